From an optimization exercise on the open Yosys and OpenROAD flow, aimed at small area and few clock cycles; shortcuts taken in it are not production practice. RTL that was checked went through simulation tests only; none was proved equivalent to the original. The runs stand in the order in which they began. Some may have run side by side, so a run need not build on the results above it, and the first need not be the original design. Some runs may be left out. An edit can pass the tests and still lose a function that they never use. For runs 4 and 5, only the layout was checked, not whether the RTL still works. The clock cells of runs 9 to 23 come from the design's own scripts or RTL, not from TritonCTS. No driver is modelled on the clock port, so clock power and skew are understated where the tree is cut down; a real chip needs a root buffer or a tree.

==> flow/design.v <==
`timescale 1ns / 1ps
package nrmc_pkg;
    typedef enum logic [1:0] {
        KIND_START = 2'd0,
        KIND_END   = 2'd1,
        KIND_COMMA = 2'd2,
        KIND_CHAR  = 2'd3
    } kind_t;
    typedef struct packed {
        kind_t      kind;
        logic [7:0] ch;
        logic       too_long;
        logic       is_digit;
        logic [3:0] digit;
        logic       hex_ok;
        logic [3:0] hex_val;
    } item_t;
    typedef struct packed {
        logic        too_long;
        logic        bad_digit;
        logic        header_match;
        logic [3:0]  field_index;
        logic        fmt_bad;
        logic [6:0]  char_in_field;
        logic        after_star;
        logic [7:0]  mode_char;
        logic [7:0]  received_check;
        logic [7:0]  running_xor;
        logic [12:0] minute;
        logic [26:0] lat;
        logic [27:0] lon;
        logic        south;
        logic        west;
        logic [6:0]  dd;
        logic [6:0]  mm;
        logic [6:0]  yy;
    } snap_t;
    localparam logic [7:0] CH_DOLLAR = 8'h24;
    localparam logic [7:0] CH_CR     = 8'h0D;
    localparam logic [7:0] CH_COMMA  = 8'h2C;
    localparam logic [7:0] CH_STAR   = 8'h2A;
    localparam logic [7:0] CH_POINT  = 8'h2E;
    localparam logic [7:0] CH_N      = 8'h4E;
    localparam logic [7:0] CH_S_UP   = 8'h53;
    localparam logic [7:0] CH_S_LO   = 8'h73;
    localparam logic [7:0] CH_W_UP   = 8'h57;
    localparam logic [7:0] CH_W_LO   = 8'h77;
    localparam logic [3:0] FIELD_HEADER = 4'd0;
    localparam logic [3:0] FIELD_TIME   = 4'd1;
    localparam logic [3:0] FIELD_LAT    = 4'd3;
    localparam logic [3:0] FIELD_NS     = 4'd4;
    localparam logic [3:0] FIELD_LON    = 4'd5;
    localparam logic [3:0] FIELD_EW     = 4'd6;
    localparam logic [3:0] FIELD_DATE   = 4'd9;
    localparam logic [3:0] FIELD_CHECK  = 4'd12;
    localparam logic [3:0] FIELD_MAX    = 4'd15;
    localparam logic [28:0] LAT_LIMIT = 29'd90000000;
    localparam logic [28:0] LON_LIMIT = 29'd180000000;
    localparam logic [2:0] FAIL_OK       = 3'd0;
    localparam logic [2:0] FAIL_NOT_RMC  = 3'd1;
    localparam logic [2:0] FAIL_FIELDS   = 3'd2;
    localparam logic [2:0] FAIL_FORMAT   = 3'd3;
    localparam logic [2:0] FAIL_MODE_N   = 3'd4;
    localparam logic [2:0] FAIL_CHECKSUM = 3'd5;
    localparam logic [2:0] FAIL_DIGIT    = 3'd6;
    localparam logic [2:0] FAIL_LONG     = 3'd7;
    function automatic logic [7:0] header_char(input logic [2:0] p);
        case (p)
            3'd0:    header_char = 8'h24;
            3'd1:    header_char = 8'h47;
            3'd2:    header_char = 8'h50;
            3'd3:    header_char = 8'h52;
            3'd4:    header_char = 8'h4D;
            3'd5:    header_char = 8'h43;
            default: header_char = 8'h00;
        endcase
    endfunction
    function automatic logic [9:0] minute_weight(input logic [1:0] p);
        case (p)
            2'd0:    minute_weight = 10'd600;
            2'd1:    minute_weight = 10'd60;
            2'd2:    minute_weight = 10'd10;
            default: minute_weight = 10'd1;
        endcase
    endfunction
    function automatic logic [19:0] pow10(input logic [2:0] k);
        case (k)
            3'd0:    pow10 = 20'd1;
            3'd1:    pow10 = 20'd10;
            3'd2:    pow10 = 20'd100;
            3'd3:    pow10 = 20'd1000;
            3'd4:    pow10 = 20'd10000;
            3'd5:    pow10 = 20'd100000;
            default: pow10 = 20'd1000000;
        endcase
    endfunction
    function automatic logic [8:0] month_base(input logic [3:0] m);
        case (m)
            4'd2:    month_base = 9'd31;
            4'd3:    month_base = 9'd59;
            4'd4:    month_base = 9'd90;
            4'd5:    month_base = 9'd120;
            4'd6:    month_base = 9'd151;
            4'd7:    month_base = 9'd181;
            4'd8:    month_base = 9'd212;
            4'd9:    month_base = 9'd243;
            4'd10:   month_base = 9'd273;
            4'd11:   month_base = 9'd304;
            4'd12:   month_base = 9'd334;
            default: month_base = 9'd0;
        endcase
    endfunction
endpackage
`timescale 1ns / 1ps
module nmea_rmc_sentence_parser #(
    parameter int MAX_SENTENCE_LEN = 100,
    parameter int FRACTION_DIGITS  = 4
) (
    input  logic        aclk,
    input  logic        aresetn,
    input  logic        s_tvalid,
    output logic        s_tready,
    input  logic [7:0]  s_tdata,    
    output logic        m_tvalid,
    input  logic        m_tready,
    output logic [87:0] m_tdata
);
    localparam int LW = $clog2(MAX_SENTENCE_LEN + 2);
    localparam logic [LW-1:0] LEN_OVER = LW'(MAX_SENTENCE_LEN + 1);
    localparam int FW = $clog2(FRACTION_DIGITS + 1);
    localparam logic [FW-1:0] FD = FW'(FRACTION_DIGITS);
    localparam logic [26:0] LAT_LIMIT = 27'd90000000;
    localparam logic [27:0] LON_LIMIT = 28'd180000000;
    logic          in_s_reg, out_v_reg;
    logic [LW-1:0] len_reg;
    logic [3:0]    fi_reg;       
    logic [2:0]    cif_reg;      
    logic          hdr_reg, fmt_reg, mode_n_reg, ck_bad_reg, bad_reg, sp_reg;
    logic [7:0]    xor_reg;
    logic [12:0]   min_reg;
    logic [26:0]   lat_reg;
    logic [27:0]   lon_reg;
    logic [FW-1:0] lat_fc_reg, lon_fc_reg;
    logic          south_reg, west_reg;
    logic [6:0]    dd_reg;
    logic [3:0]    mon_reg;      
    logic          leap_reg;
    logic [7:0] c;
    logic [3:0] d;
    logic       take, is_dollar, is_cr, is_comma, is_star, is_point, is_digit, is_hex;
    logic       start, step, fin, comma, ch;
    logic       f0, f1, f3, f5, f9, f12;
    assign c         = s_tdata;
    assign d         = s_tdata[3:0];
    assign s_tready  = !out_v_reg || m_tready;
    assign take      = s_tvalid && s_tready;
    assign is_dollar = (c == 8'h24);
    assign is_cr     = (c == 8'h0D);
    assign is_comma  = (c == 8'h2C);
    assign is_star   = (c == 8'h2A);
    assign is_point  = (c == 8'h2E);
    assign is_digit  = (c >= 8'h30) && (c <= 8'h39);
    assign is_hex    = is_digit || (((c & 8'hDF) >= 8'h41) && ((c & 8'hDF) <= 8'h46));
    assign start = take && is_dollar;
    assign step  = take && in_s_reg && !is_dollar;
    assign fin   = step && is_cr;
    assign comma = step && is_comma;
    assign ch    = step && !is_cr && !is_comma;
    assign f0  = (fi_reg == 4'd0);
    assign f1  = (fi_reg == 4'd1);
    assign f3  = (fi_reg == 4'd3);
    assign f5  = (fi_reg == 4'd5);
    assign f9  = (fi_reg == 4'd9);
    assign f12 = (fi_reg == 4'd12);
    function automatic logic [7:0] header_char(input logic [2:0] p);
        case (p)
            3'd1:    header_char = 8'h47;
            3'd2:    header_char = 8'h50;
            3'd3:    header_char = 8'h52;
            3'd4:    header_char = 8'h4D;
            3'd5:    header_char = 8'h43;
            default: header_char = 8'h00;
        endcase
    endfunction
    always_ff @(posedge aclk) begin
        if (!aresetn) begin
            in_s_reg  <= 1'b0;
            out_v_reg <= 1'b0;
        end else begin
            if (take) in_s_reg <= is_dollar || (in_s_reg && !is_cr);
            if (fin) out_v_reg <= 1'b1;
            else if (m_tready) out_v_reg <= 1'b0;
        end
    end
    always_ff @(posedge aclk) begin
        if (start) len_reg <= LW'(1);
        else if (step && (len_reg != LEN_OVER)) len_reg <= len_reg + LW'(1);
    end
    always_ff @(posedge aclk) begin
        if (start) begin
            fi_reg  <= '0;
            cif_reg <= 3'd1;
        end else if (comma) begin
            if (fi_reg != 4'd15) fi_reg <= fi_reg + 4'd1;
            cif_reg <= '0;
        end else if (ch) begin
            if (cif_reg != 3'd7) cif_reg <= cif_reg + 3'd1;
        end
    end
    always_ff @(posedge aclk) begin
        if (start) begin
            hdr_reg    <= 1'b1;
            fmt_reg    <= 1'b0;
            mode_n_reg <= 1'b0;
            ck_bad_reg <= 1'b0;
            xor_reg    <= '0;
        end else if (comma) begin
            if (f0 && (cif_reg != 3'd6)) hdr_reg <= 1'b0;
            xor_reg <= xor_reg ^ 8'h2C;
        end else if (ch) begin
            if (f0 && ((cif_reg[2:1] == 2'b11) || (header_char(cif_reg) != c))) hdr_reg <= 1'b0;
            if (!(f12 && (cif_reg != 3'd0))) xor_reg <= xor_reg ^ c;
            if (f12 && (cif_reg == 3'd1)) begin
                if (!is_star) fmt_reg <= 1'b1;
            end else if (is_star) begin
                fmt_reg <= 1'b1;
            end
            if (f12 && (cif_reg[2:1] == 2'b01) && !is_hex) fmt_reg <= 1'b1;
            if (f12 && (cif_reg == 3'd0)) mode_n_reg <= (c == 8'h4E);
            if (f12 && (cif_reg[2:1] == 2'b01))
                ck_bad_reg <= (cif_reg[0] && ck_bad_reg)
                            || ((d + (c[6] ? 4'd9 : 4'd0))
                                != (cif_reg[0] ? xor_reg[3:0] : xor_reg[7:4]));
        end
    end
    always_ff @(posedge aclk) begin
        if (start) begin
            bad_reg <= 1'b0;
        end else if (comma) begin
            if ((f1 && !cif_reg[2]) || (f9 && (cif_reg[2:1] != 2'b11))) bad_reg <= 1'b1;
        end else if (ch) begin
            if (((f1 && !cif_reg[2]) || (f9 && (cif_reg[2:1] != 2'b11))) && !is_digit)
                bad_reg <= 1'b1;
            if ((f3 || f5) && !is_digit && !(is_point && !sp_reg)) bad_reg <= 1'b1;
        end
        if (comma) sp_reg <= 1'b0;
        else if (ch && is_point) sp_reg <= 1'b1;
    end
    always_ff @(posedge aclk) begin
        if (ch && f1 && !cif_reg[2]) begin
            if (cif_reg[1:0] == 2'd0) min_reg <= 13'(d);
            else min_reg <= (min_reg << 1) + ((cif_reg[1:0] == 2'd2) ? (min_reg << 2) : (min_reg << 3))
                          + 13'(d);
        end
    end
    always_ff @(posedge aclk) begin
        if (ch && f9) begin
            case (cif_reg)
                3'd0: dd_reg <= 7'(d);
                3'd1: dd_reg <= (dd_reg << 3) + (dd_reg << 1) + 7'(d);
                3'd2: mon_reg <= {2'b00, (d == 4'd1), (d == 4'd0)};
                3'd3: begin
                    if (mon_reg[0]) mon_reg <= d;
                    else if (mon_reg[1] && (d <= 4'd2)) mon_reg <= 4'd10 + d;
                    else mon_reg <= 4'd0;
                end
                3'd4: leap_reg <= d[0];
                3'd5: leap_reg <= !d[0] && (leap_reg == d[1]);
                default: ;
            endcase
        end
    end
    always_ff @(posedge aclk) begin
        if (start) begin
            south_reg <= 1'b0;
            west_reg  <= 1'b0;
        end else if (ch && (cif_reg == 3'd0)) begin
            if (fi_reg == 4'd4) south_reg <= ((c & 8'hDF) == 8'h53);
            if (fi_reg == 4'd6) west_reg  <= ((c & 8'hDF) == 8'h57);
        end
    end
    logic        lat_push, lat_pad, lon_push, lon_pad;
    logic [3:0]  lat_d, lon_d;
    logic        lat_over, lon_over;
    logic [26:0] lat_sum;
    logic [27:0] lon_sum;
    assign lat_push = ch && f3 && is_digit && (!sp_reg || (lat_fc_reg < FD));
    assign lon_push = ch && f5 && is_digit && (!sp_reg || (lon_fc_reg < FD));
    assign lat_pad  = (fi_reg > 4'd3) && (lat_fc_reg < FD);
    assign lon_pad  = (fi_reg > 4'd5) && (lon_fc_reg < FD);
    assign lat_d    = f3 ? d : 4'd0;
    assign lon_d    = f5 ? d : 4'd0;
    assign lat_sum  = (lat_reg << 3) + (lat_reg << 1) + 27'(lat_d);
    assign lon_sum  = (lon_reg << 3) + (lon_reg << 1) + 28'(lon_d);
    assign lat_over = (lat_reg > 27'd9000000) || ((lat_reg == 27'd9000000) && (lat_d != 4'd0));
    assign lon_over = (lon_reg > 28'd18000000) || ((lon_reg == 28'd18000000) && (lon_d != 4'd0));
    always_ff @(posedge aclk) begin
        if (start) begin
            lat_reg    <= '0;
            lat_fc_reg <= '0;
        end else if (lat_push || lat_pad) begin
            lat_reg <= lat_over ? LAT_LIMIT : lat_sum;
            if (lat_pad || sp_reg) lat_fc_reg <= lat_fc_reg + FW'(1);
        end
    end
    always_ff @(posedge aclk) begin
        if (start) begin
            lon_reg    <= '0;
            lon_fc_reg <= '0;
        end else if (lon_push || lon_pad) begin
            lon_reg <= lon_over ? LON_LIMIT : lon_sum;
            if (lon_pad || sp_reg) lon_fc_reg <= lon_fc_reg + FW'(1);
        end
    end
    logic [2:0]  code;
    logic        ok;
    logic [8:0]  doy;
    logic [27:0] lat_o;
    logic [28:0] lon_o;
    always_comb begin
        if (len_reg == LEN_OVER)                         code = 3'd7;
        else if (!hdr_reg || (f0 && (cif_reg != 3'd6)))  code = 3'd1;
        else if (!f12)                                   code = 3'd2;
        else if (fmt_reg || (cif_reg != 3'd4))           code = 3'd3;
        else if (mode_n_reg)                             code = 3'd4;
        else if (ck_bad_reg)                             code = 3'd5;
        else if (bad_reg)                                code = 3'd6;
        else                                             code = 3'd0;
        ok = (code == 3'd0);
        doy = 9'(dd_reg) + nrmc_pkg::month_base(mon_reg)
            + 9'((mon_reg >= 4'd3) && leap_reg);
        lat_o = south_reg ? (28'd0 - {1'b0, lat_reg}) : {1'b0, lat_reg};
        lon_o = west_reg  ? (29'd0 - {1'b0, lon_reg}) : {1'b0, lon_reg};
        m_tdata        = '0;
        m_tdata[3:1]   = code;
        if (ok) begin
            m_tdata[0]     = 1'b1;
            m_tdata[16:4]  = min_reg;
            m_tdata[44:17] = lat_o;
            m_tdata[73:45] = lon_o;
            m_tdata[82:74] = doy;
        end
    end
    assign m_tvalid = out_v_reg;
endmodule
==> flow/run.sh <==
#!/bin/bash
# synth_recipe.tcl (not shown) runs the flow's synth.tcl, then flattens the netlist and writes it again
# the make line also repeats each setting of config.mk as NAME=value (left out here)
make -C /OpenROAD-flow-scripts/flow DESIGN_CONFIG=/design/flow/config.mk WORK_HOME=/design/flow/orfs CLKGATE_MAP_FILE= SYNTH_SCRIPT=/design/flow/synth_recipe.tcl finish
==> flow/config.mk <==
export PLATFORM = sky130hd
export DESIGN_NAME = nmea_rmc_sentence_parser
export DESIGN_NICKNAME = nmea_rmc_sentence_parser
export VERILOG_FILES = /design/flow/design.v
export SDC_FILE = /design/flow/constraint.sdc
export NUM_CORES = 4
export LEC_CHECK = 0
export CAP_MARGIN = 20
export CORE_MARGIN = 2
export CORE_UTILIZATION = 40
export SLEW_MARGIN = 20
==> flow/constraint.sdc <==
create_clock -name core_clock -period 12.0 [get_ports {aclk}]
set_input_delay 2.4000 -clock core_clock [delete_from_list [all_inputs] [get_ports {aclk}]]
set_output_delay 2.4000 -clock core_clock [all_outputs]
set_load 0.01 [all_outputs]
==> impl_metrics.tcl, run 1 <==
set metrics [dict create \
    drt_iter0_drc 630 \
    finalHoldViolations 0 \
    die_y_um 176 \
    cts_resized 0 \
    track_usage 0.199 \
    synthCells 1429 \
    grt_pass1_wl_mm 50.6 \
    cp.required_ns 9.60 \
    dr.pass1.iters 5 \
    fill_cells 2845 \
    synthArstFlopShare 0 \
    yosys.cell_count.top_type "nor2_1" \
    drt_wl_total_mm 30.4 \
    path_clk_slew_ns 0.06 \
    antenna_found_initial 0 \
    cap_violations 0 \
    yosysWarnings 1 \
    yosys-top-cells-area "ha_1 (17%), dfxtp_1 (17%), edfxtp_1 (6.4%)" \
    cts_tree "built" \
    fin_skew_ns 0.00809 \
    syn_area_per_cell_um2 8.26 \
    crit_path_end "m_tdata[73]" \
    synth_edf_count 25 \
    diodes 0 \
    synth_commonest_cells "nor2_1 (175), ha_1 (165), dfxtp_1 (102), a21oi_1 (101), nand2_1 (96)" \
    crit_start "cif_reg[0]" \
    regArea_um2 2790 \
    area_delta_synth_final_pct 15.8 \
    worst_ep_arrival_time_ns 4.29 \
    synth_seq_cells 127 \
    dr_total_vias 10464 \
    htreeDepth 4 \
    r2r_cells 15 \
    grt_setup_unrepaired "false" \
    fin_area_um2 13700 \
    tightest_slew_ns 1.05 \
    die_w_um 176 \
    synth_top_flop_cell "dfxtp_1" \
    clockBufferDepth 2 \
    cts-root-buf "clkbuf_16" \
    maxSlewViolCount 0 \
    core_um2 28900 \
    initial_core_util 0.409 \
    fin_util 0.474 \
    final_antenna_net_count 0 \
    place.gp.congestion 0.879 \
    worst_setup_path_start_kind "flop" \
    viasPerCell 5.55 \
    path_class "reg -> out" \
    finalSetupViolations 0 \
    dieArea_um2 30900 \
    netlist_area_um2 11800 \
    largest_reg_flops 28 \
    post_dp_cell_area_um2 13100 \
    drive_gt1_frac 0.0566 \
    portBuffers 96 \
    overflow 0 \
    hold_path_class "reg -> reg" \
    multi_input_area_um2 8580 \
    synth_cell_type_count 77 \
    fin_nets 1677 \
    reg2reg_slack_ns 7.44 \
    post-cts-setup-buffers 0 \
    finalCritPeriodShare 0.558 \
    pin_count 102 \
    cp_max_fo 16 \
    finalCriticalPeriod_ns 6.69 \
    numCtsBuffers 17 \
    max_freq_mhz 149 \
    post_drt_wl_per_cell_um 16.1 \
    setup_ws_ns 5.31 \
    dpl.hpwl_mm 22.3 \
    grt_max_degree 65 \
    grt_pass1_vias 10026 \
    status "timing/DRC/antenna clean" \
    yosys.area.top_type "ha_1" \
    postCtsHoldBufs 0 \
    drc_errors 0 \
    clk_latency_ns 0.42 \
    clock_sinks 127 \
    yosysTopAreaCellShare 0.175 \
    timing.setup.tns_ns 0 \
    dp_slack_ns 5.64 \
    r2r_end "lon_reg[27]" \
    ys_seq_area_frac 0.236 \
    reg2reg_from "fi_reg[2]" \
    row_count 62 \
    cp-end-kind "output pin" \
    slew_headroom 0.296 \
]
## layer usage
layer  GRT usage  wire length (µm)
met2       0.329             13900
met4      0.0489               467
met3      0.0294              1240
met5           0                 0
met1       0.274             14800
## worst max-delay path, stage by stage (launching register included)
cell             delay, ns
dfxtp_1               0.45
inv_1                 0.14
ha_1                  0.50
inv_1                 0.20
or4_1                 0.50
a21oi_1               0.17
nand2_1               0.09
or3_2                 0.47
inv_1                 0.47
nand2_1               0.20
nor2_1                0.13
clkdlybuf4s50_1       0.55
## cell families (layout without fill, tap and decap cells)
| logic type | after synthesis | count (layout) | share of synthesized area |
|---|---|---|---|
| muxes | 33 | 33 | 0.0315 |
| AOI/OAI and AO/OA | 353 | 353 | 0.191 |
| DFF | 127 | 127 | 0.236 |
| buffers and inverters | 117 | 186 | 0.0397 |
| other | 1 | 5 | 0.000318 |
| adders and majority gates | 176 | 176 | 0.193 |
| xor gates and xnor gates | 142 | 142 | 0.105 |
| and+or+nand+nor | 480 | 480 | 0.202 |
## final cells by class
type                            instances  share of cell area
Multi-Input combinational cell       1189               0.627
Sequential cell                       127               0.204
Timing Repair Buffer                  108              0.0768
Tap cell                              384              0.0351
Clock buffer                           19              0.0317
Inverter                               46              0.0126
Clock inverter                         13              0.0124
## per-stage QoR
step,hold WS (ns),cells
6_report,0.467,1886
5_1_grt,0.476,1886
4_1_cts,0.465,1886
3_5_place_dp,0.458,1854
3_3_place_gp,0.452,1854
2_1_floorplan,0.440,1433
## how the worst min path moves through the flow
stage | startpoint | to | slack (ns) | cells past startpoint
2_1_floorplan | hdr_reg | hdr_reg | 0.44 | 2
3_3_place_gp | hdr_reg | hdr_reg | 0.45 | 2
3_5_place_dp | hdr_reg | hdr_reg | 0.46 | 2
4_1_cts | hdr_reg | hdr_reg | 0.47 | 2
5_1_grt | hdr_reg | hdr_reg | 0.48 | 2
6_report | hdr_reg | hdr_reg | 0.47 | 2
## cells in the final DEF, fill, tap and decap left out, types with 13 or more instances in the layout
cell type        count
nor2_1             174
ha_1               165
a21oi_1            101
dfxtp_1            101
nand2_1             96
clkdlybuf4s50_1     96
o21ai_0             90
xor2_1              83
xnor2_1             59
inv_1               45
a21o_1              40
nand3_1             29
edfxtp_1            25
and2_1              21
nor3_1              21
nor2b_1             18
o31ai_1             18
or3_1               18
mux2i_1             17
a22oi_1             17
clkbuf_16           17
nand2b_1            16
and3_1              14
mux2_2              13
a31oi_1             13
nand4_1             13
Testbench counts, summed over its fixed seeds: cycles 117,293.
Power of run 1 is not shown: the default activity estimate is doubtful for this run.
==> inputs of run 2 (changes only) <==
==> flow/design.v (replaced) <==
`timescale 1ns / 1ps
package nrmc_pkg;
    typedef enum logic [1:0] {
        KIND_START = 2'd0,
        KIND_END   = 2'd1,
        KIND_COMMA = 2'd2,
        KIND_CHAR  = 2'd3
    } kind_t;
    typedef struct packed {
        kind_t      kind;
        logic [7:0] ch;
        logic       too_long;
        logic       is_digit;
        logic [3:0] digit;
        logic       hex_ok;
        logic [3:0] hex_val;
    } item_t;
    typedef struct packed {
        logic        too_long;
        logic        bad_digit;
        logic        header_match;
        logic [3:0]  field_index;
        logic        fmt_bad;
        logic [6:0]  char_in_field;
        logic        after_star;
        logic [7:0]  mode_char;
        logic [7:0]  received_check;
        logic [7:0]  running_xor;
        logic [12:0] minute;
        logic [26:0] lat;
        logic [27:0] lon;
        logic        south;
        logic        west;
        logic [6:0]  dd;
        logic [6:0]  mm;
        logic [6:0]  yy;
    } snap_t;
    localparam logic [7:0] CH_DOLLAR = 8'h24;
    localparam logic [7:0] CH_CR     = 8'h0D;
    localparam logic [7:0] CH_COMMA  = 8'h2C;
    localparam logic [7:0] CH_STAR   = 8'h2A;
    localparam logic [7:0] CH_POINT  = 8'h2E;
    localparam logic [7:0] CH_N      = 8'h4E;
    localparam logic [7:0] CH_S_UP   = 8'h53;
    localparam logic [7:0] CH_S_LO   = 8'h73;
    localparam logic [7:0] CH_W_UP   = 8'h57;
    localparam logic [7:0] CH_W_LO   = 8'h77;
    localparam logic [3:0] FIELD_HEADER = 4'd0;
    localparam logic [3:0] FIELD_TIME   = 4'd1;
    localparam logic [3:0] FIELD_LAT    = 4'd3;
    localparam logic [3:0] FIELD_NS     = 4'd4;
    localparam logic [3:0] FIELD_LON    = 4'd5;
    localparam logic [3:0] FIELD_EW     = 4'd6;
    localparam logic [3:0] FIELD_DATE   = 4'd9;
    localparam logic [3:0] FIELD_CHECK  = 4'd12;
    localparam logic [3:0] FIELD_MAX    = 4'd15;
    localparam logic [28:0] LAT_LIMIT = 29'd90000000;
    localparam logic [28:0] LON_LIMIT = 29'd180000000;
    localparam logic [2:0] FAIL_OK       = 3'd0;
    localparam logic [2:0] FAIL_NOT_RMC  = 3'd1;
    localparam logic [2:0] FAIL_FIELDS   = 3'd2;
    localparam logic [2:0] FAIL_FORMAT   = 3'd3;
    localparam logic [2:0] FAIL_MODE_N   = 3'd4;
    localparam logic [2:0] FAIL_CHECKSUM = 3'd5;
    localparam logic [2:0] FAIL_DIGIT    = 3'd6;
    localparam logic [2:0] FAIL_LONG     = 3'd7;
    function automatic logic [7:0] header_char(input logic [2:0] p);
        case (p)
            3'd0:    header_char = 8'h24;
            3'd1:    header_char = 8'h47;
            3'd2:    header_char = 8'h50;
            3'd3:    header_char = 8'h52;
            3'd4:    header_char = 8'h4D;
            3'd5:    header_char = 8'h43;
            default: header_char = 8'h00;
        endcase
    endfunction
    function automatic logic [9:0] minute_weight(input logic [1:0] p);
        case (p)
            2'd0:    minute_weight = 10'd600;
            2'd1:    minute_weight = 10'd60;
            2'd2:    minute_weight = 10'd10;
            default: minute_weight = 10'd1;
        endcase
    endfunction
    function automatic logic [19:0] pow10(input logic [2:0] k);
        case (k)
            3'd0:    pow10 = 20'd1;
            3'd1:    pow10 = 20'd10;
            3'd2:    pow10 = 20'd100;
            3'd3:    pow10 = 20'd1000;
            3'd4:    pow10 = 20'd10000;
            3'd5:    pow10 = 20'd100000;
            default: pow10 = 20'd1000000;
        endcase
    endfunction
    function automatic logic [8:0] month_base(input logic [3:0] m);
        case (m)
            4'd2:    month_base = 9'd31;
            4'd3:    month_base = 9'd59;
            4'd4:    month_base = 9'd90;
            4'd5:    month_base = 9'd120;
            4'd6:    month_base = 9'd151;
            4'd7:    month_base = 9'd181;
            4'd8:    month_base = 9'd212;
            4'd9:    month_base = 9'd243;
            4'd10:   month_base = 9'd273;
            4'd11:   month_base = 9'd304;
            4'd12:   month_base = 9'd334;
            default: month_base = 9'd0;
        endcase
    endfunction
endpackage
`timescale 1ns / 1ps
module nmea_rmc_sentence_parser #(
    parameter int MAX_SENTENCE_LEN = 100,
    parameter int FRACTION_DIGITS  = 4
) (
    input  logic        aclk,
    input  logic        aresetn,
    input  logic        s_tvalid,
    output logic        s_tready,
    input  logic [7:0]  s_tdata,    
    output logic        m_tvalid,
    input  logic        m_tready,
    output logic [87:0] m_tdata
);
    localparam logic [26:0] LAT_LIMIT = 27'd90000000;
    localparam logic [27:0] LON_LIMIT = 28'd180000000;
    function automatic logic [6:0] lfsr_next(input logic [6:0] s);
        lfsr_next = {s[5:0], s[6] ^ s[5]};
    endfunction
    function automatic logic [6:0] lfsr_after(input int n);
        logic [6:0] s;
        s = 7'd1;
        for (int i = 0; i < n; i++) s = lfsr_next(s);
        lfsr_after = s;
    endfunction
    localparam logic [6:0] LEN_ONE  = 7'd1;
    localparam logic [6:0] LEN_OVER = lfsr_after(MAX_SENTENCE_LEN);
    function automatic logic [29:0] mul10_add(input logic [29:0] x, input logic [3:0] d);
        logic [29:0] s;
        logic        c;
        logic        c2, c3;
        s[0] = d[0];
        s[1] = x[0] ^ d[1];
        c2   = x[0] & d[1];
        s[2] = x[1] ^ d[2] ^ c2;
        c3   = (x[1] & d[2]) | (x[1] & c2) | (d[2] & c2);
        s[3] = x[2] ^ x[0] ^ d[3] ^ c3;
        c    = (x[2] & x[0]) | (x[2] & d[3]) | (x[2] & c3)
             | (x[0] & d[3]) | (x[0] & c3) | (d[3] & c3);
        for (int i = 4; i < 30; i++) begin
            s[i] = x[i-1] ^ x[i-3] ^ c;
            c    = (x[i-1] & x[i-3]) | (x[i-1] & c) | (x[i-3] & c);
        end
        mul10_add = s;
    endfunction
    function automatic logic [15:0] add16(input logic [15:0] a, input logic [15:0] b);
        logic c;
        c = 1'b0;
        for (int i = 0; i < 16; i++) begin
            add16[i] = a[i] ^ b[i] ^ c;
            c        = (a[i] & b[i]) | (a[i] & c) | (b[i] & c);
        end
    endfunction
    function automatic logic gt_const(input logic [29:0] x, input logic [29:0] k);
        logic gt, eq;
        gt = 1'b0;
        eq = 1'b1;
        for (int i = 29; i >= 0; i--) begin
            if (!k[i]) gt = gt | (eq & x[i]);
            eq = eq & (x[i] == k[i]);
        end
        gt_const = gt;
    endfunction
    function automatic logic [7:0] header_char(input logic [2:0] p);
        case (p)
            3'd1:    header_char = 8'h47;
            3'd2:    header_char = 8'h50;
            3'd3:    header_char = 8'h52;
            3'd4:    header_char = 8'h4D;
            3'd5:    header_char = 8'h43;
            default: header_char = 8'h00;
        endcase
    endfunction
    function automatic logic [8:0] month_off(input logic [3:0] m, input logic leap);
        case ({leap, m})
            5'd2:    month_off = 9'd31;
            5'd3:    month_off = 9'd59;
            5'd4:    month_off = 9'd90;
            5'd5:    month_off = 9'd120;
            5'd6:    month_off = 9'd151;
            5'd7:    month_off = 9'd181;
            5'd8:    month_off = 9'd212;
            5'd9:    month_off = 9'd243;
            5'd10:   month_off = 9'd273;
            5'd11:   month_off = 9'd304;
            5'd12:   month_off = 9'd334;
            5'd18:   month_off = 9'd31;
            5'd19:   month_off = 9'd60;
            5'd20:   month_off = 9'd91;
            5'd21:   month_off = 9'd121;
            5'd22:   month_off = 9'd152;
            5'd23:   month_off = 9'd182;
            5'd24:   month_off = 9'd213;
            5'd25:   month_off = 9'd244;
            5'd26:   month_off = 9'd274;
            5'd27:   month_off = 9'd305;
            5'd28:   month_off = 9'd335;
            default: month_off = 9'd0;
        endcase
    endfunction
    logic        in_s_reg, out_v_reg;
    logic [6:0]  len_reg;
    logic [3:0]  fi_reg;       
    logic [2:0]  cif_reg;      
    logic        hdr_reg, fmt_reg, mode_n_reg, ck_bad_reg, bad_reg, sp_reg;
    logic [7:0]  xor_reg;
    logic [12:0] min_reg;
    logic [26:0] lat_reg;
    logic [27:0] lon_reg;
    logic [2:0]  lat_fc_reg, lon_fc_reg;    
    logic        south_reg, west_reg;
    logic [6:0]  dd_reg;
    logic [3:0]  mon_reg;      
    logic        leap_reg;
    logic [7:0] c;
    logic [3:0] d;
    logic       take, is_dollar, is_cr, is_comma, is_star, is_point, is_digit, is_hex;
    logic       start, step, fin, comma, ch;
    logic       f0, f1, f3, f4, f5, f6, f9, f12, after3, after5;
    logic       p0, p1, p23, p_lt4, p_lt6;
    assign c         = s_tdata;
    assign d         = s_tdata[3:0];
    assign s_tready  = !out_v_reg || m_tready;
    assign take      = s_tvalid && s_tready;
    assign is_dollar = (c == 8'h24);
    assign is_cr     = (c == 8'h0D);
    assign is_comma  = (c == 8'h2C);
    assign is_star   = (c == 8'h2A);
    assign is_point  = (c == 8'h2E);
    assign is_digit  = (c[7:4] == 4'h3) && !(c[3] && (c[2] || c[1]));
    assign is_hex    = is_digit || ((c[7:6] == 2'b01) && (c[4:3] == 2'b00)
                                    && (c[2:0] != 3'd0) && (c[2:0] != 3'd7));
    assign start = take && is_dollar;
    assign step  = take && in_s_reg && !is_dollar;
    assign fin   = step && is_cr;
    assign comma = step && is_comma;
    assign ch    = step && !is_cr && !is_comma;
    assign f0     = (fi_reg == 4'd0);
    assign f1     = (fi_reg == 4'd1);
    assign f3     = (fi_reg == 4'd3);
    assign f4     = (fi_reg == 4'd4);
    assign f5     = (fi_reg == 4'd5);
    assign f6     = (fi_reg == 4'd6);
    assign f9     = (fi_reg == 4'd9);
    assign f12    = (fi_reg == 4'd12);
    assign after3 = fi_reg[3] || fi_reg[2];
    assign after5 = fi_reg[3] || (fi_reg[2] && fi_reg[1]);
    assign p0    = (cif_reg == 3'd0);
    assign p1    = (cif_reg == 3'd1);
    assign p23   = (cif_reg[2:1] == 2'b01);
    assign p_lt4 = !cif_reg[2];
    assign p_lt6 = (cif_reg[2:1] != 2'b11);
    always_ff @(posedge aclk) begin
        if (!aresetn) begin
            in_s_reg  <= 1'b0;
            out_v_reg <= 1'b0;
        end else begin
            if (take) in_s_reg <= is_dollar || (in_s_reg && !is_cr);
            if (fin) out_v_reg <= 1'b1;
            else if (m_tready) out_v_reg <= 1'b0;
        end
    end
    always_ff @(posedge aclk) begin
        if (start) len_reg <= LEN_ONE;
        else if (step && (len_reg != LEN_OVER)) len_reg <= lfsr_next(len_reg);
    end
    always_ff @(posedge aclk) begin
        if (start) begin
            fi_reg  <= 4'd0;
            cif_reg <= 3'd1;
        end else if (comma) begin
            case (fi_reg)
                4'd0:    fi_reg <= 4'd1;
                4'd1:    fi_reg <= 4'd2;
                4'd2:    fi_reg <= 4'd3;
                4'd3:    fi_reg <= 4'd4;
                4'd4:    fi_reg <= 4'd5;
                4'd5:    fi_reg <= 4'd6;
                4'd6:    fi_reg <= 4'd7;
                4'd7:    fi_reg <= 4'd8;
                4'd8:    fi_reg <= 4'd9;
                4'd9:    fi_reg <= 4'd10;
                4'd10:   fi_reg <= 4'd11;
                4'd11:   fi_reg <= 4'd12;
                default: fi_reg <= 4'd13;
            endcase
            cif_reg <= 3'd0;
        end else if (ch) begin
            case (cif_reg)
                3'd0:    cif_reg <= 3'd1;
                3'd1:    cif_reg <= 3'd2;
                3'd2:    cif_reg <= 3'd3;
                3'd3:    cif_reg <= 3'd4;
                3'd4:    cif_reg <= 3'd5;
                3'd5:    cif_reg <= 3'd6;
                default: cif_reg <= 3'd7;
            endcase
        end
    end
    logic [3:0] xor_nib;
    assign xor_nib = cif_reg[0] ? xor_reg[3:0] : xor_reg[7:4];
    always_ff @(posedge aclk) begin
        if (start) begin
            hdr_reg    <= 1'b1;
            fmt_reg    <= 1'b0;
            mode_n_reg <= 1'b0;
            ck_bad_reg <= 1'b0;
            xor_reg    <= '0;
        end else if (comma) begin
            if (f0 && (cif_reg != 3'd6)) hdr_reg <= 1'b0;
            xor_reg <= xor_reg ^ 8'h2C;
        end else if (ch) begin
            if (f0 && (!p_lt6 || (header_char(cif_reg) != c))) hdr_reg <= 1'b0;
            if (!(f12 && !p0)) xor_reg <= xor_reg ^ c;
            if (f12 && p1) begin
                if (!is_star) fmt_reg <= 1'b1;
            end else if (is_star) begin
                fmt_reg <= 1'b1;
            end
            if (f12 && p23 && !is_hex) fmt_reg <= 1'b1;
            if (f12 && p0) mode_n_reg <= (c == 8'h4E);
            if (f12 && p23)
                ck_bad_reg <= (cif_reg[0] && ck_bad_reg) || (hex_digit(c) != xor_nib);
        end
    end
    function automatic logic [3:0] hex_digit(input logic [7:0] ch_in);
        case ({ch_in[6], ch_in[2:0]})
            4'b1001: hex_digit = 4'd10;
            4'b1010: hex_digit = 4'd11;
            4'b1011: hex_digit = 4'd12;
            4'b1100: hex_digit = 4'd13;
            4'b1101: hex_digit = 4'd14;
            4'b1110: hex_digit = 4'd15;
            default: hex_digit = ch_in[3:0];
        endcase
    endfunction
    always_ff @(posedge aclk) begin
        if (start) begin
            bad_reg <= 1'b0;
        end else if (comma) begin
            if ((f1 && p_lt4) || (f9 && p_lt6)) bad_reg <= 1'b1;
        end else if (ch) begin
            if (((f1 && p_lt4) || (f9 && p_lt6)) && !is_digit) bad_reg <= 1'b1;
            if ((f3 || f5) && !is_digit && !(is_point && !sp_reg)) bad_reg <= 1'b1;
        end
        if (comma) sp_reg <= 1'b0;
        else if (ch && is_point) sp_reg <= 1'b1;
    end
    function automatic logic [12:0] minute_term(input logic [1:0] p, input logic [3:0] v);
        case ({p, v})
            6'd1: minute_term = 13'd600;
            6'd2: minute_term = 13'd1200;
            6'd3: minute_term = 13'd1800;
            6'd4: minute_term = 13'd2400;
            6'd5: minute_term = 13'd3000;
            6'd6: minute_term = 13'd3600;
            6'd7: minute_term = 13'd4200;
            6'd8: minute_term = 13'd4800;
            6'd9: minute_term = 13'd5400;
            6'd10: minute_term = 13'd6000;
            6'd11: minute_term = 13'd6600;
            6'd12: minute_term = 13'd7200;
            6'd13: minute_term = 13'd7800;
            6'd14: minute_term = 13'd208;
            6'd15: minute_term = 13'd808;
            6'd17: minute_term = 13'd60;
            6'd18: minute_term = 13'd120;
            6'd19: minute_term = 13'd180;
            6'd20: minute_term = 13'd240;
            6'd21: minute_term = 13'd300;
            6'd22: minute_term = 13'd360;
            6'd23: minute_term = 13'd420;
            6'd24: minute_term = 13'd480;
            6'd25: minute_term = 13'd540;
            6'd26: minute_term = 13'd600;
            6'd27: minute_term = 13'd660;
            6'd28: minute_term = 13'd720;
            6'd29: minute_term = 13'd780;
            6'd30: minute_term = 13'd840;
            6'd31: minute_term = 13'd900;
            6'd33: minute_term = 13'd10;
            6'd34: minute_term = 13'd20;
            6'd35: minute_term = 13'd30;
            6'd36: minute_term = 13'd40;
            6'd37: minute_term = 13'd50;
            6'd38: minute_term = 13'd60;
            6'd39: minute_term = 13'd70;
            6'd40: minute_term = 13'd80;
            6'd41: minute_term = 13'd90;
            6'd42: minute_term = 13'd100;
            6'd43: minute_term = 13'd110;
            6'd44: minute_term = 13'd120;
            6'd45: minute_term = 13'd130;
            6'd46: minute_term = 13'd140;
            6'd47: minute_term = 13'd150;
            6'd49: minute_term = 13'd1;
            6'd50: minute_term = 13'd2;
            6'd51: minute_term = 13'd3;
            6'd52: minute_term = 13'd4;
            6'd53: minute_term = 13'd5;
            6'd54: minute_term = 13'd6;
            6'd55: minute_term = 13'd7;
            6'd56: minute_term = 13'd8;
            6'd57: minute_term = 13'd9;
            6'd58: minute_term = 13'd10;
            6'd59: minute_term = 13'd11;
            6'd60: minute_term = 13'd12;
            6'd61: minute_term = 13'd13;
            6'd62: minute_term = 13'd14;
            6'd63: minute_term = 13'd15;
            default: minute_term = 13'd0;
        endcase
    endfunction
    logic [12:0] min_term;
    logic [15:0] min_sum;
    assign min_term = minute_term(cif_reg[1:0], d);
    assign min_sum  = add16({3'b000, min_reg}, {3'b000, min_term});
    always_ff @(posedge aclk) begin
        if (ch && f1 && p_lt4) begin
            if (p0) min_reg <= min_term;
            else min_reg <= min_sum[12:0];
        end
    end
    logic [29:0] dd_sum;
    assign dd_sum = mul10_add(30'(dd_reg), d);
    always_ff @(posedge aclk) begin
        if (ch && f9) begin
            case (cif_reg)
                3'd0: dd_reg <= 7'(d);
                3'd1: dd_reg <= dd_sum[6:0];
                3'd2: mon_reg <= {2'b00, (d == 4'd1), (d == 4'd0)};
                3'd3: begin
                    if (mon_reg[0]) mon_reg <= d;
                    else if (mon_reg[1] && (d == 4'd0)) mon_reg <= 4'd10;
                    else if (mon_reg[1] && (d == 4'd1)) mon_reg <= 4'd11;
                    else if (mon_reg[1] && (d == 4'd2)) mon_reg <= 4'd12;
                    else mon_reg <= 4'd0;
                end
                3'd4: leap_reg <= d[0];
                3'd5: leap_reg <= !d[0] && (leap_reg == d[1]);
                default: ;
            endcase
        end
    end
    always_ff @(posedge aclk) begin
        if (start) begin
            south_reg <= 1'b0;
            west_reg  <= 1'b0;
        end else if (ch && p0) begin
            if (f4) south_reg <= ((c & 8'hDF) == 8'h53);
            if (f6) west_reg  <= ((c & 8'hDF) == 8'h57);
        end
    end
    logic        lat_push, lat_pad, lon_push, lon_pad, lat_fd, lon_fd;
    logic [3:0]  lat_d, lon_d;
    logic        lat_over, lon_over;
    logic [29:0] lat_sum, lon_sum;
    assign lat_fd   = (lat_fc_reg == 3'd4);
    assign lon_fd   = (lon_fc_reg == 3'd4);
    assign lat_push = ch && f3 && is_digit && (!sp_reg || !lat_fd);
    assign lon_push = ch && f5 && is_digit && (!sp_reg || !lon_fd);
    assign lat_pad  = after3 && !lat_fd;
    assign lon_pad  = after5 && !lon_fd;
    assign lat_d    = f3 ? d : 4'd0;
    assign lon_d    = f5 ? d : 4'd0;
    assign lat_sum  = mul10_add(30'(lat_reg), lat_d);
    assign lon_sum  = mul10_add(30'(lon_reg), lon_d);
    assign lat_over = gt_const(30'(lat_reg), 30'd9000000)
                   || ((lat_reg == 27'd9000000) && (lat_d != 4'd0));
    assign lon_over = gt_const(30'(lon_reg), 30'd18000000)
                   || ((lon_reg == 28'd18000000) && (lon_d != 4'd0));
    function automatic logic [2:0] fc_next(input logic [2:0] f);
        case (f)
            3'd0:    fc_next = 3'd1;
            3'd1:    fc_next = 3'd2;
            3'd2:    fc_next = 3'd3;
            default: fc_next = 3'd4;
        endcase
    endfunction
    always_ff @(posedge aclk) begin
        if (start) begin
            lat_reg    <= '0;
            lat_fc_reg <= '0;
        end else if (lat_push || lat_pad) begin
            lat_reg <= lat_over ? LAT_LIMIT : lat_sum[26:0];
            if (lat_pad || sp_reg) lat_fc_reg <= fc_next(lat_fc_reg);
        end
    end
    always_ff @(posedge aclk) begin
        if (start) begin
            lon_reg    <= '0;
            lon_fc_reg <= '0;
        end else if (lon_push || lon_pad) begin
            lon_reg <= lon_over ? LON_LIMIT : lon_sum[27:0];
            if (lon_pad || sp_reg) lon_fc_reg <= fc_next(lon_fc_reg);
        end
    end
    logic [2:0]  code;
    logic        ok;
    logic [8:0]  doy;
    logic [15:0] doy_sum;
    logic [27:0] lat_o;
    logic [28:0] lon_o;
    logic        lat_any, lon_any;
    always_comb begin
        if (len_reg == LEN_OVER)                      code = 3'd7;
        else if (!hdr_reg || (f0 && (cif_reg != 3'd6))) code = 3'd1;
        else if (!f12)                                code = 3'd2;
        else if (fmt_reg || (cif_reg != 3'd4))        code = 3'd3;
        else if (mode_n_reg)                          code = 3'd4;
        else if (ck_bad_reg)                          code = 3'd5;
        else if (bad_reg)                             code = 3'd6;
        else                                          code = 3'd0;
        ok = (code == 3'd0);
        doy_sum = add16({9'd0, dd_reg}, {7'd0, month_off(mon_reg, leap_reg)});
        doy = doy_sum[8:0];
        lat_any = 1'b0;
        for (int i = 0; i < 27; i++) begin
            lat_o[i] = lat_reg[i] ^ (south_reg && lat_any);
            lat_any  = lat_any || lat_reg[i];
        end
        lat_o[27] = south_reg && lat_any;
        lon_any = 1'b0;
        for (int i = 0; i < 28; i++) begin
            lon_o[i] = lon_reg[i] ^ (west_reg && lon_any);
            lon_any  = lon_any || lon_reg[i];
        end
        lon_o[28] = west_reg && lon_any;
        m_tdata        = '0;
        m_tdata[3:1]   = code;
        if (ok) begin
            m_tdata[0]     = 1'b1;
            m_tdata[16:4]  = min_reg;
            m_tdata[44:17] = lat_o;
            m_tdata[73:45] = lon_o;
            m_tdata[82:74] = doy;
        end
    end
    assign m_tvalid = out_v_reg;
endmodule
==> run 2 against run 1 <==
Net effect:
- still clean
- critical path depth is 37 higher
- flip-flop and latch count is 9 lower
- wire length is 15% lower
- clock skew is 0.0015 ns higher
- via count is 20% lower
- cell count is 18% lower
- clock-buffer cell count is 5 higher
- sequential share of layout area is 1.8 points higher
- register-to-register slack worse by 5.4 ns
- synthesized cell count is 19% lower
- critical endpoint is now lon_reg[27]
==> impl_metrics.tcl, run 2 <==
set metrics [dict create \
    cp_max_fo 4 \
    synth_cell_type_count 84 \
    cts_resized 0 \
    drt_iter0_drc 565 \
    fin_area_um2 11700 \
    post-cts-setup-buffers 0 \
    yosys.cell_count.top_type "nor2_1" \
    grt_setup_unrepaired "false" \
    yosys-top-cells-area "dfxtp_1 (19%), fa_1 (14%), edfxtp_1 (7.6%)" \
    synth_top_flop_cell "dfxtp_1" \
    finalSetupViolations 0 \
    postCtsHoldBufs 0 \
    largest_reg_flops 28 \
    status "timing/DRC/antenna clean" \
    r2r_cells 50 \
    pin_count 102 \
    ys_seq_area_frac 0.263 \
    dp_cells 1515 \
    clock_sinks 118 \
    worst_ep_arrival_time_ns 11.71 \
    numCtsBuffers 17 \
    timing.setup.tns_ns 0 \
    initial_core_util 0.408 \
    reg2reg_from "fi_reg[1]" \
    grt_max_degree 62 \
    syn_area_per_cell_um2 8.61 \
    row_count 57 \
    post_dp_cell_area_um2 11100 \
    fin_nets 1318 \
    die_y_um 161 \
    drc_errors 0 \
    synthArstFlopShare 0 \
    hold_depth 2 \
    die_w_um 161 \
    path_class "in -> reg" \
    synthCells 1151 \
    cpPeakStageDelay_ns 0.49 \
    maxSlewViolCount 0 \
    area_delta_synth_final_pct 18.3 \
    clockBufferDepth 2 \
    cts-root-buf "clkbuf_16" \
    drive_gt1_frac 0.0998 \
    antenna_found_initial 0 \
    synth_seq_cells 118 \
    cp_slowest_cell "clkdlybuf4s50_1" \
    post_drt_wl_per_cell_um 16.6 \
    fin_skew_ns 0.00957 \
    layout_common_cells "nor2_1 (131), nand2_1 (97), inv_1 (96), clkdlybuf4s50_1 (96), dfxtp_1 (92)" \
    netlist_area_um2 9920 \
    dpl.hpwl_mm 18.4 \
    holdPathEnd "fmt_reg" \
    fill_cells 2352 \
    r2r_end "lon_reg[27]" \
    finalCriticalPeriod_ns 11.42 \
    finalHoldViolations 0 \
    crit_top_cell "fa_1" \
    viasPerCell 5.40 \
    fin_cells 1546 \
    core_um2 24300 \
    yosysWarnings 1 \
    dieArea_um2 26100 \
    mostFrequentLayoutCell "nor2_1" \
    synth_edf_count 25 \
    diodes 0 \
    worst_setup_path_start_kind "input port" \
    grt_pass1_wl_mm 42.4 \
    min_from "fmt_reg" \
    cp.required_ns 12.29 \
    cts_tree "built" \
    dr_total_vias 8346 \
    grt_pass1_vias 7965 \
    yosysTopAreaCellShare 0.188 \
    max_freq_mhz 87.5 \
    finalCritPeriodShare 0.952 \
    htreeDepth 4 \
    clk_latency_ns 0.42 \
    path_clk_slew_ns 0.06 \
    overflow 0 \
    final_antenna_net_count 0 \
    tightest_slew_ns 1.12 \
    synth_commonest_cells "nor2_1 (132), nand2_1 (97), inv_1 (96), dfxtp_1 (93), o21ai_0 (73)" \
    reg2reg_slack_ns 2.03 \
    cap_violations 0 \
    slew_headroom 0.254 \
    cp-end-kind "flop" \
    yosys.area.top_type "dfxtp_1" \
    drt_wl_total_mm 25.7 \
    dr.pass1.iters 5 \
    track_usage 0.202 \
    place.gp.congestion 0.841 \
    hold_path_class "reg -> reg" \
    portBuffers 96 \
]
[run 2: area by class of cell]
class,count,area (µm²),share of cell area
clock buffer,24,523,0.0446
sequential,118,2610,0.223
tap,324,405,0.0345
multi-input combinational,863,6630,0.565
inverter,97,364,0.0310
clock inverter,7,114,0.00970
timing repair buffer,113,1090,0.0928
[run 2: kinds of logic after synthesis]
kind of cell	share of synthesized area
AOI/OAI and AO/OA	0.186
buffers and inverters	0.0718
and+or+nand+nor	0.199
adders and majority gates	0.173
other	0.000378
xor gates and xnor gates	0.0795
DFF	0.263
muxes	0.0270
[run 2: critical path: cells and delay by family]
kind / cells / cell delay [ns]
fa+ha+maj: 25 / 6.73
buf+inv: 16 / 1.42
simple gates: 3 / 0.45
compound gates: 2 / 0.36
xor+xnor: 2 / 0.33
[run 2: routing by layer]
| metal | GRT usage | vias up | part of all wire |
|---|---|---|---|
| met2 | 0.331 | 189 | 0.48 |
| met4 | 0.0463 | 0 | 0.013 |
| met5 | 0 | - | 0 |
| met1 | 0.277 | 4079 | 0.46 |
| met3 | 0.0378 | 21 | 0.045 |
| li1 | - | 4057 | - |
[run 2: how the worst max path moves through the flow]
stage               slack (ns)          end       start
floorplan                 0.85  lat_reg[26]  s_tdata[3]
global placement          0.38  lon_reg[27]  s_tdata[1]
detailed placement        0.24  lon_reg[27]  s_tdata[1]
CTS                       0.66  lon_reg[27]  s_tdata[1]
global route              0.13  lon_reg[27]  s_tdata[1]
finish                    0.58  lon_reg[27]  s_tdata[1]
[run 2: stage by stage]
step,util,hold slack (ns),worst slack [ns]
3_5_place_dp,0.456,0.465,0.237
6_report,0.483,0.466,0.576
3_3_place_gp,0.456,0.457,0.382
5_1_grt,0.483,0.485,0.130
2_1_floorplan,-,0.438,0.850
4_1_cts,0.482,0.472,0.661
Testbench counts for the RTL of run 2, summed over its fixed seeds: cycles 117,293.
Power of run 2 is not shown: the default activity estimate is doubtful for this run.
==> inputs of run 3 (changes only) <==
--- a/flow/config.mk
+++ b/flow/config.mk
@@ -8,4 +8,5 @@
 export CAP_MARGIN = 20
 export CORE_MARGIN = 2
 export CORE_UTILIZATION = 40
+export CTS_BUF_LIST = sky130_fd_sc_hd__clkbuf_4
 export SLEW_MARGIN = 20
==> run 3 against run 2 <==
Net effect:
- via count fell by 0.65%
- flip-flop and latch count did not move
- register-to-register slack barely moved
- synthesized area did not move
- clock skew rose by 0.014 ns
- core utilization fell by 1.4 points
- worst setup slack improved by 0.14 ns
- die area did not move
==> impl_metrics.tcl, run 3 <==
set metrics [dict create \
    overflow 0 \
    core_um2 24300 \
    path_class "in -> reg" \
    yosys.cell_count.top_type "nor2_1" \
    cp_slowest_cell "clkdlybuf4s50_1" \
    synthArstFlopShare 0 \
    final_antenna_net_count 0 \
    synth_edf_count 25 \
    critPathTopFamily "adder cells" \
    layout_common_cells "nor2_1 (131), nand2_1 (97), inv_1 (96), clkdlybuf4s50_1 (96), dfxtp_1 (92)" \
    portBuffers 96 \
    yosysWarnings 1 \
    fin_nets 1318 \
    dr.pass1.iters 5 \
    die_y_um 161 \
    slew_headroom 0.238 \
    drt_wl_total_mm 25.5 \
    yosysTopAreaCellShare 0.188 \
    synth_seq_cells 118 \
    finalHoldViolations 0 \
    tightest_slew_ns 1.14 \
    htreeDepth 4 \
    row_count 57 \
    regArea_um2 2610 \
    grt_setup_unrepaired "false" \
    largest_reg_flops 28 \
    fin_skew_ns 0.0232 \
    synthCells 1151 \
    mostFrequentLayoutCell "nor2_1" \
    cts_resized 0 \
    clockBufferDepth 2 \
    path_clk_slew_ns 0.11 \
    post_drt_wl_per_cell_um 16.5 \
    cap_violations 0 \
    grt_pass1_vias 7896 \
    viasPerCell 5.35 \
    numCtsBuffers 17 \
    track_usage 0.199 \
    drc_errors 0 \
    die_w_um 161 \
    crit_top_cell "fa_1" \
    max_freq_mhz 88.6 \
    maxSlewViolCount 0 \
    ys_seq_area_frac 0.263 \
    status "timing/DRC/antenna clean" \
    cp-end-kind "flop" \
    post-cts-setup-buffers 0 \
    dr_total_vias 8292 \
    worst_ep_arrival_time_ns 11.71 \
    finalSetupViolations 0 \
    netlist_area_um2 9920 \
    postCtsHoldBufs 0 \
    cp.required_ns 12.43 \
    finalCriticalPeriod_ns 11.28 \
    yosys-top-cells-area "dfxtp_1 (19%), fa_1 (14%), edfxtp_1 (7.6%)" \
    synth_commonest_cells "nor2_1 (132), nand2_1 (97), inv_1 (96), dfxtp_1 (93), o21ai_0 (73)" \
    cts_tree "built" \
    fill_cells 2411 \
    yosys.area.top_type "dfxtp_1" \
    antenna_found_initial 1 \
    critPathBufInv 16 \
    timing.setup.tns_ns 0 \
    initial_core_util 0.408 \
    area_delta_synth_final_pct 15.0 \
    clock_sinks 118 \
    finalCritPeriodShare 0.940 \
    drt_iter0_drc 515 \
    cts-root-buf "clkbuf_4" \
    dieArea_um2 26100 \
    syn_area_per_cell_um2 8.61 \
    hold_path_class "reg -> reg" \
    dpl.hpwl_mm 18.4 \
    worst_setup_path_start_kind "input port" \
    cpPeakStageDelay_ns 0.49 \
    multi_input_area_um2 6630 \
    grt_pass1_wl_mm 42.0 \
    drive_gt1_frac 0.0974 \
    clk_latency_ns 0.56 \
    synth_top_flop_cell "dfxtp_1" \
    cp_max_fo 4 \
    place.gp.congestion 0.841 \
    synth_cell_type_count 84 \
    grt_max_degree 62 \
    pin_count 102 \
]
-- run 3: logic make-up after synthesis --
kind of cell	after synthesis	share of synthesized area
buffers and inverters	174	0.0718
AO/OA/AOI/OAI	250	0.186
multiplexers	24	0.0270
flip-flops	118	0.263
XOR/XNOR	90	0.0795
AND/OR/NAND/NOR	397	0.199
adder cells (fa/ha/maj)	97	0.173
other	1	0.000378
-- run 3: per-stage QoR --
| step | instances | worst slack, ns | util | cell area, µm² | hold WS [ns] |
|---|---|---|---|---|---|
| 2_1_floorplan | 1155 | 0.850 | - | 9930 | 0.438 |
| 4_1_cts | 1546 | 0.836 | 0.468 | 11400 | 0.468 |
| 5_1_grt | 1549 | 0.297 | 0.469 | 11400 | 0.476 |
| 6_report | 1549 | 0.717 | 0.469 | 11400 | 0.468 |
| 3_3_place_gp | 1515 | 0.382 | 0.456 | 11100 | 0.457 |
| 3_5_place_dp | 1515 | 0.237 | 0.456 | 11100 | 0.465 |
-- run 3: layer usage --
layer,vias up,part of all wire,wire length [µm],global-route usage
li1,4060,-,-,-
met1,4032,0.47,12000,0.276
met2,176,0.47,12100,0.327
met3,24,0.041,1040,0.0308
met4,0,0.014,366,0.0487
met5,-,0,0,0
-- run 3: layout make-up --
cell class | count | share of cell area
diodes | 3 | 0.000658
flip-flops and latches | 118 | 0.229
inverters | 97 | 0.0319
clock buffers | 18 | 0.0118
multi-input cells | 863 | 0.581
well taps | 324 | 0.0355
repair buffers | 113 | 0.0955
clock inverters | 13 | 0.0143
-- run 3: worst paths after layout --
path               from     endpoint  slack (ns)  cells after the start
max reg2reg   fi_reg[1]  lon_reg[27]        2.02                     50
min reg2reg  len_reg[0]   len_reg[1]        0.47                      2
max          s_tdata[1]  lon_reg[27]        0.72                     48
min          len_reg[0]   len_reg[1]        0.47                      2
-- run 3: worst reg2reg max path, delay by kind of cell (launching register included) --
family          cells  cell delay [ns]
buf+inv            16             1.03
flops               1             0.42
compound gates      2             0.36
simple gates        4             0.76
fa+ha+maj          26             6.97
xor+xnor            2             0.33
Power of run 3 is not shown: the default activity estimate is doubtful for this run.
==> inputs of run 4 (changes only) <==
--- a/flow/design.v
+++ b/flow/design.v
@@ -164,6 +164,15 @@
             c        = (a[i] & b[i]) | (a[i] & c) | (b[i] & c);
         end
     endfunction
+    function automatic logic [15:0] add16c(input logic [15:0] a, input logic [15:0] b,
+                                           input logic ci);
+        logic c;
+        c = ci;
+        for (int i = 0; i < 16; i++) begin
+            add16c[i] = a[i] ^ b[i] ^ c;
+            c         = (a[i] & b[i]) | (a[i] & c) | (b[i] & c);
+        end
+    endfunction
     function automatic logic gt_const(input logic [29:0] x, input logic [29:0] k);
         logic gt, eq;
         gt = 1'b0;
@@ -218,8 +227,8 @@
     logic        hdr_reg, fmt_reg, mode_n_reg, ck_bad_reg, bad_reg, sp_reg;
     logic [7:0]  xor_reg;
     logic [12:0] min_reg;
-    logic [26:0] lat_reg;
-    logic [27:0] lon_reg;
+    logic [26:0] lat_val;      
+    logic [27:0] lon_val;      
     logic [2:0]  lat_fc_reg, lon_fc_reg;    
     logic        south_reg, west_reg;
     logic [6:0]  dd_reg;
@@ -464,24 +473,26 @@
             if (f6) west_reg  <= ((c & 8'hDF) == 8'h57);
         end
     end
-    logic        lat_push, lat_pad, lon_push, lon_pad, lat_fd, lon_fd;
-    logic [3:0]  lat_d, lon_d;
-    logic        lat_over, lon_over;
-    logic [29:0] lat_sum, lon_sum;
+    logic        lat_fd, lon_fd, lon_mode, w_step, w_clear, swap;
+    logic [3:0]  w_d;
+    logic        w_over;
+    logic [29:0] w_sum;
+    logic [27:0] w_reg, st_reg;
+    logic        swapped_reg;
     assign lat_fd   = (lat_fc_reg == 3'd4);
     assign lon_fd   = (lon_fc_reg == 3'd4);
-    assign lat_push = ch && f3 && is_digit && (!sp_reg || !lat_fd);
-    assign lon_push = ch && f5 && is_digit && (!sp_reg || !lon_fd);
-    assign lat_pad  = after3 && !lat_fd;
-    assign lon_pad  = after5 && !lon_fd;
-    assign lat_d    = f3 ? d : 4'd0;
-    assign lon_d    = f5 ? d : 4'd0;
-    assign lat_sum  = mul10_add(30'(lat_reg), lat_d);
-    assign lon_sum  = mul10_add(30'(lon_reg), lon_d);
-    assign lat_over = gt_const(30'(lat_reg), 30'd9000000)
-                   || ((lat_reg == 27'd9000000) && (lat_d != 4'd0));
-    assign lon_over = gt_const(30'(lon_reg), 30'd18000000)
-                   || ((lon_reg == 28'd18000000) && (lon_d != 4'd0));
+    assign lon_mode = (f5 || after5) && !swapped_reg;
+    assign swap     = after5 && lon_fd && !swapped_reg;
+    assign w_step   = (ch && (f3 || f5) && is_digit && (!sp_reg || !(f3 ? lat_fd : lon_fd)))
+                   || (after5 && !swapped_reg && !lon_fd)
+                   || (swapped_reg && !lat_fd);
+    assign w_clear  = start || (comma && f3);
+    assign w_d      = (f3 || f5) ? d : 4'd0;
+    assign w_sum    = mul10_add(30'(w_reg), w_d);
+    assign w_over   = lon_mode ? (gt_const(30'(w_reg), 30'd18000000)
+                                  || ((w_reg == 28'd18000000) && (w_d != 4'd0)))
+                               : (gt_const(30'(w_reg), 30'd9000000)
+                                  || ((w_reg == 28'd9000000) && (w_d != 4'd0)));
     function automatic logic [2:0] fc_next(input logic [2:0] f);
         case (f)
             3'd0:    fc_next = 3'd1;
@@ -491,23 +502,26 @@
         endcase
     endfunction
     always_ff @(posedge aclk) begin
-        if (start) begin
-            lat_reg    <= '0;
-            lat_fc_reg <= '0;
-        end else if (lat_push || lat_pad) begin
-            lat_reg <= lat_over ? LAT_LIMIT : lat_sum[26:0];
-            if (lat_pad || sp_reg) lat_fc_reg <= fc_next(lat_fc_reg);
-        end
+        if (w_clear) w_reg <= '0;
+        else if (swap) w_reg <= st_reg;
+        else if (w_step) w_reg <= w_over ? (lon_mode ? LON_LIMIT : 28'(LAT_LIMIT)) : w_sum[27:0];
+        if ((comma && f3) || swap) st_reg <= w_reg;
     end
     always_ff @(posedge aclk) begin
         if (start) begin
-            lon_reg    <= '0;
-            lon_fc_reg <= '0;
-        end else if (lon_push || lon_pad) begin
-            lon_reg <= lon_over ? LON_LIMIT : lon_sum[27:0];
-            if (lon_pad || sp_reg) lon_fc_reg <= fc_next(lon_fc_reg);
+            swapped_reg <= 1'b0;
+            lat_fc_reg  <= '0;
+            lon_fc_reg  <= '0;
+        end else begin
+            if (swap) swapped_reg <= 1'b1;
+            if (w_step) begin
+                if (f3 ? sp_reg : swapped_reg) lat_fc_reg <= fc_next(lat_fc_reg);
+                if (f5 ? sp_reg : (after5 && !swapped_reg)) lon_fc_reg <= fc_next(lon_fc_reg);
+            end
         end
     end
+    assign lat_val = w_reg[26:0];
+    assign lon_val = st_reg;
     logic [2:0]  code;
     logic        ok;
     logic [8:0]  doy;
@@ -525,18 +539,19 @@
         else if (bad_reg)                             code = 3'd6;
         else                                          code = 3'd0;
         ok = (code == 3'd0);
-        doy_sum = add16({9'd0, dd_reg}, {7'd0, month_off(mon_reg, leap_reg)});
+        doy_sum = add16c({9'd0, dd_reg}, {7'd0, month_off(mon_reg, 1'b0)},
+                         leap_reg && (mon_reg[3] || mon_reg[2] || (mon_reg[1] && mon_reg[0])));
         doy = doy_sum[8:0];
         lat_any = 1'b0;
         for (int i = 0; i < 27; i++) begin
-            lat_o[i] = lat_reg[i] ^ (south_reg && lat_any);
-            lat_any  = lat_any || lat_reg[i];
+            lat_o[i] = lat_val[i] ^ (south_reg && lat_any);
+            lat_any  = lat_any || lat_val[i];
         end
         lat_o[27] = south_reg && lat_any;
         lon_any = 1'b0;
         for (int i = 0; i < 28; i++) begin
-            lon_o[i] = lon_reg[i] ^ (west_reg && lon_any);
-            lon_any  = lon_any || lon_reg[i];
+            lon_o[i] = lon_val[i] ^ (west_reg && lon_any);
+            lon_any  = lon_any || lon_val[i];
         end
         lon_o[28] = west_reg && lon_any;
         m_tdata        = '0;
--- a/flow/config.mk
+++ b/flow/config.mk
@@ -8,5 +8,4 @@
 export CAP_MARGIN = 20
 export CORE_MARGIN = 2
 export CORE_UTILIZATION = 40
-export CTS_BUF_LIST = sky130_fd_sc_hd__clkbuf_4
 export SLEW_MARGIN = 20
==> run 4 against run 3 <==
Net effect:
- still clean on timing, DRC and antenna
- non-clock buffer count rose by 1
- register-to-register slack got worse by 0.76 ns
- via count is essentially flat
- flip-flop and latch count increased by 11
- critical path depth fell by 11
- highest routed layer unchanged
- clock-buffer cell count down 1
- synthesized area down 1.2%
- wire length grew 7.1%
- core utilization is 0.72 points higher
- final area rose by 0.93%
==> impl_metrics.tcl, run 4 <==
set metrics [dict create \
    status "timing/DRC/antenna clean" \
    finalSetupViolations 0 \
    yosys.cell_count.top_type "nor2_1" \
    numCtsBuffers 17 \
    postCtsHoldBufs 0 \
    cp_slowest_cell "fa_1" \
    die_y_um 160 \
    drt_wl_total_mm 27.3 \
    netlist_area_um2 9800 \
    grt_pass1_wl_mm 43.7 \
    fill_cells 2310 \
    multi_input_area_um2 6160 \
    cp_max_fo 2 \
    slew_headroom 0.247 \
    final_antenna_net_count 0 \
    yosysTopAreaCellShare 0.162 \
    finalCritPeriodShare 0.980 \
    post_drt_wl_per_cell_um 18.4 \
    layout_common_cells "nor2_1 (118), clkdlybuf4s50_1 (94), nand2_1 (87)" \
    post_dp_cell_area_um2 10900 \
    dieArea_um2 25800 \
    portBuffers 96 \
    ys_seq_area_frac 0.318 \
    crit_top_cell "fa_2" \
    dp_cells 1452 \
    overflow 0 \
    dpl.hpwl_mm 19.5 \
    tightest_slew_ns 1.13 \
    cp.required_ns 12.35 \
    syn_area_per_cell_um2 8.95 \
    pin_count 102 \
    clockBufferDepth 2 \
    drc_errors 0 \
    grt_max_degree 67 \
    diodes 0 \
    synth_edf_count 53 \
    regArea_um2 3110 \
    cts_tree "built" \
    clk_latency_ns 0.43 \
    worst_ep_arrival_time_ns 12.11 \
    fin_nets 1229 \
    viasPerCell 5.58 \
    finalCriticalPeriod_ns 11.76 \
    synth_commonest_cells "nor2_1 (119), nand2_1 (87), dfxtp_1 (76), xor2_1 (59), o21ai_0 (57)" \
    cts-root-buf "clkbuf_16" \
    drive_gt1_frac 0.102 \
    fin_cells 1484 \
    synth_top_flop_cell "dfxtp_1" \
    drt_iter0_drc 782 \
    htreeDepth 4 \
    die_w_um 160 \
    cpPeakStageDelay_ns 0.40 \
    row_count 57 \
    cp-end-kind "flop" \
    dp_slack_ns -0.806 \
    maxSlewViolCount 0 \
    path_clk_slew_ns 0.06 \
    antenna_found_initial 0 \
    yosys.area.top_type "edfxtp_1" \
    hold_path_class "reg -> reg" \
    synthArstFlopShare 0 \
    grt_pass1_vias 7839 \
    synthCells 1095 \
    synth_seq_cells 129 \
    fin_area_um2 11500 \
    path_class "in -> reg" \
    yosys-top-cells-area "edfxtp_1 (16%), dfxtp_1 (16%), fa_1 (9.2%)" \
    fin_skew_ns 0.00988 \
    worst_setup_path_start_kind "input port" \
    setup_ws_ns 0.240 \
    dr.pass1.iters 5 \
    dr_total_vias 8288 \
    initial_core_util 0.405 \
    track_usage 0.214 \
    place.gp.congestion 0.878 \
    cap_violations 0 \
    yosysWarnings 1 \
    finalHoldViolations 0 \
    max_freq_mhz 85.0 \
    area_delta_synth_final_pct 17.5 \
    whs_ns 0.446 \
    clock_sinks 129 \
    core_um2 24200 \
    mostFrequentLayoutCell "nor2_1" \
    synth_cell_type_count 91 \
    grt_setup_unrepaired "false" \
]
[run 4: cell types whose count changed in the layout (fill, tap and decap cells not counted), moves of 18 or more]
| cell | before | now |
|---|---|---|
| inv_1 | 96 | 49 |
| fa_1 | 67 | 30 |
| edfxtp_1 | 25 | 53 |
| xnor2_1 | 50 | 26 |
| nand2b_1 | 5 | 24 |
| xor2_1 | 40 | 59 |
| clkbuf_4 | 18 | 0 |
[run 4: layer usage]
layer / GRT usage / up-vias / wire (µm)
met3: 0.0398 / 33 / 1710
li1: - / 3986 / -
met2: 0.319 / 271 / 12000
met4: 0.0627 / 0 / 493
met1: 0.316 / 3998 / 13100
met5: 0 / - / 0
[run 4: worst paths after layout]
check / startpoint / end / slack (ns) / cells past startpoint
worst max-delay path: s_tdata[1] / w_reg[27] / 0.24 / 37
worst min-delay path: hdr_reg / hdr_reg / 0.45 / 1
worst max register to register: fi_reg[1] / w_reg[27] / 1.26 / 39
worst min register to register: hdr_reg / hdr_reg / 0.45 / 1
[run 4: cell type report]
type	count	share of cell area
well taps	324	0.0352
multi-input cells	833	0.535
flip-flops and latches	129	0.270
inverters	52	0.0178
clock inverters	15	0.00913
clock buffers	17	0.0370
repair buffers	114	0.0950
[run 4: critical path, delay by kind of cell]
kind                       cells  cell delay, ns
adders and majority gates     26            8.51
buffers and inverters          5            0.50
xor gates and xnor gates       2            0.33
and+or+nand+nor                3            0.23
AOI/OAI and AO/OA              1            0.13
[run 4: stage by stage]
stage | util | TNS, ns
final | 0.476 | 0
after global routing | 0.476 | 0
after CTS | 0.475 | 0
after detailed placement | 0.453 | -1.59
after global placement | 0.453 | -1.03
after floorplan | - | 0
[run 4: repair_timing]
action / in CTS / in global routing
cloned: 0 / 0
pin swaps: 1 / 2
setup buffers: 0 / 0
resized for setup: 6 / 4
setup endpoints to repair: 2 / 2
[run 4: cells by family (layout without fill, tap and decap cells)]
kind of cell,after synthesis,after routing,synth area share
simple gates,399,399,0.220
compound gates,238,238,0.160
buf+inv,137,198,0.0612
flops,129,129,0.318
xor+xnor,85,85,0.0760
fa+ha+maj,72,72,0.126
mux,34,34,0.0381
other cells,1,5,0.000383
Power of run 4 is not shown: the default activity estimate is doubtful for this run.
==> inputs of run 5 (changes only) <==
--- a/flow/design.v
+++ b/flow/design.v
@@ -156,6 +156,12 @@
         end
         mul10_add = s;
     endfunction
+    function automatic logic [3:0] inc4(input logic [3:0] x);
+        inc4 = {x[3] ^ (x[2] & x[1] & x[0]), x[2] ^ (x[1] & x[0]), x[1] ^ x[0], !x[0]};
+    endfunction
+    function automatic logic [2:0] inc3(input logic [2:0] x);
+        inc3 = {x[2] ^ (x[1] & x[0]), x[1] ^ x[0], !x[0]};
+    endfunction
     function automatic logic [15:0] add16(input logic [15:0] a, input logic [15:0] b);
         logic c;
         c = 1'b0;
@@ -193,32 +199,20 @@
             default: header_char = 8'h00;
         endcase
     endfunction
-    function automatic logic [8:0] month_off(input logic [3:0] m, input logic leap);
-        case ({leap, m})
-            5'd2:    month_off = 9'd31;
-            5'd3:    month_off = 9'd59;
-            5'd4:    month_off = 9'd90;
-            5'd5:    month_off = 9'd120;
-            5'd6:    month_off = 9'd151;
-            5'd7:    month_off = 9'd181;
-            5'd8:    month_off = 9'd212;
-            5'd9:    month_off = 9'd243;
-            5'd10:   month_off = 9'd273;
-            5'd11:   month_off = 9'd304;
-            5'd12:   month_off = 9'd334;
-            5'd18:   month_off = 9'd31;
-            5'd19:   month_off = 9'd60;
-            5'd20:   month_off = 9'd91;
-            5'd21:   month_off = 9'd121;
-            5'd22:   month_off = 9'd152;
-            5'd23:   month_off = 9'd182;
-            5'd24:   month_off = 9'd213;
-            5'd25:   month_off = 9'd244;
-            5'd26:   month_off = 9'd274;
-            5'd27:   month_off = 9'd305;
-            5'd28:   month_off = 9'd335;
-            default: month_off = 9'd0;
-        endcase
+    function automatic logic [8:0] month_base(input logic [3:0] m);
+        month_base = 
+                           (m == 4'd2) ? 9'd31 :
+                           (m == 4'd3) ? 9'd59 :
+                           (m == 4'd4) ? 9'd90 :
+                           (m == 4'd5) ? 9'd120 :
+                           (m == 4'd6) ? 9'd151 :
+                           (m == 4'd7) ? 9'd181 :
+                           (m == 4'd8) ? 9'd212 :
+                           (m == 4'd9) ? 9'd243 :
+                           (m == 4'd10) ? 9'd273 :
+                           (m == 4'd11) ? 9'd304 :
+                           (m == 4'd12) ? 9'd334 :
+                           9'd0;
     endfunction
     logic        in_s_reg, out_v_reg;
     logic [6:0]  len_reg;
@@ -291,32 +285,10 @@
             fi_reg  <= 4'd0;
             cif_reg <= 3'd1;
         end else if (comma) begin
-            case (fi_reg)
-                4'd0:    fi_reg <= 4'd1;
-                4'd1:    fi_reg <= 4'd2;
-                4'd2:    fi_reg <= 4'd3;
-                4'd3:    fi_reg <= 4'd4;
-                4'd4:    fi_reg <= 4'd5;
-                4'd5:    fi_reg <= 4'd6;
-                4'd6:    fi_reg <= 4'd7;
-                4'd7:    fi_reg <= 4'd8;
-                4'd8:    fi_reg <= 4'd9;
-                4'd9:    fi_reg <= 4'd10;
-                4'd10:   fi_reg <= 4'd11;
-                4'd11:   fi_reg <= 4'd12;
-                default: fi_reg <= 4'd13;
-            endcase
+            if (fi_reg != 4'd15) fi_reg <= inc4(fi_reg);
             cif_reg <= 3'd0;
         end else if (ch) begin
-            case (cif_reg)
-                3'd0:    cif_reg <= 3'd1;
-                3'd1:    cif_reg <= 3'd2;
-                3'd2:    cif_reg <= 3'd3;
-                3'd3:    cif_reg <= 3'd4;
-                3'd4:    cif_reg <= 3'd5;
-                3'd5:    cif_reg <= 3'd6;
-                default: cif_reg <= 3'd7;
-            endcase
+            if (cif_reg != 3'd7) cif_reg <= inc3(cif_reg);
         end
     end
     logic [3:0] xor_nib;
@@ -493,14 +465,6 @@
                                   || ((w_reg == 28'd18000000) && (w_d != 4'd0)))
                                : (gt_const(30'(w_reg), 30'd9000000)
                                   || ((w_reg == 28'd9000000) && (w_d != 4'd0)));
-    function automatic logic [2:0] fc_next(input logic [2:0] f);
-        case (f)
-            3'd0:    fc_next = 3'd1;
-            3'd1:    fc_next = 3'd2;
-            3'd2:    fc_next = 3'd3;
-            default: fc_next = 3'd4;
-        endcase
-    endfunction
     always_ff @(posedge aclk) begin
         if (w_clear) w_reg <= '0;
         else if (swap) w_reg <= st_reg;
@@ -515,8 +479,8 @@
         end else begin
             if (swap) swapped_reg <= 1'b1;
             if (w_step) begin
-                if (f3 ? sp_reg : swapped_reg) lat_fc_reg <= fc_next(lat_fc_reg);
-                if (f5 ? sp_reg : (after5 && !swapped_reg)) lon_fc_reg <= fc_next(lon_fc_reg);
+                if (f3 ? sp_reg : swapped_reg) lat_fc_reg <= inc3(lat_fc_reg);
+                if (f5 ? sp_reg : (after5 && !swapped_reg)) lon_fc_reg <= inc3(lon_fc_reg);
             end
         end
     end
@@ -539,7 +503,7 @@
         else if (bad_reg)                             code = 3'd6;
         else                                          code = 3'd0;
         ok = (code == 3'd0);
-        doy_sum = add16c({9'd0, dd_reg}, {7'd0, month_off(mon_reg, 1'b0)},
+        doy_sum = add16c({9'd0, dd_reg}, {7'd0, month_base(mon_reg)},
                          leap_reg && (mon_reg[3] || mon_reg[2] || (mon_reg[1] && mon_reg[0])));
         doy = doy_sum[8:0];
         lat_any = 1'b0;
==> flow/flow/run.sh (new file) <==
#!/bin/bash
# The standard layout (standard.sh, standard synthesis included), with two changes:
# the port buffers use the smallest buffer cell, and the clock tree is built without dummy
# loads from the clock buffers listed below. Every tool's output is in orfs/logs; make's
# output in flow.log.
set -euo pipefail
bash standard.sh \
    BUFFER_PORTS_ARGS="-buffer_cell sky130_fd_sc_hd__buf_1" \
    CTS_ARGS="-sink_clustering_enable -repair_clock_nets -buf_list sky130_fd_sc_hd__clkbuf_8 -dont_use_dummy_load" \
    finish > flow.log 2>&1
==> flow/standard.sh (new file) <==
#!/bin/bash
# synth_recipe.tcl (not shown) runs the flow's synth.tcl, then flattens the netlist and writes it again
# the make line also repeats each setting of config.mk as NAME=value (left out here)
make -C /OpenROAD-flow-scripts/flow DESIGN_CONFIG=/design/flow/config.mk WORK_HOME=/design/flow/orfs CLKGATE_MAP_FILE= SYNTH_SCRIPT=/design/flow/synth_recipe.tcl "${@:-finish}"
removed: flow/run.sh
==> run 5 against run 4 <==
Net effect:
- still clean
- maximum frequency increased by 0.66%
- via count decreased by 2.3%
- synthesized area decreased by 1.9%
- first-iteration DRC count decreased by 14%
- worst hold slack improved by 0.013 ns
- wire length decreased by 5.9%
- clock skew increased by 0.029 ns
- sequential share of layout area increased by 0.91 points
- final area decreased by 8.8%
- highest routed layer unchanged
==> impl_metrics.tcl, run 5 <==
set metrics [dict create \
    grt_max_degree 65 \
    layout_common_cells "nor2_1 (131), buf_1 (96), nand2_1 (87)" \
    track_usage 0.206 \
    die_y_um 159 \
    cts_tree "built" \
    drt_wl_total_mm 25.7 \
    synth_seq_cells 120 \
    max_freq_mhz 85.6 \
    reg2reg_slack_ns 1.31 \
    ys_seq_area_frac 0.305 \
    yosysTopAreaCellShare 0.166 \
    fin_nets 1232 \
    place.gp.congestion 0.854 \
    mostFrequentLayoutCell "nor2_1" \
    numCtsBuffers 17 \
    dr_total_vias 8094 \
    cp-end-kind "flop" \
    post_dp_cell_area_um2 10200 \
    synthCells 1081 \
    fill_cells 2392 \
    synthArstFlopShare 0 \
    synth_commonest_cells "nor2_1 (133), nand2_1 (87), dfxtp_1 (67), xor2_1 (60), o21ai_0 (58)" \
    yosys-top-cells-area "edfxtp_1 (17%), dfxtp_1 (14%), fa_1 (9.4%)" \
    netlist_area_um2 9610 \
    drive_gt1_frac 0.0999 \
    diodes 0 \
    pin_count 102 \
    cp_slowest_cell "fa_2" \
    clockBufferDepth 2 \
    yosys.cell_count.top_type "nor2_1" \
    clock_sinks 120 \
    overflow 0 \
    dieArea_um2 25300 \
    cap_violations 0 \
    antenna_found_initial 0 \
    post-cts-setup-buffers 0 \
    synth_edf_count 53 \
    grt_pass1_vias 7801 \
    hold_depth 0 \
    reg2reg_from "fi_reg[1]" \
    path_clk_slew_ns 0.06 \
    tightest_slew_ns 1.01 \
    initial_core_util 0.408 \
    status "timing/DRC/antenna clean" \
    grt_pass1_wl_mm 42.4 \
    htreeDepth 4 \
    cpPeakStageDelay_ns 0.41 \
    hold_path_class "reg -> reg" \
    synth_top_flop_cell "dfxtp_1" \
    path_class "in -> reg" \
    final_antenna_net_count 0 \
    timing.setup.tns_ns 0 \
    row_count 56 \
    yosys.area.top_type "edfxtp_1" \
    drc_errors 0 \
    syn_area_per_cell_um2 8.89 \
    finalHoldViolations 0 \
    fin_area_um2 10500 \
    clk_latency_ns 0.46 \
    worst_setup_path_start_kind "input port" \
    min_from "w_reg[27]" \
    drt_iter0_drc 673 \
    finalCriticalPeriod_ns 11.68 \
    area_delta_synth_final_pct 9.12 \
    grt_setup_unrepaired "false" \
    portBuffers 96 \
    dr.pass1.iters 5 \
    cp.required_ns 12.31 \
    dpl.hpwl_mm 18.7 \
    finalSetupViolations 0 \
    core_um2 23500 \
    worst_ep_arrival_time_ns 11.99 \
    holdPathEnd "st_reg[27]" \
    crit_top_cell "fa_2" \
    cts-root-buf "clkbuf_8" \
    viasPerCell 5.54 \
    r2r_end "w_reg[27]" \
    slew_headroom 0.323 \
    cp_max_fo 2 \
    synth_cell_type_count 87 \
    die_w_um 159 \
    maxSlewViolCount 0 \
    fin_skew_ns 0.0393 \
    post_drt_wl_per_cell_um 17.6 \
    finalCritPeriodShare 0.974 \
    r2r_cells 40 \
    yosysWarnings 1 \
]
==> run 5: cell families (layout without fill, tap and decap cells) <==
logic type,after synthesis,count (layout),share of synthesized area
adders and majority gates,77,77,0.135
and+or+nand+nor,368,368,0.187
DFF,120,120,0.305
muxes,32,32,0.0351
buffers and inverters,129,185,0.0573
AOI/OAI and AO/OA,265,265,0.198
xor gates and xnor gates,89,89,0.0811
other,1,5,0.000390
==> run 5: area by class of cell <==
cell class | count | area (µm²) | share of cell area
multi-input combinational | 836 | 6230 | 0.594
sequential | 120 | 2930 | 0.280
clock buffer | 17 | 234 | 0.0223
tap | 319 | 399 | 0.0380
timing repair buffer | 113 | 485 | 0.0463
inverter | 55 | 209 | 0.0199
==> run 5: worst max path at each step <==
stage / to / cells past startpoint / slack, ns / from
floorplan: w_reg[27] / 38 / 0.04 / s_tdata[1]
global route: w_reg[27] / 39 / 0.004 / s_tdata[1]
detailed placement: w_reg[27] / 38 / -0.35 / s_tdata[1]
finish: w_reg[27] / 39 / 0.32 / s_tdata[1]
CTS: w_reg[27] / 38 / 0.08 / s_tdata[1]
global placement: w_reg[27] / 38 / -0.29 / s_tdata[1]
==> run 5: per-stage QoR <==
stage,setup WS (ns),hold slack [ns],util,cells
after floorplan,0.0356,0.422,-,1085
after global placement,-0.288,0.437,0.434,1442
after detailed placement,-0.345,0.448,0.434,1442
after CTS,0.0783,0.453,0.444,1459
after global routing,0.00386,0.468,0.446,1460
final,0.318,0.459,0.446,1460
==> run 5: critical path: cells and delay by family <==
kind                       cells  cell delay (ns)
adders and majority gates     25             8.18
and+or+nand+nor                3             0.24
xor gates and xnor gates       2             0.28
buffers and inverters          6             0.54
AOI/OAI and AO/OA              3             0.36
==> run 5: repair_timing <==
item / in CTS / in global routing
gates resized for setup: 0 / 10
hold buffers: 0 / 0
endpoints found under the setup margin: 0 / 2
==> run 5: routing by layer <==
metal  up-vias  share of wire  GRT usage
met2       257           0.44      0.317
met4         0          0.025     0.0665
met3        39          0.057     0.0349
li1       3935              -          -
met5         -              0          0
met1      3863           0.48      0.294
Power of run 5 is not shown: the default activity estimate is doubtful for this run.
==> inputs of run 6 (changes only) <==
--- a/flow/design.v
+++ b/flow/design.v
@@ -190,14 +190,11 @@
         gt_const = gt;
     endfunction
     function automatic logic [7:0] header_char(input logic [2:0] p);
-        case (p)
-            3'd1:    header_char = 8'h47;
-            3'd2:    header_char = 8'h50;
-            3'd3:    header_char = 8'h52;
-            3'd4:    header_char = 8'h4D;
-            3'd5:    header_char = 8'h43;
-            default: header_char = 8'h00;
-        endcase
+        header_char = (p == 3'd1) ? 8'h47 :
+                      (p == 3'd2) ? 8'h50 :
+                      (p == 3'd3) ? 8'h52 :
+                      (p == 3'd4) ? 8'h4D :
+                      (p == 3'd5) ? 8'h43 : 8'h00;
     endfunction
     function automatic logic [8:0] month_base(input logic [3:0] m);
         month_base = 
@@ -318,15 +315,7 @@
         end
     end
     function automatic logic [3:0] hex_digit(input logic [7:0] ch_in);
-        case ({ch_in[6], ch_in[2:0]})
-            4'b1001: hex_digit = 4'd10;
-            4'b1010: hex_digit = 4'd11;
-            4'b1011: hex_digit = 4'd12;
-            4'b1100: hex_digit = 4'd13;
-            4'b1101: hex_digit = 4'd14;
-            4'b1110: hex_digit = 4'd15;
-            default: hex_digit = ch_in[3:0];
-        endcase
+        hex_digit = ch_in[6] ? {1'b1, inc3(ch_in[2:0])} : ch_in[3:0];
     endfunction
     always_ff @(posedge aclk) begin
         if (start) begin
@@ -340,79 +329,29 @@
         if (comma) sp_reg <= 1'b0;
         else if (ch && is_point) sp_reg <= 1'b1;
     end
-    function automatic logic [12:0] minute_term(input logic [1:0] p, input logic [3:0] v);
-        case ({p, v})
-            6'd1: minute_term = 13'd600;
-            6'd2: minute_term = 13'd1200;
-            6'd3: minute_term = 13'd1800;
-            6'd4: minute_term = 13'd2400;
-            6'd5: minute_term = 13'd3000;
-            6'd6: minute_term = 13'd3600;
-            6'd7: minute_term = 13'd4200;
-            6'd8: minute_term = 13'd4800;
-            6'd9: minute_term = 13'd5400;
-            6'd10: minute_term = 13'd6000;
-            6'd11: minute_term = 13'd6600;
-            6'd12: minute_term = 13'd7200;
-            6'd13: minute_term = 13'd7800;
-            6'd14: minute_term = 13'd208;
-            6'd15: minute_term = 13'd808;
-            6'd17: minute_term = 13'd60;
-            6'd18: minute_term = 13'd120;
-            6'd19: minute_term = 13'd180;
-            6'd20: minute_term = 13'd240;
-            6'd21: minute_term = 13'd300;
-            6'd22: minute_term = 13'd360;
-            6'd23: minute_term = 13'd420;
-            6'd24: minute_term = 13'd480;
-            6'd25: minute_term = 13'd540;
-            6'd26: minute_term = 13'd600;
-            6'd27: minute_term = 13'd660;
-            6'd28: minute_term = 13'd720;
-            6'd29: minute_term = 13'd780;
-            6'd30: minute_term = 13'd840;
-            6'd31: minute_term = 13'd900;
-            6'd33: minute_term = 13'd10;
-            6'd34: minute_term = 13'd20;
-            6'd35: minute_term = 13'd30;
-            6'd36: minute_term = 13'd40;
-            6'd37: minute_term = 13'd50;
-            6'd38: minute_term = 13'd60;
-            6'd39: minute_term = 13'd70;
-            6'd40: minute_term = 13'd80;
-            6'd41: minute_term = 13'd90;
-            6'd42: minute_term = 13'd100;
-            6'd43: minute_term = 13'd110;
-            6'd44: minute_term = 13'd120;
-            6'd45: minute_term = 13'd130;
-            6'd46: minute_term = 13'd140;
-            6'd47: minute_term = 13'd150;
-            6'd49: minute_term = 13'd1;
-            6'd50: minute_term = 13'd2;
-            6'd51: minute_term = 13'd3;
-            6'd52: minute_term = 13'd4;
-            6'd53: minute_term = 13'd5;
-            6'd54: minute_term = 13'd6;
-            6'd55: minute_term = 13'd7;
-            6'd56: minute_term = 13'd8;
-            6'd57: minute_term = 13'd9;
-            6'd58: minute_term = 13'd10;
-            6'd59: minute_term = 13'd11;
-            6'd60: minute_term = 13'd12;
-            6'd61: minute_term = 13'd13;
-            6'd62: minute_term = 13'd14;
-            6'd63: minute_term = 13'd15;
-            default: minute_term = 13'd0;
-        endcase
-    endfunction
-    logic [12:0] min_term;
-    logic [15:0] min_sum;
-    assign min_term = minute_term(cif_reg[1:0], d);
-    assign min_sum  = add16({3'b000, min_reg}, {3'b000, min_term});
+    logic [12:0] min_t, min_b, min_sum;
+    always_comb begin
+        logic cc;
+        cc = 1'b0;
+        for (int i = 0; i < 13; i++) begin
+            logic e;
+            e        = (i < 3) ? d[i+1] : 1'b0;
+            min_t[i] = min_reg[i] ^ e ^ cc;
+            cc       = (min_reg[i] & e) | (min_reg[i] & cc) | (e & cc);
+        end
+        min_b = (cif_reg[1:0] == 2'd2) ? (min_reg << 2) : (min_reg << 3);
+        cc = 1'b0;
+        for (int i = 0; i < 13; i++) begin
+            logic a;
+            a          = (i == 0) ? d[0] : min_t[i-1];
+            min_sum[i] = a ^ min_b[i] ^ cc;
+            cc         = (a & min_b[i]) | (a & cc) | (min_b[i] & cc);
+        end
+    end
     always_ff @(posedge aclk) begin
         if (ch && f1 && p_lt4) begin
-            if (p0) min_reg <= min_term;
-            else min_reg <= min_sum[12:0];
+            if (p0) min_reg <= 13'(d);
+            else min_reg <= min_sum;
         end
     end
     logic [29:0] dd_sum;
==> run 6 against run 5 <==
Net effect:
- flip-flop and latch count unchanged
- worst setup slack got worse by 0.034 ns
- critical endpoint unchanged
- final area down 6.9%
- critical path depth decreased by 1
- non-clock buffer count down 6
- still clean on timing, DRC and antenna
- clock skew is 0.016 ns lower
- wire length shrank 8.3%
==> impl_metrics.tcl, run 6 <==
set metrics [dict create \
    finalCriticalPeriod_ns 11.72 \
    post_drt_wl_per_cell_um 17.3 \
    cts_resized 0 \
    postCtsHoldBufs 0 \
    grt_max_degree 59 \
    grt_pass1_wl_mm 39.2 \
    numCtsBuffers 17 \
    path_clk_slew_ns 0.05 \
    r2r_end "w_reg[27]" \
    max_freq_mhz 85.4 \
    finalHoldViolations 0 \
    cp-end-kind "flop" \
    synth_cell_type_count 71 \
    status "timing/DRC/antenna clean" \
    core_um2 21900 \
    post-cts-setup-buffers 0 \
    syn_area_per_cell_um2 8.76 \
    clockBufferDepth 2 \
    dpl.hpwl_mm 17.0 \
    row_count 54 \
    reg2reg_from "fi_reg[1]" \
    final_antenna_net_count 0 \
    dr_total_vias 7462 \
    finalSetupViolations 0 \
    dp_cells 1346 \
    worst_ep_arrival_time_ns 12.01 \
    reg2reg_slack_ns 1.17 \
    fill_cells 2189 \
    grt_setup_unrepaired "false" \
    crit_top_cell "fa_2" \
    yosysWarnings 1 \
    hold_depth 0 \
    antenna_found_initial 0 \
    ys_seq_area_frac 0.329 \
    netlist_area_um2 8920 \
    cts_tree "built" \
    pin_count 102 \
    yosys.cell_count.top_type "nor2_1" \
    fin_skew_ns 0.0233 \
    cp_slowest_cell "fa_1" \
    cts-root-buf "clkbuf_8" \
    yosys-top-cells-area "edfxtp_1 (18%), dfxtp_1 (15%), fa_1 (10%)" \
    maxSlewViolCount 0 \
    clk_latency_ns 0.44 \
    cp_max_fo 2 \
    holdPathEnd "st_reg[27]" \
    cap_violations 0 \
    drive_gt1_frac 0.0739 \
    yosys.area.top_type "edfxtp_1" \
    drt_iter0_drc 689 \
    mostFrequentLayoutCell "nor2_1" \
    path_class "in -> reg" \
    regArea_um2 2930 \
    synth_commonest_cells "nor2_1 (130), nand2_1 (95), dfxtp_1 (67), o21ai_0 (66), xor2_1 (61)" \
    post_dp_cell_area_um2 9510 \
    dr.pass1.iters 5 \
    overflow 0 \
    synth_edf_count 53 \
    layout_common_cells "nor2_1 (129), buf_1 (96), nand2_1 (95)" \
    track_usage 0.206 \
    timing.setup.tns_ns 0 \
    synthCells 1019 \
    dieArea_um2 23500 \
    cpPeakStageDelay_ns 0.40 \
    place.gp.congestion 0.878 \
    cp.required_ns 12.29 \
    fin_cells 1363 \
    tightest_slew_ns 1.05 \
    fin_area_um2 9770 \
    fin_nets 1176 \
    drc_errors 0 \
    htreeDepth 4 \
    portBuffers 96 \
    synthArstFlopShare 0 \
    multi_input_area_um2 5640 \
    slew_headroom 0.298 \
    drt_wl_total_mm 23.6 \
    synth_seq_cells 120 \
    min_from "w_reg[27]" \
    hold_path_class "reg -> reg" \
    area_delta_synth_final_pct 9.45 \
    die_y_um 153 \
    synth_top_flop_cell "dfxtp_1" \
    clock_sinks 120 \
    r2r_cells 40 \
    viasPerCell 5.47 \
    diodes 0 \
    grt_pass1_vias 7291 \
    yosysTopAreaCellShare 0.178 \
    finalCritPeriodShare 0.976 \
    worst_setup_path_start_kind "input port" \
    initial_core_util 0.408 \
    die_w_um 153 \
]
[run 6: worst max-delay path by stage]
stage                      endpoint        from  slack (ns)  cells after the start
after floorplan           w_reg[27]  s_tdata[1]        0.01                     38
after global placement    w_reg[27]  s_tdata[1]       -0.26                     38
after detailed placement  w_reg[27]  s_tdata[1]       -0.41                     38
after CTS                 w_reg[27]  s_tdata[1]        0.09                     38
after global routing      w_reg[27]  s_tdata[1]        0.04                     38
final                     w_reg[27]  s_tdata[1]        0.28                     38
[run 6: final cells by class]
type	instances	share of cell area
clock buffers	17	0.0240
inverters	44	0.0169
multi-input cells	795	0.578
flip-flops and latches	120	0.300
well taps	280	0.0359
repair buffers	107	0.0453
[run 6: critical path, delay by kind of cell]
| kind | cells | cell delay [ns] |
|---|---|---|
| adders and majority gates | 25 | 8.17 |
| AOI/OAI and AO/OA | 3 | 0.54 |
| buffers and inverters | 5 | 0.34 |
| xor gates and xnor gates | 2 | 0.28 |
| and+or+nand+nor | 3 | 0.26 |
[run 6: routing by layer]
layer	vias to the layer above	share of wire	wire, µm	track usage
met3	33	0.055	1310	0.0374
met2	215	0.45	10600	0.322
met5	-	0	0	0
li1	3651	-	-	-
met4	0	0.016	375	0.0568
met1	3563	0.48	11300	0.294
[run 6: stage by stage]
stage               worst slack [ns]  hold WS (ns)  utilization
global route                  0.0437         0.466        0.446
CTS                           0.0901         0.446        0.445
global placement              -0.262         0.442        0.434
detailed placement            -0.410         0.428        0.434
floorplan                    0.00991         0.418            -
finish                         0.284         0.441        0.446
[run 6: cell families (layout without fill, tap and decap cells)]
kind of cell             Yosys count  in the layout  share of synthesized area
adder cells (fa/ha/maj)           80             80                      0.150
XOR/XNOR                          92             92                     0.0903
flip-flops                       120            120                      0.329
multiplexers                      25             25                     0.0294
AND/OR/NAND/NOR                  391            391                      0.211
AO/OA/AOI/OAI                    202            202                      0.142
buffers and inverters            108            168                     0.0484
other                              1              5                   0.000420
Testbench counts for the RTL of run 6, summed over its fixed seeds: cycles 117,293.
Power of run 6 is not shown: the default activity estimate is doubtful for this run.
==> inputs of run 7 (changes only) <==
--- a/flow/flow/run.sh
+++ b/flow/flow/run.sh
@@ -6,5 +6,5 @@
 set -euo pipefail
 bash standard.sh \
     BUFFER_PORTS_ARGS="-buffer_cell sky130_fd_sc_hd__buf_1" \
-    CTS_ARGS="-sink_clustering_enable -repair_clock_nets -buf_list sky130_fd_sc_hd__clkbuf_8 -dont_use_dummy_load" \
+    CTS_ARGS="-sink_clustering_enable -repair_clock_nets -buf_list sky130_fd_sc_hd__clkbuf_8 -sink_clustering_size 30 -sink_clustering_max_diameter 100 -dont_use_dummy_load" \
     finish > flow.log 2>&1
==> run 7 against run 6 <==
Net effect:
- still clean
- flip-flop and latch count stayed put
- worst hold slack unchanged
- first-iteration DRC count is the same
- critical path type unchanged
- critical endpoint unchanged
- highest routed layer unchanged
==> impl_metrics.tcl, run 7 <==
set metrics [dict create \
    die_w_um 153 \
    cpPeakStageDelay_ns 0.40 \
    mostFrequentLayoutCell "nor2_1" \
    cp_slowest_cell "fa_1" \
    finalSetupViolations 0 \
    grt_pass1_wl_mm 39.2 \
    synth_edf_count 53 \
    maxSlewViolCount 0 \
    row_count 54 \
    pin_count 102 \
    area_delta_synth_final_pct 9.45 \
    cts_tree "built" \
    cap_violations 0 \
    drt_iter0_drc 689 \
    initial_core_util 0.408 \
    slew_headroom 0.298 \
    synth_top_flop_cell "dfxtp_1" \
    synthArstFlopShare 0 \
    fin_skew_ns 0.0233 \
    clk_latency_ns 0.44 \
    dpl.hpwl_mm 17.0 \
    r2r_end "w_reg[27]" \
    clock_sinks 120 \
    reg2reg_from "fi_reg[1]" \
    grt_setup_unrepaired "false" \
    min_from "w_reg[27]" \
    drive_gt1_frac 0.0739 \
    dr.pass1.iters 5 \
    holdPathEnd "st_reg[27]" \
    hold_path_class "reg -> reg" \
    track_usage 0.206 \
    grt_pass1_vias 7291 \
    finalCritPeriodShare 0.976 \
    final_antenna_net_count 0 \
    ys_seq_area_frac 0.329 \
    yosys-top-cells-area "edfxtp_1 (18%), dfxtp_1 (15%), fa_1 (10%)" \
    yosysTopAreaCellShare 0.178 \
    portBuffers 96 \
    numCtsBuffers 17 \
    fill_cells 2189 \
    path_clk_slew_ns 0.05 \
    viasPerCell 5.47 \
    hold_depth 0 \
    cp-end-kind "flop" \
    synthCells 1019 \
    finalCriticalPeriod_ns 11.72 \
    drt_wl_total_mm 23.6 \
    r2r_cells 40 \
    worst_ep_arrival_time_ns 12.01 \
    regArea_um2 2930 \
    synth_seq_cells 120 \
    cp.required_ns 12.29 \
    htreeDepth 4 \
    yosys.cell_count.top_type "nor2_1" \
    tightest_slew_ns 1.05 \
    netlist_area_um2 8920 \
    antenna_found_initial 0 \
    worst_setup_path_start_kind "input port" \
    crit_top_cell "fa_2" \
    drc_errors 0 \
    cts-root-buf "clkbuf_8" \
    reg2reg_slack_ns 1.17 \
    layout_common_cells "nor2_1 (129), buf_1 (96), nand2_1 (95)" \
    yosys.area.top_type "edfxtp_1" \
    place.gp.congestion 0.878 \
    status "timing/DRC/antenna clean" \
    cp_max_fo 2 \
    die_y_um 153 \
    post_drt_wl_per_cell_um 17.3 \
    syn_area_per_cell_um2 8.76 \
    diodes 0 \
    synth_cell_type_count 71 \
    clockBufferDepth 2 \
    max_freq_mhz 85.4 \
    yosysWarnings 1 \
    grt_max_degree 59 \
    synth_commonest_cells "nor2_1 (130), nand2_1 (95), dfxtp_1 (67), o21ai_0 (66), xor2_1 (61)" \
    finalHoldViolations 0 \
    path_class "in -> reg" \
    post-cts-setup-buffers 0 \
    multi_input_area_um2 5640 \
    overflow 0 \
    whs_ns 0.441 \
    fin_nets 1176 \
    dr_total_vias 7462 \
    core_um2 21900 \
    dieArea_um2 23500 \
    crit_start "s_tdata[1]" \
]
==> run 7: cell counts after synthesis <==
No cell type changed its count.
==> run 7: per-stage QoR <==
stage | instance area [µm²] | setup WS (ns) | setup TNS (ns) | utilization | std cells
3_3_place_gp | 9510 | -0.262 | -0.411 | 0.434 | 1346
2_1_floorplan | 8960 | 0.00991 | 0 | - | 1023
6_report | 9770 | 0.284 | 0 | 0.446 | 1363
4_1_cts | 9740 | 0.0901 | 0 | 0.445 | 1363
3_5_place_dp | 9510 | -0.410 | -0.698 | 0.434 | 1346
5_1_grt | 9770 | 0.0437 | 0 | 0.446 | 1363
==> run 7: how the worst max path moves through the flow <==
stage	to	slack (ns)	cells after the start
after floorplan	w_reg[27]	0.01	38
after global placement	w_reg[27]	-0.26	38
after detailed placement	w_reg[27]	-0.41	38
after CTS	w_reg[27]	0.09	38
after global routing	w_reg[27]	0.04	38
final	w_reg[27]	0.28	38
==> run 7: worst max-delay path: cells and delay by family <==
kind | cells | cell delay (ns)
adder cells (fa/ha/maj) | 25 | 8.17
AO/OA/AOI/OAI | 3 | 0.54
buffers and inverters | 5 | 0.34
XOR/XNOR | 2 | 0.28
AND/OR/NAND/NOR | 3 | 0.26
==> run 7: logic make-up after synthesis <==
kind of cell / share of synthesized area
xor gates and xnor gates: 0.0903
muxes: 0.0294
buffers and inverters: 0.0484
and+or+nand+nor: 0.211
DFF: 0.329
other: 0.000420
AOI/OAI and AO/OA: 0.142
adders and majority gates: 0.150
==> run 7: layer usage <==
layer | wire length [µm] | track usage | vias to the layer above
li1 | - | - | 3651
met1 | 11300 | 0.294 | 3563
met5 | 0 | 0 | -
met4 | 375 | 0.0568 | 0
met2 | 10600 | 0.322 | 215
met3 | 1310 | 0.0374 | 33
==> run 7: area by class of cell <==
class                   instances  share of cell area
clock buffers                  17              0.0240
well taps                     280              0.0359
flip-flops and latches        120               0.300
inverters                      44              0.0169
repair buffers                107              0.0453
multi-input cells             795               0.578
==> run 7: what timing repair did <==
item                                    4_1_cts  5_1_grt
hold buffers                                  0        0
resized for setup                             0        8
endpoints found under the setup margin        0        2
Power of run 7 is not shown: the default activity estimate is doubtful for this run.
==> inputs of run 8 (changes only) <==
--- a/flow/flow/run.sh
+++ b/flow/flow/run.sh
@@ -6,5 +6,5 @@
 set -euo pipefail
 bash standard.sh \
     BUFFER_PORTS_ARGS="-buffer_cell sky130_fd_sc_hd__buf_1" \
-    CTS_ARGS="-sink_clustering_enable -repair_clock_nets -buf_list sky130_fd_sc_hd__clkbuf_8 -sink_clustering_size 30 -sink_clustering_max_diameter 100 -dont_use_dummy_load" \
+    CTS_ARGS="-sink_clustering_enable -repair_clock_nets -buf_list sky130_fd_sc_hd__clkbuf_8 -dont_use_dummy_load" \
     finish > flow.log 2>&1
--- a/flow/config.mk
+++ b/flow/config.mk
@@ -7,5 +7,5 @@
 export LEC_CHECK = 0
 export CAP_MARGIN = 20
 export CORE_MARGIN = 2
-export CORE_UTILIZATION = 40
+export CORE_UTILIZATION = 70
 export SLEW_MARGIN = 20
==> run 8 against run 7 <==
Net effect:
- cell count is 7.9% lower
- largest cell class unchanged
- clock-buffer cell count did not move
- synthesized area is the same
- register-to-register slack better by 0.04 ns
- core utilization grew 32 points
- wire length shrank 7.3%
- critical path depth is 1 higher
- die area fell by 42%
- flip-flop and latch count unchanged
- critical endpoint unchanged
- still clean on timing, DRC and antenna
==> impl_metrics.tcl, run 8 <==
set metrics [dict create \
    drive_gt1_frac 0.0739 \
    slew_headroom 0.284 \
    clock_sinks 120 \
    drt_wl_total_mm 21.8 \
    ys_seq_area_frac 0.329 \
    reg2reg_slack_ns 1.21 \
    yosysWarnings 1 \
    worst_ep_arrival_time_ns 12.03 \
    synth_commonest_cells "nor2_1 (130), nand2_1 (95), dfxtp_1 (67), o21ai_0 (66), xor2_1 (61)" \
    synthArstFlopShare 0 \
    maxSlewViolCount 0 \
    finalHoldViolations 0 \
    dpl.hpwl_mm 15.6 \
    row_count 41 \
    area_delta_synth_final_pct 7.88 \
    final_antenna_net_count 0 \
    yosys-top-cells-area "edfxtp_1 (18%), dfxtp_1 (15%), fa_1 (10%)" \
    hold_path_class "reg -> reg" \
    viasPerCell 6.11 \
    critPathTopFamily "adder cells" \
    dr.max_layer_used "met4" \
    fin_skew_ns 0.0220 \
    portBuffers 96 \
    layout_common_cells "nor2_1 (128), buf_1 (96), nand2_1 (95)" \
    cp-end-kind "flop" \
    max_freq_mhz 85.3 \
    clockBufferDepth 2 \
    dr_wl_met3_mm 2.03 \
    pin_count 102 \
    status "timing/DRC/antenna clean" \
    cp_slowest_cell "fa_1" \
    cts_resized 0 \
    fin_cells 1255 \
    fin_util 0.769 \
    cts_tree "built" \
    r2r_cells 41 \
    yosys.area.top_type "edfxtp_1" \
    dp_cells 1238 \
    crit_cells 39 \
    synth_seq_cells 120 \
    netlist_area_um2 8920 \
    dieArea_um2 13700 \
    wirelength_met1_mm 9.56 \
    cpPeakStageDelay_ns 0.39 \
    finalCriticalPeriod_ns 11.73 \
    dp_slack_ns -0.423 \
    diodes 0 \
    met2WireLength_mm 9.78 \
    reg2reg_from "fi_reg[1]" \
    grt_pass1_vias 6835 \
    core_um2 12500 \
    drc_errors 0 \
    die_y_um 117 \
    dr.pass1.iters 5 \
    place.gp.congestion 0.995 \
    cts-root-buf "clkbuf_8" \
    critPathBufInv 6 \
    grt_pass1_wl_mm 35.1 \
    grt_max_degree 59 \
    fin_nets 1176 \
    yosysTopAreaCellShare 0.178 \
    finalCritPeriodShare 0.977 \
    crit_start "s_tdata[1]" \
    path_clk_slew_ns 0.06 \
    die_w_um 117 \
    clk_latency_ns 0.44 \
    crit_path_end "w_reg[27]" \
    synth_edf_count 53 \
    overflow 0 \
    finalSetupViolations 0 \
    crit_top_cell "fa_2" \
    setup_ws_ns 0.272 \
    numCtsBuffers 17 \
    post_drt_wl_per_cell_um 17.4 \
    cp_max_fo 2 \
    dr_total_vias 7673 \
    antenna_found_initial 0 \
    track_usage 0.335 \
    htreeDepth 4 \
    cap_violations 0 \
    synthCells 1019 \
    cp.required_ns 12.30 \
    yosys.cell_count.top_type "nor2_1" \
    tightest_slew_ns 1.07 \
    syn_area_per_cell_um2 8.76 \
    synth_top_flop_cell "dfxtp_1" \
    post-cts-setup-buffers 0 \
    mostFrequentLayoutCell "nor2_1" \
    initial_core_util 0.713 \
    path_class "in -> reg" \
    synth_cell_type_count 71 \
    postCtsHoldBufs 0 \
    r2r_end "w_reg[27]" \
    worst_setup_path_start_kind "input port" \
    timing.setup.tns_ns 0 \
    drt_iter0_drc 894 \
]
==> run 8: cell counts after synthesis <==
Identical to the previous run, type by type.
==> run 8: worst min path at each step <==
stage | from | endpoint | slack, ns | depth (start not counted)
3_3_place_gp | w_reg[27] | st_reg[27] | 0.45 | 0
3_5_place_dp | w_reg[27] | st_reg[27] | 0.46 | 0
4_1_cts | w_reg[27] | st_reg[27] | 0.47 | 0
6_report | len_reg[2] | len_reg[2] | 0.47 | 2
2_1_floorplan | w_reg[27] | st_reg[27] | 0.42 | 0
5_1_grt | w_reg[27] | st_reg[27] | 0.49 | 0
==> run 8: final cells by class <==
type / instances / area, µm²
multi-input cells: 795 / 5640
flip-flops and latches: 120 / 2930
fillers: 966 / 2890
repair buffers: 107 / 443
clock buffers: 17 / 234
well taps: 172 / 215
inverters: 44 / 165
==> run 8: worst min-delay path: stages (launching register included) <==
cell and delay [ns]:
dfxtp_1 0.31, nand2_1 0.05, a21oi_1 0.05
==> run 8: routing by layer <==
| metal | vias to the layer above | GRT usage |
|---|---|---|
| li1 | 3661 | - |
| met1 | 3589 | 0.500 |
| met2 | 380 | 0.494 |
| met3 | 43 | 0.0628 |
| met4 | 0 | 0.112 |
| met5 | - | 0 |
==> run 8: kinds of logic after synthesis <==
| group | count (synthesis) | synth area share |
|---|---|---|
| buffers and inverters | 108 | 0.0484 |
| and+or+nand+nor | 391 | 0.211 |
| DFF | 120 | 0.329 |
| muxes | 25 | 0.0294 |
| xor gates and xnor gates | 92 | 0.0903 |
| AOI/OAI and AO/OA | 202 | 0.142 |
| adders and majority gates | 80 | 0.150 |
| other | 1 | 0.000420 |
==> run 8: per-stage QoR <==
stage	area (µm²)	hold WS, ns
global route	9630	0.488
CTS	9600	0.470
global placement	9370	0.449
floorplan	8960	0.418
detailed placement	9370	0.455
finish	9630	0.467
Power of run 8 is not shown: the default activity estimate is doubtful for this run.
==> inputs of run 9 (changes only) <==
==> flow/flow/run.sh (replaced) <==
#!/bin/bash
# The standard layout (standard.sh, standard synthesis included), with two changes:
# - the port buffers use the smallest buffer cell (buf_1);
# - the clock tree is built by flow/mcts.tcl (ORFS's PRE_CTS_TCL hook) instead of
#   clock_tree_synthesis: one root clkbuf_4 driving eight clkbuf_8, each driving an equal,
#   compact group of flip-flops. The rest of the CTS step (placement legalization, timing
#   repair) and all later steps are ORFS's own.
# Every tool's output is in orfs/logs; make's output in flow.log.
set -euo pipefail
export MCTS_CLOCK_PORT=aclk
export MCTS_LEVELS=3
export MCTS_LEAF_BUF=sky130_fd_sc_hd__clkbuf_8
export MCTS_ROOT_BUF=sky130_fd_sc_hd__clkbuf_4
bash standard.sh \
    BUFFER_PORTS_ARGS="-buffer_cell sky130_fd_sc_hd__buf_1" \
    PRE_CTS_TCL="$(pwd)/flow/mcts.tcl" \
    finish > flow.log 2>&1
==> flow/flow/mcts.tcl (new file) <==
# Clock tree, used in place of clock_tree_synthesis (this file is ORFS's PRE_CTS_TCL hook,
# sourced just before the CTS step calls clock_tree_synthesis).
# The clock's sinks are split by position into 2^MCTS_LEVELS groups of equal size (recursive
# median cuts along the longer side), each group is driven by one MCTS_LEAF_BUF placed at
# the group's centroid, and one MCTS_ROOT_BUF at the centroid of all sinks drives the group
# buffers. The clock port drives only the root buffer. Every sink sees the same two buffer
# stages; detailed placement then legalizes the new buffers, and the CTS step goes on with
# its own timing repair as usual.

proc mcts_split {items axis} {
    set keyed {}
    foreach it $items { lappend keyed [list [lindex $it $axis] $it] }
    set keyed [lsort -integer -index 0 $keyed]
    set n [llength $keyed]
    set h [expr {$n / 2}]
    set a {}
    set b {}
    for {set i 0} {$i < $n} {incr i} {
        if {$i < $h} { lappend a [lindex $keyed $i 1] } else { lappend b [lindex $keyed $i 1] }
    }
    return [list $a $b]
}

proc mcts_centroid {items} {
    set sx 0
    set sy 0
    foreach it $items {
        incr sx [lindex $it 0]
        incr sy [lindex $it 1]
    }
    set n [llength $items]
    return [list [expr {$sx / $n}] [expr {$sy / $n}]]
}

proc mcts_add_buf {block master name x y in_net out_name} {
    set inst [odb::dbInst_create $block $master $name]
    $inst setLocation $x $y
    $inst setPlacementStatus PLACED
    set net [odb::dbNet_create $block $out_name]
    $net setSigType CLOCK
    [$inst findITerm A] connect $in_net
    [$inst findITerm X] connect $net
    return $net
}

proc mcts_build {clock_port levels leaf_buf root_buf} {
    set block [ord::get_db_block]
    set db [ord::get_db]
    set clk_net [[$block findBTerm $clock_port] getNet]
    set leaf_master [$db findMaster $leaf_buf]
    set root_master [$db findMaster $root_buf]
    set items {}
    foreach it [$clk_net getITerms] {
        set bb [[$it getInst] getBBox]
        lappend items [list [expr {([$bb xMin] + [$bb xMax]) / 2}] \
                            [expr {([$bb yMin] + [$bb yMax]) / 2}] $it]
    }
    puts "mcts: [llength $items] clock sinks on [$clk_net getName]"
    set groups [list $items]
    for {set l 0} {$l < $levels} {incr l} {
        set next {}
        foreach g $groups {
            set xs {}
            set ys {}
            foreach it $g {
                lappend xs [lindex $it 0]
                lappend ys [lindex $it 1]
            }
            set xs [lsort -integer $xs]
            set ys [lsort -integer $ys]
            set axis [expr {([lindex $xs end] - [lindex $xs 0]) >= ([lindex $ys end] - [lindex $ys 0]) ? 0 : 1}]
            foreach part [mcts_split $g $axis] { lappend next $part }
        }
        set groups $next
    }
    # Disconnect every sink first, then wire the tree.
    foreach it $items { [lindex $it 2] disconnect }
    lassign [mcts_centroid $items] rx ry
    set root_net [mcts_add_buf $block $root_master mcts_root $rx $ry $clk_net mcts_root_net]
    puts "mcts: root $root_buf at ($rx, $ry)"
    set i 0
    foreach g $groups {
        lassign [mcts_centroid $g] cx cy
        set net [mcts_add_buf $block $leaf_master mcts_leaf_$i $cx $cy $root_net mcts_leaf_net_$i]
        foreach it $g { [lindex $it 2] connect $net }
        puts "mcts: leaf $i $leaf_buf at ($cx, $cy) drives [llength $g] clock pins"
        incr i
    }
}

rename clock_tree_synthesis mcts_unused_clock_tree_synthesis
proc clock_tree_synthesis {args} {
    mcts_build $::env(MCTS_CLOCK_PORT) $::env(MCTS_LEVELS) $::env(MCTS_LEAF_BUF) $::env(MCTS_ROOT_BUF)
    set_propagated_clock [all_clocks]
}
--- a/flow/config.mk
+++ b/flow/config.mk
@@ -7,5 +7,5 @@
 export LEC_CHECK = 0
 export CAP_MARGIN = 20
 export CORE_MARGIN = 2
-export CORE_UTILIZATION = 70
+export CORE_UTILIZATION = 40
 export SLEW_MARGIN = 20
==> run 9 against run 8 <==
Net effect:
- final area grew 0.19%
- worst hold slack lost 0.0099 ns
- die area grew 72%
- synthesized area is the same
- core utilization shrank 33 points
- worst setup slack gained 0.019 ns
- highest routed layer is now met5
==> impl_metrics.tcl, run 9 <==
set metrics [dict create \
    setup_ws_ns 0.291 \
    fin_skew_ns 0.0100 \
    viasPerCell 5.45 \
    dpl.hpwl_mm 17.0 \
    cp.required_ns 12.38 \
    antenna_found_initial 1 \
    cap_violations 0 \
    die_w_um 153 \
    pin_count 102 \
    synth_commonest_cells "nor2_1 (130), nand2_1 (95), dfxtp_1 (67), o21ai_0 (66), xor2_1 (61)" \
    synth_cell_type_count 71 \
    grt_pass1_wl_mm 39.1 \
    synth-adder-area-share 0.150 \
    critPathBufInv 5 \
    grt_setup_unrepaired "false" \
    multi_input_area_um2 5640 \
    grt_pass1_vias 7226 \
    worst_ep_arrival_time_ns 12.09 \
    clk_latency_ns 0.51 \
    yosysTopAreaCellShare 0.178 \
    fill_cells 2186 \
    track_usage 0.198 \
    dr.pass1.iters 7 \
    cp_slowest_cell "fa_1" \
    cp-end-kind "flop" \
    fin_cells 1355 \
    core_um2 21900 \
    cp_max_fo 2 \
    initial_core_util 0.408 \
    synthCells 1019 \
    mostFrequentLayoutCell "nor2_1" \
    diodes 0 \
    drt_iter0_drc 723 \
    path_class "in -> reg" \
    netlist_area_um2 8920 \
    yosys.area.top_type "edfxtp_1" \
    hold_path_class "reg -> reg" \
    synth_seq_cells 120 \
    worst_setup_path_start_kind "input port" \
    tightest_slew_ns 1.04 \
    finalCritPeriodShare 0.976 \
    dp_cells 1346 \
    ys_seq_area_frac 0.329 \
    status "timing/DRC/antenna clean" \
    yosys.cell_count.top_type "nor2_1" \
    synth_compound_area_frac 0.142 \
    finalSetupViolations 0 \
    synth_edf_count 53 \
    crit_cells 38 \
    path_clk_slew_ns 0.10 \
    overflow 0 \
    r2r_cells 40 \
    row_count 54 \
    slew_headroom 0.304 \
    drc_errors 0 \
    finalHoldViolations 0 \
    synth_top_flop_cell "dfxtp_1" \
    cpPeakStageDelay_ns 0.40 \
    crit_top_cell "fa_2" \
    drt_wl_total_mm 23.5 \
    post_drt_wl_per_cell_um 17.3 \
    final_antenna_net_count 0 \
    grt_max_degree 59 \
    drive_gt1_frac 0.0651 \
    portBuffers 96 \
    synthSimpleGateAreaFrac 0.211 \
    yosysWarnings 1 \
    postCtsHoldBufs 0 \
    regArea_um2 2930 \
    timing.setup.tns_ns 0 \
    layout_common_cells "nor2_1 (129), buf_1 (96), nand2_1 (95)" \
    critPathTopFamily "adder cells" \
    maxSlewViolCount 0 \
    fin_nets 1168 \
    die_y_um 153 \
    max_freq_mhz 85.4 \
    place.gp.congestion 0.878 \
    finalCriticalPeriod_ns 11.71 \
    synth.area.mux_share 0.0294 \
    synthArstFlopShare 0 \
    dp_slack_ns -0.410 \
    yosys-top-cells-area "edfxtp_1 (18%), dfxtp_1 (15%), fa_1 (10%)" \
    dr_total_vias 7382 \
    dieArea_um2 23500 \
    hold_depth 0 \
    syn_area_per_cell_um2 8.76 \
    area_delta_synth_final_pct 8.09 \
    synth_comb_area_leader "simple AND/OR/NAND/NOR gates" \
    synth_xor_area_frac 0.0903 \
]
==> run 9: cell counts after synthesis <==
No cell type changed its count.
==> run 9: stage by stage <==
step / hold WS [ns] / area (µm²) / utilization
floorplan: 0.418 / 8960 / -
finish: 0.457 / 9650 / 0.441
detailed placement: 0.428 / 9510 / 0.434
CTS: 0.458 / 9620 / 0.440
global placement: 0.442 / 9510 / 0.434
global route: 0.479 / 9650 / 0.441
==> run 9: routing by layer <==
metal	wire length, µm	global-route usage	part of all wire
met5	16	0	0.00068
met4	490	0.0358	0.021
met3	1060	0.0145	0.045
met2	10500	0.321	0.45
met1	11400	0.295	0.48
==> run 9: path summary, 6_finish.rpt <==
path                                 start          to  slack, ns
worst min register to register   w_reg[27]  st_reg[27]       0.46
worst min-delay path             w_reg[27]  st_reg[27]       0.46
worst max register to register   fi_reg[1]   w_reg[27]       1.11
worst max-delay path            s_tdata[1]   w_reg[27]       0.29
==> run 9: kinds of logic after synthesis <==
logic type               Yosys count
AND/OR/NAND/NOR                  391
AO/OA/AOI/OAI                    202
other                              1
flip-flops                       120
adder cells (fa/ha/maj)           80
multiplexers                      25
buffers and inverters            108
XOR/XNOR                          92
==> run 9: worst reg2reg max path: cells and delay by family, from the launching register on <==
| kind | cells | cell delay, ns |
|---|---|---|
| adder cells (fa/ha/maj) | 26 | 8.50 |
| buffers and inverters | 4 | 0.28 |
| flip-flops | 1 | 0.43 |
| multiplexers | 1 | 0.26 |
| AO/OA/AOI/OAI | 3 | 0.54 |
| AND/OR/NAND/NOR | 4 | 0.48 |
| XOR/XNOR | 2 | 0.28 |
==> run 9: final cells by class <==
| cell class | count | share of cell area |
|---|---|---|
| buffer | 9 | 0.0122 |
| inverter | 44 | 0.0171 |
| tap | 280 | 0.0363 |
| timing repair buffer | 107 | 0.0459 |
| sequential | 120 | 0.304 |
| multi-input combinational | 795 | 0.584 |
==> run 9: repair_timing <==
item                                    in CTS  in global routing
endpoints found under the setup margin       0                  2
setup buffers                                0                  0
gates resized for setup                      0                  6
Power of run 9 is not shown: the default activity estimate is doubtful for this run.
==> inputs of run 10 (changes only) <==
--- a/flow/config.mk
+++ b/flow/config.mk
@@ -8,4 +8,5 @@
 export CAP_MARGIN = 20
 export CORE_MARGIN = 2
 export CORE_UTILIZATION = 40
+export GPL_TIMING_DRIVEN = 0
 export SLEW_MARGIN = 20
==> run 10 against run 9 <==
Net effect:
- still clean on timing, DRC and antenna
- worst setup slack lost 0.065 ns
- flip-flop and latch count did not move
- critical path type unchanged
- worst hold slack better by 0.014 ns
- die area stayed put
- global-route usage is 1.7 points higher
- synthesized area is the same
- highest routed layer is now met4
- via count up 4.8%
- sequential share of layout area fell by 0.81 points
- maximum frequency fell by 0.55%
- final area grew 2.7%
- first-iteration DRC count is 16% lower
- cell count increased by 4.1%
==> impl_metrics.tcl, run 10 <==
set metrics [dict create \
    status "timing/DRC/antenna clean" \
    max_freq_mhz 84.9 \
    regArea_um2 2930 \
    cap_violations 0 \
    critPathTopFamily "adder cells" \
    critPathBufInv 6 \
    final_antenna_net_count 0 \
    synth_cell_type_count 71 \
    yosys.area.top_type "edfxtp_1" \
    timing.setup.tns_ns 0 \
    grt_pass1_vias 7496 \
    ys_seq_area_frac 0.329 \
    mostFrequentLayoutCell "nor2_1" \
    path_clk_slew_ns 0.10 \
    die_w_um 153 \
    cp_max_fo 6 \
    yosysWarnings 1 \
    synthArstFlopShare 0 \
    dr_total_vias 7734 \
    fill_cells 2265 \
    yosys-top-cells-area "edfxtp_1 (18%), dfxtp_1 (15%), fa_1 (10%)" \
    cp_slowest_cell "fa_1" \
    crit_top_cell "fa_2" \
    postCtsHoldBufs 0 \
    core_um2 21900 \
    grt_max_degree 19 \
    finalCriticalPeriod_ns 11.77 \
    hold_path_class "reg -> reg" \
    antenna_found_initial 1 \
    row_count 54 \
    multi_input_area_um2 5650 \
    grt_pass1_wl_mm 41.1 \
    drive_gt1_frac 0.0690 \
    cpPeakStageDelay_ns 0.40 \
    maxSlewViolCount 0 \
    dpl.hpwl_mm 19.3 \
    fin_area_um2 9910 \
    cp.required_ns 12.39 \
    pin_count 102 \
    tightest_slew_ns 1.08 \
    synth_seq_cells 120 \
    finalHoldViolations 0 \
    dr.pass1.iters 5 \
    track_usage 0.216 \
    synth_edf_count 53 \
    fin_skew_ns 0.0164 \
    clk_latency_ns 0.54 \
    syn_area_per_cell_um2 8.76 \
    cp-end-kind "flop" \
    die_y_um 153 \
    dieArea_um2 23500 \
    finalCritPeriodShare 0.981 \
    yosys.cell_count.top_type "nor2_1" \
    synth_top_flop_cell "dfxtp_1" \
    slew_headroom 0.279 \
    post_dp_cell_area_um2 9710 \
    initial_core_util 0.408 \
    drt_iter0_drc 604 \
    place.gp.congestion 0.909 \
    area_delta_synth_final_pct 11.0 \
    path_class "in -> reg" \
    drt_wl_total_mm 25.8 \
    dp_slack_ns -1.17 \
    layout_common_cells "nor2_1 (130), buf_1 (97), nand2_1 (95)" \
    worst_setup_path_start_kind "input port" \
    setup_ws_ns 0.226 \
    fin_nets 1223 \
    viasPerCell 5.48 \
    synthCells 1019 \
    worst_ep_arrival_time_ns 12.17 \
    drc_errors 0 \
    synth_commonest_cells "nor2_1 (130), nand2_1 (95), dfxtp_1 (67), o21ai_0 (66), xor2_1 (61)" \
    grt_setup_unrepaired "true" \
    finalSetupViolations 0 \
    overflow 0 \
    netlist_area_um2 8920 \
    post_drt_wl_per_cell_um 18.3 \
    portBuffers 95 \
    yosysTopAreaCellShare 0.178 \
]
==> run 10: cell type report <==
| type | instances | area share |
|---|---|---|
| plain buffers | 73 | 0.0408 |
| flip-flops and latches | 120 | 0.296 |
| well taps | 280 | 0.0354 |
| diodes | 1 | 0.000253 |
| multi-input cells | 795 | 0.570 |
| inverters | 44 | 0.0172 |
| repair buffers | 98 | 0.0405 |
==> run 10: worst register-to-register path, delay by kind of cell, from the launching register on <==
kind | cells | cell delay, ns
adders and majority gates | 26 | 8.44
AOI/OAI and AO/OA | 3 | 0.51
and+or+nand+nor | 4 | 0.45
DFF | 1 | 0.44
buffers and inverters | 4 | 0.31
xor gates and xnor gates | 2 | 0.27
muxes | 1 | 0.26
==> run 10: cell families after synthesis <==
logic type | after synthesis | share of synthesized area
muxes | 25 | 0.0294
DFF | 120 | 0.329
xor gates and xnor gates | 92 | 0.0903
AOI/OAI and AO/OA | 202 | 0.142
buffers and inverters | 108 | 0.0484
and+or+nand+nor | 391 | 0.211
other | 1 | 0.000420
adders and majority gates | 80 | 0.150
==> run 10: stage by stage <==
step,hold slack (ns),std cells,utilization
4_1_cts,0.473,1409,0.451
3_3_place_gp,0.440,1398,0.442
2_1_floorplan,0.418,1023,-
5_1_grt,0.484,1410,0.453
3_5_place_dp,0.449,1399,0.444
6_report,0.471,1411,0.453
==> run 10: what timing repair did <==
action | CTS | global route
resized for setup | 13 | 8
endpoints found under the setup margin | 3 | 2
cloned | 0 | 0
pin swaps | 0 | 3
setup buffers | 1 | 1
==> run 10: layer usage <==
layer,global-route usage,share of wire
met5,0,0
met4,0.0315,0.015
met3,0.0258,0.069
met2,0.347,0.44
met1,0.319,0.47
==> run 10: worst paths after layout <==
check              from  depth (start not counted)  slack [ns]          to
max          s_tdata[1]                         39        0.23   w_reg[27]
min reg2reg   w_reg[27]                          0        0.47  st_reg[27]
max reg2reg   fi_reg[1]                         40        1.18   w_reg[27]
min           w_reg[27]                          0        0.47  st_reg[27]
Power of run 10 is not shown: the default activity estimate is doubtful for this run.
==> inputs of run 11 (changes only) <==
==> flow/flow/run.sh (replaced) <==
#!/bin/bash
# The standard layout (standard.sh), with three changes:
# - after the standard synthesis, flow/reopt.sh maps its combinational logic again with an
#   area-oriented ABC script; every flip-flop and tie cell instance is kept exactly as the
#   standard synthesis made it (same names, same cells). 1_synth.odb is then rebuilt from
#   the new netlist (the standard netlist is kept as 1_2_yosys.standard.v);
# - the port buffers use the smallest buffer cell (buf_1);
# - the clock tree is built by flow/mcts.tcl (ORFS's PRE_CTS_TCL hook) instead of
#   clock_tree_synthesis: one root clkbuf_4 driving eight clkbuf_8, each driving an equal,
#   compact group of flip-flops. The rest of the CTS step and all later steps are ORFS's own.
# Logs: make's output in flow.log, the re-mapping's in reopt.log, every ORFS tool's in
# orfs/logs.
set -euo pipefail
export MCTS_CLOCK_PORT=aclk
export MCTS_LEVELS=3
export MCTS_LEAF_BUF=sky130_fd_sc_hd__clkbuf_8
export MCTS_ROOT_BUF=sky130_fd_sc_hd__clkbuf_4
ARGS=(BUFFER_PORTS_ARGS="-buffer_cell sky130_fd_sc_hd__buf_1" PRE_CTS_TCL="$(pwd)/flow/mcts.tcl")
RES=orfs/results/sky130hd/nmea_rmc_sentence_parser/base
bash standard.sh "${ARGS[@]}" synth > flow.log 2>&1
cp $RES/1_2_yosys.v $RES/1_2_yosys.standard.v
bash flow/reopt.sh $RES/1_2_yosys.standard.v $RES/1_2_yosys.v reopt.log
bash standard.sh "${ARGS[@]}" do-1_synth >> flow.log 2>&1
bash standard.sh "${ARGS[@]}" finish >> flow.log 2>&1
==> flow/flow/reopt.sh (new file) <==
#!/bin/bash
# Re-map the combinational logic of a synthesized netlist for area, keeping every flip-flop
# (and tie cell) instance exactly as it is. usage: reopt.sh IN.v OUT.v LOG
set -euo pipefail
IN=$1; OUT=$2; LOG=$3
LIB=${FLOW_HOME:-/OpenROAD-flow-scripts/flow}/platforms/sky130hd/lib/sky130_fd_sc_hd__tt_025C_1v80.lib
DU=""
for c in sky130_fd_sc_hd__probe_p_8 sky130_fd_sc_hd__probec_p_8 $(grep -o 'sky130_fd_sc_hd__lpflow_[a-z0-9_]*' ${FLOW_HOME:-/OpenROAD-flow-scripts/flow}/platforms/sky130hd/config.mk | sort -u); do DU="$DU -dont_use $c"; done
KEEP=$(grep -o '^\s*sky130_fd_sc_hd__[a-z0-9_]*' $IN | sort -u | grep -E 'df|conb|dl' | tr '\n' ' ')
cat > $OUT.ys <<EOT
read_liberty -ignore_miss_func $LIB
read_verilog $IN
hierarchy -top nmea_rmc_sentence_parser
setattr -mod -set keep_hierarchy 1 $KEEP
flatten
opt_clean -purge
abc -liberty $LIB $DU -script +strash;ifraig;dc2;dch,-f;map,-a;topo;dnsize;
opt_clean -purge
rename -hide w:*
rename -enumerate -pattern reopt_%_ w:* c:*
stat -liberty $LIB
select nmea_rmc_sentence_parser
write_verilog -noattr -noexpr -selected $OUT
EOT
yosys -l $LOG -q $OUT.ys > /dev/null
--- a/flow/config.mk
+++ b/flow/config.mk
@@ -8,5 +8,4 @@
 export CAP_MARGIN = 20
 export CORE_MARGIN = 2
 export CORE_UTILIZATION = 40
-export GPL_TIMING_DRIVEN = 0
 export SLEW_MARGIN = 20
==> run 11 against run 10 <==
Net effect:
- synthesized area decreased by 4.9%
- die area down 4.8%
- core utilization is 0.13 points lower
- cell count is 20% higher
- wire length down 0.56%
- synthesized cell count rose by 27%
- flip-flop and latch count stayed put
- critical path depth grew 9
- first-iteration DRC count rose by 30%
- final area is 4.8% lower
- still clean on timing, DRC and antenna
- sequential share of layout area increased by 1.5 points
- clock skew increased by 0.0062 ns
==> impl_metrics.tcl, run 11 <==
set metrics [dict create \
    dr_total_vias 8927 \
    netlist_area_um2 8480 \
    viasPerCell 5.26 \
    die_y_um 150 \
    worst_setup_path_start_kind "input port" \
    postCtsHoldBufs 0 \
    area_delta_synth_final_pct 11.1 \
    pin_count 102 \
    hold_path_class "reg -> reg" \
    syn_area_per_cell_um2 6.53 \
    row_count 53 \
    mostFrequentLayoutCell "nor2_1" \
    dr.pass1.iters 5 \
    status "timing/DRC/antenna clean" \
    place.gp.congestion 0.931 \
    cp-end-kind "flop" \
    finalCriticalPeriod_ns 9.79 \
    path_class "in -> reg" \
    cp_max_fo 15 \
    maxSlewViolCount 0 \
    drt_iter0_drc 788 \
    overflow 0 \
    die_w_um 150 \
    tightest_slew_ns 0.920 \
    critPathBufInv 15 \
    cp.required_ns 12.45 \
    timing.setup.tns_ns 0 \
    cp_slowest_cell "nor3_1" \
    grt_pass1_vias 7940 \
    hold_depth 2 \
    post_drt_wl_per_cell_um 15.2 \
    post-cts-setup-buffers 0 \
    fin_skew_ns 0.0227 \
    dieArea_um2 22400 \
    dpl.hpwl_mm 19.4 \
    initial_core_util 0.406 \
    regArea_um2 2930 \
    grt_pass1_wl_mm 41.2 \
    grt_max_degree 42 \
    drt_wl_total_mm 25.7 \
    multi_input_area_um2 4730 \
    portBuffers 96 \
    track_usage 0.225 \
    yosysWarnings 1 \
    path_clk_slew_ns 0.10 \
    core_um2 20900 \
    finalCritPeriodShare 0.816 \
    cpPeakStageDelay_ns 0.49 \
    cts_resized 0 \
    worst_ep_arrival_time_ns 10.24 \
    clk_latency_ns 0.53 \
    final_antenna_net_count 0 \
    antenna_found_initial 1 \
    fin_nets 1434 \
    finalSetupViolations 0 \
    crit_cells 48 \
    fill_cells 2254 \
    critPathTopFamily "compound AO/OA/AOI/OAI gates" \
    grt_setup_unrepaired "false" \
    cap_violations 0 \
    max_freq_mhz 102 \
    drive_gt1_frac 0.0225 \
    slew_headroom 0.387 \
    drc_errors 0 \
    finalHoldViolations 0 \
    synthCells 1299 \
    r2r_cells 52 \
    layout_common_cells "nor2_1 (272), clkinv_1 (226), a21oi_1 (155)" \
    crit_top_cell "a21oi_1" \
]
-- run 11: final cells by class --
cell class	instances	area share
Antenna cell	1	0.000265
Buffer	9	0.0125
Inverter	226	0.0900
Multi-Input combinational cell	957	0.502
Sequential cell	120	0.311
Tap cell	275	0.0365
Timing Repair Buffer	108	0.0478
-- run 11: routing by layer --
layer  routed length [µm]  part of all wire  GRT usage
met1                12800              0.50      0.346
met5                    0                 0          0
met4                  605             0.024     0.0486
met2                10600              0.41      0.342
met3                 1630             0.064     0.0213
-- run 11: path summary, 6_finish.rpt --
kind	start	to	slack (ns)
worst min-delay path	xor_reg[7]	xor_reg[7]	0.45
worst min register to register	xor_reg[7]	xor_reg[7]	0.45
worst max register to register	fi_reg[3]	w_reg[27]	3.10
worst max-delay path	s_tdata[1]	w_reg[27]	2.21
-- run 11: metrics by stage --
| step | hold WS, ns | cell area [µm²] | utilization | worst slack (ns) | instances |
|---|---|---|---|---|---|
| finish | 0.455 | 9430 | 0.451 | 2.21 | 1696 |
| global route | 0.480 | 9430 | 0.451 | 1.03 | 1695 |
| detailed placement | 0.443 | 9310 | 0.446 | 1.88 | 1686 |
| floorplan | 0.426 | 8500 | - | 3.37 | 1303 |
| global placement | 0.440 | 9310 | 0.446 | 2.19 | 1686 |
| CTS | 0.459 | 9430 | 0.451 | 2.40 | 1695 |
-- run 11: worst reg2reg max path, delay by kind of cell, from the launching register on --
kind,cells,cell delay (ns)
AO/OA/AOI/OAI,23,4.32
flip-flops,1,0.37
buffers and inverters,16,1.93
AND/OR/NAND/NOR,12,2.02
XOR/XNOR,1,0.13
Power of run 11 is not shown: the default activity estimate is doubtful for this run.
==> inputs of run 12 (changes only) <==
--- a/flow/flow/reopt.sh
+++ b/flow/flow/reopt.sh
@@ -1,5 +1,6 @@
 #!/bin/bash
-# Re-map the combinational logic of a synthesized netlist for area, keeping every flip-flop
+# Re-map the combinational logic of a synthesized netlist for area (two rounds of ABC's
+# dc2/resub rewriting, each followed by area mapping with amap), keeping every flip-flop
 # (and tie cell) instance exactly as it is. usage: reopt.sh IN.v OUT.v LOG
 set -euo pipefail
 IN=$1; OUT=$2; LOG=$3
@@ -14,7 +15,7 @@
 setattr -mod -set keep_hierarchy 1 $KEEP
 flatten
 opt_clean -purge
-abc -liberty $LIB $DU -script +strash;ifraig;dc2;dch,-f;map,-a;topo;dnsize;
+abc -liberty $LIB $DU -script +strash;dc2;resub,-K,8;dc2;resub,-K,10,-N,2;dc2;dch,-f;amap;strash;dc2;resub,-K,8;dc2;resub,-K,10,-N,2;dc2;dch,-f;amap;topo;dnsize;
 opt_clean -purge
 rename -hide w:*
 rename -enumerate -pattern reopt_%_ w:* c:*
==> run 12 against run 11 <==
Net effect:
- maximum frequency up 5.1%
- sequential share of layout area grew 2.3 points
- register-to-register slack gained 1.6 ns
- critical path type is now reg -> out
- synthesized area shrank 7.6%
- still clean on timing, DRC and antenna
- die area decreased by 7.4%
- first-iteration DRC count decreased by 3.4%
==> impl_metrics.tcl, run 12 <==
set metrics [dict create \
    status "timing/DRC/antenna clean" \
    dr.pass1.iters 5 \
    cap_violations 0 \
    yosysWarnings 1 \
    dieArea_um2 20700 \
    maxSlewViolCount 0 \
    cts_resized 0 \
    netlist_area_um2 7840 \
    finalCritPeriodShare 0.776 \
    drc_errors 0 \
    regArea_um2 2930 \
    place.gp.congestion 0.906 \
    fin_skew_ns 0.0113 \
    final_antenna_net_count 0 \
    clk_latency_ns 0.52 \
    drive_gt1_frac 0.0227 \
    cp-end-kind "output pin" \
    path_clk_slew_ns 0.10 \
    tightest_slew_ns 0.951 \
    timing.setup.tns_ns 0 \
    drt_wl_total_mm 24.0 \
    slew_headroom 0.364 \
    cp_slowest_cell "edfxtp_1" \
    track_usage 0.227 \
    core_um2 19300 \
    critPathTopFamily "simple AND/OR/NAND/NOR gates" \
    fill_cells 2018 \
    worst_ep_arrival_time_ns 6.91 \
    post-cts-setup-buffers 0 \
    grt_pass1_wl_mm 38.2 \
    pin_count 102 \
    antenna_found_initial 1 \
    grt_max_degree 71 \
    cp_max_fo 4 \
    overflow 0 \
    synthCells 1110 \
    path_class "reg -> out" \
    fin_nets 1246 \
    dpl.hpwl_mm 17.2 \
    syn_area_per_cell_um2 7.06 \
    critPathBufInv 2 \
    cp.required_ns 9.60 \
    cpPeakStageDelay_ns 0.40 \
    row_count 51 \
    grt_setup_unrepaired "false" \
    finalSetupViolations 0 \
    drt_iter0_drc 761 \
    hold_path_class "reg -> reg" \
    worst_setup_path_start_kind "flop" \
    post_drt_wl_per_cell_um 16.0 \
    dr_total_vias 8472 \
    die_y_um 144 \
    portBuffers 96 \
    die_w_um 144 \
    multi_input_area_um2 4490 \
    finalHoldViolations 0 \
    grt_pass1_vias 7435 \
    postCtsHoldBufs 0 \
    mostFrequentLayoutCell "nor2_1" \
    area_delta_synth_final_pct 12.1 \
    finalCriticalPeriod_ns 9.31 \
    crit_top_cell "nor2_1" \
    layout_common_cells "nor2_1 (308), clkinv_1 (119), buf_1 (96)" \
    max_freq_mhz 107 \
    initial_core_util 0.405 \
    viasPerCell 5.66 \
]
## run 12: cell types whose count changed in the layout (fill, tap and decap cells not counted), moves of 10 or more
cell,change
clkinv_1,-107
a211oi_1,+77
a21oi_1,-65
o21ai_0,-57
nand2_1,-55
nor2_1,+36
o22ai_1,+36
xor2_1,-31
nor3_1,-23
nand3_1,-16
xnor2_1,-15
a22oi_1,+10
or2_0,+10
## run 12: metrics by stage
step / hold WS, ns / cell area (µm²) / setup WS [ns] / std cells / util
3_5_place_dp: 0.453 / 8660 / 2.80 / 1488 / 0.448
2_1_floorplan: 0.432 / 7850 / 3.83 / 1114 / -
4_1_cts: 0.471 / 8780 / 2.67 / 1497 / 0.454
6_report: 0.461 / 8780 / 2.69 / 1498 / 0.454
3_3_place_gp: 0.450 / 8660 / 2.95 / 1488 / 0.448
5_1_grt: 0.486 / 8780 / 1.67 / 1497 / 0.454
## run 12: worst reg2reg max path, delay by kind of cell (launching register included)
family,cells,cell delay (ns)
AO/OA/AOI/OAI,25,3.38
AND/OR/NAND/NOR,23,3.16
buffers and inverters,3,0.37
flip-flops,1,0.37
## run 12: final timing paths
| path | cells after the start | slack, ns | startpoint | end |
|---|---|---|---|---|
| max | 53 | 2.69 | st_reg[0] | m_tdata[73] |
| min | 1 | 0.46 | lon_fc_reg[2] | lon_fc_reg[2] |
| max reg2reg | 51 | 4.68 | fi_reg[1] | w_reg[27] |
| min reg2reg | 1 | 0.46 | lon_fc_reg[2] | lon_fc_reg[2] |
## run 12: layout make-up
cell class | count | share of cell area
antenna | 1 | 0.000285
sequential | 120 | 0.334
buffer | 9 | 0.0134
inverter | 120 | 0.0513
timing repair buffer | 109 | 0.0521
tap | 265 | 0.0377
multi-input combinational | 874 | 0.511
## run 12: metal layers
layer	track usage	routed length, µm	vias to the layer above
li1	-	-	4298
met1	0.339	11800	3872
met2	0.363	10400	277
met3	0.0187	1410	25
met4	0.0361	374	0
met5	0	0	-
Power of run 12 is not shown: the default activity estimate is doubtful for this run.
==> inputs of run 13 (changes only) <==
--- a/flow/design.v
+++ b/flow/design.v
@@ -125,8 +125,7 @@
     input  logic        m_tready,
     output logic [87:0] m_tdata
 );
-    localparam logic [26:0] LAT_LIMIT = 27'd90000000;
-    localparam logic [27:0] LON_LIMIT = 28'd180000000;
+    localparam logic [27:0] LON_LIMIT = 28'd180000000;    
     function automatic logic [6:0] lfsr_next(input logic [6:0] s);
         lfsr_next = {s[5:0], s[6] ^ s[5]};
     endfunction
@@ -138,6 +137,7 @@
     endfunction
     localparam logic [6:0] LEN_ONE  = 7'd1;
     localparam logic [6:0] LEN_OVER = lfsr_after(MAX_SENTENCE_LEN);
+    localparam logic [6:0] LEN_FULL = lfsr_after(MAX_SENTENCE_LEN - 1);
     function automatic logic [29:0] mul10_add(input logic [29:0] x, input logic [3:0] d);
         logic [29:0] s;
         logic        c;
@@ -162,6 +162,19 @@
     function automatic logic [2:0] inc3(input logic [2:0] x);
         inc3 = {x[2] ^ (x[1] & x[0]), x[1] ^ x[0], !x[0]};
     endfunction
+    function automatic logic [29:0] mul10_add5(input logic [29:0] x, input logic [4:0] e);
+        logic [29:0] s;
+        logic [5:0]  lo;
+        logic        c;
+        lo = 6'({x[3:0], 1'b0}) + 6'({x[1:0], 3'b000}) + 6'(e);
+        s[4:0] = lo[4:0];
+        c = lo[5];
+        for (int i = 5; i < 30; i++) begin
+            s[i] = x[i-1] ^ x[i-3] ^ c;
+            c    = (x[i-1] & x[i-3]) | (x[i-1] & c) | (x[i-3] & c);
+        end
+        mul10_add5 = s;
+    endfunction
     function automatic logic [15:0] add16(input logic [15:0] a, input logic [15:0] b);
         logic c;
         c = 1'b0;
@@ -384,31 +397,30 @@
             if (f6) west_reg  <= ((c & 8'hDF) == 8'h57);
         end
     end
-    logic        lat_fd, lon_fd, lon_mode, w_step, w_clear, swap;
-    logic [3:0]  w_d;
+    logic        lat_fd, lon_fd, lat_mode, w_step, w_clear, swap;
+    logic [4:0]  w_d;
     logic        w_over;
     logic [29:0] w_sum;
     logic [27:0] w_reg, st_reg;
     logic        swapped_reg;
     assign lat_fd   = (lat_fc_reg == 3'd4);
     assign lon_fd   = (lon_fc_reg == 3'd4);
-    assign lon_mode = (f5 || after5) && !swapped_reg;
+    assign lat_mode = f3 || swapped_reg;
     assign swap     = after5 && lon_fd && !swapped_reg;
     assign w_step   = (ch && (f3 || f5) && is_digit && (!sp_reg || !(f3 ? lat_fd : lon_fd)))
                    || (after5 && !swapped_reg && !lon_fd)
                    || (swapped_reg && !lat_fd);
-    assign w_clear  = start || (comma && f3);
-    assign w_d      = (f3 || f5) ? d : 4'd0;
-    assign w_sum    = mul10_add(30'(w_reg), w_d);
-    assign w_over   = lon_mode ? (gt_const(30'(w_reg), 30'd18000000)
-                                  || ((w_reg == 28'd18000000) && (w_d != 4'd0)))
-                               : (gt_const(30'(w_reg), 30'd9000000)
-                                  || ((w_reg == 28'd9000000) && (w_d != 4'd0)));
+    assign w_clear  = start || (comma && f3) || (fin && !fin_ok);
+    assign w_d      = !(f3 || f5) ? 5'd0 : lat_mode ? {d, 1'b0} : {1'b0, d};
+    assign w_sum    = mul10_add5(30'(w_reg), w_d);
+    assign w_over   = gt_const(30'(w_reg), 30'd18000000)
+                   || ((w_reg == 28'd18000000) && (w_d != 5'd0));
     always_ff @(posedge aclk) begin
         if (w_clear) w_reg <= '0;
         else if (swap) w_reg <= st_reg;
-        else if (w_step) w_reg <= w_over ? (lon_mode ? LON_LIMIT : 28'(LAT_LIMIT)) : w_sum[27:0];
-        if ((comma && f3) || swap) st_reg <= w_reg;
+        else if (w_step) w_reg <= w_over ? LON_LIMIT : w_sum[27:0];
+        if (fin && !fin_ok) st_reg <= '0;
+        else if ((comma && f3) || swap) st_reg <= w_reg;
     end
     always_ff @(posedge aclk) begin
         if (start) begin
@@ -423,8 +435,12 @@
             end
         end
     end
-    assign lat_val = w_reg[26:0];
+    assign lat_val = w_reg[27:1];
     assign lon_val = st_reg;
+    logic fin_ok;
+    assign fin_ok = !((len_reg == LEN_FULL) || (len_reg == LEN_OVER))
+                 && hdr_reg && !(f0 && (cif_reg != 3'd6)) && f12 && !fmt_reg
+                 && (cif_reg == 3'd4) && !mode_n_reg && !ck_bad_reg && !bad_reg;
     logic [2:0]  code;
     logic        ok;
     logic [8:0]  doy;
@@ -459,11 +475,11 @@
         lon_o[28] = west_reg && lon_any;
         m_tdata        = '0;
         m_tdata[3:1]   = code;
+        m_tdata[44:17] = lat_o;
+        m_tdata[73:45] = lon_o;
         if (ok) begin
             m_tdata[0]     = 1'b1;
             m_tdata[16:4]  = min_reg;
-            m_tdata[44:17] = lat_o;
-            m_tdata[73:45] = lon_o;
             m_tdata[82:74] = doy;
         end
     end
==> run 13 against run 12 <==
Net effect:
- worst hold slack got worse by 0.00065 ns
- flip-flop and latch count unchanged
- register-to-register slack got worse by 1.1 ns
- die area decreased by 1.4%
- sequential share of layout area decreased by 2.7 points
==> impl_metrics.tcl, run 13 <==
set metrics [dict create \
    grt_setup_unrepaired "false" \
    final_antenna_net_count 0 \
    dr.pass1.iters 8 \
    cap_violations 0 \
    tightest_slew_ns 1.03 \
    drc_errors 0 \
    dp_slack_ns 1.20 \
    dpl.hpwl_mm 17.4 \
    drt_iter0_drc 721 \
    overflow 0 \
    fin_skew_ns 0.0227 \
    place.gp.congestion 0.879 \
    finalCritPeriodShare 0.909 \
    dieArea_um2 20400 \
    crit_top_cell "o21ai_0" \
    cp_max_fo 13 \
    syn_area_per_cell_um2 6.81 \
    die_w_um 143 \
    netlist_area_um2 7730 \
    setup_ws_ns 1.10 \
    finalHoldViolations 0 \
    maxSlewViolCount 0 \
    finalSetupViolations 0 \
    mostFrequentLayoutCell "nor2_1" \
    cp-end-kind "output pin" \
    portBuffers 96 \
    worst_ep_arrival_time_ns 8.50 \
    max_freq_mhz 91.7 \
    grt_pass1_vias 7662 \
    slew_headroom 0.308 \
    dr_total_vias 8623 \
    status "timing/DRC/antenna clean" \
    fin_nets 1267 \
    grt_pass1_wl_mm 38.8 \
    pin_count 102 \
    track_usage 0.229 \
    post-cts-setup-buffers 0 \
    cp_slowest_cell "dfxtp_1" \
    whs_ns 0.461 \
    worst_setup_path_start_kind "flop" \
    timing.setup.tns_ns 0 \
    grt_max_degree 32 \
    finalCriticalPeriod_ns 10.90 \
    die_y_um 143 \
    post_drt_wl_per_cell_um 16.0 \
    path_class "reg -> out" \
    clk_latency_ns 0.53 \
    diodes 0 \
    viasPerCell 5.70 \
    drive_gt1_frac 0.0192 \
    layout_common_cells "nor2_1 (243), clkinv_1 (159), o21ai_0 (109)" \
    drt_wl_total_mm 24.1 \
    area_delta_synth_final_pct 11.8 \
    path_clk_slew_ns 0.09 \
    yosysWarnings 1 \
    cp.required_ns 9.60 \
    row_count 50 \
    hold_path_class "reg -> reg" \
    initial_core_util 0.410 \
    synthCells 1134 \
    antenna_found_initial 1 \
    cpPeakStageDelay_ns 0.57 \
    postCtsHoldBufs 0 \
    core_um2 18800 \
]
## run 13: changes by cell type in the layout (fill, tap and decap cells not counted), sizes merged, moves of 6 or more
cell,delta
nor2,-64
edfxtp,-28
clkinv,+40
dfxtp,+28
a221oi,+22
a222oi,+9
o221ai,+6
nand2,+9
a211oi,-60
o21a,+12
o21ai,+30
o22ai,+20
## run 13: path summary, 6_finish.rpt
check | from | end | slack (ns) | cells past startpoint
max | west_reg | m_tdata[72] | 1.10 | 55
min | lat_fc_reg[2] | lat_fc_reg[2] | 0.46 | 1
max reg2reg | fi_reg[3] | w_reg[26] | 3.56 | 56
min reg2reg | lat_fc_reg[2] | lat_fc_reg[2] | 0.46 | 1
## run 13: worst max-delay path: cells and delay by family, from the launching register on
kind	cells	cell delay [ns]
simple gates	8	0.94
flops	1	0.57
compound gates	24	3.23
buf+inv	23	3.22
## run 13: routing by layer
metal  wire, µm  global-route usage  up-vias
met2      10500               0.376      288
li1           -                   -     4373
met1      11700               0.329     3932
met3       1420              0.0228       28
met4        442              0.0427        2
met5         16                   0        -
## run 13: area by class of cell
type	instances	area [µm²]
Inverter	160	604
Sequential cell	120	2650
Fill cell	2010	10200
Multi-Input combinational cell	858	4510
Tap cell	260	325
Timing Repair inverter	1	5.00
Buffer	9	118
Timing Repair Buffer	105	428
## run 13: repair_timing
item	CTS	global route
gates resized for setup	0	1
endpoints found under the hold margin	0	0
endpoints found under the setup margin	0	4
## run 13: metrics by stage
stage / utilization / cell area (µm²) / instances
after global placement: 0.452 / 8510 / 1503
after detailed placement: 0.452 / 8510 / 1503
after global routing: 0.459 / 8640 / 1513
after CTS: 0.458 / 8630 / 1512
final: 0.459 / 8640 / 1513
after floorplan: - / 7740 / 1138
Testbench counts for the RTL of run 13, summed over its fixed seeds: cycles 117,293.
Power of run 13 is not shown: the default activity estimate is doubtful for this run.
==> inputs of run 14 (changes only) <==
--- a/flow/config.mk
+++ b/flow/config.mk
@@ -5,7 +5,7 @@
 export SDC_FILE = /design/flow/constraint.sdc
 export NUM_CORES = 4
 export LEC_CHECK = 0
-export CAP_MARGIN = 20
+export CAP_MARGIN = 0
 export CORE_MARGIN = 2
 export CORE_UTILIZATION = 40
-export SLEW_MARGIN = 20
+export SLEW_MARGIN = 0
==> run 14 against run 13 <==
Net effect:
- register-to-register slack is essentially flat
- synthesized area is the same
- clock skew is essentially flat
- cell count is the same
- final area is essentially flat
- global-route usage is the same
==> impl_metrics.tcl, run 14 <==
set metrics [dict create \
    netlist_area_um2 7730 \
    grt_pass1_wl_mm 38.8 \
    status "timing/DRC/antenna clean" \
    dpl.hpwl_mm 17.4 \
    drt_wl_total_mm 24.1 \
    dr.pass1.iters 8 \
    syn_area_per_cell_um2 6.81 \
    mostFrequentLayoutCell "nor2_1" \
    crit_top_cell "o21ai_0" \
    post_drt_wl_per_cell_um 15.9 \
    area_delta_synth_final_pct 11.8 \
    worst_setup_path_start_kind "flop" \
    fill_cells 2010 \
    finalSetupViolations 0 \
    row_count 50 \
    clk_latency_ns 0.54 \
    portBuffers 96 \
    drt_iter0_drc 701 \
    hold_path_class "reg -> reg" \
    critPathBufInv 23 \
    initial_core_util 0.410 \
    timing.setup.tns_ns 0 \
    dp_slack_ns 1.20 \
    slew_headroom 0.214 \
    core_um2 18800 \
    die_y_um 143 \
    drc_errors 0 \
    grt_setup_unrepaired "false" \
    finalCritPeriodShare 0.908 \
    cp_slowest_cell "dfxtp_1" \
    post-cts-setup-buffers 0 \
    cap_violations 0 \
    pin_count 102 \
    finalHoldViolations 0 \
    dp_cells 1503 \
    drive_gt1_frac 0.0184 \
    fin_skew_ns 0.0229 \
    path_clk_slew_ns 0.09 \
    max_freq_mhz 91.8 \
    maxSlewViolCount 0 \
    yosysWarnings 1 \
    cpPeakStageDelay_ns 0.57 \
    track_usage 0.229 \
    diodes 0 \
    fin_nets 1267 \
    synthCells 1134 \
    fin_cells 1513 \
    cp_max_fo 13 \
    dr_total_vias 8613 \
    critPathTopFamily "compound AO/OA/AOI/OAI gates" \
    grt_max_degree 32 \
    layout_common_cells "nor2_1 (243), clkinv_1 (159), o21ai_0 (109)" \
    final_antenna_net_count 0 \
    place.gp.congestion 0.879 \
    cp-end-kind "output pin" \
    antenna_found_initial 1 \
    finalCriticalPeriod_ns 10.90 \
    overflow 0 \
    path_class "reg -> out" \
    cp.required_ns 9.60 \
    worst_ep_arrival_time_ns 8.50 \
    viasPerCell 5.69 \
    tightest_slew_ns 1.17 \
    whs_ns 0.461 \
    dieArea_um2 20400 \
    setup_ws_ns 1.10 \
    die_w_um 143 \
    grt_pass1_vias 7662 \
]
## run 14: cell type report
cell class	count	area, µm²	area share
repair buffers	105	428	0.0496
plain buffers	9	118	0.0136
well taps	260	325	0.0377
inverters	160	604	0.0700
flip-flops and latches	120	2650	0.307
repair inverters	1	5.00	0.000580
multi-input cells	858	4500	0.521
## run 14: layer usage
layer  vias up  part of all wire  track usage
met5         -           0.00066            0
met1      3940              0.49        0.329
met2       271              0.44        0.376
met3        26             0.057       0.0228
met4         2             0.017       0.0427
li1       4374                 -            -
## run 14: stage by stage
stage,area [µm²],utilization
detailed placement,8510,0.452
CTS,8630,0.458
global route,8630,0.459
floorplan,7740,-
finish,8630,0.459
global placement,8510,0.452
## run 14: final timing paths
path                       from             to  slack [ns]  cells after the start
setup / recovery       west_reg    m_tdata[72]        1.10                     55
hold / removal    lat_fc_reg[2]  lat_fc_reg[2]        0.46                      1
setup reg to reg      fi_reg[3]      w_reg[26]        3.57                     56
hold reg to reg   lat_fc_reg[2]  lat_fc_reg[2]        0.46                      1
## run 14: repair_timing
action,in CTS,in global routing
hold buffers,0,0
gates resized for setup,0,1
setup endpoints to repair,0,4
Power of run 14 is not shown: the default activity estimate is doubtful for this run.
==> inputs of run 15 (changes only) <==
--- a/flow/flow/run.sh
+++ b/flow/flow/run.sh
@@ -6,15 +6,15 @@
 #   the new netlist (the standard netlist is kept as 1_2_yosys.standard.v);
 # - the port buffers use the smallest buffer cell (buf_1);
 # - the clock tree is built by flow/mcts.tcl (ORFS's PRE_CTS_TCL hook) instead of
-#   clock_tree_synthesis: one root clkbuf_4 driving eight clkbuf_8, each driving an equal,
+#   clock_tree_synthesis: one root clkbuf_8 driving sixteen clkbuf_4, each driving an equal,
 #   compact group of flip-flops. The rest of the CTS step and all later steps are ORFS's own.
 # Logs: make's output in flow.log, the re-mapping's in reopt.log, every ORFS tool's in
 # orfs/logs.
 set -euo pipefail
 export MCTS_CLOCK_PORT=aclk
-export MCTS_LEVELS=3
-export MCTS_LEAF_BUF=sky130_fd_sc_hd__clkbuf_8
-export MCTS_ROOT_BUF=sky130_fd_sc_hd__clkbuf_4
+export MCTS_LEVELS=4
+export MCTS_LEAF_BUF=sky130_fd_sc_hd__clkbuf_4
+export MCTS_ROOT_BUF=sky130_fd_sc_hd__clkbuf_8
 ARGS=(BUFFER_PORTS_ARGS="-buffer_cell sky130_fd_sc_hd__buf_1" PRE_CTS_TCL="$(pwd)/flow/mcts.tcl")
 RES=orfs/results/sky130hd/nmea_rmc_sentence_parser/base
 bash standard.sh "${ARGS[@]}" synth > flow.log 2>&1
--- a/flow/flow/reopt.sh
+++ b/flow/flow/reopt.sh
@@ -1,7 +1,7 @@
 #!/bin/bash
 # Re-map the combinational logic of a synthesized netlist for area (two rounds of ABC's
-# dc2/resub rewriting, each followed by area mapping with amap), keeping every flip-flop
-# (and tie cell) instance exactly as it is. usage: reopt.sh IN.v OUT.v LOG
+# dc2/resub rewriting, each followed by area mapping with amap, then a minute of &deepsyn
+# and a last amap), keeping every flip-flop (and tie cell) instance exactly as it is. usage: reopt.sh IN.v OUT.v LOG
 set -euo pipefail
 IN=$1; OUT=$2; LOG=$3
 LIB=${FLOW_HOME:-/OpenROAD-flow-scripts/flow}/platforms/sky130hd/lib/sky130_fd_sc_hd__tt_025C_1v80.lib
@@ -15,7 +15,7 @@
 setattr -mod -set keep_hierarchy 1 $KEEP
 flatten
 opt_clean -purge
-abc -liberty $LIB $DU -script +strash;dc2;resub,-K,8;dc2;resub,-K,10,-N,2;dc2;dch,-f;amap;strash;dc2;resub,-K,8;dc2;resub,-K,10,-N,2;dc2;dch,-f;amap;topo;dnsize;
+abc -liberty $LIB $DU -script +strash;dc2;resub,-K,8;dc2;resub,-K,10,-N,2;dc2;dch,-f;amap;strash;dc2;resub,-K,8;dc2;resub,-K,10,-N,2;dc2;dch,-f;amap;&get,-n;&deepsyn,-T,60;&put;dch,-f;amap;topo;dnsize;
 opt_clean -purge
 rename -hide w:*
 rename -enumerate -pattern reopt_%_ w:* c:*
--- a/flow/config.mk
+++ b/flow/config.mk
@@ -5,7 +5,7 @@
 export SDC_FILE = /design/flow/constraint.sdc
 export NUM_CORES = 4
 export LEC_CHECK = 0
-export CAP_MARGIN = 0
+export CAP_MARGIN = 20
 export CORE_MARGIN = 2
 export CORE_UTILIZATION = 40
-export SLEW_MARGIN = 0
+export SLEW_MARGIN = 20
==> run 15 against run 14 <==
Net effect:
- still clean on timing, DRC and antenna
- sequential share of layout area hardly changed
- register-to-register slack worse by 0.72 ns
- worst setup slack better by 0.56 ns
- maximum frequency is 5.4% higher
- via count is 3.5% lower
==> impl_metrics.tcl, run 15 <==
set metrics [dict create \
    hold_depth 2 \
    status "timing/DRC/antenna clean" \
    area_delta_synth_final_pct 11.9 \
    track_usage 0.217 \
    cp-end-kind "output pin" \
    finalHoldViolations 0 \
    tightest_slew_ns 1.02 \
    cap_violations 0 \
    worst_ep_arrival_time_ns 7.93 \
    r2r_cells 59 \
    portBuffers 96 \
    hold_path_class "reg -> reg" \
    path_clk_slew_ns 0.09 \
    dr_total_vias 8308 \
    place.gp.congestion 0.908 \
    postCtsHoldBufs 0 \
    maxSlewViolCount 0 \
    finalCriticalPeriod_ns 10.33 \
    grt_pass1_vias 7293 \
    path_class "reg -> out" \
    layout_common_cells "nor2_1 (194), clkinv_1 (162), nand2_1 (114)" \
    post-cts-setup-buffers 0 \
    final_antenna_net_count 0 \
    mostFrequentLayoutCell "nor2_1" \
    reg2reg_from "fi_reg[3]" \
    dr.pass1.iters 5 \
    cp_slowest_cell "dfxtp_1" \
    die_w_um 143 \
    antenna_found_initial 0 \
    cp.required_ns 9.60 \
    slew_headroom 0.317 \
    drt_iter0_drc 546 \
    holdPathEnd "len_reg[5]" \
    finalSetupViolations 0 \
    cts_resized 0 \
    finalCritPeriodShare 0.861 \
    fill_cells 1976 \
    drive_gt1_frac 0.0241 \
    dieArea_um2 20400 \
    row_count 50 \
    cp_max_fo 23 \
    syn_area_per_cell_um2 6.90 \
    post_drt_wl_per_cell_um 15.1 \
    clk_latency_ns 0.47 \
    grt_max_degree 29 \
    cpPeakStageDelay_ns 0.31 \
    dpl.hpwl_mm 16.7 \
    drc_errors 0 \
    grt_setup_unrepaired "false" \
    r2r_end "w_reg[26]" \
    pin_count 102 \
    reg2reg_slack_ns 2.85 \
    grt_pass1_wl_mm 37.1 \
    fin_skew_ns 0.0267 \
    overflow 0 \
    initial_core_util 0.410 \
    yosysWarnings 1 \
    die_y_um 143 \
    synthCells 1119 \
    netlist_area_um2 7720 \
    timing.setup.tns_ns 0 \
    diodes 0 \
    drt_wl_total_mm 22.7 \
    max_freq_mhz 96.8 \
    worst_setup_path_start_kind "flop" \
    core_um2 18800 \
    fin_nets 1259 \
    min_from "len_reg[4]" \
    viasPerCell 5.52 \
    crit_top_cell "o21ai_0" \
]
[run 15: worst max-delay path by stage]
stage	slack, ns	startpoint	depth (start not counted)	endpoint
after global routing	0.63	west_reg	41	m_tdata[72]
after CTS	1.63	west_reg	41	m_tdata[72]
after floorplan	2.92	s_tdata[3]	52	w_reg[26]
after global placement	1.79	s_tdata[3]	53	w_reg[26]
after detailed placement	1.42	s_tdata[3]	53	w_reg[26]
final	1.67	west_reg	41	m_tdata[72]
[run 15: per-stage QoR]
stage	worst slack, ns	area [µm²]	hold slack (ns)	std cells	utilization
after floorplan	2.92	7730	0.431	1123	-
after global placement	1.79	8500	0.446	1488	0.451
final	1.67	8640	0.460	1505	0.459
after detailed placement	1.42	8500	0.451	1488	0.451
after global routing	0.631	8640	0.491	1505	0.459
after CTS	1.63	8630	0.465	1505	0.458
[run 15: worst max-delay path: cells and delay by family (launching register included)]
kind | cells | cell delay [ns]
and+or+nand+nor | 13 | 1.48
buffers and inverters | 10 | 1.39
AOI/OAI and AO/OA | 18 | 4.29
DFF | 1 | 0.31
[run 15: cell type report]
class                      count  area, µm²  area share
tap                          260        325      0.0376
sequential                   120       2650       0.307
buffer                        17        134      0.0155
multi-input combinational    841       4490       0.520
timing repair buffer         105        428      0.0495
inverter                     162        608      0.0704
[run 15: layer usage]
| layer | GRT usage | routed length [µm] |
|---|---|---|
| met1 | 0.317 | 11100 |
| met3 | 0.0164 | 1040 |
| met2 | 0.353 | 10100 |
| met4 | 0.0422 | 452 |
| met5 | 0 | 0 |
Power of run 15 is not shown: the default activity estimate is doubtful for this run.
==> inputs of run 16 (changes only) <==
--- a/flow/design.v
+++ b/flow/design.v
@@ -228,8 +228,8 @@
     logic [6:0]  len_reg;
     logic [3:0]  fi_reg;       
     logic [2:0]  cif_reg;      
-    logic        hdr_reg, fmt_reg, mode_n_reg, ck_bad_reg, bad_reg, sp_reg;
-    logic [7:0]  xor_reg;
+    logic        hdr_reg, fmt_reg, mode_n_reg, bad_reg, sp_reg;
+    logic [7:0]  xor_reg;      
     logic [12:0] min_reg;
     logic [26:0] lat_val;      
     logic [27:0] lon_val;      
@@ -301,14 +301,13 @@
             if (cif_reg != 3'd7) cif_reg <= inc3(cif_reg);
         end
     end
-    logic [3:0] xor_nib;
-    assign xor_nib = cif_reg[0] ? xor_reg[3:0] : xor_reg[7:4];
+    logic [3:0] ck_val;
+    assign ck_val = hex_digit(c);
     always_ff @(posedge aclk) begin
         if (start) begin
             hdr_reg    <= 1'b1;
             fmt_reg    <= 1'b0;
             mode_n_reg <= 1'b0;
-            ck_bad_reg <= 1'b0;
             xor_reg    <= '0;
         end else if (comma) begin
             if (f0 && (cif_reg != 3'd6)) hdr_reg <= 1'b0;
@@ -316,6 +315,7 @@
         end else if (ch) begin
             if (f0 && (!p_lt6 || (header_char(cif_reg) != c))) hdr_reg <= 1'b0;
             if (!(f12 && !p0)) xor_reg <= xor_reg ^ c;
+            else if (f12 && p23) xor_reg <= xor_reg ^ (cif_reg[0] ? {4'h0, ck_val} : {ck_val, 4'h0});
             if (f12 && p1) begin
                 if (!is_star) fmt_reg <= 1'b1;
             end else if (is_star) begin
@@ -323,8 +323,6 @@
             end
             if (f12 && p23 && !is_hex) fmt_reg <= 1'b1;
             if (f12 && p0) mode_n_reg <= (c == 8'h4E);
-            if (f12 && p23)
-                ck_bad_reg <= (cif_reg[0] && ck_bad_reg) || (hex_digit(c) != xor_nib);
         end
     end
     function automatic logic [3:0] hex_digit(input logic [7:0] ch_in);
@@ -440,7 +438,7 @@
     logic fin_ok;
     assign fin_ok = !((len_reg == LEN_FULL) || (len_reg == LEN_OVER))
                  && hdr_reg && !(f0 && (cif_reg != 3'd6)) && f12 && !fmt_reg
-                 && (cif_reg == 3'd4) && !mode_n_reg && !ck_bad_reg && !bad_reg;
+                 && (cif_reg == 3'd4) && !mode_n_reg && (xor_reg == 8'h00) && !bad_reg;
     logic [2:0]  code;
     logic        ok;
     logic [8:0]  doy;
@@ -454,7 +452,7 @@
         else if (!f12)                                code = 3'd2;
         else if (fmt_reg || (cif_reg != 3'd4))        code = 3'd3;
         else if (mode_n_reg)                          code = 3'd4;
-        else if (ck_bad_reg)                          code = 3'd5;
+        else if (xor_reg != 8'h00)                    code = 3'd5;
         else if (bad_reg)                             code = 3'd6;
         else                                          code = 3'd0;
         ok = (code == 3'd0);
==> run 16 against run 15 <==
Net effect:
- worst hold slack got worse by 0.0029 ns
- clock skew decreased by 0.0061 ns
- critical path depth is 3 higher
- final area fell by 2.3%
- maximum frequency decreased by 3.5%
- wire length grew 0.94%
- global-route usage up 0.39 points
- first-iteration DRC count shrank 9.3%
- register-to-register slack got worse by 0.34 ns
- critical endpoint unchanged
- highest routed layer unchanged
==> impl_metrics.tcl, run 16 <==
set metrics [dict create \
    grt_pass1_vias 7345 \
    cp.required_ns 9.60 \
    grt_max_degree 29 \
    hold_depth 1 \
    row_count 50 \
    post-cts-setup-buffers 0 \
    mostFrequentLayoutCell "nor2_1" \
    max_freq_mhz 93.4 \
    finalHoldViolations 0 \
    crit_cells 44 \
    cpPeakStageDelay_ns 0.37 \
    whs_ns 0.457 \
    fin_area_um2 8450 \
    drive_gt1_frac 0.0230 \
    fin_skew_ns 0.0206 \
    drc_errors 0 \
    worst_ep_arrival_time_ns 8.30 \
    critPathBufInv 15 \
    fill_cells 2014 \
    timing.setup.tns_ns 0 \
    dp_slack_ns 1.01 \
    initial_core_util 0.406 \
    grt_pass1_wl_mm 36.9 \
    multi_input_area_um2 4350 \
    die_w_um 142 \
    tightest_slew_ns 1.03 \
    finalCritPeriodShare 0.892 \
    regArea_um2 2630 \
    area_delta_synth_final_pct 11.6 \
    core_um2 18600 \
    diodes 0 \
    crit_top_cell "o21ai_0" \
    worst_setup_path_start_kind "flop" \
    fin_nets 1231 \
    dr_total_vias 8265 \
    maxSlewViolCount 0 \
    finalSetupViolations 0 \
    antenna_found_initial 0 \
    post_drt_wl_per_cell_um 15.8 \
    critPathTopFamily "compound AO/OA/AOI/OAI gates" \
    clk_latency_ns 0.47 \
    place.gp.congestion 0.916 \
    viasPerCell 5.70 \
    hold_path_class "reg -> reg" \
    status "timing/DRC/antenna clean" \
    portBuffers 96 \
    cp_slowest_cell "dfxtp_1" \
    setup_ws_ns 1.30 \
    track_usage 0.221 \
    final_antenna_net_count 0 \
    slew_headroom 0.309 \
    r2r_cells 59 \
    pin_count 102 \
    postCtsHoldBufs 0 \
    dr.pass1.iters 4 \
    dpl.hpwl_mm 16.9 \
    cap_violations 0 \
    grt_setup_unrepaired "false" \
    yosysWarnings 1 \
    netlist_area_um2 7570 \
    post_dp_cell_area_um2 8310 \
    synthCells 1092 \
    cp-end-kind "output pin" \
    layout_common_cells "nor2_1 (191), clkinv_1 (164), o21ai_0 (104)" \
    finalCriticalPeriod_ns 10.70 \
    cp_max_fo 5 \
    path_class "reg -> out" \
    path_clk_slew_ns 0.10 \
    drt_iter0_drc 495 \
    drt_wl_total_mm 22.9 \
    die_y_um 142 \
    syn_area_per_cell_um2 6.93 \
    dieArea_um2 20000 \
    overflow 0 \
]
[run 16: worst reg2reg max path, delay by kind of cell (launching register included)]
| kind | cells | cell delay, ns |
|---|---|---|
| buf+inv | 4 | 0.59 |
| simple gates | 31 | 4.75 |
| compound gates | 24 | 3.55 |
| flops | 1 | 0.49 |
[run 16: path summary, 6_finish.rpt]
check / startpoint / endpoint / slack, ns
max: st_reg[0] / m_tdata[72] / 1.30
min: xor_reg[6] / xor_reg[6] / 0.46
max reg2reg: fi_reg[1] / w_reg[25] / 2.51
min reg2reg: xor_reg[6] / xor_reg[6] / 0.46
[run 16: final cells by class]
type                       count  share of cell area
buffer                        17              0.0159
sequential                   119               0.312
inverter                     164              0.0729
tap                          234              0.0347
multi-input combinational    813               0.515
timing repair buffer         104              0.0498
[run 16: stage by stage]
step,utilization,cells
2_1_floorplan,-,1096
3_3_place_gp,0.446,1434
3_5_place_dp,0.446,1434
4_1_cts,0.453,1451
5_1_grt,0.453,1451
6_report,0.453,1451
[run 16: what timing repair did]
item | 4_1_cts | 5_1_grt
hold endpoints to repair | 0 | 0
endpoints found under the setup margin | 0 | 4
gates resized for setup | 0 | 5
[run 16: per-layer routing]
metal	wire length, µm	track usage
met4	571	0.0595
met1	10800	0.306
met2	10100	0.368
met5	0	0
met3	1470	0.0226
Testbench counts for the RTL of run 16, summed over its fixed seeds: cycles 117,293.
Power of run 16 is not shown: the default activity estimate is doubtful for this run.
==> inputs of run 17 (changes only) <==
--- a/flow/design.v
+++ b/flow/design.v
@@ -400,14 +400,15 @@
     logic        w_over;
     logic [29:0] w_sum;
     logic [27:0] w_reg, st_reg;
-    logic        swapped_reg;
+    logic        swapped;
     assign lat_fd   = (lat_fc_reg == 3'd4);
     assign lon_fd   = (lon_fc_reg == 3'd4);
-    assign lat_mode = f3 || swapped_reg;
-    assign swap     = after5 && lon_fd && !swapped_reg;
+    assign swapped  = (lon_fc_reg == 3'd5);
+    assign lat_mode = f3 || swapped;
+    assign swap     = after5 && lon_fd;
     assign w_step   = (ch && (f3 || f5) && is_digit && (!sp_reg || !(f3 ? lat_fd : lon_fd)))
-                   || (after5 && !swapped_reg && !lon_fd)
-                   || (swapped_reg && !lat_fd);
+                   || (after5 && !swapped && !lon_fd)
+                   || (swapped && !lat_fd);
     assign w_clear  = start || (comma && f3) || (fin && !fin_ok);
     assign w_d      = !(f3 || f5) ? 5'd0 : lat_mode ? {d, 1'b0} : {1'b0, d};
     assign w_sum    = mul10_add5(30'(w_reg), w_d);
@@ -422,15 +423,12 @@
     end
     always_ff @(posedge aclk) begin
         if (start) begin
-            swapped_reg <= 1'b0;
             lat_fc_reg  <= '0;
             lon_fc_reg  <= '0;
         end else begin
-            if (swap) swapped_reg <= 1'b1;
-            if (w_step) begin
-                if (f3 ? sp_reg : swapped_reg) lat_fc_reg <= inc3(lat_fc_reg);
-                if (f5 ? sp_reg : (after5 && !swapped_reg)) lon_fc_reg <= inc3(lon_fc_reg);
-            end
+            if (w_step && (f3 ? sp_reg : swapped)) lat_fc_reg <= inc3(lat_fc_reg);
+            if ((w_step && (f5 ? sp_reg : (after5 && !swapped))) || swap)
+                lon_fc_reg <= inc3(lon_fc_reg);
         end
     end
     assign lat_val = w_reg[27:1];
==> run 17 against run 16 <==
Net effect:
- still clean
- final area up 0.28%
- critical path depth up 2
- sequential share of layout area down 0.31 points
- synthesized cell count up 1.6%
- worst hold slack better by 0.0016 ns
- first-iteration DRC count up 18%
- register-to-register slack better by 0.24 ns
- worst setup slack better by 0.035 ns
- wire length up 0.46%
- clock skew down 0.00064 ns
- critical endpoint unchanged
- largest cell class unchanged
==> impl_metrics.tcl, run 17 <==
set metrics [dict create \
    critPathTopFamily "compound AO/OA/AOI/OAI gates" \
    worst_setup_path_start_kind "flop" \
    maxSlewViolCount 0 \
    clk_latency_ns 0.46 \
    drt_wl_total_mm 23.1 \
    crit_top_cell "clkinv_1" \
    grt_pass1_wl_mm 37.4 \
    dr.pass1.iters 5 \
    drive_gt1_frac 0.0274 \
    regArea_um2 2610 \
    max_freq_mhz 93.7 \
    critPathBufInv 16 \
    initial_core_util 0.406 \
    portBuffers 96 \
    diodes 0 \
    final_antenna_net_count 0 \
    row_count 50 \
    cap_violations 0 \
    track_usage 0.222 \
    mostFrequentLayoutCell "nor2_1" \
    synthCells 1110 \
    worst_ep_arrival_time_ns 8.27 \
    post-cts-setup-buffers 0 \
    finalCriticalPeriod_ns 10.67 \
    pin_count 102 \
    grt_setup_unrepaired "false" \
    path_clk_slew_ns 0.08 \
    cp_max_fo 23 \
    path_class "reg -> out" \
    cp.required_ns 9.60 \
    status "timing/DRC/antenna clean" \
    cp_slowest_cell "dfxtp_2" \
    post_drt_wl_per_cell_um 15.7 \
    yosysWarnings 1 \
    fin_skew_ns 0.0199 \
    layout_common_cells "nor2_1 (189), clkinv_1 (172), o21ai_0 (112)" \
    dpl.hpwl_mm 17.0 \
    drc_errors 0 \
    dieArea_um2 20000 \
    overflow 0 \
    finalHoldViolations 0 \
    die_y_um 141 \
    cpPeakStageDelay_ns 0.47 \
    viasPerCell 5.73 \
    grt_max_degree 29 \
    grt_pass1_vias 7489 \
    core_um2 18600 \
    fill_cells 1954 \
    timing.setup.tns_ns 0 \
    fin_nets 1253 \
    drt_iter0_drc 584 \
    area_delta_synth_final_pct 12.0 \
    finalSetupViolations 0 \
    antenna_found_initial 0 \
    slew_headroom 0.364 \
    dr_total_vias 8442 \
    tightest_slew_ns 0.950 \
    die_w_um 141 \
    syn_area_per_cell_um2 6.81 \
    hold_path_class "reg -> reg" \
    cp-end-kind "output pin" \
    multi_input_area_um2 4330 \
    netlist_area_um2 7560 \
    place.gp.congestion 0.906 \
    finalCritPeriodShare 0.889 \
]
## run 17: path summary, 6_finish.rpt
check / start / to / slack [ns] / cells past startpoint
worst max-delay path: west_reg / m_tdata[72] / 1.33 / 46
worst min-delay path: xor_reg[1] / xor_reg[1] / 0.46 / 1
worst max register to register: fi_reg[1] / w_reg[26] / 2.75 / 57
worst min register to register: xor_reg[1] / xor_reg[1] / 0.46 / 1
## run 17: worst reg2reg max path, delay by kind of cell, from the launching register on
kind,cells,cell delay [ns]
flip-flops,1,0.40
AND/OR/NAND/NOR,26,4.18
buffers and inverters,3,0.38
AO/OA/AOI/OAI,28,4.15
## run 17: stage by stage
stage | hold slack [ns] | cells | utilization | cell area, µm² | setup WS [ns]
2_1_floorplan | 0.431 | 1114 | - | 7580 | 2.55
3_3_place_gp | 0.449 | 1456 | 0.447 | 8330 | 1.44
3_5_place_dp | 0.451 | 1456 | 0.447 | 8330 | 1.23
4_1_cts | 0.463 | 1473 | 0.454 | 8460 | 0.615
5_1_grt | 0.478 | 1473 | 0.454 | 8470 | 0.0110
6_report | 0.458 | 1473 | 0.454 | 8470 | 1.33
## run 17: final cells by class
type / count / area share
Sequential cell: 118 / 0.309
Buffer: 17 / 0.0158
Multi-Input combinational cell: 823 / 0.511
Inverter: 173 / 0.0771
Timing Repair Buffer: 108 / 0.0532
Tap cell: 234 / 0.0346
## run 17: what timing repair did
action / CTS / global route
endpoints found under the setup margin: 0 / 4
gates resized for setup: 0 / 9
hold buffers: 0 / 0
endpoints found under the hold margin: 0 / 0
## run 17: per-layer routing
layer	up-vias	routed length, µm	global-route usage
met5	-	0	0
met4	0	349	0.0389
met1	3860	11000	0.316
li1	4288	-	-
met3	30	1420	0.0260
met2	264	10300	0.366
Testbench counts for the RTL of run 17, summed over its fixed seeds: cycles 117,293.
Power of run 17 is not shown: the default activity estimate is doubtful for this run.
==> inputs of run 18 (changes only) <==
--- a/flow/flow/run.sh
+++ b/flow/flow/run.sh
@@ -6,15 +6,15 @@
 #   the new netlist (the standard netlist is kept as 1_2_yosys.standard.v);
 # - the port buffers use the smallest buffer cell (buf_1);
 # - the clock tree is built by flow/mcts.tcl (ORFS's PRE_CTS_TCL hook) instead of
-#   clock_tree_synthesis: one root clkbuf_8 driving sixteen clkbuf_4, each driving an equal,
+#   clock_tree_synthesis: one root clkbuf_4 driving eight clkbuf_8, each driving an equal,
 #   compact group of flip-flops. The rest of the CTS step and all later steps are ORFS's own.
 # Logs: make's output in flow.log, the re-mapping's in reopt.log, every ORFS tool's in
 # orfs/logs.
 set -euo pipefail
 export MCTS_CLOCK_PORT=aclk
-export MCTS_LEVELS=4
-export MCTS_LEAF_BUF=sky130_fd_sc_hd__clkbuf_4
-export MCTS_ROOT_BUF=sky130_fd_sc_hd__clkbuf_8
+export MCTS_LEVELS=3
+export MCTS_LEAF_BUF=sky130_fd_sc_hd__clkbuf_8
+export MCTS_ROOT_BUF=sky130_fd_sc_hd__clkbuf_4
 ARGS=(BUFFER_PORTS_ARGS="-buffer_cell sky130_fd_sc_hd__buf_1" PRE_CTS_TCL="$(pwd)/flow/mcts.tcl")
 RES=orfs/results/sky130hd/nmea_rmc_sentence_parser/base
 bash standard.sh "${ARGS[@]}" synth > flow.log 2>&1
==> flow/flow/reopt.sh (replaced) <==
#!/bin/bash
# Re-map the combinational logic of a synthesized netlist for area, keeping every flip-flop
# (and tie cell) instance exactly as it is (same instance names, same cells).
# The ABC script: two rounds of dc2/resub rewriting, each followed by area mapping with
# amap, then a minute of &deepsyn and a last amap. &deepsyn is randomized, so four runs
# with seeds 0..3 go in parallel and the netlist with the smallest cell area is kept.
# usage: reopt.sh IN.v OUT.v LOG
set -euo pipefail
IN=$1; OUT=$2; LOG=$3
FH=${FLOW_HOME:-/OpenROAD-flow-scripts/flow}
LIB=$FH/platforms/sky130hd/lib/sky130_fd_sc_hd__tt_025C_1v80.lib
DU=""
for c in sky130_fd_sc_hd__probe_p_8 sky130_fd_sc_hd__probec_p_8 $(grep -o 'sky130_fd_sc_hd__lpflow_[a-z0-9_]*' $FH/platforms/sky130hd/config.mk | sort -u); do DU="$DU -dont_use $c"; done
KEEP=$(grep -o '^\s*sky130_fd_sc_hd__[a-z0-9_]*' $IN | sort -u | grep -E 'df|conb|dl' | tr '\n' ' ')
R="dc2;resub,-K,8;dc2;resub,-K,10,-N,2;dc2;dch,-f;amap"
for S in 0 1 2 3; do
cat > $OUT.$S.ys <<EOT
read_liberty -ignore_miss_func $LIB
read_verilog $IN
hierarchy -top nmea_rmc_sentence_parser
setattr -mod -set keep_hierarchy 1 $KEEP
flatten
opt_clean -purge
abc -liberty $LIB $DU -script +strash;$R;strash;$R;&get,-n;&deepsyn,-T,60,-S,$S;&put;dch,-f;amap;topo;dnsize;
opt_clean -purge
rename -hide w:*
rename -enumerate -pattern reopt_%_ w:* c:*
stat -liberty $LIB
select nmea_rmc_sentence_parser
write_verilog -noattr -noexpr -selected $OUT.$S.v
EOT
yosys -l $LOG.$S -q $OUT.$S.ys > /dev/null &
done
wait
best=""; best_area=""
for S in 0 1 2 3; do
    a=$(grep "Chip area for top module" $LOG.$S | grep -o '[0-9.]*$')
    echo "seed $S: cell area $a" >> $LOG
    if [[ -z "$best" ]] || python3 -c "import sys; sys.exit(0 if float('$a') < float('$best_area') else 1)"; then
        best=$S; best_area=$a
    fi
done
echo "kept seed $best ($best_area)" >> $LOG
cp $OUT.$best.v $OUT
==> run 18 against run 17 <==
Net effect:
- via count down 3.6%
- maximum frequency up 5.4%
- critical path depth up 9
- cell count down 2.4%
- still clean on timing, DRC and antenna
- highest routed layer unchanged
- die area down 1.1%
- final area down 1.5%
==> impl_metrics.tcl, run 18 <==
set metrics [dict create \
    drt_wl_total_mm 22.5 \
    finalHoldViolations 0 \
    postCtsHoldBufs 0 \
    dr_total_vias 8136 \
    portBuffers 96 \
    drc_errors 0 \
    row_count 49 \
    dpl.hpwl_mm 16.5 \
    grt_setup_unrepaired "false" \
    cp-end-kind "flop" \
    track_usage 0.219 \
    timing.setup.tns_ns 0 \
    viasPerCell 5.66 \
    fin_cells 1437 \
    dieArea_um2 19800 \
    slew_headroom 0.235 \
    drt_iter0_drc 716 \
    die_w_um 141 \
    place.gp.congestion 0.907 \
    worst_setup_path_start_kind "input port" \
    drive_gt1_frac 0.0182 \
    dp_cells 1427 \
    area_delta_synth_final_pct 11.6 \
    post-cts-setup-buffers 0 \
    grt_max_degree 30 \
    final_antenna_net_count 0 \
    die_y_um 141 \
    syn_area_per_cell_um2 6.86 \
    multi_input_area_um2 4350 \
    core_um2 18100 \
    grt_pass1_vias 7261 \
    cap_violations 0 \
    layout_common_cells "nor2_1 (194), clkinv_1 (146), nand2_1 (130)" \
    finalSetupViolations 0 \
    antenna_found_initial 1 \
    post_drt_wl_per_cell_um 15.7 \
    tightest_slew_ns 1.15 \
    path_clk_slew_ns 0.10 \
    cp_slowest_cell "clkinv_1" \
    cp.required_ns 12.39 \
    netlist_area_um2 7470 \
    overflow 0 \
    cts_resized 0 \
    fin_skew_ns 0.0147 \
    finalCriticalPeriod_ns 10.12 \
    regArea_um2 2610 \
    dr.pass1.iters 6 \
    path_class "in -> reg" \
    initial_core_util 0.412 \
    worst_ep_arrival_time_ns 10.51 \
    max_freq_mhz 98.8 \
    cpPeakStageDelay_ns 0.52 \
    mostFrequentLayoutCell "nor2_1" \
    status "timing/DRC/antenna clean" \
    grt_pass1_wl_mm 36.7 \
    cp_max_fo 16 \
    maxSlewViolCount 0 \
    clk_latency_ns 0.51 \
    hold_path_class "reg -> reg" \
    fill_cells 1917 \
    synthCells 1089 \
    fin_nets 1221 \
    pin_count 102 \
    finalCritPeriodShare 0.844 \
    yosysWarnings 1 \
    crit_top_cell "nor2_1" \
]
run 18: final timing paths:
kind,startpoint,to,slack (ns),cells after the start
max,s_tdata[2],w_reg[26],1.88,55
min,lon_fc_reg[2],lon_fc_reg[2],0.46,1
max reg2reg,fi_reg[3],w_reg[26],3.46,58
min reg2reg,lon_fc_reg[2],lon_fc_reg[2],0.46,1
run 18: layout make-up:
type,count,area share
multi-input combinational,829,0.521
sequential,118,0.313
inverter,146,0.0657
tap,229,0.0343
antenna,1,0.000300
timing repair buffer,105,0.0513
buffer,9,0.0141
run 18: stage by stage:
step / setup WS (ns) / util / hold WS, ns / area [µm²]
floorplan: 2.86 / - / 0.436 / 7490
global placement: 1.76 / 0.453 / 0.450 / 8220
detailed placement: 1.55 / 0.453 / 0.453 / 8220
CTS: 2.07 / 0.460 / 0.467 / 8340
global route: 0.656 / 0.460 / 0.479 / 8340
finish: 1.88 / 0.460 / 0.464 / 8340
run 18: layer usage:
| layer | vias up | GRT usage | share of wire |
|---|---|---|---|
| li1 | 4196 | - | - |
| met1 | 3653 | 0.329 | 0.49 |
| met2 | 261 | 0.350 | 0.43 |
| met3 | 26 | 0.0183 | 0.067 |
| met4 | 0 | 0.0326 | 0.015 |
| met5 | - | 0 | 0 |
run 18: critical path: cells and delay by family:
family / cells / cell delay [ns]
buf+inv: 3 / 0.95
compound gates: 25 / 3.37
simple gates: 27 / 3.77
Power of run 18 is not shown: the default activity estimate is doubtful for this run.
==> inputs of run 19 (changes only) <==
--- a/flow/config.mk
+++ b/flow/config.mk
@@ -8,4 +8,5 @@
 export CAP_MARGIN = 20
 export CORE_MARGIN = 2
 export CORE_UTILIZATION = 40
+export GPL_TIMING_DRIVEN = 0
 export SLEW_MARGIN = 20
==> run 19 against run 18 <==
Net effect:
- still clean on timing, DRC and antenna
- final area up 0.39%
- synthesized area unchanged
- maximum frequency down 2.9%
- register-to-register slack worse by 0.13 ns
- cell count about the same
- die area unchanged
- critical path depth unchanged
==> impl_metrics.tcl, run 19 <==
set metrics [dict create \
    place.gp.congestion 0.861 \
    cp_max_fo 16 \
    post-cts-setup-buffers 0 \
    drt_wl_total_mm 22.2 \
    dpl.hpwl_mm 16.3 \
    die_y_um 141 \
    track_usage 0.215 \
    diodes 0 \
    dp_cells 1427 \
    fin_cells 1436 \
    area_delta_synth_final_pct 12.1 \
    finalSetupViolations 0 \
    grt_pass1_wl_mm 36.5 \
    worst_ep_arrival_time_ns 10.80 \
    initial_core_util 0.412 \
    max_freq_mhz 95.9 \
    cp.required_ns 12.38 \
    grt_setup_unrepaired "false" \
    setup_ws_ns 1.58 \
    clk_latency_ns 0.50 \
    cts_resized 0 \
    maxSlewViolCount 0 \
    mostFrequentLayoutCell "nor2_1" \
    timing.setup.tns_ns 0 \
    critPathBufInv 3 \
    r2r_cells 60 \
    dr.pass1.iters 7 \
    fin_nets 1221 \
    row_count 49 \
    status "timing/DRC/antenna clean" \
    dp_slack_ns 1.22 \
    reg2reg_from "fi_reg[0]" \
    grt_pass1_vias 7242 \
    core_um2 18100 \
    yosysWarnings 1 \
    synthCells 1089 \
    path_class "in -> reg" \
    finalCriticalPeriod_ns 10.42 \
    slew_headroom 0.338 \
    tightest_slew_ns 0.992 \
    final_antenna_net_count 0 \
    layout_common_cells "nor2_1 (192), clkinv_1 (146), nand2_1 (130)" \
    grt_max_degree 30 \
    antenna_found_initial 1 \
    overflow 0 \
    r2r_end "w_reg[26]" \
    drc_errors 0 \
    portBuffers 96 \
    syn_area_per_cell_um2 6.86 \
    postCtsHoldBufs 0 \
    viasPerCell 5.65 \
    crit_cells 55 \
    dr_total_vias 8117 \
    path_clk_slew_ns 0.10 \
    cap_violations 0 \
    drive_gt1_frac 0.0224 \
    cp_slowest_cell "clkinv_1" \
    finalCritPeriodShare 0.869 \
    worst_setup_path_start_kind "input port" \
    post_drt_wl_per_cell_um 15.4 \
    crit_path_end "w_reg[26]" \
    critPathTopFamily "compound AO/OA/AOI/OAI gates" \
    fin_skew_ns 0.0111 \
    hold_path_class "reg -> reg" \
    cpPeakStageDelay_ns 0.61 \
    drt_iter0_drc 666 \
    fill_cells 1920 \
    crit_start "s_tdata[2]" \
    fin_area_um2 8380 \
    pin_count 102 \
    multi_input_area_um2 4370 \
    netlist_area_um2 7470 \
    crit_top_cell "a21oi_1" \
    finalHoldViolations 0 \
    regArea_um2 2610 \
    dieArea_um2 19800 \
    die_w_um 141 \
    post_dp_cell_area_um2 8260 \
    cp-end-kind "flop" \
    reg2reg_slack_ns 3.33 \
]
-- run 19: cell count changes in the layout (fill, tap and decap cells not counted), sizes merged --
cell / change
diode: -1
-- run 19: stage by stage --
step,utilization,hold slack (ns)
after floorplan,-,0.436
after global placement,0.448,0.449
after detailed placement,0.455,0.452
after CTS,0.462,0.466
after global routing,0.462,0.485
final,0.462,0.464
-- run 19: how the worst min path moves through the flow --
stage | to | startpoint | cells past startpoint
2_1_floorplan | xor_reg[7] | xor_reg[7] | 1
6_report | lat_fc_reg[2] | lat_fc_reg[2] | 1
3_3_place_gp | xor_reg[3] | xor_reg[3] | 1
3_5_place_dp | lat_fc_reg[2] | lat_fc_reg[2] | 1
5_1_grt | xor_reg[5] | xor_reg[5] | 1
4_1_cts | lat_fc_reg[2] | lat_fc_reg[2] | 1
-- run 19: cell type report --
| class | count | area share |
|---|---|---|
| Buffer | 9 | 0.0140 |
| Inverter | 146 | 0.0654 |
| Multi-Input combinational cell | 829 | 0.522 |
| Sequential cell | 118 | 0.312 |
| Tap cell | 229 | 0.0342 |
| Timing Repair Buffer | 105 | 0.0523 |
-- run 19: metal layers --
metal / GRT usage / wire length [µm] / share of wire
met2: 0.356 / 9890 / 0.45
met5: 0 / 16 / 0.00072
met1: 0.315 / 10900 / 0.49
met3: 0.0180 / 1100 / 0.050
met4: 0.0300 / 282 / 0.013
Power of run 19 is not shown: the default activity estimate is doubtful for this run.
==> inputs of run 20 (changes only) <==
--- a/flow/design.v
+++ b/flow/design.v
@@ -350,7 +350,7 @@
             min_t[i] = min_reg[i] ^ e ^ cc;
             cc       = (min_reg[i] & e) | (min_reg[i] & cc) | (e & cc);
         end
-        min_b = (cif_reg[1:0] == 2'd2) ? (min_reg << 2) : (min_reg << 3);
+        min_b = (cif_reg[1:0] == 2'd2) ? 13'({min_reg[6:0], 2'b00}) : (min_reg << 3);
         cc = 1'b0;
         for (int i = 0; i < 13; i++) begin
             logic a;
--- a/flow/flow/run.sh
+++ b/flow/flow/run.sh
@@ -1,10 +1,12 @@
 #!/bin/bash
-# The standard layout (standard.sh), with three changes:
+# The standard layout (standard.sh), with four changes:
 # - after the standard synthesis, flow/reopt.sh maps its combinational logic again with an
 #   area-oriented ABC script; every flip-flop and tie cell instance is kept exactly as the
 #   standard synthesis made it (same names, same cells). 1_synth.odb is then rebuilt from
 #   the new netlist (the standard netlist is kept as 1_2_yosys.standard.v);
 # - the port buffers use the smallest buffer cell (buf_1);
+# - the tie cell that drives the constant outputs is not copied once per output
+#   (SKIP_REPAIR_TIE_FANOUT);
 # - the clock tree is built by flow/mcts.tcl (ORFS's PRE_CTS_TCL hook) instead of
 #   clock_tree_synthesis: one root clkbuf_4 driving eight clkbuf_8, each driving an equal,
 #   compact group of flip-flops. The rest of the CTS step and all later steps are ORFS's own.
@@ -15,7 +17,8 @@
 export MCTS_LEVELS=3
 export MCTS_LEAF_BUF=sky130_fd_sc_hd__clkbuf_8
 export MCTS_ROOT_BUF=sky130_fd_sc_hd__clkbuf_4
-ARGS=(BUFFER_PORTS_ARGS="-buffer_cell sky130_fd_sc_hd__buf_1" PRE_CTS_TCL="$(pwd)/flow/mcts.tcl")
+ARGS=(BUFFER_PORTS_ARGS="-buffer_cell sky130_fd_sc_hd__buf_1" PRE_CTS_TCL="$(pwd)/flow/mcts.tcl"
+      SKIP_REPAIR_TIE_FANOUT=1)
 RES=orfs/results/sky130hd/nmea_rmc_sentence_parser/base
 bash standard.sh "${ARGS[@]}" synth > flow.log 2>&1
 cp $RES/1_2_yosys.v $RES/1_2_yosys.standard.v
--- a/flow/config.mk
+++ b/flow/config.mk
@@ -8,5 +8,4 @@
 export CAP_MARGIN = 20
 export CORE_MARGIN = 2
 export CORE_UTILIZATION = 40
-export GPL_TIMING_DRIVEN = 0
 export SLEW_MARGIN = 20
==> run 20 against run 19 <==
Net effect:
- core utilization fell by 1.1 points
- largest cell class unchanged
- die area rose by 0.42%
- wire length fell by 0.23%
- sequential share of layout area barely moved
- final area barely moved
- first-iteration DRC count rose by 5.4%
- flip-flop and latch count did not move
- worst hold slack got worse by 0.00059 ns
- critical path type is now reg -> out
==> impl_metrics.tcl, run 20 <==
set metrics [dict create \
    cp_slowest_cell "o21ai_0" \
    path_clk_slew_ns 0.12 \
    post_drt_wl_per_cell_um 15.2 \
    slew_headroom 0.402 \
    finalCritPeriodShare 0.800 \
    finalHoldViolations 0 \
    worst_ep_arrival_time_ns 7.20 \
    finalCriticalPeriod_ns 9.60 \
    worst_setup_path_start_kind "flop" \
    hold_path_class "reg -> reg" \
    clk_latency_ns 0.52 \
    synthCells 1104 \
    crit_top_cell "o21ai_0" \
    grt_pass1_vias 7107 \
    layout_common_cells "nor2_1 (233), clkinv_1 (154), o21ai_0 (120)" \
    finalSetupViolations 0 \
    cts_resized 0 \
    cp-end-kind "output pin" \
    viasPerCell 5.59 \
    final_antenna_net_count 0 \
    reg2reg_slack_ns 3.50 \
    drt_iter0_drc 702 \
    antenna_found_initial 1 \
    row_count 50 \
    initial_core_util 0.404 \
    place.gp.congestion 0.909 \
    crit_start "west_reg" \
    die_y_um 141 \
    mostFrequentLayoutCell "nor2_1" \
    whs_ns 0.463 \
    tightest_slew_ns 0.894 \
    cp.required_ns 9.60 \
    core_um2 18600 \
    use_met2 0.339 \
    die_w_um 141 \
    status "timing/DRC/antenna clean" \
    postCtsHoldBufs 0 \
    grt_pass1_wl_mm 36.1 \
    syn_area_per_cell_um2 6.80 \
    netlist_area_um2 7510 \
    track_usage 0.216 \
    reg2reg_from "fi_reg[1]" \
    overflow 0 \
    dr_total_vias 8122 \
    timing.setup.tns_ns 0 \
    area_delta_synth_final_pct 11.5 \
    grt_util_met1 0.332 \
    grt_max_degree 29 \
    fin_nets 1232 \
    fin_skew_ns 0.0279 \
    dr.pass1.iters 6 \
    grt-busiest-layer "met2" \
    min_from "lon_fc_reg[2]" \
    maxSlewViolCount 0 \
    cp_max_fo 26 \
    dpl.hpwl_mm 16.3 \
    fill_cells 2008 \
    grt_setup_unrepaired "false" \
    drive_gt1_frac 0.0189 \
    cap_violations 0 \
    drt_wl_total_mm 22.1 \
    portBuffers 96 \
    cpPeakStageDelay_ns 0.37 \
    use_met3 0.0187 \
    path_class "reg -> out" \
    drc_errors 0 \
    post-cts-setup-buffers 0 \
    pin_count 102 \
    dieArea_um2 19900 \
    max_freq_mhz 104 \
    yosysWarnings 1 \
]
## run 20: per-stage QoR
stage | std cells | setup WS, ns | area, µm² | utilization
final | 1453 | 2.40 | 8370 | 0.451
after CTS | 1452 | 2.43 | 8370 | 0.451
after detailed placement | 1443 | 2.44 | 8250 | 0.444
after global routing | 1452 | 1.20 | 8370 | 0.451
after global placement | 1443 | 2.67 | 8250 | 0.444
after floorplan | 1104 | 3.71 | 7510 | -
## run 20: worst paths after layout
| kind | end | cells after the start |
|---|---|---|
| max | m_tdata[72] | 35 |
| max reg2reg | w_reg[25] | 55 |
| min reg2reg | lon_fc_reg[2] | 1 |
| min | lon_fc_reg[2] | 1 |
## run 20: worst max-delay path, delay by kind of cell (launching register included)
kind / cells / cell delay [ns]
flip-flops: 1 / 0.32
buffers and inverters: 6 / 0.89
AO/OA/AOI/OAI: 17 / 3.93
AND/OR/NAND/NOR: 12 / 1.52
## run 20: area by class of cell
cell class,count,area [µm²],area share
buffer,9,118,0.0140
timing repair buffer,105,428,0.0511
sequential,118,2610,0.312
tap,234,293,0.0350
inverter,154,578,0.0690
antenna,1,2.50,0.000299
multi-input combinational,832,4340,0.519
## run 20: metal layers
layer / part of all wire / wire (µm)
met5: 0 / 0
met4: 0.012 / 266
met3: 0.064 / 1420
met2: 0.43 / 9410
met1: 0.50 / 11000
Testbench counts for the RTL of run 20, summed over its fixed seeds: cycles 117,293.
Power of run 20 is not shown: the default activity estimate is doubtful for this run.
==> inputs of run 21 (changes only) <==
--- a/flow/design.v
+++ b/flow/design.v
@@ -350,7 +350,7 @@
             min_t[i] = min_reg[i] ^ e ^ cc;
             cc       = (min_reg[i] & e) | (min_reg[i] & cc) | (e & cc);
         end
-        min_b = (cif_reg[1:0] == 2'd2) ? 13'({min_reg[6:0], 2'b00}) : (min_reg << 3);
+        min_b = (cif_reg[1:0] == 2'd2) ? (min_reg << 2) : (min_reg << 3);
         cc = 1'b0;
         for (int i = 0; i < 13; i++) begin
             logic a;
==> run 21 against run 20 <==
Net effect:
- flip-flop and latch count is the same
- maximum frequency shrank 5.8%
- worst hold slack gained 0.00087 ns
- sequential share of layout area grew 0.16 points
- cell count shrank 1.4%
- global-route usage grew 0.72 points
- final area shrank 0.52%
- via count grew 1.1%
- still clean
- clock skew shrank 0.0085 ns
- synthesized cell count shrank 1.4%
- synthesized area shrank 0.43%
- wire length grew 1.4%
==> impl_metrics.tcl, run 21 <==
set metrics [dict create \
    fin_cells 1433 \
    pin_count 102 \
    cap_violations 0 \
    critPathBufInv 3 \
    track_usage 0.224 \
    dp_cells 1423 \
    fill_cells 1929 \
    drt_wl_total_mm 22.4 \
    min_from "lat_fc_reg[2]" \
    dr.pass1.iters 5 \
    status "timing/DRC/antenna clean" \
    synthCells 1089 \
    core_um2 18100 \
    cp.required_ns 12.38 \
    netlist_area_um2 7470 \
    hold_path_class "reg -> reg" \
    drt_iter0_drc 671 \
    area_delta_synth_final_pct 11.4 \
    cpPeakStageDelay_ns 0.51 \
    fin_util 0.459 \
    critPathTopFamily "simple AND/OR/NAND/NOR gates" \
    cp_max_fo 16 \
    mostFrequentLayoutCell "nor2_1" \
    finalCriticalPeriod_ns 10.19 \
    overflow 0 \
    finalSetupViolations 0 \
    yosysWarnings 1 \
    cts_resized 0 \
    antenna_found_initial 1 \
    crit_start "s_tdata[2]" \
    worst_ep_arrival_time_ns 10.57 \
    postCtsHoldBufs 0 \
    grt_pass1_wl_mm 37.6 \
    layout_common_cells "nor2_1 (194), clkinv_1 (146), nand2_1 (130)" \
    setup_ws_ns 1.81 \
    final_antenna_net_count 0 \
    portBuffers 96 \
    grt_setup_unrepaired "false" \
    cp_slowest_cell "clkinv_1" \
    finalHoldViolations 0 \
    fin_nets 1217 \
    drive_gt1_frac 0.0183 \
    path_class "in -> reg" \
    viasPerCell 5.73 \
    grt_pass1_vias 7479 \
    dr_total_vias 8213 \
    tightest_slew_ns 1.15 \
    max_freq_mhz 98.1 \
    post-cts-setup-buffers 0 \
    post_drt_wl_per_cell_um 15.7 \
    syn_area_per_cell_um2 6.86 \
    slew_headroom 0.231 \
    dp_slack_ns 1.50 \
    crit_top_cell "a21oi_1" \
    worst_setup_path_start_kind "input port" \
    dieArea_um2 19800 \
    drc_errors 0 \
    finalCritPeriodShare 0.849 \
    path_clk_slew_ns 0.10 \
    place.gp.congestion 0.916 \
    initial_core_util 0.412 \
    reg2reg_from "fi_reg[3]" \
    grt_max_degree 30 \
    die_w_um 141 \
    row_count 49 \
    die_y_um 141 \
    fin_skew_ns 0.0193 \
    dpl.hpwl_mm 16.6 \
    cp-end-kind "flop" \
    clk_latency_ns 0.51 \
    maxSlewViolCount 0 \
    timing.setup.tns_ns 0 \
]
-- run 21: area by class of cell --
cell class / instances / area, µm² / area share
Timing Repair Buffer: 105 / 428 / 0.0514
Multi-Input combinational cell: 825 / 4330 / 0.520
Inverter: 146 / 548 / 0.0658
Antenna cell: 1 / 2.50 / 0.000300
Tap cell: 229 / 287 / 0.0344
Buffer: 9 / 118 / 0.0141
Sequential cell: 118 / 2610 / 0.314
-- run 21: worst register-to-register path, delay by kind of cell (launching register included) --
family	cells	cell delay [ns]
simple gates	31	4.46
compound gates	26	3.30
buf+inv	3	0.43
flops	1	0.42
-- run 21: metrics by stage --
| step | hold slack, ns | instance area, µm² |
|---|---|---|
| floorplan | 0.436 | 7470 |
| global placement | 0.450 | 8210 |
| detailed placement | 0.455 | 8210 |
| CTS | 0.470 | 8330 |
| global route | 0.502 | 8330 |
| finish | 0.464 | 8330 |
-- run 21: worst paths after layout --
kind                   endpoint  slack, ns  cells after the start
hold / removal    lat_fc_reg[2]       0.46                      1
setup reg to reg      w_reg[26]       3.28                     60
setup / recovery      w_reg[26]       1.81                     55
hold reg to reg   lat_fc_reg[2]       0.46                      1
-- run 21: layer usage --
| metal | up-vias | share of wire | track usage |
|---|---|---|---|
| met1 | 3713 | 0.49 | 0.337 |
| met2 | 265 | 0.43 | 0.355 |
| met4 | 0 | 0.018 | 0.0437 |
| met3 | 30 | 0.064 | 0.0143 |
| li1 | 4205 | - | - |
| met5 | - | 0 | 0 |
Testbench counts for the RTL of run 21, summed over its fixed seeds: cycles 117,293.
Power of run 21 is not shown: the default activity estimate is doubtful for this run.
==> inputs of run 22 (changes only) <==
--- a/flow/config.mk
+++ b/flow/config.mk
@@ -7,5 +7,5 @@
 export LEC_CHECK = 0
 export CAP_MARGIN = 20
 export CORE_MARGIN = 2
-export CORE_UTILIZATION = 40
+export CORE_UTILIZATION = 65
 export SLEW_MARGIN = 20
==> run 22 against run 21 <==
Net effect:
- still clean
- critical path depth is the same
- synthesized cell count did not move
- global-route usage grew 11 points
- maximum frequency increased by 0.36%
- synthesized area unchanged
- core utilization increased by 27 points
- clock skew is 0.0015 ns higher
- highest routed layer unchanged
==> impl_metrics.tcl, run 22 <==
set metrics [dict create \
    drt_iter0_drc 895 \
    antenna_found_initial 0 \
    track_usage 0.333 \
    critPathBufInv 3 \
    cts_resized 0 \
    holdPathEnd "xor_reg[4]" \
    cp_max_fo 16 \
    viasPerCell 6.24 \
    initial_core_util 0.660 \
    drt_wl_total_mm 21.2 \
    synthCells 1089 \
    tightest_slew_ns 0.982 \
    path_class "in -> reg" \
    layout_common_cells "nor2_1 (194), clkinv_1 (146), nand2_1 (130)" \
    final_antenna_net_count 0 \
    finalCriticalPeriod_ns 10.15 \
    core_um2 11300 \
    grt_max_degree 30 \
    cap_violations 0 \
    finalHoldViolations 0 \
    yosysWarnings 1 \
    worst_setup_path_start_kind "input port" \
    syn_area_per_cell_um2 6.86 \
    grt_pass1_wl_mm 35.5 \
    postCtsHoldBufs 0 \
    fin_skew_ns 0.0209 \
    grt_pass1_vias 7363 \
    status "timing/DRC/antenna clean" \
    finalCritPeriodShare 0.846 \
    dpl.hpwl_mm 15.6 \
    drc_errors 0 \
    finalSetupViolations 0 \
    critPathTopFamily "simple AND/OR/NAND/NOR gates" \
    drive_gt1_frac 0.0191 \
    diodes 0 \
    die_y_um 111 \
    post-cts-setup-buffers 0 \
    dr.pass1.iters 6 \
    clk_latency_ns 0.51 \
    grt_setup_unrepaired "false" \
    hold_path_class "reg -> reg" \
    r2r_cells 61 \
    reg2reg_from "fi_reg[3]" \
    overflow 0 \
    min_from "xor_reg[4]" \
    area_delta_synth_final_pct 9.98 \
    dr_total_vias 8400 \
    fill_cells 986 \
    mostFrequentLayoutCell "nor2_1" \
    cp_slowest_cell "clkinv_1" \
    pin_count 102 \
    cpPeakStageDelay_ns 0.48 \
    slew_headroom 0.343 \
    portBuffers 96 \
    reg2reg_slack_ns 3.32 \
    worst_ep_arrival_time_ns 10.53 \
    path_clk_slew_ns 0.11 \
    netlist_area_um2 7470 \
    fin_nets 1217 \
    cp.required_ns 12.38 \
    place.gp.congestion 0.969 \
    maxSlewViolCount 0 \
    cp-end-kind "flop" \
    hold_depth 1 \
    die_w_um 111 \
    row_count 39 \
    r2r_end "w_reg[26]" \
    timing.setup.tns_ns 0 \
    dieArea_um2 12400 \
    crit_top_cell "a21oi_1" \
    max_freq_mhz 98.5 \
    post_drt_wl_per_cell_um 15.7 \
]
==> run 22: final cells by class <==
cell class | instances | area (µm²) | area share
Tap cell | 143 | 179 | 0.0218
Multi-Input combinational cell | 825 | 4340 | 0.527
Timing Repair Buffer | 105 | 428 | 0.0521
Sequential cell | 118 | 2610 | 0.318
Inverter | 146 | 548 | 0.0667
Buffer | 9 | 118 | 0.0143
==> run 22: through the flow <==
stage          instances   util  hold WS (ns)  instance area (µm²)  setup slack, ns
2_1_floorplan       1089      -         0.436                 7470             2.86
3_3_place_gp        1337  0.716         0.447                 8100             1.86
3_5_place_dp        1337  0.716         0.460                 8100             1.59
4_1_cts             1346  0.726         0.477                 8220             2.06
5_1_grt             1346  0.726         0.495                 8220            0.659
6_report            1346  0.726         0.475                 8220             1.85
==> run 22: per-layer routing <==
layer / wire (µm) / global-route usage / vias to the layer above
li1: - / - / 4189
met1: 9540 / 0.488 / 3810
met2: 9480 / 0.535 / 363
met3: 1830 / 0.0377 / 38
met4: 306 / 0.0642 / 0
met5: 0 / 0 / -
==> run 22: how the worst max path moves through the flow <==
stage                           from   endpoint  slack [ns]  cells after the start
after floorplan           s_tdata[1]  w_reg[26]        2.86                     54
after global placement    s_tdata[2]  w_reg[26]        1.86                     55
after detailed placement  s_tdata[2]  w_reg[26]        1.59                     55
after CTS                 s_tdata[2]  w_reg[26]        2.06                     55
after global routing      s_tdata[2]  w_reg[26]        0.66                     55
final                     s_tdata[2]  w_reg[26]        1.85                     55
==> run 22: worst register-to-register path, delay by kind of cell, from the launching register on <==
family / cells / cell delay (ns)
and+or+nand+nor: 30 / 4.25
AOI/OAI and AO/OA: 27 / 3.42
buffers and inverters: 4 / 0.49
DFF: 1 / 0.37
Power of run 22 is not shown: the default activity estimate is doubtful for this run.
==> inputs of run 23 (changes only) <==
--- a/flow/design.v
+++ b/flow/design.v
@@ -311,11 +311,8 @@
             xor_reg    <= '0;
         end else if (comma) begin
             if (f0 && (cif_reg != 3'd6)) hdr_reg <= 1'b0;
-            xor_reg <= xor_reg ^ 8'h2C;
         end else if (ch) begin
             if (f0 && (!p_lt6 || (header_char(cif_reg) != c))) hdr_reg <= 1'b0;
-            if (!(f12 && !p0)) xor_reg <= xor_reg ^ c;
-            else if (f12 && p23) xor_reg <= xor_reg ^ (cif_reg[0] ? {4'h0, ck_val} : {ck_val, 4'h0});
             if (f12 && p1) begin
                 if (!is_star) fmt_reg <= 1'b1;
             end else if (is_star) begin
@@ -324,6 +321,10 @@
             if (f12 && p23 && !is_hex) fmt_reg <= 1'b1;
             if (f12 && p0) mode_n_reg <= (c == 8'h4E);
         end
+        if (!start && (comma || ch)) begin
+            if (comma || !(f12 && !p0)) xor_reg <= xor_reg ^ c;
+            else if (f12 && p23) xor_reg <= xor_reg ^ (cif_reg[0] ? {4'h0, ck_val} : {ck_val, 4'h0});
+        end
     end
     function automatic logic [3:0] hex_digit(input logic [7:0] ch_in);
         hex_digit = ch_in[6] ? {1'b1, inc3(ch_in[2:0])} : ch_in[3:0];
--- a/flow/config.mk
+++ b/flow/config.mk
@@ -7,5 +7,5 @@
 export LEC_CHECK = 0
 export CAP_MARGIN = 20
 export CORE_MARGIN = 2
-export CORE_UTILIZATION = 65
+export CORE_UTILIZATION = 40
 export SLEW_MARGIN = 20
==> run 23 against run 22 <==
Net effect:
- still clean on timing, DRC and antenna
- first-iteration DRC count down 37%
- critical path depth fell by 1
- die area up 60%
- wire length increased by 6.3%
- critical path type unchanged
==> impl_metrics.tcl, run 23 <==
set metrics [dict create \
    drt_iter0_drc 567 \
    dr_total_vias 8178 \
    fin_skew_ns 0.0165 \
    cap_violations 0 \
    viasPerCell 5.71 \
    grt_max_degree 22 \
    antenna_found_initial 1 \
    hold_path_class "reg -> reg" \
    area_delta_synth_final_pct 11.7 \
    mostFrequentLayoutCell "nor2_1" \
    max_freq_mhz 102 \
    grt_pass1_wl_mm 36.5 \
    slew_headroom 0.493 \
    die_y_um 141 \
    dpl.hpwl_mm 16.7 \
    dr.pass1.iters 5 \
    track_usage 0.218 \
    cp_slowest_cell "clkinv_1" \
    initial_core_util 0.411 \
    core_um2 18100 \
    grt-busiest-layer "met2" \
    fill_cells 1932 \
    crit_top_cell "o21ai_0" \
    worst_setup_path_start_kind "input port" \
    syn_area_per_cell_um2 6.86 \
    cp-end-kind "flop" \
    crit_start "s_tdata[1]" \
    postCtsHoldBufs 0 \
    post_drt_wl_per_cell_um 15.7 \
    netlist_area_um2 7450 \
    cts_resized 0 \
    drive_gt1_frac 0.0191 \
    tightest_slew_ns 0.755 \
    layout_common_cells "nor2_1 (201), clkinv_1 (160), o21ai_0 (123)" \
    drt_wl_total_mm 22.5 \
    die_w_um 141 \
    crit_path_end "w_reg[27]" \
    cp_max_fo 15 \
    cpPeakStageDelay_ns 0.50 \
    finalHoldViolations 0 \
    use_met2 0.367 \
    portBuffers 96 \
    cp.required_ns 12.40 \
    synthCells 1087 \
    grt_pass1_vias 7290 \
    path_clk_slew_ns 0.10 \
    finalCriticalPeriod_ns 9.77 \
    clk_latency_ns 0.52 \
    timing.setup.tns_ns 0 \
    finalSetupViolations 0 \
    path_class "in -> reg" \
    grt_util_met1 0.310 \
    final_antenna_net_count 0 \
    dieArea_um2 19700 \
    place.gp.congestion 0.909 \
    reg2reg_from "fi_reg[1]" \
    post-cts-setup-buffers 0 \
    drc_errors 0 \
    whs_ns 0.458 \
    r2r_cells 60 \
    yosysWarnings 1 \
    grt_setup_unrepaired "false" \
    status "timing/DRC/antenna clean" \
    overflow 0 \
    r2r_end "w_reg[27]" \
    use_met3 0.0140 \
    worst_ep_arrival_time_ns 10.17 \
    finalCritPeriodShare 0.814 \
    pin_count 102 \
    row_count 49 \
    maxSlewViolCount 0 \
    reg2reg_slack_ns 3.50 \
    fin_nets 1217 \
]
[run 23: final cells by class]
| cell class | instances | area, µm² | area share |
|---|---|---|---|
| Antenna cell | 1 | 2.50 | 0.000301 |
| Buffer | 9 | 118 | 0.0141 |
| Inverter | 160 | 601 | 0.0722 |
| Multi-Input combinational cell | 809 | 4260 | 0.512 |
| Sequential cell | 118 | 2610 | 0.314 |
| Tap cell | 229 | 287 | 0.0344 |
| Timing Repair Buffer | 107 | 443 | 0.0532 |
[run 23: through the flow]
stage | setup slack [ns] | util | cells | area (µm²)
finish | 2.23 | 0.459 | 1433 | 8320
global route | 1.17 | 0.458 | 1432 | 8320
CTS | 2.46 | 0.458 | 1432 | 8310
detailed placement | 1.94 | 0.452 | 1423 | 8200
global placement | 2.27 | 0.452 | 1423 | 8200
floorplan | 3.45 | - | 1087 | 7450
[run 23: how the worst min path moves through the flow]
stage / to / depth (start not counted) / slack, ns / start
2_1_floorplan: xor_reg[4] / 1 / 0.43 / xor_reg[4]
5_1_grt: xor_reg[6] / 1 / 0.48 / xor_reg[6]
4_1_cts: xor_reg[4] / 1 / 0.46 / xor_reg[4]
3_5_place_dp: xor_reg[4] / 1 / 0.45 / xor_reg[4]
6_report: xor_reg[4] / 1 / 0.46 / xor_reg[4]
3_3_place_gp: xor_reg[5] / 1 / 0.44 / xor_reg[5]
[run 23: layer usage]
layer  up-vias  wire, µm
li1       4212         -
met1      3703     10800
met2       232     10100
met3        31      1100
met4         0       467
met5         -         0
[run 23: worst max-delay path, delay by kind of cell]
family | cells | cell delay, ns
buf+inv | 2 | 0.91
simple gates | 24 | 2.69
compound gates | 28 | 4.15
Testbench counts for the RTL of run 23, summed over its fixed seeds: cycles 117,293.
Power of run 23 is not shown: the default activity estimate is doubtful for this run.

afterwards: timing with drivers on the ports:
The flow's constraints put no driver on any port. The routed layouts listed below were extracted and timed again, unchanged, in two steps. Step 1: set_driving_cell puts a clkbuf_16 on aclk and a buf_2 on each other input, an assumption about the parent block. Step 2, shift: input delay + t, output delay - t, t = (earliest + latest rising clock arrival at the registers) / 2. This alone moves slack from input paths to output paths. a / b / c = no drivers / after step 1 / after step 2; a / b = the first two.
run | t, ns | slack for setup (ns) | worst hold slack (ns) | cell pins on the clock port's net
run 1 | 0.464 | 5.306 / 5.258 / 5.566 | 0.467 / 0.467 / 0.467 | 1
run 2 | 0.462 | 0.576 / 0.603 / 0.141 | 0.466 / 0.466 / 0.466 | 1
run 3 | 0.587 | 0.717 / 0.739 / 0.153 | 0.468 / 0.468 / 0.468 | 1
run 4 | 0.468 | 0.240 / 0.269 / -0.199 | 0.446 / 0.446 / 0.446 | 1
run 5 | 0.486 | 0.318 / 0.339 / -0.147 | 0.459 / 0.459 / 0.459 | 1
run 6 | 0.470 | 0.284 / 0.300 / -0.170 | 0.441 / 0.441 / 0.441 | 1
run 7 | 0.470 | 0.284 / 0.300 / -0.170 | 0.441 / 0.441 / 0.441 | 1
run 8 | 0.468 | 0.272 / 0.289 / -0.179 | 0.467 / 0.467 / 0.467 | 1
run 9 | 0.539 | 0.291 / 0.306 / -0.233 | 0.457 / 0.457 / 0.457 | 1
run 10 | 0.568 | 0.226 / 0.244 / -0.324 | 0.471 / 0.471 / 0.471 | 1
run 11 | 0.553 | 2.211 / 2.227 / 1.673 | 0.455 / 0.455 / 0.455 | 1
run 12 | 0.550 | 2.688 / 2.650 / 2.577 | 0.461 / 0.461 / 0.461 | 1
run 13 | 0.565 | 1.095 / 1.054 / 1.536 | 0.461 / 0.461 / 0.461 | 1
run 14 | 0.565 | 1.105 / 1.063 / 1.530 | 0.461 / 0.461 / 0.461 | 1
run 15 | 0.498 | 1.666 / 1.628 / 1.341 | 0.460 / 0.460 / 0.460 | 1
run 16 | 0.495 | 1.295 / 1.256 / 0.870 | 0.457 / 0.457 / 0.457 | 1
run 17 | 0.499 | 1.331 / 1.287 / 1.445 | 0.458 / 0.458 / 0.458 | 1
run 18 | 0.544 | 1.875 / 1.882 / 1.337 | 0.464 / 0.464 / 0.464 | 1
run 19 | 0.534 | 1.577 / 1.589 / 1.055 | 0.464 / 0.464 / 0.464 | 1
run 20 | 0.545 | 2.403 / 2.364 / 2.231 | 0.463 / 0.463 / 0.463 | 1
run 21 | 0.538 | 1.811 / 1.810 / 1.272 | 0.464 / 0.464 / 0.464 | 1
run 22 | 0.532 | 1.847 / 1.858 / 1.327 | 0.475 / 0.475 / 0.475 | 1
run 23 | 0.550 | 2.233 / 2.249 / 1.699 | 0.458 / 0.458 / 0.458 | 1
Met with ideal ports but missed after step 2: setup timing in 7 of these runs. The setup slack of run 3, which loses most, moves by +0.022 ns with the drivers and by -0.564 ns with both steps.
